This design comes from an exercise in tuning for small area, a short achievable clock period and few clock cycles on the open sky130 flow, not from production work. At most, simulation tests tie the RTL to the original design; equivalence was not proved. Runs are listed by start time; runs that overlapped did not see each other's results, and the first one shown may already differ from the original design. Some runs may be left out. An edit can pass the tests and still lose a function that they never use. No functional check of the RTL was part of runs 6 to 14, 20, 22 and 23. The clock port is modelled as an ideal driver; clocking choices that lean on that would not hold on a real chip.

--- design/flow/run.sh ---
#!/bin/bash
# synth_recipe.tcl (not shown) runs the flow's synth.tcl, then flattens the netlist and writes it again
# the make line also repeats each setting of config.mk as NAME=value (left out here)
make -C /OpenROAD-flow-scripts/flow DESIGN_CONFIG=/design/flow/config.mk WORK_HOME=/design/flow/orfs CLKGATE_MAP_FILE= SYNTH_SCRIPT=/design/flow/synth_recipe.tcl finish
--- design/flow/config.mk ---
export PLATFORM = sky130hd
export DESIGN_NAME = lbp_stream
export DESIGN_NICKNAME = lbp_stream
export VERILOG_FILES = /design/flow/design.v
export SDC_FILE = /design/flow/constraint.sdc
export NUM_CORES = 4
export LEC_CHECK = 0
export CAP_MARGIN = 20
export CORE_MARGIN = 2
export CORE_UTILIZATION = 40
export SLEW_MARGIN = 20
--- design/flow/constraint.sdc ---
create_clock -name core_clock -period 5.7 [get_ports {clk}]
set_input_delay 1.1400 -clock core_clock [delete_from_list [all_inputs] [get_ports {clk}]]
set_output_delay 1.1400 -clock core_clock [all_outputs]
set_load 0.01 [all_outputs]
--- design/flow/design.v ---
`default_nettype none
package lbp_pkg;
    typedef enum logic [1:0] {
        IDLE  = 2'd0,
        RUN   = 2'd1,
        DRAIN = 2'd2,
        DONE  = 2'd3
    } state_t;
    localparam int C_NB_COUNT   = 8;
    localparam int C_TAP_CENTRE = 4;
    localparam logic [4*C_NB_COUNT-1:0] C_NB_TAP = 32'h8765_3210;
endpackage
`default_nettype wire
`default_nettype none
module lbp_line_buffer #(
    parameter int IMG_W = 128,
    parameter int DW    = 8,
    parameter int CW    = $clog2(IMG_W)
) (
    input  logic                clk,
    input  logic                shift_en,
    input  logic [DW-1:0]       din,
    input  logic [CW-1:0]       col,
    output logic [8:0][DW-1:0]  taps
);
    logic [DW-1:0] r_row1 [IMG_W];
    logic [DW-1:0] r_row2 [IMG_W];
    logic [DW-1:0] r_win  [3][2];
    logic [DW-1:0] w_col  [3];
    assign w_col[0] = r_row2[col];
    assign w_col[1] = r_row1[col];
    assign w_col[2] = din;
    always_ff @(posedge clk) begin
        if (shift_en) begin
            r_row1[col] <= din;
            r_row2[col] <= r_row1[col];
        end
    end
    always_ff @(posedge clk) begin
        if (shift_en) begin
            for (int i = 0; i < 3; i++) begin
                r_win[i][0] <= r_win[i][1];
                r_win[i][1] <= w_col[i];
            end
        end
    end
    for (genvar i = 0; i < 3; i++) begin : g_tap
        assign taps[3*i+0] = r_win[i][0];
        assign taps[3*i+1] = r_win[i][1];
        assign taps[3*i+2] = w_col[i];
    end
endmodule
`default_nettype wire
`default_nettype none
module lbp_stream #(
    parameter int IMG_W = 128,
    parameter int IMG_H = 128,
    parameter int DW    = 8,
    parameter int AW    = $clog2(IMG_W*IMG_H)
) (
    input  logic          clk,
    input  logic          reset,
    input  logic          gray_ready,
    input  logic [DW-1:0] thr,
    output logic          gray_req,
    output logic [AW-1:0] gray_addr,
    input  logic [DW-1:0] gray_data,
    output logic          lbp_valid,
    input  logic          lbp_ready,
    output logic [AW-1:0] lbp_addr,
    output logic [7:0]    lbp_data,
    output logic          finish
);
    localparam int CW = $clog2(IMG_W);
    localparam int RW = $clog2(IMG_H);
    localparam logic [AW-1:0] C_LAST_ADDR   = AW'(IMG_W*IMG_H - 1);
    localparam logic [AW-1:0] C_LAST_CENTRE = AW'((IMG_H-2)*IMG_W + IMG_W - 2);
    localparam logic [AW-1:0] C_CENTRE_OFS  = AW'(IMG_W + 1);
    lbp_pkg::state_t  r_state, w_state_nxt;
    logic [AW-1:0]    r_gaddr;
    logic             r_inflight;
    logic             r_skid_valid;
    logic [DW-1:0]    r_skid_data;
    logic [DW-1:0]    r_thr;
    logic [CW-1:0]    r_pcol;
    logic [RW-1:0]    r_prow;
    logic [AW-1:0]    r_paddr;
    logic             r_lbp_valid;
    logic [AW-1:0]    r_lbp_addr;
    logic [7:0]       r_lbp_data;
    logic             r_finish;
    logic             w_out_free;
    logic             w_req;
    logic             w_pix_avail;
    logic [DW-1:0]    w_pix;
    logic             w_consume;
    logic             w_emit;
    logic [8:0][DW-1:0] w_taps;
    logic [DW:0]      w_ref;
    logic [7:0]       w_code;
    assign w_out_free  = !r_lbp_valid || lbp_ready;
    assign w_req       = (r_state == lbp_pkg::RUN) && w_out_free && !r_skid_valid;
    assign w_pix_avail = r_skid_valid || r_inflight;
    assign w_pix       = r_skid_valid ? r_skid_data : gray_data;
    assign w_consume   = w_pix_avail && w_out_free;
    assign w_emit      = w_consume && (r_prow >= RW'(2)) && (r_pcol >= CW'(2));
    lbp_line_buffer #(
        .IMG_W (IMG_W),
        .DW    (DW),
        .CW    (CW)
    ) u_line_buffer (
        .clk      (clk),
        .shift_en (w_consume),
        .din      (w_pix),
        .col      (r_pcol),
        .taps     (w_taps)
    );
    assign w_ref = {1'b0, w_taps[lbp_pkg::C_TAP_CENTRE]} + {1'b0, r_thr};
    for (genvar i = 0; i < lbp_pkg::C_NB_COUNT; i++) begin : g_cmp
        assign w_code[i] = ({1'b0, w_taps[lbp_pkg::C_NB_TAP[4*i +: 4]]} >= w_ref);
    end
    always_ff @(posedge clk or posedge reset) begin
        if (reset) r_state <= lbp_pkg::IDLE;
        else       r_state <= w_state_nxt;
    end
    always_comb begin
        w_state_nxt = r_state;
        case (r_state)
            lbp_pkg::IDLE:  if (gray_ready) w_state_nxt = lbp_pkg::RUN;
            lbp_pkg::RUN:   if (w_req && (r_gaddr == C_LAST_ADDR)) w_state_nxt = lbp_pkg::DRAIN;
            lbp_pkg::DRAIN: if (r_lbp_valid && lbp_ready && (r_lbp_addr == C_LAST_CENTRE))
                       w_state_nxt = lbp_pkg::DONE;
            lbp_pkg::DONE:  w_state_nxt = lbp_pkg::DONE;
            default: w_state_nxt = lbp_pkg::IDLE;
        endcase
    end
    always_ff @(posedge clk or posedge reset) begin
        if (reset) begin
            r_gaddr    <= '0;
            r_inflight <= 1'b0;
            r_thr      <= '0;
        end else begin
            r_inflight <= w_req;
            if (w_req && (r_gaddr != C_LAST_ADDR))
                r_gaddr <= r_gaddr + AW'(1);
            if ((r_state == lbp_pkg::IDLE) && gray_ready)
                r_thr <= thr;
        end
    end
    always_ff @(posedge clk or posedge reset) begin
        if (reset) begin
            r_skid_valid <= 1'b0;
            r_skid_data  <= '0;
        end else if (r_skid_valid) begin
            if (w_consume) r_skid_valid <= 1'b0;
        end else if (r_inflight && !w_consume) begin
            r_skid_valid <= 1'b1;
            r_skid_data  <= gray_data;
        end
    end
    always_ff @(posedge clk or posedge reset) begin
        if (reset) begin
            r_pcol  <= '0;
            r_prow  <= '0;
            r_paddr <= '0;
        end else if (w_consume) begin
            r_paddr <= r_paddr + AW'(1);
            if (r_pcol == CW'(IMG_W-1)) begin
                r_pcol <= '0;
                r_prow <= r_prow + RW'(1);
            end else begin
                r_pcol <= r_pcol + CW'(1);
            end
        end
    end
    always_ff @(posedge clk or posedge reset) begin
        if (reset) begin
            r_lbp_valid <= 1'b0;
            r_lbp_addr  <= '0;
            r_lbp_data  <= '0;
        end else if (w_emit) begin
            r_lbp_valid <= 1'b1;
            r_lbp_addr  <= r_paddr - C_CENTRE_OFS;
            r_lbp_data  <= w_code;
        end else if (lbp_ready) begin
            r_lbp_valid <= 1'b0;
        end
    end
    always_ff @(posedge clk or posedge reset) begin
        if (reset) r_finish <= 1'b0;
        else       r_finish <= (r_state == lbp_pkg::DONE);
    end
    assign gray_req  = w_req;
    assign gray_addr = r_gaddr;
    assign lbp_valid = r_lbp_valid;
    assign lbp_addr  = r_lbp_addr;
    assign lbp_data  = r_lbp_data;
    assign finish    = r_finish;
endmodule
`default_nettype wire
==> results of run 1 <==
## cell usage in the layout (no fill, tap or decap), types with 100 or more instances in the layout
cell type,instances
o21ai_0,269
mux4_2,150
buf_4,307
a21oi_1,186
nand2_1,239
mux2_2,137
a22oi_1,100
a221oi_1,131
mux2i_1,327
edfxtp_1,2096
nor2_1,286
clkbuf_16,222
## kinds of logic after synthesis
group	share of synthesized area
compound gates	0.0798
simple gates	0.0372
xor+xnor	0.00522
mux	0.0952
buf+inv	0.0255
flops	0.746
fa+ha+maj	0.0116
## per-layer routing
metal	GRT usage	wire, µm	vias up
met5	0	40	-
met3	0.0542	28300	554
li1	-	-	20900
met1	0.328	106000	26200
met4	0.0934	11600	6
met2	0.360	121000	3085
## final cells by class
type,count,area (µm²)
timing repair buffer,410,3780
inverter,21,92.6
clock inverter,130,1200
fill,18600,117000
sequential,2182,65100
clock buffer,269,5730
tap,2854,3570
antenna,5,12.5
multi-input combinational,2513,20200
## worst max-delay path: cells and delay by family, from the launching register on
kind / cells / cell delay, ns
AOI/OAI and AO/OA: 5 / 0.94
and+or+nand+nor: 6 / 2.43
buffers and inverters: 1 / 0.29
DFF: 1 / 0.99
adders and majority gates: 1 / 0.32
## how the worst min path moves through the flow
stage	from	endpoint	slack, ns
after global routing	u_line_buffer.r_win[3][0]	u_line_buffer.r_win[2][0]	0.46
after CTS	u_line_buffer.r_win[5][0]	u_line_buffer.r_win[4][0]	0.45
final	u_line_buffer.r_win[3][0]	u_line_buffer.r_win[2][0]	0.45
after detailed placement	u_line_buffer.r_win[5][0]	u_line_buffer.r_win[4][0]	0.44
after global placement	u_line_buffer.r_win[1][0]	u_line_buffer.r_win[0][0]	0.43
after floorplan	u_line_buffer.r_win[1][0]	u_line_buffer.r_win[0][0]	0.43
## state kept, by name (all words and copies together), names as in the netlist, 2 cells and up
name                  flops
r_gaddr                  14
r_lbp_addr               14
r_lbp_data                8
r_paddr                  14
r_pcol                    7
r_prow                    7
r_skid_data               8
r_state                   2
r_thr                     8
u_line_buffer.r_row1   1024
u_line_buffer.r_row2   1024
u_line_buffer.r_win      48
## stage by stage
stage | cells | TNS, ns | setup WS, ns | hold WS [ns] | util
after global routing | 8379 | 0 | 0.543 | 0.461 | 0.460
after CTS | 8378 | 0 | 0.711 | 0.453 | 0.459
after global placement | 7979 | 0 | 0.658 | 0.433 | 0.427
final | 8384 | 0 | 0.556 | 0.452 | 0.460
after detailed placement | 7979 | 0 | 0.732 | 0.437 | 0.427
after floorplan | 5040 | -0.501 | -0.501 | 0.426 | -
==> flow_summary_export.csv, run 1 <==
group,metric,value,unit
run_status,status,"finished clean",
synthesis,synth-edff-count,2096,
synthesis,synth_cells,5040,
floorplanning,rows,171,
synthesis,ys_async_sr_fraction,0.0394,
timing,final-setup-viol-count,0,
critical_path,crit_path_max_incr_delay,0.99,ns
floorplanning,die_x,471,µm
placed_design,placed_cell_area,92700,µm²
synthesis,synth.most_common_cell,"edfxtp_1",
clocking,clkLatencyLatePin,0.88,ns
clocking,cts_tree,"built",
critical_path,regToRegEndpoint,"r_lbp_data[4]",
clocking,cts_buffer_depth,3,
critical_path,path_cells,"or2_4 -> buf_4 -> o21ai_0 -> a221oi_1 -> nor3_1 -> nor3_1 -> nor4_4 -> ha_1 -> nor2b_1 -> o21ai_0 -> a21oi_1 -> or4_1 -> a32o_1",
route,routed_wl,267000,µm
route,antenna_left,0,
timing,fmax,194,MHz
timing,layout_min_cycle_time,5.14,ns
critical_path,start_kind,"flip-flop",
cells_and_area,final_cell_area,99700,µm²
grt,antenna_found_initial,12,
route,wl_per_cell,31.9,µm
clocking,cts_hold_buf,0,
timing,rsz0062_at_grt,"false",
floorplanning,dieArea,222000,µm²
route,num_vias,50700,
job,cap_violations,0,
floorplanning,start_util,0.402,
critical_path,r2r_cells,13,
synthesis,synth_top_area_share,0.721,
grt,grt_pass1_wl,376000,µm
synthesis,ys_types,92,
clocking,cts.sinks,2182,
clocking,clock-root-buffer,"clkbuf_16",
timing,finClkSkew,0.0518,ns
min_path,min_path_type,"flip-flop to flip-flop",
route,dr.pass1.iters,8,
critical_path,endpoint,"r_lbp_data[4]",
floorplanning,coreArea,217000,µm²
cells_and_area,fin_nets,5447,
clocking,numCtsBuffers,219,
synthesis,synth_flop_cell,"edfxtp_1",
critical_path,cp.arrival,5.91,ns
critical_path,reg2reg_slack,0.56,ns
grt,grt_max_degree,130,
floorplanning,die_h,471,µm
grt,grt_pass1_vias,48900,
route,avgViaCountPerCell,6.05,
timing,tightest_slew,1.26,ns
route,drcViolationCount,0,
synthesis,synth-seq-cells,2182,
synthesis,syn-mean-instance-area,17.3,µm²
critical_path,cp.required,6.47,ns
synthesis,seq_area_frac_synth,0.746,
cells_and_area,drive_gt1_frac,0.180,
placed_design,gp_congestion,0.929,
clocking,clk_pin_slew_worst_paths,0.07,ns
synthesis,yosys_warnings,4,
critical_path,crit_path_max_fanout,38,
timing,min_period_over_period,0.902,
clocking,post_cts_resized,0,
synthesis,synth_common_cells,"2,096 x edfxtp_1, 327 x mux2i_1, 290 x nor2_1",
critical_path,crit_path_top_delay_cell,"dfrtp_4",
min_path,min_path_cells,0,
placed_design,dp.final_hpwl,161000,µm
clocking,h-tree-depth,4,
placed_design,port_buffers,58,
route,drt_iter0_markers,7193,
critical_path,reg2reg_from,"r_pcol[1]",
synthesis,synthesis.nets,5140,
cells_and_area,area_delta_synth_final,14.2,%
timing,slew_headroom,0.156,
critical_path,worstSetupEndpointType,"flip-flop",
synthesis,syn_area,87300,µm²
floorplanning,io_pins,59,
synthesis,synthTopCellsByArea,"edfxtp_1 72%, mux4_2 3.9%, mux2i_1 3.7%, dfrtp_1 2.5%, mux2_2 1.9%",
grt,grtUsageTotal,0.236,
critical_path,critPathLaunch,"r_pcol[1]",
grt,overflow,0,
timing,hold_viol,0,
timing,drv_slew,0,
synthesis,synth_area_leader_cell,"edfxtp_1",
clocking,cts_setup_buffers,0,
critical_path,worstSetupPathType,"flip-flop to flip-flop",
Testbench counts, summed over its fixed seeds: cycles 262,224.
Power of run 1 is not shown: the default activity estimate is doubtful for this run.
==> run 2: changes to the inputs <==
==> design/flow/design.v (replaced) <==
`default_nettype none
package lbp_pkg;
    localparam int C_LINE_DEPTH = 128 + 3;
    localparam int C_UP_BITS = 3;
    localparam int C_QDEPTH = 4;
endpackage
`default_nettype wire
`default_nettype none
module lbp_line_buffer #(
    parameter int DEPTH = 130,
    parameter int DW    = 8
) (
    input  logic                  clk,
    input  logic                  shift_en,
    input  logic [DW-1:0]         din,
    output logic [DEPTH*DW-1:0]   taps
);
    logic [DEPTH*DW-1:0] r_line;
    always_ff @(posedge clk) begin
        if (shift_en) r_line <= {r_line[(DEPTH-1)*DW-1:0], din};
    end
    assign taps = r_line;
endmodule
`default_nettype wire
`default_nettype none
module lbp_stream #(
    parameter int IMG_W = 128,
    parameter int IMG_H = 128,
    parameter int DW    = 8,
    parameter int AW    = $clog2(IMG_W*IMG_H)
) (
    input  logic          clk,
    input  logic          reset,
    input  logic          gray_ready,
    input  logic [DW-1:0] thr,
    output logic          gray_req,
    output logic [AW-1:0] gray_addr,
    input  logic [DW-1:0] gray_data,
    output logic          lbp_valid,
    input  logic          lbp_ready,
    output logic [AW-1:0] lbp_addr,
    output logic [7:0]    lbp_data,
    output logic          finish
);
    localparam int CW    = $clog2(IMG_W);
    localparam int RW    = $clog2(IMG_H);
    localparam int LD    = IMG_W + 2;             
    localparam int UB    = lbp_pkg::C_UP_BITS;
    localparam int QD    = lbp_pkg::C_QDEPTH;
    localparam int NW    = $clog2(QD + 1);
    localparam logic [AW-1:0] C_FIRST_CENTRE = AW'(IMG_W + 1);
    localparam logic [AW-1:0] C_LAST_CENTRE  = AW'((IMG_H-2)*IMG_W + IMG_W - 2);
    logic             r_started;
    logic             r_req;
    logic [AW:0]      r_gcnt;        
    logic             r_infl;        
    logic             r_v0;          
    logic [AW-1:0]    r_pcnt;        
    logic [DW-1:0]    r_thr;
    logic [NW-1:0]    r_qn;          
    logic             r_lbp_valid;
    logic [AW-1:0]    r_lbp_addr;
    logic             r_finish;
    logic [DW-1:0]        r_pix0;    
    logic [LD*DW-1:0]     w_line;    
    logic [IMG_W*UB-1:0]  w_upl;     
    logic [QD-1:0][7:0]   r_q;       
    logic [DW-1:0]    w_l [0:LD];
    logic [UB-1:0]    w_up_new;
    logic [UB-1:0]    w_up_old;
    logic [DW:0]      w_ref_c;       
    logic [DW:0]      w_ref_u;       
    logic [7:0]       w_code;
    logic             w_push;
    logic             w_pop;
    logic [NW-1:0]    w_qn_nxt;
    logic [AW:0]      w_gcnt_nxt;
    logic [NW+1:0]    w_pending;
    assign w_l[0] = r_pix0;
    for (genvar k = 1; k <= LD; k++) begin : g_tap
        assign w_l[k] = w_line[(k-1)*DW +: DW];
    end
    lbp_line_buffer #(
        .DEPTH (LD),
        .DW    (DW)
    ) u_pix_line (
        .clk      (clk),
        .shift_en (r_v0),
        .din      (r_pix0),
        .taps     (w_line)
    );
    lbp_line_buffer #(
        .DEPTH (IMG_W),
        .DW    (UB)
    ) u_up_line (
        .clk      (clk),
        .shift_en (r_v0),
        .din      (w_up_new),
        .taps     (w_upl)
    );
    always_ff @(posedge clk) begin
        r_pix0 <= gray_data;
    end
    assign w_ref_u = {1'b0, w_l[1]} + {1'b0, r_thr};
    assign w_up_new[0] = ({1'b0, w_l[IMG_W+2]} >= w_ref_u);
    assign w_up_new[1] = ({1'b0, w_l[IMG_W+1]} >= w_ref_u);
    assign w_up_new[2] = ({1'b0, w_l[IMG_W  ]} >= w_ref_u);
    assign w_up_old = w_upl[(IMG_W-1)*UB +: UB];
    assign w_ref_c  = {1'b0, w_l[IMG_W+1]} + {1'b0, r_thr};
    assign w_code[2:0] = w_up_old;
    assign w_code[3] = ({1'b0, w_l[IMG_W+2]} >= w_ref_c);
    assign w_code[4] = ({1'b0, w_l[IMG_W  ]} >= w_ref_c);
    assign w_code[5] = ({1'b0, w_l[2]} >= w_ref_c);
    assign w_code[6] = ({1'b0, w_l[1]} >= w_ref_c);
    assign w_code[7] = ({1'b0, w_l[0]} >= w_ref_c);
    assign w_push = r_v0 && (r_pcnt[AW-1:CW] >= RW'(2)) && (r_pcnt[CW-1:0] >= CW'(2));
    assign w_pop  = r_lbp_valid && lbp_ready;
    assign w_qn_nxt   = r_qn - NW'(w_pop) + NW'(w_push);
    assign w_gcnt_nxt = r_gcnt + (AW+1)'(r_req);
    assign w_pending  = (NW+2)'(w_qn_nxt) + (NW+2)'(r_infl) + (NW+2)'(r_req);
    always_ff @(posedge clk or posedge reset) begin
        if (reset) begin
            r_started <= 1'b0;
            r_req     <= 1'b0;
            r_gcnt    <= '0;
            r_infl    <= 1'b0;
            r_v0      <= 1'b0;
            r_pcnt    <= '0;
        end else begin
            if (gray_ready) r_started <= 1'b1;
            r_req  <= (r_started || gray_ready) && !w_gcnt_nxt[AW] &&
                      (w_pending < (NW+2)'(QD));
            r_gcnt <= w_gcnt_nxt;
            r_infl <= r_req;
            r_v0   <= r_infl;
            if (r_v0) r_pcnt <= r_pcnt + AW'(1);
        end
    end
    always_ff @(posedge clk) begin
        if (!r_started && gray_ready) r_thr <= thr;
    end
    always_ff @(posedge clk) begin
        for (int i = 0; i < QD; i++) begin
            if (w_pop) begin
                if (w_push && (r_qn == NW'(i+1)))
                    r_q[i] <= w_code;
                else if (i < QD-1)
                    r_q[i] <= r_q[(i < QD-1) ? i+1 : i];
            end else if (w_push && (r_qn == NW'(i))) begin
                r_q[i] <= w_code;
            end
        end
    end
    always_ff @(posedge clk or posedge reset) begin
        if (reset) begin
            r_qn        <= '0;
            r_lbp_valid <= 1'b0;
            r_lbp_addr  <= C_FIRST_CENTRE;
            r_finish    <= 1'b0;
        end else begin
            r_qn        <= w_qn_nxt;
            r_lbp_valid <= (w_qn_nxt != '0);
            if (w_pop) begin
                if (r_lbp_addr[CW-1:0] == CW'(IMG_W-2))
                    r_lbp_addr <= r_lbp_addr + AW'(3);
                else
                    r_lbp_addr <= r_lbp_addr + AW'(1);
                if (r_lbp_addr == C_LAST_CENTRE) r_finish <= 1'b1;
            end
        end
    end
    assign gray_req  = r_req;
    assign gray_addr = r_gcnt[AW-1:0];
    assign lbp_valid = r_lbp_valid;
    assign lbp_addr  = r_lbp_addr;
    assign lbp_data  = r_q[0];
    assign finish    = r_finish;
endmodule
`default_nettype wire
==> run 2 against run 1 <==
Net effect: design area is 43% lower; die area down 43%; first-iteration DRC count shrank 74%; sequential share of layout area rose by 15 points; worst hold slack worse by 0.060 ns; synthesized area is 44% lower; critical path depth shrank 2; core utilization up 0.51 points; critical path type unchanged; critical endpoint is now r_q[6]; largest cell class unchanged.
==> flow_summary_export.csv, run 2 <==
group,metric,value,unit
timing,hold_viol,0,
critical_path,path_delay_family,"compound AO/OA/AOI/OAI gates",
job,cap_violations,0,
route,avgViaCountPerCell,4.65,
clocking,cts_buffer_depth,3,
clocking,cts_hold_buf,0,
timing,fmax,278,MHz
cells_and_area,regMostFlops,"u_pix_line.r_line",
grt,overflow,0,
cells_and_area,final_cell_area,56600,µm²
synthesis,synth-edff-count,1448,
clocking,numCtsBuffers,145,
cells_and_area,diodes,0,
synthesis,ys_types,60,
clocking,cts_tree,"built",
critical_path,start_kind,"flip-flop",
route,wl_per_cell,16.8,µm
clocking,h-tree-depth,4,
synthesis,synth_area_leader_cell,"edfxtp_1",
floorplanning,rows,128,
cells_and_area,final_cell_mix,"1,448 x edfxtp_1, 150 x clkbuf_16, 79 x ha_1",
cells_and_area,area_delta_synth_final,15.2,%
floorplanning,io_pins,59,
placed_design,placed_cell_area,51700,µm²
synthesis,synth_top_area_share,0.886,
route,drcViolationCount,0,
clocking,clock-root-buffer,"clkbuf_16",
grt,grt_max_degree,200,
synthesis,synth_common_cells,"1,448 x edfxtp_1, 81 x ha_1, 76 x nand2_1",
floorplanning,dieArea,126000,µm²
floorplanning,start_util,0.403,
synthesis,ys_async_sr_fraction,0.0341,
min_path,min_path_cells,0,
synthesis,seq_area_frac_synth,0.922,
cells_and_area,top_regs,"u_pix_line.r_line (1040), u_up_line.r_line (384), r_q (32)",
critical_path,cp.required,6.16,ns
route,dr.pass1.iters,5,
route,antenna_left,0,
floorplanning,coreArea,122000,µm²
synthesis,syn_area,49100,µm²
run_status,status,"finished clean",
placed_design,gp_congestion,0.787,
timing,slew_headroom,0.298,
critical_path,path_cells,"ha_1 -> a21o_1 -> a21oi_1 -> xor2_1 -> ha_1 -> nand3_1 -> a21oi_1 -> a2111o_1 -> maj3_2 -> a21oi_2 -> o21ai_0",
synthesis,syn-mean-instance-area,23.7,µm²
critical_path,r2r_cells,11,
synthesis,synth-seq-cells,1524,
timing,finClkSkew,0.0281,ns
grt,grt_pass1_wl,106000,µm
clocking,post_cts_resized,0,
synthesis,synth.most_common_cell,"edfxtp_1",
timing,tightest_slew,1.05,ns
synthesis,synth_flop_cell,"edfxtp_1",
placed_design,dp.final_hpwl,33300,µm
critical_path,crit_path_max_incr_delay,0.51,ns
cells_and_area,mostFrequentLayoutCell,"edfxtp_1",
synthesis,synthTopCellsByArea,"edfxtp_1 89%, dfrtp_1 2.5%, ha_1 2.1%, dfxtp_1 0.98%, xnor2_1 0.61%",
critical_path,cp.depth,11,
grt,antenna_found_initial,4,
route,routed_wl,67200,µm
route,drt_iter0_markers,1872,
timing,tns,0,ns
timing,rsz0062_at_grt,"false",
critical_path,crit_path_top_delay_cell,"xor2_1",
clocking,clk_pin_slew_worst_paths,0.06,ns
critical_path,critPathLaunch,"r_thr[1]",
critical_path,worstSetupPathType,"flip-flop to flip-flop",
cells_and_area,fin_nets,2362,
cells_and_area,drive_gt1_frac,0.109,
min_path,min_path_type,"flip-flop to flip-flop",
floorplanning,die_h,354,µm
synthesis,synthesis.nets,2178,
timing,min_period_over_period,0.630,
critical_path,worstSetupEndpointType,"flip-flop",
critical_path,reg2reg_from,"r_thr[1]",
clocking,clkLatencyLatePin,0.74,ns
min_path,min_from,"r_infl",
synthesis,yosys_warnings,4,
route,num_vias,18600,
floorplanning,die_x,354,µm
timing,final-setup-viol-count,0,
critical_path,cp.arrival,4.05,ns
synthesis,synth_cells,2074,
grt,grt_pass1_vias,18400,
placed_design,port_buffers,58,
cells_and_area,largest_reg_flops,1040,
clocking,cts_setup_buffers,0,
critical_path,crit_buf_inv,0,
grt,grtUsageTotal,0.107,
critical_path,crit_path_max_fanout,5,
timing,drv_slew,0,
clocking,cts.sinks,1524,
timing,layout_min_cycle_time,3.59,ns
## run 2: cell types whose count changed in the layout (fill, tap and decap cells not counted), moves of 72 or more
cell,previous run,this run
mux2i_1,327,0
a22oi_1,100,0
a221oi_1,131,2
buf_4,307,9
nor2_1,286,43
mux4_2,150,0
edfxtp_1,2096,1448
nand2_1,239,76
o21ai_0,269,22
mux2_2,137,0
clkbuf_16,222,150
a21oi_1,186,41
## run 2: metal layers
layer / vias to the layer above / global-route usage / wire [µm]
met5: - / 0 / 0
met4: 0 / 0.0440 / 1850
met3: 156 / 0.0256 / 2900
met2: 362 / 0.141 / 27700
met1: 9525 / 0.168 / 34800
li1: 8551 / - / -
## run 2: worst register-to-register path, delay by kind of cell (launching register included)
| kind | cells | cell delay (ns) |
|---|---|---|
| xor gates and xnor gates | 1 | 0.51 |
| DFF | 1 | 0.46 |
| AOI/OAI and AO/OA | 6 | 1.25 |
| and+or+nand+nor | 1 | 0.08 |
| adders and majority gates | 3 | 1.02 |
## run 2: path summary, 6_finish.rpt
path                                      end  slack [ns]
worst max-delay path                   r_q[6]        2.11
worst min-delay path                     r_v0        0.39
worst max register to register         r_q[6]        2.11
worst min register to register           r_v0        0.39
max in group asynchronous                r_v0        4.25
min in group asynchronous       r_lbp_addr[5]        0.90
## run 2: layout make-up
type / instances / area, µm²
clock buffers: 181 / 3910
clock inverters: 79 / 907
flip-flops and latches: 1524 / 45300
inverters: 22 / 82.6
fillers: 9905 / 65200
repair buffers: 74 / 779
multi-input cells: 491 / 3580
well taps: 1625 / 2030
## run 2: cell families (layout without fill, tap and decap cells)
group                      Yosys count  count (layout)  synth area share
DFF                               1524            1524             0.922
and+or+nand+nor                    205             205            0.0198
AOI/OAI and AO/OA                  146             146            0.0198
adders and majority gates           88              88            0.0228
buffers and inverters               59             356           0.00637
xor gates and xnor gates            52              52           0.00928
## run 2: through the flow
stage	utilization	hold slack, ns	worst slack (ns)	cells
final	0.465	0.392	2.11	3996
after global routing	0.465	0.397	1.76	3996
after detailed placement	0.425	0.386	1.73	3736
after global placement	0.425	0.390	1.75	3736
after floorplan	-	0.354	-13.77	2074
after CTS	0.465	0.394	2.08	3996
Testbench counts for the RTL of run 2, summed over its fixed seeds: cycles 262,224.
Power of run 2 is not shown: the default activity estimate is doubtful for this run.
==> run 3: changes to the inputs <==
--- a/design/flow/design.v
+++ b/design/flow/design.v
@@ -1,24 +1,33 @@
 `default_nettype none
 package lbp_pkg;
-    localparam int C_LINE_DEPTH = 128 + 3;
     localparam int C_UP_BITS = 3;
-    localparam int C_QDEPTH = 4;
+    localparam int C_QDEPTH = 6;
 endpackage
 `default_nettype wire
 `default_nettype none
 module lbp_line_buffer #(
-    parameter int DEPTH = 130,
-    parameter int DW    = 8
+    parameter int DEPTH = 131,
+    parameter int DW    = 8,
+    parameter int UB    = 3
 ) (
     input  logic                  clk,
-    input  logic                  shift_en,
+    input  logic                  load,
     input  logic [DW-1:0]         din,
-    output logic [DEPTH*DW-1:0]   taps
+    input  logic                  upd,
+    input  logic [UB-1:0]         ub_in,
+    output logic [DEPTH*DW-1:0]   pix,
+    output logic [DEPTH*UB-1:0]   ub
 );
-    logic [DEPTH*DW-1:0] r_line;
+    logic [DEPTH*DW-1:0] r_pix;
+    logic [DEPTH*UB-1:0] r_ub;
     always_ff @(posedge clk) begin
-        if (shift_en) r_line <= {r_line[(DEPTH-1)*DW-1:0], din};
+        r_pix <= {r_pix[(DEPTH-1)*DW-1:0], (load ? din : r_pix[(DEPTH-1)*DW +: DW])};
+        r_ub  <= {r_ub[(DEPTH-1)*UB-1:2*UB],
+                  (upd ? ub_in : r_ub[UB +: UB]),
+                  r_ub[0 +: UB],
+                  r_ub[(DEPTH-1)*UB +: UB]};
     end
-    assign taps = r_line;
+    assign pix = r_pix;
+    assign ub  = r_ub;
 endmodule
 `default_nettype wire
@@ -45,5 +54,6 @@
     localparam int CW    = $clog2(IMG_W);
     localparam int RW    = $clog2(IMG_H);
-    localparam int LD    = IMG_W + 2;             
+    localparam int RD    = IMG_W + 3;             
+    localparam int PW    = $clog2(RD);
     localparam int UB    = lbp_pkg::C_UP_BITS;
     localparam int QD    = lbp_pkg::C_QDEPTH;
@@ -54,4 +64,5 @@
     logic             r_req;
     logic [AW:0]      r_gcnt;        
+    logic [PW-1:0]    r_ph;          
     logic             r_infl;        
     logic             r_v0;          
@@ -62,9 +73,8 @@
     logic [AW-1:0]    r_lbp_addr;
     logic             r_finish;
-    logic [DW-1:0]        r_pix0;    
-    logic [LD*DW-1:0]     w_line;    
-    logic [IMG_W*UB-1:0]  w_upl;     
+    logic [RD*DW-1:0]     w_pix;
+    logic [RD*UB-1:0]     w_ub;
     logic [QD-1:0][7:0]   r_q;       
-    logic [DW-1:0]    w_l [0:LD];
+    logic [DW-1:0]    w_l [0:RD-1];
     logic [UB-1:0]    w_up_new;
     logic [UB-1:0]    w_up_old;
@@ -74,37 +84,29 @@
     logic             w_push;
     logic             w_pop;
+    logic             w_req_nxt;
     logic [NW-1:0]    w_qn_nxt;
     logic [AW:0]      w_gcnt_nxt;
     logic [NW+1:0]    w_pending;
-    assign w_l[0] = r_pix0;
-    for (genvar k = 1; k <= LD; k++) begin : g_tap
-        assign w_l[k] = w_line[(k-1)*DW +: DW];
+    for (genvar k = 0; k < RD; k++) begin : g_tap
+        assign w_l[k] = w_pix[k*DW +: DW];
     end
     lbp_line_buffer #(
-        .DEPTH (LD),
-        .DW    (DW)
-    ) u_pix_line (
-        .clk      (clk),
-        .shift_en (r_v0),
-        .din      (r_pix0),
-        .taps     (w_line)
+        .DEPTH (RD),
+        .DW    (DW),
+        .UB    (UB)
+    ) u_ring (
+        .clk   (clk),
+        .load  (r_infl),
+        .din   (gray_data),
+        .upd   (r_v0),
+        .ub_in (w_up_new),
+        .pix   (w_pix),
+        .ub    (w_ub)
     );
-    lbp_line_buffer #(
-        .DEPTH (IMG_W),
-        .DW    (UB)
-    ) u_up_line (
-        .clk      (clk),
-        .shift_en (r_v0),
-        .din      (w_up_new),
-        .taps     (w_upl)
-    );
-    always_ff @(posedge clk) begin
-        r_pix0 <= gray_data;
-    end
     assign w_ref_u = {1'b0, w_l[1]} + {1'b0, r_thr};
     assign w_up_new[0] = ({1'b0, w_l[IMG_W+2]} >= w_ref_u);
     assign w_up_new[1] = ({1'b0, w_l[IMG_W+1]} >= w_ref_u);
     assign w_up_new[2] = ({1'b0, w_l[IMG_W  ]} >= w_ref_u);
-    assign w_up_old = w_upl[(IMG_W-1)*UB +: UB];
+    assign w_up_old = w_ub[(IMG_W+1)*UB +: UB];
     assign w_ref_c  = {1'b0, w_l[IMG_W+1]} + {1'b0, r_thr};
     assign w_code[2:0] = w_up_old;
@@ -119,4 +121,6 @@
     assign w_gcnt_nxt = r_gcnt + (AW+1)'(r_req);
     assign w_pending  = (NW+2)'(w_qn_nxt) + (NW+2)'(r_infl) + (NW+2)'(r_req);
+    assign w_req_nxt  = (r_started || gray_ready) && !w_gcnt_nxt[AW] &&
+                        (r_ph == '0) && (w_pending < (NW+2)'(QD));
     always_ff @(posedge clk or posedge reset) begin
         if (reset) begin
@@ -124,4 +128,5 @@
             r_req     <= 1'b0;
             r_gcnt    <= '0;
+            r_ph      <= '0;
             r_infl    <= 1'b0;
             r_v0      <= 1'b0;
@@ -129,7 +134,10 @@
         end else begin
             if (gray_ready) r_started <= 1'b1;
-            r_req  <= (r_started || gray_ready) && !w_gcnt_nxt[AW] &&
-                      (w_pending < (NW+2)'(QD));
+            r_req  <= w_req_nxt;
             r_gcnt <= w_gcnt_nxt;
+            if (w_req_nxt || !r_started || (r_ph == PW'(RD-1)))
+                r_ph <= '0;
+            else
+                r_ph <= r_ph + PW'(1);
             r_infl <= r_req;
             r_v0   <= r_infl;
==> run 3 against run 2 <==
Net effect: worst hold slack got worse by 0.084 ns; first-iteration DRC count decreased by 65%; still clean; non-clock buffer count decreased by 10; clock skew decreased by 0.0058 ns; critical endpoint is now r_q[45]; largest cell class unchanged.
==> flow_summary_export.csv, run 3 <==
group,metric,value,unit
synthesis,yosys_warnings,3,
cells_and_area,fin_nets,2424,
clocking,post_cts_resized,0,
grt,grt_pass1_vias,15200,
route,avgViaCountPerCell,4.06,
floorplanning,dieArea,92900,µm²
grt,overflow,0,
synthesis,synth_cells,2135,
grt,grt_max_degree,61,
grt,antenna_found_initial,5,
route,dr.pass1.iters,6,
critical_path,critPathLaunch,"r_thr[1]",
timing,drv_slew,0,
critical_path,worstSetupEndpointType,"flip-flop",
clocking,cts.sinks,1557,
route,drcViolationCount,0,
min_path,min_path_type,"flip-flop to flip-flop",
critical_path,crit_path_max_incr_delay,0.54,ns
floorplanning,start_util,0.403,
cells_and_area,drive_gt1_frac,0.115,
cells_and_area,top_regs,"u_ring.r_pix (1048), u_ring.r_ub (393), r_q (48)",
placed_design,post-place-ws,1.32,ns
critical_path,crit_path_top_delay_cell,"xnor2_1",
critical_path,endpoint,"r_q[45]",
timing,setup_slack,1.84,ns
cells_and_area,largest_reg_flops,1048,
clocking,cts_buffer_depth,3,
route,dr_wl_met2,19400,µm
synthesis,synth_flop_cell,"dfxtp_1",
floorplanning,die_h,305,µm
synthesis,synth_top_area_share,0.815,
route,wl_per_cell,13.3,µm
critical_path,cp.required,6.15,ns
job,cap_violations,0,
critical_path,crit_path_max_fanout,7,
grt,grtUsageTotal,0.107,
floorplanning,io_pins,59,
clocking,clk_pin_slew_worst_paths,0.07,ns
clocking,cts_setup_buffers,0,
critical_path,start_kind,"flip-flop",
route,drt_iter0_markers,660,
synthesis,syn-mean-instance-area,16.9,µm²
timing,hold_viol,0,
critical_path,path_cells,"ha_1 -> a21oi_1 -> nor2b_1 -> nor3_1 -> nor2_1 -> o41a_1 -> xnor2_1 -> ha_1 -> and3_1 -> a221oi_1 -> a22oi_1 -> mux2_2",
route,top_layer,"met4",
placed_design,port_buffers,58,
run_status,status,"finished clean",
timing,fmax,259,MHz
clocking,cts_tree,"built",
timing,rsz0062_at_grt,"false",
critical_path,cp.arrival,4.31,ns
synthesis,synth-seq-cells,1557,
grt,grt_pass1_wl,79600,µm
synthesis,synthesis.nets,2250,
clocking,clock-root-buffer,"clkbuf_16",
critical_path,worstSetupPathType,"flip-flop to flip-flop",
route,dr_wl_met3,2410,µm
critical_path,crit_top_cell,"ha_1",
placed_design,gp_congestion,0.735,
synthesis,ys_types,61,
clocking,numCtsBuffers,144,
timing,final-setup-viol-count,0,
timing,layout_min_cycle_time,3.86,ns
floorplanning,rows,110,
synthesis,synth_common_cells,"1,473 x dfxtp_1, 92 x ha_1, 58 x dfrtp_1",
placed_design,dp.final_hpwl,27800,µm
synthesis,synth_area_leader_cell,"dfxtp_1",
floorplanning,die_x,305,µm
timing,slew_headroom,0.236,
critical_path,r2r_cells,12,
clocking,h-tree-depth,4,
synthesis,synth.most_common_cell,"dfxtp_1",
timing,min_period_over_period,0.677,
critical_path,reg2reg_slack,1.84,ns
clocking,cts_hold_buf,0,
route,routed_wl,48000,µm
timing,whs,0.308,ns
route,num_vias,14600,
cells_and_area,area_delta_synth_final,19.0,%
floorplanning,coreArea,89900,µm²
route,wl_met1,24700,µm
timing,tns,0,ns
cells_and_area,final_cell_mix,"1,473 x dfxtp_1, 146 x clkbuf_16, 92 x ha_1",
cells_and_area,regMostFlops,"u_ring.r_pix",
synthesis,seq_area_frac_synth,0.876,
synthesis,ys_async_sr_fraction,0.0385,
timing,finClkSkew,0.0224,ns
critical_path,regToRegEndpoint,"r_q[45]",
cells_and_area,mostFrequentLayoutCell,"dfxtp_1",
critical_path,reg2reg_from,"r_thr[1]",
timing,tightest_slew,1.14,ns
route,antenna_left,0,
synthesis,synth-edff-count,24,
clocking,clkLatencyLatePin,0.71,ns
synthesis,synthTopCellsByArea,"dfxtp_1 81%, dfrtp_1 4.0%, ha_1 3.2%, edfxtp_1 2.0%, mux2i_1 0.97%",
synthesis,syn_area,36200,µm²
[run 3: cell types whose count changed in the layout (fill, tap and decap cells not counted), sizes merged, moves of 11 or more]
cell    before   now
mux2i        0    35
inv         26    37
nand2       76    45
mux2         0    23
o21ai       33    19
clkbuf     181   216
edfxtp    1448    24
a21oi       43    27
nor3         6    17
dfxtp       24  1473
ha          81    92
clkinv      57    26
[run 3: worst min path at each step]
| stage | cells past startpoint | to | from |
|---|---|---|---|
| global route | 0 | u_ring.r_ub[110] | u_ring.r_ub[107] |
| finish | 0 | u_ring.r_ub[110] | u_ring.r_ub[107] |
| global placement | 0 | u_ring.r_pix[433] | u_ring.r_pix[425] |
| detailed placement | 0 | u_ring.r_pix[1024] | u_ring.r_pix[1016] |
| floorplan | 0 | u_ring.r_pix[1000] | u_ring.r_pix[992] |
| CTS | 0 | u_ring.r_pix[901] | u_ring.r_pix[893] |
[run 3: worst max-delay path, delay by kind of cell, from the launching register on]
| kind | cells | cell delay (ns) |
|---|---|---|
| AO/OA/AOI/OAI | 4 | 1.04 |
| XOR/XNOR | 1 | 0.54 |
| multiplexers | 1 | 0.35 |
| flip-flops | 1 | 0.46 |
| AND/OR/NAND/NOR | 4 | 0.50 |
| adder cells (fa/ha/maj) | 2 | 0.70 |
[run 3: area by class of cell]
cell class | instances | area [µm²]
fill | 7474 | 46800
sequential | 1557 | 31700
clock buffer | 216 | 4330
multi-input combinational | 516 | 4160
tap | 1176 | 1470
clock inverter | 46 | 641
timing repair buffer | 64 | 626
inverter | 26 | 103
antenna | 2 | 5.00
[run 3: through the flow]
step,cells,cell area [µm²],utilization
global route,3601,43000,0.479
detailed placement,3339,38100,0.424
finish,3603,43000,0.479
CTS,3601,43000,0.479
floorplan,2135,36200,-
global placement,3339,38100,0.423
[run 3: kinds of logic after synthesis]
family	after synthesis	share of synthesized area
fa+ha+maj	95	0.0335
buf+inv	62	0.00934
mux	58	0.0177
compound gates	113	0.0214
xor+xnor	59	0.0147
flops	1557	0.876
simple gates	191	0.0270
[run 3: per-layer routing]
layer  vias to the layer above  GRT usage
li1                       7333          -
met1                      6958      0.150
met2                       235      0.150
met3                       113     0.0332
met4                         0     0.0528
met5                         -          0
Testbench counts for the RTL of run 3, summed over its fixed seeds: cycles 262,224.
Power of run 3 is not shown: the default activity estimate is doubtful for this run.
==> run 4: changes to the inputs <==
--- a/design/flow/design.v
+++ b/design/flow/design.v
@@ -67,5 +67,6 @@
     logic             r_infl;        
     logic             r_v0;          
-    logic [AW-1:0]    r_pcnt;        
+    logic             r_infl_code;   
+    logic             r_v0_code;     
     logic [DW-1:0]    r_thr;
     logic [NW-1:0]    r_qn;          
@@ -79,6 +80,10 @@
     logic [UB-1:0]    w_up_new;
     logic [UB-1:0]    w_up_old;
-    logic [DW:0]      w_ref_c;       
-    logic [DW:0]      w_ref_u;       
+    logic [DW:0]      w_ref_e;
+    logic [DW:0]      w_ref_u;
+    logic [DW:0]      r_ref_c;
+    logic [3:0]       r_cb;
+    logic [UB-1:0]    r_ub;
+    logic             w_code_rd;
     logic [7:0]       w_code;
     logic             w_push;
@@ -104,17 +109,23 @@
         .ub    (w_ub)
     );
-    assign w_ref_u = {1'b0, w_l[1]} + {1'b0, r_thr};
-    assign w_up_new[0] = ({1'b0, w_l[IMG_W+2]} >= w_ref_u);
-    assign w_up_new[1] = ({1'b0, w_l[IMG_W+1]} >= w_ref_u);
-    assign w_up_new[2] = ({1'b0, w_l[IMG_W  ]} >= w_ref_u);
-    assign w_up_old = w_ub[(IMG_W+1)*UB +: UB];
-    assign w_ref_c  = {1'b0, w_l[IMG_W+1]} + {1'b0, r_thr};
+    assign w_ref_e = {1'b0, w_l[IMG_W]} + {1'b0, r_thr};
+    assign w_ref_u = {1'b0, w_l[0]} + {1'b0, r_thr};
+    always_ff @(posedge clk) begin
+        r_ref_c  <= w_ref_e;
+        r_cb[0]  <= ({1'b0, w_l[IMG_W+1]} >= w_ref_e);
+        r_cb[1]  <= ({1'b0, w_l[IMG_W-1]} >= w_ref_e);
+        r_cb[2]  <= ({1'b0, w_l[1]}       >= w_ref_e);
+        r_cb[3]  <= ({1'b0, w_l[0]}       >= w_ref_e);
+        r_ub[0]  <= ({1'b0, w_l[IMG_W+1]} >= w_ref_u);
+        r_ub[1]  <= ({1'b0, w_l[IMG_W  ]} >= w_ref_u);
+        r_ub[2]  <= ({1'b0, w_l[IMG_W-1]} >= w_ref_u);
+    end
+    assign w_up_new = r_ub;
+    assign w_up_old    = w_ub[(IMG_W+1)*UB +: UB];
     assign w_code[2:0] = w_up_old;
-    assign w_code[3] = ({1'b0, w_l[IMG_W+2]} >= w_ref_c);
-    assign w_code[4] = ({1'b0, w_l[IMG_W  ]} >= w_ref_c);
-    assign w_code[5] = ({1'b0, w_l[2]} >= w_ref_c);
-    assign w_code[6] = ({1'b0, w_l[1]} >= w_ref_c);
-    assign w_code[7] = ({1'b0, w_l[0]} >= w_ref_c);
-    assign w_push = r_v0 && (r_pcnt[AW-1:CW] >= RW'(2)) && (r_pcnt[CW-1:0] >= CW'(2));
+    assign w_code[6:3] = r_cb;
+    assign w_code[7]   = ({1'b0, w_l[0]} >= r_ref_c);
+    assign w_code_rd = (r_gcnt[AW-1:CW] >= RW'(2)) && (r_gcnt[CW-1:0] >= CW'(2));
+    assign w_push    = r_v0_code;
     assign w_pop  = r_lbp_valid && lbp_ready;
     assign w_qn_nxt   = r_qn - NW'(w_pop) + NW'(w_push);
@@ -131,5 +142,6 @@
             r_infl    <= 1'b0;
             r_v0      <= 1'b0;
-            r_pcnt    <= '0;
+            r_infl_code <= 1'b0;
+            r_v0_code <= 1'b0;
         end else begin
             if (gray_ready) r_started <= 1'b1;
@@ -142,5 +154,6 @@
             r_infl <= r_req;
             r_v0   <= r_infl;
-            if (r_v0) r_pcnt <= r_pcnt + AW'(1);
+            r_infl_code <= r_req && w_code_rd;
+            r_v0_code <= r_infl_code;
         end
     end
==> run 4 against run 3 <==
Net effect: via count fell by 1.4%; routed wire length fell by 5.1%; non-clock buffer count fell by 4; die area fell by 1.3%; register-to-register slack improved by 0.38 ns; sequential share of layout area rose by 0.83 points; critical path depth rose by 3; first-iteration DRC count fell by 9.8%; critical endpoint is now r_ph[6]; largest cell class unchanged.
==> flow_summary_export.csv, run 4 <==
group,metric,value,unit
timing,tns,0,ns
clocking,cts_buffer_depth,3,
cells_and_area,top_regs,"u_ring.r_pix (1048), u_ring.r_ub (393), r_q (48)",
placed_design,placed_cells,3319,
cells_and_area,area_delta_synth_final,19.3,%
route,dr.pass1.iters,7,
cells_and_area,fin_nets,2400,
floorplanning,io_pins,59,
cells_and_area,final_cell_mix,"1,489 x dfxtp_1, 146 x clkbuf_16, 91 x nor2_1",
timing,tightest_slew,1.09,ns
timing,min_period_over_period,0.663,
critical_path,cp.required,6.30,ns
synthesis,seq_area_frac_synth,0.889,
min_path,min_path_type,"flip-flop to flip-flop",
floorplanning,die_h,303,µm
synthesis,synth_flop_cell,"dfxtp_1",
clocking,cts.sinks,1561,
grt,grt_pass1_vias,15000,
grt,grt_pass1_wl,76300,µm
synthesis,yosys_warnings,3,
cells_and_area,drive_gt1_frac,0.112,
synthesis,syn-mean-instance-area,16.8,µm²
run_status,status,"finished clean",
route,avgViaCountPerCell,4.04,
cells_and_area,mostFrequentLayoutCell,"dfxtp_1",
synthesis,synth-edff-count,24,
placed_design,port_buffers,58,
floorplanning,coreArea,88400,µm²
synthesis,synth_top_area_share,0.835,
critical_path,path_cells,"clkdlybuf4s50_1 -> nand2_1 -> inv_1 -> ha_1 -> inv_1 -> ha_1 -> inv_1 -> fa_1 -> xor2_1 -> xnor2_1 -> inv_1 -> a311o_1 -> a211o_1 -> o211ai_2 -> nor2_1",
timing,hold_viol,0,
critical_path,crit_top_cell,"inv_1",
clocking,clk_pin_slew_worst_paths,0.06,ns
grt,grtUsageTotal,0.104,
cells_and_area,final_cells,3575,
critical_path,crit_buf_inv,5,
clocking,post_cts_resized,0,
timing,finClkSkew,0.0362,ns
timing,slew_headroom,0.270,
timing,fmax,265,MHz
synthesis,synthesis.nets,2224,
grt,top_usage_layer,"met1",
timing,final-setup-viol-count,0,
clocking,numCtsBuffers,142,
clocking,cts_tree,"built",
timing,rsz0062_at_grt,"false",
route,drcViolationCount,0,
cells_and_area,diodes,0,
timing,drv_slew,0,
synthesis,synth.most_common_cell,"dfxtp_1",
placed_design,gp_congestion,0.750,
timing,layout_min_cycle_time,3.78,ns
grt,grt_max_degree,49,
synthesis,ys_async_sr_fraction,0.0307,
floorplanning,start_util,0.404,
route,num_vias,14400,
synthesis,ys_types,60,
job,cap_violations,0,
clocking,cts_hold_buf,0,
route,routed_wl,45600,µm
critical_path,path_delay_family,"buffers and inverters",
clocking,h-tree-depth,4,
route,wl_per_cell,12.7,µm
route,drt_iter0_markers,595,
clocking,cts_setup_buffers,0,
clocking,clock-root-buffer,"clkbuf_16",
cells_and_area,n_fill_cell,7372,
synthesis,synth-seq-cells,1561,
critical_path,cp.arrival,4.38,ns
route,antenna_left,0,
critical_path,worstSetupEndpointType,"flip-flop",
floorplanning,die_x,303,µm
critical_path,crit_path_max_fanout,14,
grt,global_route.usage.met1,0.147,
critical_path,start_kind,"input pin",
floorplanning,rows,109,
placed_design,dp.final_hpwl,26000,µm
critical_path,worstSetupPathType,"input pin to flip-flop",
floorplanning,dieArea,91700,µm²
grt,antenna_found_initial,2,
synthesis,synthTopCellsByArea,"dfxtp_1 83%, dfrtp_1 3.2%, ha_1 2.8%, edfxtp_1 2.0%, nor2_1 0.96%",
synthesis,synth_cells,2122,
grt,overflow,0,
synthesis,synth_area_leader_cell,"dfxtp_1",
cells_and_area,regMostFlops,"u_ring.r_pix",
grt,grt_util_met3,0.0277,
synthesis,synth_common_cells,"1,489 x dfxtp_1, 91 x nor2_1, 79 x ha_1",
clocking,clkLatencyLatePin,0.73,ns
cells_and_area,largest_reg_flops,1048,
critical_path,crit_path_top_delay_cell,"clkdlybuf4s50_1",
grt,gr-usage-met2,0.145,
synthesis,syn_area,35700,µm²
critical_path,crit_path_max_incr_delay,0.52,ns
## run 4: cell count changes in the layout (fill, tap and decap cells not counted), sizes merged, moves of 10 or more
cell    change
ha         -13
nand4      -12
inv        +15
nor2       +52
dfxtp      +16
bufinv     +10
o22ai      +25
mux2i      -34
clkbuf     -18
a22oi      -10
nand2      -12
dfrtp      -12
## run 4: metal layers
metal,part of all wire,vias to the layer above,routed length [µm]
li1,-,7226,-
met1,0.52,6866,23500
met2,0.41,244,18700
met3,0.045,103,2050
met4,0.028,2,1290
met5,0.00024,-,11
## run 4: cells by family (layout without fill, tap and decap cells)
logic type / after synthesis / count (layout) / share of synthesized area
AOI/OAI and AO/OA: 137 / 137 / 0.0269
xor gates and xnor gates: 45 / 45 / 0.0110
adders and majority gates: 85 / 85 / 0.0302
buffers and inverters: 68 / 356 / 0.00946
DFF: 1561 / 1561 / 0.889
muxes: 26 / 26 / 0.00816
and+or+nand+nor: 200 / 200 / 0.0257
## run 4: final cells by class
| class | count | area (µm²) | share of cell area |
|---|---|---|---|
| Sequential cell | 1561 | 31700 | 0.745 |
| Clock buffer | 198 | 4080 | 0.0958 |
| Multi-Input combinational cell | 493 | 3650 | 0.0857 |
| Tap cell | 1165 | 1460 | 0.0342 |
| Clock inverter | 58 | 927 | 0.0218 |
| Timing Repair Buffer | 60 | 596 | 0.0140 |
| Inverter | 40 | 150 | 0.00353 |
## run 4: metrics by stage
| step | setup WS [ns] | cell area [µm²] | util | hold WS (ns) |
|---|---|---|---|---|
| 6_report | 1.92 | 42600 | 0.482 | 0.293 |
| 5_1_grt | 1.64 | 42600 | 0.482 | 0.294 |
| 4_1_cts | 1.99 | 42600 | 0.482 | 0.285 |
| 3_5_place_dp | 1.19 | 37600 | 0.425 | 0.312 |
| 3_3_place_gp | 1.24 | 37600 | 0.425 | 0.310 |
| 2_1_floorplan | 1.86 | 35700 | - | 0.310 |
## run 4: worst register-to-register path, stage by stage (launching register included)
cell and delay (ns):
edfxtp_1 0.41, ha_1 0.39, a21o_1 0.19, a21oi_1 0.15, nand2_1 0.11, a21o_1 0.20, a21o_1 0.18, xor2_1 0.16
inv_1 0.17, ha_1 0.36, nand2_1 0.07, a21boi_0 0.07, o21ai_0 0.14, nand2b_1 0.08, a2111oi_0 0.43, o41ai_1 0.16
o211a_1 0.13
## run 4: final timing paths
kind,from,to,slack [ns],cells after the start
setup / recovery,lbp_ready,r_ph[6],1.92,15
hold / removal,u_ring.r_ub[130],u_ring.r_ub[133],0.29,0
setup reg to reg,r_thr[3],r_cb[3],2.22,16
hold reg to reg,u_ring.r_ub[130],u_ring.r_ub[133],0.29,0
max in group asynchronous,reset,r_lbp_addr[12],4.31,3
min in group asynchronous,reset,r_gcnt[8],0.90,3
Testbench counts for the RTL of run 4, summed over its fixed seeds: cycles 262,224.
Power of run 4 is not shown: the default activity estimate is doubtful for this run.
==> run 5: changes to the inputs <==
--- a/design/flow/config.mk
+++ b/design/flow/config.mk
@@ -8,4 +8,5 @@
 export CAP_MARGIN = 20
 export CORE_MARGIN = 2
-export CORE_UTILIZATION = 40
+export CORE_UTILIZATION = 60
+export CTS_BUF_LIST = sky130_fd_sc_hd__clkbuf_4 sky130_fd_sc_hd__clkbuf_8
 export SLEW_MARGIN = 20
==> run 5 against run 4 <==
Net effect: still clean on timing, DRC and antenna; sequential share of layout area rose by 1.4 points; worst hold slack got worse by 0.0023 ns; setup slack improved by 0.15 ns; critical path depth did not move; maximum frequency rose by 4.2%; critical endpoint is now r_ph[5].
==> flow_summary_export.csv, run 5 <==
group,metric,value,unit
run_status,status,"finished clean",
placed_design,placed_cell_area,37100,µm²
min_path,min_path_type,"flip-flop to flip-flop",
cells_and_area,mostFrequentLayoutCell,"dfxtp_1",
grt,grtUsageTotal,0.152,
timing,slew_headroom,0.425,
critical_path,start_kind,"input pin",
synthesis,syn-mean-instance-area,16.8,µm²
critical_path,crit_path_max_incr_delay,0.50,ns
clocking,numCtsBuffers,211,
floorplanning,start_util,0.606,
critical_path,path_delay_family,"buffers and inverters",
route,wl_per_cell,13.5,µm
placed_design,dp.final_hpwl,24400,µm
floorplanning,rows,89,
clocking,clock-root-buffer,"clkbuf_8",
timing,rsz0062_at_grt,"false",
clocking,clk_pin_slew_worst_paths,0.06,ns
critical_path,worstSetupEndpointType,"flip-flop",
route,dr.pass1.iters,4,
floorplanning,coreArea,58900,µm²
synthesis,syn_area,35700,µm²
cells_and_area,final_util,0.709,
grt,grt_pass1_wl,74000,µm
synthesis,synth.most_common_cell,"dfxtp_1",
timing,finClkSkew,0.0670,ns
critical_path,cp.required,6.36,ns
cells_and_area,drive_gt1_frac,0.166,
synthesis,synth_area_leader_cell,"dfxtp_1",
cells_and_area,final_cell_area,41800,µm²
timing,min_period_over_period,0.637,
grt,overflow,0,
synthesis,synth_common_cells,"1,489 x dfxtp_1, 91 x nor2_1, 79 x ha_1",
synthesis,synthTopCellsByArea,"dfxtp_1 83%, dfrtp_1 3.2%, ha_1 2.8%, edfxtp_1 2.0%, nor2_1 0.96%",
critical_path,crit_path_top_delay_cell,"clkdlybuf4s50_1",
timing,hold_viol,0,
timing,fmax,276,MHz
placed_design,post-place-ws,1.23,ns
clocking,post_cts_resized,0,
timing,layout_min_cycle_time,3.63,ns
critical_path,path_cells,"clkdlybuf4s50_1 -> nand2_1 -> inv_1 -> ha_1 -> inv_1 -> ha_1 -> inv_1 -> fa_1 -> xor2_1 -> xnor2_1 -> inv_1 -> a311o_1 -> a211o_1 -> o211ai_2 -> nor2_1",
timing,drv_slew,0,
cells_and_area,fin_nets,2469,
synthesis,seq_area_frac_synth,0.889,
clocking,cts_hold_buf,0,
critical_path,crit_buf_inv,5,
job,cap_violations,0,
synthesis,synthesis.nets,2224,
critical_path,worstSetupPathType,"input pin to flip-flop",
cells_and_area,top_regs,"u_ring.r_pix (1048), u_ring.r_ub (393), r_q (48)",
route,avgViaCountPerCell,4.46,
placed_design,gp_congestion,0.750,
floorplanning,die_h,248,µm
route,drt_iter0_markers,564,
route,num_vias,14700,
cells_and_area,final_cell_mix,"1,489 x dfxtp_1, 262 x clkbuf_8, 91 x nor2_1",
synthesis,ys_async_sr_fraction,0.0307,
clocking,h-tree-depth,4,
clocking,cts_setup_buffers,0,
critical_path,cp.arrival,4.29,ns
cells_and_area,largest_reg_flops,1048,
timing,tns,0,ns
timing,setup_slack,2.07,ns
synthesis,yosys_warnings,3,
cells_and_area,area_delta_synth_final,17.0,%
grt,grt_pass1_vias,15200,
critical_path,crit_path_max_fanout,14,
placed_design,port_buffers,58,
synthesis,synth_cells,2122,
synthesis,synth-seq-cells,1561,
clocking,cts_buffer_depth,3,
synthesis,synth_top_area_share,0.835,
clocking,cts_tree,"built",
synthesis,synth-edff-count,24,
clocking,clkLatencyLatePin,0.86,ns
clocking,cts.sinks,1561,
route,antenna_left,0,
grt,grt_max_degree,49,
floorplanning,dieArea,61500,µm²
synthesis,synth_flop_cell,"dfxtp_1",
floorplanning,io_pins,59,
floorplanning,die_x,248,µm
critical_path,crit_top_cell,"inv_1",
cells_and_area,regMostFlops,"u_ring.r_pix",
timing,tightest_slew,0.856,ns
route,drcViolationCount,0,
synthesis,ys_types,60,
timing,final-setup-viol-count,0,
grt,antenna_found_initial,1,
route,routed_wl,44600,µm
==> run 5: metrics by stage <==
stage	hold WS, ns	cells
finish	0.290	3306
floorplan	0.310	2122
detailed placement	0.312	2927
global route	0.298	3306
global placement	0.310	2927
CTS	0.287	3305
==> run 5: layer usage <==
layer  share of wire  up-vias  GRT usage
li1                -     7416          -
met3           0.047       99     0.0519
met5               0        -          0
met4           0.026        0     0.0837
met2            0.40      260      0.203
met1            0.53     6960      0.217
==> run 5: cell type report <==
| type | instances | area (µm²) |
|---|---|---|
| Antenna cell | 1 | 2.50 |
| Clock inverter | 35 | 483 |
| Fill cell | 3840 | 17100 |
| Clock buffer | 343 | 4210 |
| Timing Repair Buffer | 60 | 596 |
| Sequential cell | 1561 | 31700 |
| Tap cell | 773 | 967 |
| Multi-Input combinational cell | 493 | 3650 |
| Inverter | 40 | 150 |
==> run 5: path summary, 6_finish.rpt <==
kind	startpoint	end	slack [ns]	cells past startpoint
setup / recovery	lbp_ready	r_ph[5]	2.07	15
hold / removal	u_ring.r_pix[21]	u_ring.r_pix[29]	0.29	0
setup reg to reg	r_thr[3]	r_cb[2]	2.10	16
hold reg to reg	u_ring.r_pix[21]	u_ring.r_pix[29]	0.29	0
max in group asynchronous	reset	r_gcnt[8]	4.40	3
min in group asynchronous	reset	r_lbp_addr[5]	0.82	3
==> run 5: cell families after synthesis <==
kind of cell               after synthesis  synth area share
muxes                                   26           0.00816
DFF                                   1561             0.889
adders and majority gates               85            0.0302
xor gates and xnor gates                45            0.0110
buffers and inverters                   68           0.00946
AOI/OAI and AO/OA                      137            0.0269
and+or+nand+nor                        200            0.0257
Power of run 5 is not shown: the default activity estimate is doubtful for this run.
==> run 6: changes to the inputs <==
--- a/design/flow/design.v
+++ b/design/flow/design.v
@@ -2,5 +2,5 @@
 package lbp_pkg;
     localparam int C_UP_BITS = 3;
-    localparam int C_QDEPTH = 6;
+    localparam int C_QDEPTH = 5;
 endpackage
 `default_nettype wire
@@ -54,5 +54,5 @@
     localparam int CW    = $clog2(IMG_W);
     localparam int RW    = $clog2(IMG_H);
-    localparam int RD    = IMG_W + 3;             
+    localparam int RD    = IMG_W + 2;             
     localparam int PW    = $clog2(RD);
     localparam int UB    = lbp_pkg::C_UP_BITS;
@@ -71,4 +71,6 @@
     logic [DW-1:0]    r_thr;
     logic [NW-1:0]    r_qn;          
+    logic [NW-1:0]    r_cred;        
+    logic             r_req_code;    
     logic             r_lbp_valid;
     logic [AW-1:0]    r_lbp_addr;
@@ -85,5 +87,4 @@
     logic [3:0]       r_cb;
     logic [UB-1:0]    r_ub;
-    logic             w_code_rd;
     logic [7:0]       w_code;
     logic             w_push;
@@ -92,5 +93,12 @@
     logic [NW-1:0]    w_qn_nxt;
     logic [AW:0]      w_gcnt_nxt;
-    logic [NW+1:0]    w_pending;
+    logic             w_base;
+    logic             w_ok_hold;
+    logic             w_ok_pop;
+    logic             w_cr;
+    logic [NW-1:0]    w_cred_hold;
+    logic [NW-1:0]    w_cred_pop;
+    logic [NW-1:0]    w_qn_hold;
+    logic [NW-1:0]    w_qn_pop;
     for (genvar k = 0; k < RD; k++) begin : g_tap
         assign w_l[k] = w_pix[k*DW +: DW];
@@ -126,12 +134,17 @@
     assign w_code[6:3] = r_cb;
     assign w_code[7]   = ({1'b0, w_l[0]} >= r_ref_c);
-    assign w_code_rd = (r_gcnt[AW-1:CW] >= RW'(2)) && (r_gcnt[CW-1:0] >= CW'(2));
     assign w_push    = r_v0_code;
-    assign w_pop  = r_lbp_valid && lbp_ready;
-    assign w_qn_nxt   = r_qn - NW'(w_pop) + NW'(w_push);
+    assign w_pop     = r_lbp_valid && lbp_ready;
     assign w_gcnt_nxt = r_gcnt + (AW+1)'(r_req);
-    assign w_pending  = (NW+2)'(w_qn_nxt) + (NW+2)'(r_infl) + (NW+2)'(r_req);
-    assign w_req_nxt  = (r_started || gray_ready) && !w_gcnt_nxt[AW] &&
-                        (r_ph == '0) && (w_pending < (NW+2)'(QD));
+    assign w_cr = (w_gcnt_nxt[AW-1:CW] >= RW'(2)) && (w_gcnt_nxt[CW-1:0] >= CW'(2));
+    assign w_base      = (r_started || gray_ready) && !w_gcnt_nxt[AW] && (r_ph == '0);
+    assign w_ok_hold   = w_base && (r_cred <  NW'(QD));
+    assign w_ok_pop    = w_base && (r_cred <= NW'(QD));
+    assign w_cred_hold = r_cred + NW'(w_ok_hold && w_cr);
+    assign w_cred_pop  = r_cred - NW'(!(w_ok_pop && w_cr));
+    assign w_req_nxt   = w_pop ? w_ok_pop : w_ok_hold;
+    assign w_qn_hold   = r_qn + NW'(w_push);
+    assign w_qn_pop    = r_qn - NW'(!w_push);
+    assign w_qn_nxt    = w_pop ? w_qn_pop : w_qn_hold;
     always_ff @(posedge clk or posedge reset) begin
         if (reset) begin
@@ -143,4 +156,6 @@
             r_v0      <= 1'b0;
             r_infl_code <= 1'b0;
+            r_req_code <= 1'b0;
+            r_cred    <= '0;
             r_v0_code <= 1'b0;
         end else begin
@@ -154,5 +169,7 @@
             r_infl <= r_req;
             r_v0   <= r_infl;
-            r_infl_code <= r_req && w_code_rd;
+            r_req_code <= w_req_nxt && w_cr;
+            r_cred <= w_pop ? w_cred_pop : w_cred_hold;
+            r_infl_code <= r_req_code;
             r_v0_code <= r_infl_code;
         end
@@ -181,5 +198,5 @@
         end else begin
             r_qn        <= w_qn_nxt;
-            r_lbp_valid <= (w_qn_nxt != '0);
+            r_lbp_valid <= w_pop ? (w_qn_pop != '0) : (w_qn_hold != '0);
             if (w_pop) begin
                 if (r_lbp_addr[CW-1:0] == CW'(IMG_W-2))
--- a/design/flow/config.mk
+++ b/design/flow/config.mk
@@ -8,5 +8,5 @@
 export CAP_MARGIN = 20
 export CORE_MARGIN = 2
-export CORE_UTILIZATION = 60
-export CTS_BUF_LIST = sky130_fd_sc_hd__clkbuf_4 sky130_fd_sc_hd__clkbuf_8
+export CORE_UTILIZATION = 40
+export SETUP_SLACK_MARGIN = 3.0
 export SLEW_MARGIN = 20
==> run 6 against run 5 <==
Net effect: routed wire length increased by 6.7%; still clean; via count shrank 0.93%; core utilization is 22 points lower; highest routed layer unchanged; worst hold slack better by 0.018 ns.
==> flow_summary_export.csv, run 6 <==
group,metric,value,unit
run_status,status,"finished clean",
cells_and_area,regMostFlops,"u_ring.r_pix",
timing,hold_viol,0,
clocking,cts_hold_buf,0,
job,cap_violations,0,
floorplanning,coreArea,88400,µm²
critical_path,cp.arrival,3.50,ns
grt,grtUsageTotal,0.108,
placed_design,post-place-ws,1.88,ns
cells_and_area,fin_nets,2459,
floorplanning,dieArea,91500,µm²
synthesis,ys_types,54,
critical_path,reg2reg_from,"r_req",
route,drt_iter0_markers,686,
route,num_vias,14600,
floorplanning,rows,109,
route,antenna_left,0,
synthesis,synth_cells,2144,
clocking,cts_buffer_depth,3,
floorplanning,die_h,302,µm
clocking,h-tree-depth,4,
timing,fmax,345,MHz
synthesis,synthTopCellsByArea,"dfxtp_1 83%, dfrtp_1 3.5%, ha_1 3.2%, edfxtp_1 2.0%, xnor2_1 0.79%",
timing,slew_headroom,0.300,
cells_and_area,final_cell_mix,"1,467 x dfxtp_1, 147 x clkbuf_16, 83 x ha_1",
cells_and_area,largest_reg_flops,1040,
synthesis,synth-edff-count,24,
floorplanning,io_pins,59,
route,dr.pass1.iters,4,
route,dr_wl_met3,2430,µm
grt,antenna_found_initial,0,
critical_path,path_cells,"ha_2 -> ha_4 -> nand3_4 -> or3_4 -> mux2i_4 -> a2111oi_4 -> a211oi_2 -> a21o_1 -> ha_2 -> fa_1 -> inv_1",
critical_path,crit_top_cell,"ha_2",
synthesis,yosys_warnings,3,
route,dr_wl_met2,19600,µm
timing,tns,0,ns
synthesis,synth_area_leader_cell,"dfxtp_1",
synthesis,synthesis.nets,2260,
grt,grt_max_degree,53,
synthesis,syn_area,35600,µm²
cells_and_area,drive_gt1_frac,0.144,
synthesis,synth_top_area_share,0.826,
synthesis,synth.most_common_cell,"dfxtp_1",
synthesis,ys_async_sr_fraction,0.0336,
cells_and_area,diodes,0,
cells_and_area,mostFrequentLayoutCell,"dfxtp_1",
min_path,min_from,"u_ring.r_pix[90]",
clocking,numCtsBuffers,143,
route,top_layer,"met4",
critical_path,worstSetupEndpointType,"flip-flop",
cells_and_area,area_delta_synth_final,20.6,%
synthesis,synth-seq-cells,1546,
critical_path,crit_path_max_fanout,4,
route,drcViolationCount,0,
cells_and_area,final_cells,3623,
grt,grt_pass1_wl,79200,µm
synthesis,syn-mean-instance-area,16.6,µm²
critical_path,crit_path_top_delay_cell,"fa_1",
synthesis,synth_common_cells,"1,470 x dfxtp_1, 92 x ha_1, 62 x nand2_1",
timing,finClkSkew,0.0314,ns
timing,rsz0062_at_grt,"true",
placed_design,port_buffers,58,
clocking,clk_pin_slew_worst_paths,0.06,ns
critical_path,crit_path_max_incr_delay,0.48,ns
critical_path,critPathLaunch,"r_req",
route,routed_wl,47600,µm
route,wl_per_cell,13.1,µm
critical_path,cp.required,6.30,ns
clocking,clkLatencyLatePin,0.72,ns
timing,layout_min_cycle_time,2.90,ns
cells_and_area,top_regs,"u_ring.r_pix (1040), u_ring.r_ub (390), r_q (40)",
grt,overflow,0,
route,avgViaCountPerCell,4.03,
timing,final-setup-viol-count,0,
min_path,min_path_type,"flip-flop to flip-flop",
timing,tightest_slew,1.05,ns
floorplanning,die_x,302,µm
route,wl_met1,24200,µm
clocking,cts.sinks,1546,
synthesis,synth_flop_cell,"dfxtp_1",
floorplanning,start_util,0.403,
synthesis,seq_area_frac_synth,0.883,
timing,setup_slack,2.80,ns
timing,whs,0.308,ns
critical_path,worstSetupPathType,"flip-flop to flip-flop",
timing,drv_slew,0,
placed_design,dp.final_hpwl,26500,µm
critical_path,start_kind,"flip-flop",
grt,grt_pass1_vias,15300,
timing,min_period_over_period,0.509,
placed_design,placed_cells,3333,
clocking,clock-root-buffer,"clkbuf_16",
clocking,cts_tree,"built",
placed_design,gp_congestion,0.738,
run 6: cell count changes after synthesis, moves of 12 or more:
cell / change
nand2_1: +29
ha_1: +13
mux2_2: -15
o21ai_0: +26
nand3_1: -14
dfxtp_1: -19
nor2_1: -41
a21oi_1: +12
run 6: per-layer routing:
metal | global-route usage | up-vias
li1 | - | 7354
met1 | 0.154 | 6880
met2 | 0.151 | 248
met3 | 0.0321 | 116
met4 | 0.0506 | 0
met5 | 0 | -
run 6: logic make-up after synthesis:
logic type / count (synthesis) / synth area share
flip-flops: 1546 / 0.883
AO/OA/AOI/OAI: 176 / 0.0305
multiplexers: 14 / 0.00428
AND/OR/NAND/NOR: 176 / 0.0243
buffers and inverters: 86 / 0.0114
adder cells (fa/ha/maj): 96 / 0.0346
XOR/XNOR: 50 / 0.0123
run 6: area by class of cell:
type | instances | area, µm²
clock buffers | 208 | 4210
clock inverters | 52 | 795
fillers | 7357 | 45400
inverters | 51 | 193
multi-input cells | 512 | 4050
flip-flops and latches | 1546 | 31500
well taps | 1165 | 1460
repair buffers | 89 | 798
run 6: what timing repair did:
action	CTS	global route
endpoints found under the setup margin	83	33
gates resized for setup	82	40
pin swaps	15	27
setup buffers	23	6
run 6: stage by stage:
stage          area (µm²)   util
2_1_floorplan       35700      -
5_1_grt             43000  0.486
4_1_cts             42800  0.484
3_5_place_dp        37500  0.424
6_report            43000  0.486
3_3_place_gp        37500  0.424
run 6: worst max-delay path: cells and delay by family (launching register included):
kind	cells	cell delay [ns]
adder cells (fa/ha/maj)	4	1.00
AO/OA/AOI/OAI	3	0.68
AND/OR/NAND/NOR	2	0.47
flip-flops	1	0.37
multiplexers	1	0.20
buffers and inverters	1	0.05
run 6: final timing paths:
path / slack (ns) / cells after the start / endpoint
min in group asynchronous: 0.67 / 2 / r_lbp_addr[6]
max in group asynchronous: 4.51 / 3 / r_gcnt[3]
min: 0.31 / 0 / u_ring.r_pix[98]
min reg2reg: 0.31 / 0 / u_ring.r_pix[98]
max: 2.80 / 11 / r_cred[1]
max reg2reg: 2.80 / 11 / r_cred[1]
Power of run 6 is not shown: the default activity estimate is doubtful for this run.
==> run 7: changes to the inputs <==
==> design/flow/design.v (replaced) <==
`default_nettype none
package lbp_pkg;
    localparam int C_UP_BITS = 3;
    localparam int C_QDEPTH = 5;
endpackage
`default_nettype wire
`default_nettype none
module lbp_line_buffer #(
    parameter int DEPTH = 131,
    parameter int DW    = 8,
    parameter int UB    = 3
) (
    input  logic                  clk,
    input  logic                  load,
    input  logic [DW-1:0]         din,
    input  logic                  upd,
    input  logic [UB-1:0]         ub_in,
    output logic [DEPTH*DW-1:0]   pix,
    output logic [DEPTH*UB-1:0]   ub
);
    logic [DEPTH*DW-1:0] r_pix;
    logic [DEPTH*UB-1:0] r_ub;
    always_ff @(posedge clk) begin
        r_pix <= {r_pix[(DEPTH-1)*DW-1:0], (load ? din : r_pix[(DEPTH-1)*DW +: DW])};
        r_ub  <= {r_ub[(DEPTH-1)*UB-1:2*UB],
                  (upd ? ub_in : r_ub[UB +: UB]),
                  r_ub[0 +: UB],
                  r_ub[(DEPTH-1)*UB +: UB]};
    end
    assign pix = r_pix;
    assign ub  = r_ub;
endmodule
`default_nettype wire
`default_nettype none
module lbp_stream #(
    parameter int IMG_W = 128,
    parameter int IMG_H = 128,
    parameter int DW    = 8,
    parameter int AW    = $clog2(IMG_W*IMG_H)
) (
    input  logic          clk,
    input  logic          reset,
    input  logic          gray_ready,
    input  logic [DW-1:0] thr,
    output logic          gray_req,
    output logic [AW-1:0] gray_addr,
    input  logic [DW-1:0] gray_data,
    output logic          lbp_valid,
    input  logic          lbp_ready,
    output logic [AW-1:0] lbp_addr,
    output logic [7:0]    lbp_data,
    output logic          finish
);
    localparam int CW    = $clog2(IMG_W);
    localparam int RW    = $clog2(IMG_H);
    localparam int RD    = IMG_W + 2;             
    localparam int PW    = $clog2(RD);
    localparam int UB    = lbp_pkg::C_UP_BITS;
    localparam int QD    = lbp_pkg::C_QDEPTH;
    localparam int NW    = $clog2(QD + 1);
    logic             r_started;
    logic             r_req;
    logic [CW-1:0]    r_rcol;        
    logic [RW-1:0]    r_rrow;
    logic             r_rdone;       
    logic [PW-1:0]    r_ph;          
    logic             r_infl;        
    logic             r_v0;          
    logic             r_req_code;    
    logic             r_infl_code;   
    logic             r_v0_code;     
    logic [DW-1:0]    r_thr;
    logic [NW-1:0]    r_qn;          
    logic [NW-1:0]    r_cred;        
    logic             r_lbp_valid;
    logic [CW-1:0]    r_ocol;        
    logic [RW-1:0]    r_orow;
    logic             r_finish;
    logic [RD*DW-1:0]     w_pix;
    logic [RD*UB-1:0]     w_ub;
    logic [QD-1:0][7:0]   r_q;       
    logic [DW-1:0]        w_l [0:RD-1];
    logic [DW-1:0]        r_l_out;   
    logic [DW:0]          r_ref_c;   
    logic [DW:0]          r_ref_u;   
    logic [UB-1:0]        w_up_new;
    logic [7:0]           w_code;
    logic             w_push;
    logic             w_pop;
    logic             w_rlast;
    logic             w_rdone_nxt;
    logic             w_base;
    logic             w_cr;
    logic             w_ok_hold;
    logic             w_ok_pop;
    logic             w_req_nxt;
    logic [NW-1:0]    w_cred_hold;
    logic [NW-1:0]    w_cred_pop;
    logic [NW-1:0]    w_qn_hold;
    logic [NW-1:0]    w_qn_pop;
    for (genvar k = 0; k < RD; k++) begin : g_tap
        assign w_l[k] = w_pix[k*DW +: DW];
    end
    lbp_line_buffer #(
        .DEPTH (RD),
        .DW    (DW),
        .UB    (UB)
    ) u_ring (
        .clk   (clk),
        .load  (r_infl),
        .din   (gray_data),
        .upd   (r_v0),
        .ub_in (w_up_new),
        .pix   (w_pix),
        .ub    (w_ub)
    );
    always_ff @(posedge clk) begin
        r_l_out <= w_l[RD-1];
        r_ref_c <= {1'b0, w_l[IMG_W]} + {1'b0, r_thr};
        r_ref_u <= {1'b0, w_l[0]} + {1'b0, r_thr};
    end
    assign w_up_new[0] = ({1'b0, r_l_out}      >= r_ref_u);
    assign w_up_new[1] = ({1'b0, w_l[IMG_W+1]} >= r_ref_u);
    assign w_up_new[2] = ({1'b0, w_l[IMG_W]}   >= r_ref_u);
    assign w_code[2:0] = w_ub[(IMG_W+1)*UB +: UB];
    assign w_code[3]   = ({1'b0, r_l_out}  >= r_ref_c);
    assign w_code[4]   = ({1'b0, w_l[IMG_W]} >= r_ref_c);
    assign w_code[5]   = ({1'b0, w_l[2]}   >= r_ref_c);
    assign w_code[6]   = ({1'b0, w_l[1]}   >= r_ref_c);
    assign w_code[7]   = ({1'b0, w_l[0]}   >= r_ref_c);
    assign w_push = r_v0_code;
    assign w_pop  = r_lbp_valid && lbp_ready;
    assign w_rlast     = (r_rrow == RW'(IMG_H-1)) && (r_rcol == CW'(IMG_W-1));
    assign w_rdone_nxt = r_rdone || (r_req && w_rlast);
    assign w_cr = r_req ? ((r_rrow >= RW'(2)) && (r_rcol >= CW'(1)) && (r_rcol <= CW'(IMG_W-2)))
                        : ((r_rrow >= RW'(2)) && (r_rcol >= CW'(2)));
    assign w_base      = (r_started || gray_ready) && !w_rdone_nxt && (r_ph == '0);
    assign w_ok_hold   = w_base && (r_cred <  NW'(QD));
    assign w_ok_pop    = w_base && (r_cred <= NW'(QD));
    assign w_cred_hold = r_cred + NW'(w_ok_hold && w_cr);
    assign w_cred_pop  = r_cred - NW'(!(w_ok_pop && w_cr));
    assign w_req_nxt   = w_pop ? w_ok_pop : w_ok_hold;
    assign w_qn_hold   = r_qn + NW'(w_push);
    assign w_qn_pop    = r_qn - NW'(!w_push);
    always_ff @(posedge clk or posedge reset) begin
        if (reset) begin
            r_started   <= 1'b0;
            r_req       <= 1'b0;
            r_rcol      <= '0;
            r_rrow      <= '0;
            r_rdone     <= 1'b0;
            r_ph        <= '0;
            r_infl      <= 1'b0;
            r_v0        <= 1'b0;
            r_req_code  <= 1'b0;
            r_infl_code <= 1'b0;
            r_v0_code   <= 1'b0;
            r_cred      <= '0;
        end else begin
            if (gray_ready) r_started <= 1'b1;
            r_req   <= w_req_nxt;
            r_rdone <= w_rdone_nxt;
            if (r_req) begin
                r_rcol <= r_rcol + CW'(1);
                if (r_rcol == CW'(IMG_W-1)) r_rrow <= r_rrow + RW'(1);
            end
            if (w_req_nxt || !r_started || (r_ph == PW'(RD-1)))
                r_ph <= '0;
            else
                r_ph <= r_ph + PW'(1);
            r_infl      <= r_req;
            r_v0        <= r_infl;
            r_req_code  <= w_req_nxt && w_cr;
            r_infl_code <= r_req_code;
            r_v0_code   <= r_infl_code;
            r_cred      <= w_pop ? w_cred_pop : w_cred_hold;
        end
    end
    always_ff @(posedge clk) begin
        if (!r_started && gray_ready) r_thr <= thr;
    end
    always_ff @(posedge clk) begin
        for (int i = 0; i < QD; i++) begin
            if (w_pop) begin
                if (w_push && (r_qn == NW'(i+1)))
                    r_q[i] <= w_code;
                else if (i < QD-1)
                    r_q[i] <= r_q[(i < QD-1) ? i+1 : i];
            end else if (w_push && (r_qn == NW'(i))) begin
                r_q[i] <= w_code;
            end
        end
    end
    always_ff @(posedge clk or posedge reset) begin
        if (reset) begin
            r_qn        <= '0;
            r_lbp_valid <= 1'b0;
            r_ocol      <= CW'(1);
            r_orow      <= RW'(1);
            r_finish    <= 1'b0;
        end else begin
            r_qn        <= w_pop ? w_qn_pop : w_qn_hold;
            r_lbp_valid <= w_pop ? (w_qn_pop != '0) : (w_qn_hold != '0);
            if (w_pop) begin
                if (r_ocol == CW'(IMG_W-2)) begin
                    r_ocol <= CW'(1);
                    r_orow <= r_orow + RW'(1);
                end else begin
                    r_ocol <= r_ocol + CW'(1);
                end
                if ((r_orow == RW'(IMG_H-2)) && (r_ocol == CW'(IMG_W-2)))
                    r_finish <= 1'b1;
            end
        end
    end
    assign gray_req  = r_req;
    assign gray_addr = {r_rrow, r_rcol};
    assign lbp_valid = r_lbp_valid;
    assign lbp_addr  = {r_orow, r_ocol};
    assign lbp_data  = r_q[0];
    assign finish    = r_finish;
endmodule
`default_nettype wire
==> run 7 against run 6 <==
Net effect: still clean; via count decreased by 0.91%; maximum frequency increased by 8.1%; synthesized area about the same; non-clock buffer count decreased by 19; design area decreased by 1.2%; core utilization decreased by 0.57 points; global-route usage decreased by 0.13 points; setup slack improved by 0.22 ns; first-iteration DRC count increased by 5.8%; synthesized cell count decreased by 1.3%; highest routed layer unchanged.
==> flow_summary_export.csv, run 7 <==
group,metric,value,unit
critical_path,worstSetupEndpointType,"flip-flop",
placed_design,placed_cells,3320,
timing,finClkSkew,0.0156,ns
critical_path,reg2reg_slack,3.08,ns
timing,tightest_slew,0.920,ns
floorplanning,io_pins,59,
placed_design,placed_cell_area,37600,µm²
critical_path,worstSetupPathType,"input pin to flip-flop",
clocking,numCtsBuffers,139,
route,drt_iter0_markers,726,
synthesis,synth_top_area_share,0.831,
grt,overflow,0,
cells_and_area,final_cell_area,42500,µm²
synthesis,seq_area_frac_synth,0.888,
grt,grtUsageTotal,0.107,
floorplanning,die_x,303,µm
critical_path,crit_path_max_incr_delay,0.48,ns
grt,antenna_found_initial,0,
synthesis,synthesis.nets,2236,
critical_path,r2r_cells,10,
synthesis,yosys_warnings,3,
placed_design,port_buffers,58,
job,cap_violations,0,
grt,grt_max_degree,53,
clocking,cts_tree,"built",
cells_and_area,fin_nets,2427,
timing,layout_min_cycle_time,2.68,ns
min_path,min_path_type,"flip-flop to flip-flop",
clocking,cts_buffer_depth,3,
timing,tns,0,ns
placed_design,post-place-ws,2.18,ns
cells_and_area,multi_input_area,3720,µm²
timing,rsz0062_at_grt,"true",
cells_and_area,top_regs,"u_ring.r_pix (1040), u_ring.r_ub (390), r_q (40)",
timing,drv_slew,0,
min_path,min_path_cells,0,
synthesis,synth_common_cells,"1,480 x dfxtp_1, 97 x ha_1, 59 x inv_1",
timing,hold_viol,0,
cells_and_area,mostFrequentLayoutCell,"dfxtp_1",
synthesis,syn-mean-instance-area,16.8,µm²
synthesis,synth_area_leader_cell,"dfxtp_1",
critical_path,crit_path_max_fanout,5,
synthesis,synth-edff-count,24,
cells_and_area,final_cells,3582,
min_path,holdPathEnd,"u_ring.r_ub[52]",
grt,grt_pass1_wl,78000,µm
floorplanning,dieArea,91500,µm²
clocking,clock-root-buffer,"clkbuf_16",
synthesis,syn_area,35700,µm²
critical_path,path_delay_family,"simple AND/OR/NAND/NOR gates",
route,avgViaCountPerCell,4.04,
floorplanning,die_h,303,µm
cells_and_area,drive_gt1_frac,0.123,
critical_path,path_cells,"clkdlybuf4s50_1 -> or2_4 -> and4_4 -> nand3_4 -> a2111oi_4 -> nand2b_1 -> ha_2 -> fa_2 -> xnor2_2 -> xnor2_1",
critical_path,crit_buf_inv,1,
cells_and_area,n_fill_cell,7414,
min_path,min_from,"u_ring.r_ub[49]",
floorplanning,coreArea,88400,µm²
cells_and_area,diodes,0,
critical_path,reg2reg_from,"r_rrow[0]",
grt,grt_pass1_vias,15100,
route,routed_wl,46900,µm
clocking,cts.sinks,1556,
synthesis,synth-seq-cells,1556,
clocking,cts_hold_buf,0,
route,num_vias,14500,
cells_and_area,area_delta_synth_final,19.1,%
timing,fmax,373,MHz
critical_path,regToRegEndpoint,"r_cred[2]",
critical_path,cp.arrival,3.31,ns
synthesis,synthTopCellsByArea,"dfxtp_1 83%, dfrtp_1 3.5%, ha_1 3.4%, edfxtp_1 2.0%, xnor2_1 0.71%",
clocking,h-tree-depth,4,
synthesis,synth_flop_cell,"dfxtp_1",
timing,final-setup-viol-count,0,
critical_path,cp.required,6.32,ns
route,antenna_left,0,
clocking,clkLatencyLatePin,0.71,ns
synthesis,ys_types,60,
floorplanning,rows,109,
route,wl_per_cell,13.1,µm
route,drcViolationCount,0,
synthesis,synth.most_common_cell,"dfxtp_1",
cells_and_area,largest_reg_flops,1040,
synthesis,ys_async_sr_fraction,0.0334,
placed_design,dp.final_hpwl,26900,µm
cells_and_area,final_cell_mix,"1,480 x dfxtp_1, 143 x clkbuf_16, 94 x ha_1",
cells_and_area,regMostFlops,"u_ring.r_pix",
clocking,clk_pin_slew_worst_paths,0.06,ns
timing,slew_headroom,0.380,
critical_path,crit_path_top_delay_cell,"clkdlybuf4s50_1",
floorplanning,start_util,0.403,
critical_path,start_kind,"input pin",
synthesis,synth_cells,2116,
cells_and_area,regArea,31700,µm²
route,dr.pass1.iters,5,
run_status,status,"finished clean",
critical_path,cp.depth,10,
timing,setup_slack,3.02,ns
timing,min_period_over_period,0.471,
placed_design,gp_congestion,0.792,
## run 7: worst max-delay path by stage
stage / start / to / slack, ns
floorplan: gray_ready / r_cred[2] / 2.90
global placement: lbp_ready / r_q[0] / 2.23
detailed placement: lbp_ready / r_q[1] / 2.18
CTS: r_rrow[3] / gray_addr[10] / 2.78
global route: r_rrow[3] / gray_addr[10] / 2.97
finish: gray_ready / r_cred[2] / 3.02
## run 7: what timing repair did
item | CTS | global route
pin swaps | 1 | 3
gates cloned | 0 | 0
gates resized for setup | 78 | 12
setup buffers | 10 | 1
endpoints found under the setup margin | 44 | 9
## run 7: cell families after synthesis
logic type,after synthesis,share of synthesized area
buffers and inverters,79,0.00919
AND/OR/NAND/NOR,167,0.0238
adder cells (fa/ha/maj),100,0.0357
multiplexers,14,0.00439
AO/OA/AOI/OAI,160,0.0293
flip-flops,1556,0.888
XOR/XNOR,40,0.00983
## run 7: area by class of cell
cell class              instances  share of cell area
well taps                    1165              0.0343
flip-flops and latches       1556               0.746
inverters                      59             0.00525
multi-input cells             481              0.0876
repair buffers                 70              0.0140
clock buffers                 191              0.0949
clock inverters                60              0.0183
## run 7: per-layer routing
metal	global-route usage	wire (µm)	vias up
met4	0.0522	1370	0
met3	0.0375	2570	119
met2	0.141	18000	247
met1	0.154	24900	6825
met5	0	0	-
li1	-	-	7274
## run 7: through the flow
| step | util | hold slack (ns) |
|---|---|---|
| detailed placement | 0.426 | 0.312 |
| global placement | 0.426 | 0.310 |
| finish | 0.480 | 0.315 |
| global route | 0.480 | 0.316 |
| CTS | 0.480 | 0.311 |
| floorplan | - | 0.310 |
## run 7: worst register-to-register path: stages (launching register included)
cell and delay [ns]:
dfrtp_1 0.40, ha_2 0.22, nand3_1 0.08, or4_4 0.56
nand3_4 0.12, a2111oi_4 0.07, nand2b_1 0.17, ha_2 0.20
fa_2 0.40, xnor2_2 0.15, xnor2_1 0.17
Power of run 7 is not shown: the default activity estimate is doubtful for this run.
==> run 8: changes to the inputs <==
--- a/design/flow/config.mk
+++ b/design/flow/config.mk
@@ -6,4 +6,5 @@
 export NUM_CORES = 4
 export LEC_CHECK = 0
+export ABC_CLOCK_PERIOD_IN_PS = 2000
 export CAP_MARGIN = 20
 export CORE_MARGIN = 2
==> run 8 against run 7 <==
Net effect: still clean on timing, DRC and antenna; setup slack did not move; maximum frequency unchanged; critical path depth did not move; design area stayed put; critical path type unchanged; critical endpoint unchanged; largest cell class unchanged; highest routed layer unchanged.
==> flow_summary_export.csv, run 8 <==
group,metric,value,unit
timing,fmax,373,MHz
floorplanning,rows,109,
synthesis,synthTopCellsByArea,"dfxtp_1 83%, dfrtp_1 3.5%, ha_1 3.4%, edfxtp_1 2.0%, xnor2_1 0.71%",
critical_path,worstSetupEndpointType,"flip-flop",
synthesis,synth_flop_cell,"dfxtp_1",
clocking,h-tree-depth,4,
synthesis,synth-seq-cells,1556,
placed_design,placed_cell_area,37600,µm²
floorplanning,io_pins,59,
timing,finClkSkew,0.0156,ns
synthesis,synth_common_cells,"1,480 x dfxtp_1, 97 x ha_1, 59 x inv_1",
synthesis,synth_top_area_share,0.831,
critical_path,worstSetupPathType,"input pin to flip-flop",
route,antenna_left,0,
clocking,clkLatencyLatePin,0.71,ns
synthesis,ys_types,60,
floorplanning,dieArea,91500,µm²
cells_and_area,top_regs,"u_ring.r_pix (1040), u_ring.r_ub (390), r_q (40)",
grt,grt_pass1_vias,15100,
floorplanning,die_h,303,µm
clocking,clk_pin_slew_worst_paths,0.06,ns
critical_path,crit_path_max_incr_delay,0.48,ns
grt,grt_pass1_wl,78000,µm
route,wl_per_cell,13.1,µm
synthesis,ys_async_sr_fraction,0.0334,
route,routed_wl,46900,µm
critical_path,cp.required,6.32,ns
floorplanning,die_x,303,µm
clocking,clock-root-buffer,"clkbuf_16",
synthesis,synthesis.nets,2236,
timing,slew_headroom,0.380,
cells_and_area,final_cells,3582,
route,drt_iter0_markers,726,
cells_and_area,fin_nets,2427,
critical_path,crit_path_max_fanout,5,
grt,overflow,0,
critical_path,start_kind,"input pin",
clocking,cts_buffer_depth,3,
route,num_vias,14500,
timing,rsz0062_at_grt,"true",
placed_design,port_buffers,58,
route,dr.pass1.iters,5,
synthesis,syn_area,35700,µm²
synthesis,synth_area_leader_cell,"dfxtp_1",
cells_and_area,largest_reg_flops,1040,
placed_design,dp.final_hpwl,26900,µm
cells_and_area,regMostFlops,"u_ring.r_pix",
cells_and_area,drive_gt1_frac,0.123,
synthesis,synth-edff-count,24,
timing,hold_viol,0,
placed_design,gp_congestion,0.792,
cells_and_area,multi_input_area,3720,µm²
grt,grtUsageTotal,0.107,
cells_and_area,final_cell_area,42500,µm²
cells_and_area,final_util,0.480,
synthesis,yosys_warnings,3,
floorplanning,start_util,0.403,
timing,min_period_over_period,0.471,
cells_and_area,final_cell_mix,"1,480 x dfxtp_1, 143 x clkbuf_16, 94 x ha_1",
timing,tightest_slew,0.920,ns
synthesis,synth.most_common_cell,"dfxtp_1",
synthesis,syn-mean-instance-area,16.8,µm²
clocking,numCtsBuffers,139,
placed_design,placed_cells,3320,
clocking,cts_tree,"built",
critical_path,crit_path_top_delay_cell,"clkdlybuf4s50_1",
timing,drv_slew,0,
cells_and_area,regArea,31700,µm²
timing,final-setup-viol-count,0,
run_status,status,"finished clean",
job,cap_violations,0,
critical_path,path_cells,"clkdlybuf4s50_1 -> or2_4 -> and4_4 -> nand3_4 -> a2111oi_4 -> nand2b_1 -> ha_2 -> fa_2 -> xnor2_2 -> xnor2_1",
route,avgViaCountPerCell,4.04,
route,drcViolationCount,0,
timing,tns,0,ns
cells_and_area,mostFrequentLayoutCell,"dfxtp_1",
critical_path,cp.arrival,3.31,ns
cells_and_area,diodes,0,
timing,layout_min_cycle_time,2.68,ns
grt,antenna_found_initial,0,
clocking,cts.sinks,1556,
cells_and_area,n_fill_cell,7414,
synthesis,seq_area_frac_synth,0.888,
grt,grt_max_degree,53,
cells_and_area,area_delta_synth_final,19.1,%
min_path,min_path_type,"flip-flop to flip-flop",
synthesis,synth_cells,2116,
floorplanning,coreArea,88400,µm²
[run 8: area by class of cell]
type	instances	share of cell area
well taps	1165	0.0343
clock inverters	60	0.0183
repair buffers	70	0.0140
flip-flops and latches	1556	0.746
multi-input cells	481	0.0876
clock buffers	191	0.0949
inverters	59	0.00525
[run 8: logic make-up (layout without fill, tap and decap cells)]
| group | after synthesis | after routing | synth area share |
|---|---|---|---|
| XOR/XNOR | 40 | 40 | 0.00983 |
| adder cells (fa/ha/maj) | 100 | 100 | 0.0357 |
| buffers and inverters | 79 | 380 | 0.00919 |
| multiplexers | 14 | 14 | 0.00439 |
| flip-flops | 1556 | 1556 | 0.888 |
| AO/OA/AOI/OAI | 160 | 160 | 0.0293 |
| AND/OR/NAND/NOR | 167 | 167 | 0.0238 |
[run 8: path summary, 6_finish.rpt]
check	end	from	depth (start not counted)	slack [ns]
worst max-delay path	r_cred[2]	gray_ready	10	3.02
worst min-delay path	u_ring.r_ub[52]	u_ring.r_ub[49]	0	0.31
worst max register to register	r_cred[2]	r_rrow[0]	10	3.08
worst min register to register	u_ring.r_ub[52]	u_ring.r_ub[49]	0	0.31
max in group asynchronous	r_rcol[3]	reset	2	4.15
min in group asynchronous	r_orow[2]	reset	2	0.93
[run 8: through the flow]
| step | worst slack (ns) | hold WS (ns) |
|---|---|---|
| 4_1_cts | 2.78 | 0.311 |
| 2_1_floorplan | 2.90 | 0.310 |
| 3_3_place_gp | 2.23 | 0.310 |
| 5_1_grt | 2.97 | 0.316 |
| 3_5_place_dp | 2.18 | 0.312 |
| 6_report | 3.02 | 0.315 |
[run 8: worst max-delay path, delay by kind of cell]
kind / cells / cell delay (ns)
AO/OA/AOI/OAI: 1 / 0.35
XOR/XNOR: 2 / 0.26
adder cells (fa/ha/maj): 2 / 0.42
buffers and inverters: 1 / 0.48
AND/OR/NAND/NOR: 4 / 0.65
[run 8: routing by layer]
metal / GRT usage / routed length (µm) / vias up
li1: - / - / 7274
met1: 0.154 / 24900 / 6825
met2: 0.141 / 18000 / 247
met3: 0.0375 / 2570 / 119
met4: 0.0522 / 1370 / 0
met5: 0 / 0 / -
[run 8: repair_timing]
action	in CTS	in global routing
hold buffers	0	0
endpoints found under the setup margin	44	9
setup buffers	10	1
gates resized for setup	78	12
pin swaps	1	3
Power of run 8 is not shown: the default activity estimate is doubtful for this run.
==> run 9: changes to the inputs <==
--- a/design/flow/config.mk
+++ b/design/flow/config.mk
@@ -6,8 +6,7 @@
 export NUM_CORES = 4
 export LEC_CHECK = 0
-export ABC_CLOCK_PERIOD_IN_PS = 2000
 export CAP_MARGIN = 20
 export CORE_MARGIN = 2
 export CORE_UTILIZATION = 40
-export SETUP_SLACK_MARGIN = 3.0
+export SETUP_SLACK_MARGIN = 3.5
 export SLEW_MARGIN = 20
==> run 9 against run 8 <==
Net effect: worst hold slack gained 0.0033 ns; cell count up 1.2%; design area rose by 1.3%; core utilization is 0.62 points higher; critical path depth down 8; first-iteration DRC count down 20%; still clean on timing, DRC and antenna; maximum frequency rose by 5.8%; global-route usage grew 0.33 points; synthesized cell count unchanged; count of clock-buffer cells in the layout grew 17; die area unchanged; sequential cell count unchanged.
==> flow_summary_export.csv, run 9 <==
group,metric,value,unit
run_status,status,"finished clean",
route,drcViolationCount,0,
clocking,clock-root-buffer,"clkbuf_16",
grt,grt_max_degree,53,
route,routed_wl,48600,µm
route,dr.pass1.iters,4,
critical_path,cp.required,4.56,ns
route,wl_per_cell,13.4,µm
cells_and_area,mostFrequentLayoutCell,"dfxtp_1",
cells_and_area,drive_gt1_frac,0.155,
grt,grt_pass1_vias,15500,
critical_path,worstSetupEndpointType,"output pin",
grt,grtUsageTotal,0.110,
clocking,h-tree-depth,4,
route,num_vias,14800,
job,cap_violations,0,
timing,final-setup-viol-count,0,
clocking,cts_tree,"built",
synthesis,ys_types,60,
cells_and_area,fin_nets,2475,
route,drt_iter0_markers,583,
grt,antenna_found_initial,0,
clocking,cts.sinks,1556,
cells_and_area,final_cells,3625,
floorplanning,die_x,303,µm
synthesis,seq_area_frac_synth,0.888,
cells_and_area,n_fill_cell,7340,
floorplanning,coreArea,88400,µm²
min_path,min_path_type,"flip-flop to flip-flop",
critical_path,cp.arrival,1.40,ns
route,avgViaCountPerCell,4.08,
cells_and_area,regArea,31700,µm²
clocking,cts_buffer_depth,3,
cells_and_area,area_delta_synth_final,20.6,%
critical_path,start_kind,"flip-flop",
timing,layout_min_cycle_time,2.54,ns
timing,tightest_slew,0.922,ns
cells_and_area,final_cell_area,43000,µm²
timing,finClkSkew,0.0112,ns
synthesis,synth-edff-count,24,
placed_design,gp_congestion,0.823,
floorplanning,dieArea,91500,µm²
timing,rsz0062_at_grt,"true",
timing,fmax,394,MHz
synthesis,ys_async_sr_fraction,0.0334,
placed_design,placed_cells,3320,
grt,overflow,0,
timing,hold_viol,0,
clocking,clk_pin_slew_worst_paths,0.06,ns
cells_and_area,top_regs,"u_ring.r_pix (1040), u_ring.r_ub (390), r_q (40)",
synthesis,synth_cells,2116,
synthesis,synth_flop_cell,"dfxtp_1",
timing,min_period_over_period,0.445,
synthesis,yosys_warnings,3,
synthesis,synth_top_area_share,0.831,
synthesis,synthTopCellsByArea,"dfxtp_1 83%, dfrtp_1 3.5%, ha_1 3.4%, edfxtp_1 2.0%, xnor2_1 0.71%",
floorplanning,die_h,303,µm
clocking,numCtsBuffers,140,
placed_design,port_buffers,58,
clocking,clkLatencyLatePin,0.69,ns
cells_and_area,regMostFlops,"u_ring.r_pix",
synthesis,syn-mean-instance-area,16.8,µm²
critical_path,worstSetupPathType,"flip-flop to output pin",
synthesis,synth_area_leader_cell,"dfxtp_1",
route,antenna_left,0,
synthesis,syn_area,35700,µm²
grt,grt_pass1_wl,80600,µm
synthesis,synth-seq-cells,1556,
timing,tns,0,ns
cells_and_area,multi_input_area,3820,µm²
floorplanning,start_util,0.403,
critical_path,crit_path_max_fanout,5,
synthesis,synth_common_cells,"1,480 x dfxtp_1, 97 x ha_1, 59 x inv_1",
synthesis,synthesis.nets,2236,
synthesis,synth.most_common_cell,"dfxtp_1",
timing,drv_slew,0,
cells_and_area,final_cell_mix,"1,480 x dfxtp_1, 152 x clkbuf_16, 93 x ha_1",
cells_and_area,largest_reg_flops,1040,
placed_design,dp.final_hpwl,27400,µm
floorplanning,io_pins,59,
placed_design,placed_cell_area,37600,µm²
floorplanning,rows,109,
timing,slew_headroom,0.379,
==> run 9: critical path: stages, from the launching register on <==
cell and delay (ns):
dfrtp_2 0.46, buf_6 0.13, buf_6 0.11
==> run 9: metrics by stage <==
stage,utilization,setup WS [ns],hold WS [ns]
2_1_floorplan,-,2.90,0.310
3_3_place_gp,0.426,2.28,0.310
3_5_place_dp,0.426,2.26,0.312
4_1_cts,0.483,3.16,0.321
5_1_grt,0.487,3.08,0.318
6_report,0.487,3.16,0.318
==> run 9: final timing paths <==
kind / start / end / slack, ns / depth (start not counted)
max: r_rcol[0] / gray_addr[0] / 3.16 / 2
min: u_ring.r_pix[217] / u_ring.r_pix[225] / 0.32 / 0
min in group asynchronous: reset / r_orow[3] / 0.84 / 2
min reg2reg: u_ring.r_pix[217] / u_ring.r_pix[225] / 0.32 / 0
max in group asynchronous: reset / r_rrow[6] / 4.33 / 3
max reg2reg: r_ph[4] / r_cred[2] / 3.20 / 10
==> run 9: repair_timing <==
item | 4_1_cts | 5_1_grt
hold buffers | 0 | 0
setup buffers | 35 | 22
pin swaps | 13 | 11
resized for setup | 217 | 30
endpoints found under the setup margin | 98 | 85
cloned | 0 | 0
==> run 9: cells by family (layout without fill, tap and decap cells) <==
kind of cell,count (synthesis),after routing,synth area share
AOI/OAI and AO/OA,160,160,0.0293
xor gates and xnor gates,40,40,0.00983
adders and majority gates,100,100,0.0357
buffers and inverters,79,422,0.00919
DFF,1556,1556,0.888
muxes,14,14,0.00439
other,0,1,0
and+or+nand+nor,167,167,0.0238
==> run 9: cell type report <==
class	count	area share
antenna	1	0.0000582
clock buffer	208	0.100
sequential	1556	0.736
inverter	59	0.00524
tap	1165	0.0339
multi-input combinational	481	0.0888
timing repair buffer	117	0.0234
clock inverter	38	0.0121
==> run 9: layer usage <==
layer,part of all wire,up-vias,track usage
met5,0,-,0
met4,0.030,0,0.0558
met3,0.058,128,0.0371
met2,0.40,274,0.150
met1,0.52,7018,0.156
li1,-,7373,-
Power of run 9 is not shown: the default activity estimate is doubtful for this run.
==> run 10: changes to the inputs <==
--- a/design/flow/config.mk
+++ b/design/flow/config.mk
@@ -9,4 +9,6 @@
 export CORE_MARGIN = 2
 export CORE_UTILIZATION = 40
+export CTS_CLUSTER_DIAMETER = 100
+export CTS_CLUSTER_SIZE = 30
 export SETUP_SLACK_MARGIN = 3.5
 export SLEW_MARGIN = 20
==> run 10 against run 9 <==
Net effect: first-iteration DRC count rose by 9.8%; core utilization shrank 3.5 points; maximum frequency about the same; sequential cell count is the same; worst hold slack better by 0.0019 ns; critical path type is now input pin to flip-flop; count of clock-buffer cells in the layout is 136 lower; synthesized cell count unchanged; register-to-register slack got worse by 0.02 ns; routed wire length decreased by 4.7%; via count fell by 4.3%; global-route usage decreased by 0.82 points.
==> flow_summary_export.csv, run 10 <==
group,metric,value,unit
run_status,status,"finished clean",
timing,fmax,394,MHz
cells_and_area,top_regs,"u_ring.r_pix (1040), u_ring.r_ub (390), r_q (40)",
grt,overflow,0,
floorplanning,io_pins,59,
cells_and_area,regMostFlops,"u_ring.r_pix",
grt,grt_max_degree,53,
critical_path,cp.arrival,3.07,ns
critical_path,r2r_cells,10,
grt,antenna_found_initial,1,
min_path,min_path_type,"flip-flop to flip-flop",
critical_path,reg2reg_slack,3.18,ns
critical_path,path_cells,"dlygate4sd2_1 -> or2_4 -> and4_4 -> nand3_4 -> buf_4 -> o21ai_4 -> nand2b_4 -> ha_4 -> fa_2 -> xnor2_2 -> xnor2_1",
grt,grt_pass1_vias,14500,
clocking,clk_pin_slew_worst_paths,0.11,ns
route,antenna_left,0,
route,dr.pass1.iters,4,
synthesis,ys_async_sr_fraction,0.0334,
synthesis,synth.most_common_cell,"dfxtp_1",
synthesis,synth_cells,2116,
synthesis,syn_area,35700,µm²
synthesis,synthTopCellsByArea,"dfxtp_1 83%, dfrtp_1 3.5%, ha_1 3.4%, edfxtp_1 2.0%, xnor2_1 0.71%",
route,wl_per_cell,13.4,µm
cells_and_area,diodes,0,
cells_and_area,largest_reg_flops,1040,
timing,drv_slew,0,
timing,finClkSkew,0.0246,ns
clocking,clock-root-buffer,"clkbuf_16",
critical_path,crit_buf_inv,2,
placed_design,port_buffers,58,
cells_and_area,area_delta_synth_final,11.9,%
clocking,cts_tree,"built",
route,avgViaCountPerCell,4.09,
route,routed_wl,46300,µm
synthesis,synth-edff-count,24,
synthesis,synthesis.nets,2236,
synthesis,ys_types,60,
synthesis,yosys_warnings,3,
placed_design,gp_congestion,0.823,
critical_path,cp.required,6.24,ns
clocking,h-tree-depth,2,
critical_path,reg2reg_from,"r_rrow[0]",
critical_path,regToRegEndpoint,"r_cred[2]",
timing,hold_viol,0,
synthesis,synth_common_cells,"1,480 x dfxtp_1, 97 x ha_1, 59 x inv_1",
timing,rsz0062_at_grt,"true",
timing,layout_min_cycle_time,2.54,ns
placed_design,dp.final_hpwl,27400,µm
timing,final-setup-viol-count,0,
synthesis,synth-seq-cells,1556,
clocking,numCtsBuffers,58,
critical_path,start_kind,"input pin",
timing,tightest_slew,0.938,ns
cells_and_area,final_cell_mix,"1,479 x dfxtp_1, 93 x ha_1, 61 x clkbuf_16",
floorplanning,die_h,303,µm
clocking,cts_hold_buf,0,
critical_path,crit_path_max_incr_delay,0.38,ns
synthesis,syn-mean-instance-area,16.8,µm²
critical_path,worstSetupEndpointType,"flip-flop",
timing,slew_headroom,0.368,
critical_path,worstSetupPathType,"input pin to flip-flop",
cells_and_area,mostFrequentLayoutCell,"dfxtp_1",
route,num_vias,14200,
route,drcViolationCount,0,
timing,min_period_over_period,0.445,
floorplanning,start_util,0.403,
cells_and_area,fin_nets,2398,
min_path,min_path_cells,0,
job,cap_violations,0,
min_path,holdPathEnd,"u_ring.r_ub[60]",
clocking,cts_buffer_depth,3,
grt,grt_pass1_wl,76200,µm
synthesis,seq_area_frac_synth,0.888,
floorplanning,coreArea,88400,µm²
cells_and_area,drive_gt1_frac,0.102,
cells_and_area,n_fill_cell,7590,
grt,grtUsageTotal,0.102,
critical_path,path_delay_family,"simple AND/OR/NAND/NOR gates",
synthesis,synth_flop_cell,"dfxtp_1",
critical_path,crit_path_top_delay_cell,"fa_2",
synthesis,synth_area_leader_cell,"dfxtp_1",
route,drt_iter0_markers,640,
timing,tns,0,ns
critical_path,crit_path_max_fanout,4,
synthesis,synth_top_area_share,0.831,
floorplanning,die_x,303,µm
floorplanning,rows,109,
floorplanning,dieArea,91500,µm²
min_path,min_from,"u_ring.r_ub[57]",
clocking,cts.sinks,1556,
clocking,clkLatencyLatePin,0.65,ns
[run 10: cells by family (layout without fill, tap and decap cells)]
family                   count (synthesis)  in the layout  share of synthesized area
AND/OR/NAND/NOR                        167            167                     0.0238
adder cells (fa/ha/maj)                100            100                     0.0357
multiplexers                            14             14                    0.00439
flip-flops                            1556           1556                      0.888
XOR/XNOR                                40             40                    0.00983
AO/OA/AOI/OAI                          160            160                     0.0293
buffers and inverters                   79            256                    0.00919
[run 10: routing by layer]
layer | vias up | routed length [µm] | share of wire | track usage
met2 | 163 | 18300 | 0.40 | 0.145
met3 | 84 | 1870 | 0.040 | 0.0214
li1 | 7104 | - | - | -
met5 | - | 0 | 0 | 0
met1 | 6805 | 24900 | 0.54 | 0.156
met4 | 0 | 1160 | 0.025 | 0.0319
[run 10: worst max-delay path by stage]
stage	start	cells after the start	slack, ns	end
floorplan	gray_ready	9	2.90	r_cred[2]
global placement	gray_ready	10	2.28	r_cred[2]
detailed placement	lbp_ready	4	2.26	r_q[2]
CTS	r_rrow[0]	1	3.16	gray_addr[7]
global route	r_rcol[0]	11	3.09	r_cred[2]
finish	gray_ready	11	3.16	r_cred[2]
[run 10: stage by stage]
stage               hold WS, ns   util  cells  setup slack [ns]  instance area, µm²
floorplan                 0.310      -   2116              2.90               35700
global placement          0.310  0.426   3320              2.28               37600
detailed placement        0.312  0.426   3320              2.26               37600
CTS                       0.320  0.447   3434              3.16               39500
global route              0.324  0.452   3458              3.09               39900
finish                    0.320  0.452   3458              3.16               39900
[run 10: what timing repair did]
action,CTS,global route
setup buffers,39,22
setup endpoints to repair,100,83
gates cloned,0,1
pin swaps,14,14
gates resized for setup,219,43
[run 10: cell type report]
| type | count | area [µm²] | area share |
|---|---|---|---|
| Tap cell | 1165 | 1460 | 0.0365 |
| Inverter | 59 | 228 | 0.00571 |
| Sequential cell | 1556 | 31700 | 0.794 |
| Timing Repair Buffer | 122 | 1080 | 0.0271 |
| Multi-Input combinational cell | 481 | 3850 | 0.0964 |
| Clock inverter | 3 | 76.3 | 0.00191 |
| Clock buffer | 72 | 1550 | 0.0387 |
Power of run 10 is not shown: the default activity estimate is doubtful for this run.
==> run 11: changes to the inputs <==
--- a/design/flow/design.v
+++ b/design/flow/design.v
@@ -58,5 +58,4 @@
     localparam int UB    = lbp_pkg::C_UP_BITS;
     localparam int QD    = lbp_pkg::C_QDEPTH;
-    localparam int NW    = $clog2(QD + 1);
     logic             r_started;
     logic             r_req;
@@ -71,6 +70,6 @@
     logic             r_v0_code;     
     logic [DW-1:0]    r_thr;
-    logic [NW-1:0]    r_qn;          
-    logic [NW-1:0]    r_cred;        
+    logic [QD-1:0]    r_qn;          
+    logic [QD-1:0]    r_cred;        
     logic             r_lbp_valid;
     logic [CW-1:0]    r_ocol;        
@@ -95,8 +94,8 @@
     logic             w_ok_pop;
     logic             w_req_nxt;
-    logic [NW-1:0]    w_cred_hold;
-    logic [NW-1:0]    w_cred_pop;
-    logic [NW-1:0]    w_qn_hold;
-    logic [NW-1:0]    w_qn_pop;
+    logic [QD-1:0]    w_cred_hold;
+    logic [QD-1:0]    w_cred_pop;
+    logic [QD-1:0]    w_qn_hold;
+    logic [QD-1:0]    w_qn_pop;
     for (genvar k = 0; k < RD; k++) begin : g_tap
         assign w_l[k] = w_pix[k*DW +: DW];
@@ -135,12 +134,12 @@
     assign w_cr = r_req ? ((r_rrow >= RW'(2)) && (r_rcol >= CW'(1)) && (r_rcol <= CW'(IMG_W-2)))
                         : ((r_rrow >= RW'(2)) && (r_rcol >= CW'(2)));
-    assign w_base      = (r_started || gray_ready) && !w_rdone_nxt && (r_ph == '0);
-    assign w_ok_hold   = w_base && (r_cred <  NW'(QD));
-    assign w_ok_pop    = w_base && (r_cred <= NW'(QD));
-    assign w_cred_hold = r_cred + NW'(w_ok_hold && w_cr);
-    assign w_cred_pop  = r_cred - NW'(!(w_ok_pop && w_cr));
+    assign w_base      = r_started && !w_rdone_nxt && (r_ph == '0);
+    assign w_ok_hold   = w_base && !r_cred[QD-1];
+    assign w_ok_pop    = w_base;
+    assign w_cred_hold = (w_ok_hold && w_cr) ? {r_cred[QD-2:0], 1'b1} : r_cred;
+    assign w_cred_pop  = (w_ok_pop  && w_cr) ? r_cred : {1'b0, r_cred[QD-1:1]};
     assign w_req_nxt   = w_pop ? w_ok_pop : w_ok_hold;
-    assign w_qn_hold   = r_qn + NW'(w_push);
-    assign w_qn_pop    = r_qn - NW'(!w_push);
+    assign w_qn_hold   = w_push ? {r_qn[QD-2:0], 1'b1} : r_qn;
+    assign w_qn_pop    = w_push ? r_qn : {1'b0, r_qn[QD-1:1]};
     always_ff @(posedge clk or posedge reset) begin
         if (reset) begin
@@ -180,12 +179,14 @@
         if (!r_started && gray_ready) r_thr <= thr;
     end
+    logic [QD:0] w_qtop;
+    assign w_qtop = {r_qn, 1'b1} & ~{1'b0, r_qn};
     always_ff @(posedge clk) begin
         for (int i = 0; i < QD; i++) begin
             if (w_pop) begin
-                if (w_push && (r_qn == NW'(i+1)))
+                if (w_push && w_qtop[i+1])
                     r_q[i] <= w_code;
                 else if (i < QD-1)
                     r_q[i] <= r_q[(i < QD-1) ? i+1 : i];
-            end else if (w_push && (r_qn == NW'(i))) begin
+            end else if (w_push && w_qtop[i]) begin
                 r_q[i] <= w_code;
             end
@@ -201,5 +202,5 @@
         end else begin
             r_qn        <= w_pop ? w_qn_pop : w_qn_hold;
-            r_lbp_valid <= w_pop ? (w_qn_pop != '0) : (w_qn_hold != '0);
+            r_lbp_valid <= w_pop ? w_qn_pop[0] : w_qn_hold[0];
             if (w_pop) begin
                 if (r_ocol == CW'(IMG_W-2)) begin
==> run 11 against run 10 <==
Net effect: still clean; non-clock buffer count is 10 lower; sequential share of layout area is 0.70 points higher; register-to-register slack better by 0.23 ns; sequential cell count is 3 higher; count of clock-buffer cells in the layout is 1 lower; global-route usage is 0.17 points lower; critical path depth is 10 lower; highest routed layer is now met5.
==> flow_summary_export.csv, run 11 <==
group,metric,value,unit
cells_and_area,top_regs,"u_ring.r_pix (1040), u_ring.r_ub (390), r_q (40)",
synthesis,synthesis.nets,2238,
job,cap_violations,0,
synthesis,synth_top_area_share,0.831,
critical_path,r2r_cells,6,
min_path,min_path_type,"flip-flop to flip-flop",
floorplanning,coreArea,88400,µm²
timing,drv_slew,0,
synthesis,seq_area_frac_synth,0.890,
cells_and_area,area_delta_synth_final,11.2,%
critical_path,path_cells,"buf_6",
synthesis,syn_area,35700,µm²
critical_path,crit_path_top_delay_cell,"dfstp_2",
grt,antenna_found_initial,2,
grt,grtUsageTotal,0.100,
critical_path,cp.depth,1,
route,wl_per_cell,13.1,µm
timing,whs,0.315,ns
synthesis,synth_common_cells,"1,480 x dfxtp_1, 92 x ha_1, 58 x nand2_1",
clocking,clkLatencyLatePin,0.66,ns
timing,finClkSkew,0.0267,ns
critical_path,crit_path_max_incr_delay,0.58,ns
route,drt_iter0_markers,575,
cells_and_area,largest_reg_flops,1040,
cells_and_area,final_cell_mix,"1,479 x dfxtp_1, 91 x ha_1, 58 x clkbuf_16",
clocking,clk_pin_slew_worst_paths,0.12,ns
cells_and_area,fin_nets,2391,
min_path,holdPathEnd,"u_ring.r_ub[37]",
route,dr.pass1.iters,6,
clocking,cts_tree,"built",
critical_path,cp.arrival,1.35,ns
timing,rsz0062_at_grt,"true",
route,drcViolationCount,0,
clocking,cts_buffer_depth,3,
critical_path,reg2reg_slack,3.41,ns
critical_path,regToRegEndpoint,"r_cred[3]",
synthesis,synthTopCellsByArea,"dfxtp_1 83%, dfrtp_1 3.7%, ha_1 3.2%, edfxtp_1 2.0%, a21oi_1 0.76%",
floorplanning,rows,109,
critical_path,crit_path_max_fanout,2,
synthesis,synth_area_leader_cell,"dfxtp_1",
synthesis,synth-edff-count,24,
cells_and_area,regMostFlops,"u_ring.r_pix",
cells_and_area,n_fill_cell,7638,
cells_and_area,mostFrequentLayoutCell,"dfxtp_1",
grt,overflow,0,
cells_and_area,final_util,0.449,
floorplanning,io_pins,59,
critical_path,worstSetupPathType,"flip-flop to output pin",
route,num_vias,14200,
critical_path,path_delay_family,"flip-flops",
synthesis,ys_types,55,
synthesis,synth_cells,2124,
clocking,clock-root-buffer,"clkbuf_16",
clocking,cts.sinks,1559,
timing,final-setup-viol-count,0,
synthesis,syn-mean-instance-area,16.8,µm²
cells_and_area,drive_gt1_frac,0.0943,
timing,tightest_slew,0.785,ns
route,routed_wl,45300,µm
route,avgViaCountPerCell,4.10,
timing,layout_min_cycle_time,2.49,ns
clocking,numCtsBuffers,57,
min_path,min_path_cells,0,
cells_and_area,final_cell_area,39700,µm²
floorplanning,dieArea,91500,µm²
placed_design,placed_cell_area,37600,µm²
timing,hold_viol,0,
timing,slew_headroom,0.477,
placed_design,dp.final_hpwl,26600,µm
synthesis,ys_async_sr_fraction,0.0353,
floorplanning,die_h,303,µm
synthesis,synth-seq-cells,1559,
synthesis,synth_flop_cell,"dfxtp_1",
synthesis,synth.most_common_cell,"dfxtp_1",
min_path,min_from,"u_ring.r_ub[34]",
route,antenna_left,0,
clocking,cts_hold_buf,0,
grt,grt_pass1_wl,74800,µm
clocking,h-tree-depth,2,
critical_path,cp.required,4.56,ns
grt,grt_max_degree,56,
placed_design,gp_congestion,0.758,
grt,grt_pass1_vias,14500,
timing,tns,0,ns
placed_design,port_buffers,58,
run_status,status,"finished clean",
critical_path,worstSetupEndpointType,"output pin",
floorplanning,die_x,303,µm
floorplanning,start_util,0.403,
timing,min_period_over_period,0.437,
synthesis,yosys_warnings,3,
critical_path,reg2reg_from,"r_ph[3]",
critical_path,crit_buf_inv,1,
critical_path,start_kind,"flip-flop",
timing,fmax,402,MHz
[run 11: cell count changes in the layout (fill, tap and decap cells not counted), sizes merged, moves of 7 or more]
cell | previous run | this run
a31o | 0 | 7
buf | 102 | 93
a211oi | 9 | 2
inv | 58 | 51
nand2 | 49 | 58
mux2i | 1 | 11
a21oi | 45 | 54
[run 11: per-stage QoR]
step / worst slack, ns / cells
2_1_floorplan: 3.47 / 2124
3_3_place_gp: 2.02 / 3333
3_5_place_dp: 1.98 / 3333
4_1_cts: 3.16 / 3450
5_1_grt: 3.15 / 3456
6_report: 3.21 / 3457
[run 11: kinds of logic (layout without fill, tap and decap cells)]
logic type | count (synthesis) | in the layout | share of synthesized area
flops | 1559 | 1559 | 0.890
mux | 21 | 21 | 0.00625
xor+xnor | 40 | 40 | 0.00983
compound gates | 158 | 158 | 0.0270
buf+inv | 69 | 236 | 0.00814
other cells | 0 | 1 | 0
fa+ha+maj | 94 | 94 | 0.0334
simple gates | 183 | 183 | 0.0254
[run 11: worst max path at each step]
stage	from	end
after floorplan	r_ph[2]	r_cred[3]
after global placement	lbp_ready	r_orow[5]
after detailed placement	lbp_ready	r_orow[5]
after CTS	r_ocol[0]	lbp_addr[0]
after global routing	r_ocol[0]	lbp_addr[0]
final	r_ocol[0]	lbp_addr[0]
[run 11: layout make-up]
cell class | count | area, µm² | share of cell area
sequential | 1559 | 31700 | 0.801
multi-input combinational | 496 | 3760 | 0.0948
clock buffer | 71 | 1500 | 0.0378
tap | 1165 | 1460 | 0.0368
timing repair buffer | 112 | 956 | 0.0241
inverter | 51 | 195 | 0.00492
clock inverter | 2 | 36.3 | 0.000915
antenna | 1 | 2.50 | 0.0000631
[run 11: routing by layer]
layer | wire [µm] | global-route usage
met1 | 23400 | 0.147
met2 | 18400 | 0.146
met3 | 2060 | 0.0228
met4 | 1340 | 0.0360
met5 | 25 | 0
[run 11: timing repair]
item / CTS / global route
endpoints found under the setup margin: 109 / 90
setup buffers: 44 / 6
pin swaps: 12 / 4
resized for setup: 214 / 27
gates cloned: 0 / 0
Power of run 11 is not shown: the default activity estimate is doubtful for this run.
==> run 12: changes to the inputs <==
--- a/design/flow/config.mk
+++ b/design/flow/config.mk
@@ -9,6 +9,6 @@
 export CORE_MARGIN = 2
 export CORE_UTILIZATION = 40
-export CTS_CLUSTER_DIAMETER = 100
+export CTS_CLUSTER_DIAMETER = 60
 export CTS_CLUSTER_SIZE = 30
-export SETUP_SLACK_MARGIN = 3.5
+export SETUP_SLACK_MARGIN = 3.8
 export SLEW_MARGIN = 20
==> run 12 against run 11 <==
Net effect: synthesized cell count unchanged; routed wire length increased by 2.8%; critical path depth unchanged; worst hold slack improved by 0.0034 ns; sequential share of layout area decreased by 2.5 points; maximum frequency decreased by 1.1%; register-to-register slack improved by 0.03 ns; non-clock buffer count increased by 6; largest cell class unchanged; highest routed layer is now met4.
==> flow_summary_export.csv, run 12 <==
group,metric,value,unit
run_status,status,"finished clean",
synthesis,synth-edff-count,24,
cells_and_area,fin_nets,2414,
synthesis,ys_async_sr_fraction,0.0353,
synthesis,synth_area_leader_cell,"dfxtp_1",
route,routed_wl,46500,µm
critical_path,path_delay_family,"flip-flops",
grt,grtUsageTotal,0.103,
timing,min_period_over_period,0.442,
clocking,numCtsBuffers,73,
critical_path,path_cells,"buf_6",
critical_path,crit_path_top_delay_cell,"edfxtp_1",
cells_and_area,final_util,0.464,
clocking,cts_tree,"built",
timing,tns,0,ns
clocking,cts.sinks,1559,
floorplanning,coreArea,88400,µm²
synthesis,syn_area,35700,µm²
route,avgViaCountPerCell,4.10,
synthesis,ys_types,55,
timing,tightest_slew,0.740,ns
floorplanning,die_x,303,µm
grt,grt_pass1_vias,14800,
route,dr.pass1.iters,5,
grt,antenna_found_initial,0,
critical_path,crit_path_max_incr_delay,0.55,ns
route,num_vias,14400,
route,drcViolationCount,0,
synthesis,synth_cells,2124,
timing,finClkSkew,0.0218,ns
timing,setup_slack,3.18,ns
floorplanning,io_pins,59,
clocking,clock-root-buffer,"clkbuf_16",
synthesis,synth.most_common_cell,"dfxtp_1",
timing,drv_slew,0,
placed_design,dp.final_hpwl,26600,µm
route,drt_iter0_markers,701,
placed_design,port_buffers,58,
synthesis,synth_common_cells,"1,480 x dfxtp_1, 92 x ha_1, 58 x nand2_1",
clocking,clk_pin_slew_worst_paths,0.10,ns
critical_path,worstSetupEndpointType,"output pin",
min_path,min_path_type,"flip-flop to flip-flop",
synthesis,syn-mean-instance-area,16.8,µm²
timing,hold_viol,0,
critical_path,worstSetupPathType,"flip-flop to output pin",
synthesis,seq_area_frac_synth,0.890,
grt,grt_pass1_wl,76000,µm
synthesis,yosys_warnings,3,
cells_and_area,n_fill_cell,7523,
synthesis,synthesis.nets,2238,
clocking,clkLatencyLatePin,0.63,ns
clocking,h-tree-depth,3,
grt,overflow,0,
grt,grt_max_degree,56,
timing,final-setup-viol-count,0,
placed_design,gp_congestion,0.784,
cells_and_area,diodes,0,
route,wl_per_cell,13.3,µm
timing,layout_min_cycle_time,2.52,ns
timing,slew_headroom,0.507,
synthesis,synthTopCellsByArea,"dfxtp_1 83%, dfrtp_1 3.7%, ha_1 3.2%, edfxtp_1 2.0%, a21oi_1 0.76%",
cells_and_area,mostFrequentLayoutCell,"dfxtp_1",
synthesis,synth_flop_cell,"dfxtp_1",
cells_and_area,regArea,31800,µm²
floorplanning,start_util,0.403,
cells_and_area,final_cell_mix,"1,474 x dfxtp_1, 85 x ha_1, 75 x clkbuf_16",
critical_path,start_kind,"flip-flop",
synthesis,synth-seq-cells,1559,
critical_path,crit_path_max_fanout,1,
timing,rsz0062_at_grt,"true",
route,antenna_left,0,
timing,fmax,397,MHz
clocking,cts_hold_buf,0,
cells_and_area,top_regs,"u_ring.r_pix (1040), u_ring.r_ub (390), r_q (40)",
cells_and_area,drive_gt1_frac,0.135,
placed_design,placed_cell_area,37700,µm²
critical_path,cp.required,4.56,ns
cells_and_area,final_cell_area,41000,µm²
cells_and_area,largest_reg_flops,1040,
floorplanning,rows,109,
floorplanning,die_h,303,µm
cells_and_area,multi_input_area,4030,µm²
cells_and_area,area_delta_synth_final,14.9,%
critical_path,crit_buf_inv,1,
synthesis,synth_top_area_share,0.831,
floorplanning,dieArea,91500,µm²
job,cap_violations,0,
critical_path,cp.arrival,1.38,ns
placed_design,post-place-ws,2.30,ns
clocking,cts_buffer_depth,3,
cells_and_area,regMostFlops,"u_ring.r_pix",
[run 12: timing repair]
item | in CTS | in global routing
gates cloned | 1 | 0
endpoints found under the hold margin | 0 | 0
pin swaps | 25 | 29
setup endpoints to repair | 117 | 88
setup buffers | 44 | 15
gates resized for setup | 227 | 49
[run 12: final cells by class]
class	count	share of cell area
clock buffer	81	0.0471
tap	1165	0.0356
timing repair buffer	118	0.0246
inverter	51	0.00477
multi-input combinational	497	0.0984
sequential	1559	0.775
clock inverter	36	0.0142
[run 12: worst reg2reg max path, cell delays in order (launching register included)]
cell      delay (ns)
dfrtp_1         0.39
or4_4           0.56
nor4_4          0.21
o311ai_4        0.17
or2_4           0.28
or3_4           0.35
a31o_1          0.18
[run 12: logic make-up after synthesis]
family                     count (synthesis)  synth area share
AOI/OAI and AO/OA                        158            0.0270
xor gates and xnor gates                  40           0.00983
and+or+nand+nor                          183            0.0254
muxes                                     21           0.00625
buffers and inverters                     69           0.00814
DFF                                     1559             0.890
adders and majority gates                 94            0.0334
[run 12: final timing paths]
| path | start | endpoint | slack (ns) | depth (start not counted) |
|---|---|---|---|---|
| setup / recovery | r_q[6] | lbp_data[6] | 3.18 | 1 |
| hold / removal | u_ring.r_pix[133] | u_ring.r_pix[141] | 0.32 | 0 |
| setup reg to reg | r_ph[6] | r_cred[3] | 3.44 | 6 |
| hold reg to reg | u_ring.r_pix[133] | u_ring.r_pix[141] | 0.32 | 0 |
| max in group asynchronous | reset | r_qn[0] | 4.09 | 3 |
| min in group asynchronous | reset | r_orow[5] | 1.07 | 3 |
[run 12: metal layers]
| metal | share of wire | wire length [µm] | global-route usage |
|---|---|---|---|
| met5 | 0 | 0 | 0 |
| met4 | 0.024 | 1110 | 0.0392 |
| met3 | 0.046 | 2160 | 0.0236 |
| met2 | 0.40 | 18800 | 0.147 |
| met1 | 0.53 | 24500 | 0.150 |
[run 12: stage by stage]
stage	std cells	hold slack, ns
5_1_grt	3507	0.325
4_1_cts	3492	0.320
3_5_place_dp	3330	0.312
2_1_floorplan	2124	0.310
3_3_place_gp	3330	0.310
6_report	3507	0.318
Power of run 12 is not shown: the default activity estimate is doubtful for this run.
==> run 13: changes to the inputs <==
==> design/flow/flow/run.sh (new file) <==
#!/bin/bash
# Layout flow: the standard ORFS flow (standard.sh, with its standard
# synthesis) run whole, with two changes passed as ORFS variables:
#  - the port buffers that placement inserts are buf_4 cells instead of the
#    default choice (a slow delay cell), one per input and output port;
#  - clock tree synthesis clusters up to 30 sinks per leaf buffer and does not
#    insert dummy loads.
# make's full output goes to make.log here; ORFS keeps each step's log under
# orfs/logs/.
set -euo pipefail
bash standard.sh \
  "BUFFER_PORTS_ARGS=-buffer_cell sky130_fd_sc_hd__buf_4" \
  "CTS_ARGS=-sink_clustering_enable -repair_clock_nets -dont_use_dummy_load -sink_clustering_size 30 -sink_clustering_max_diameter 100" \
  finish > make.log 2>&1
==> design/flow/standard.sh (new file) <==
#!/bin/bash
# synth_recipe.tcl (not shown) runs the flow's synth.tcl, then flattens the netlist and writes it again
# the make line also repeats each setting of config.mk as NAME=value (left out here)
make -C /OpenROAD-flow-scripts/flow DESIGN_CONFIG=/design/flow/config.mk WORK_HOME=/design/flow/orfs CLKGATE_MAP_FILE= SYNTH_SCRIPT=/design/flow/synth_recipe.tcl "${@:-finish}"
--- a/design/flow/config.mk
+++ b/design/flow/config.mk
@@ -9,6 +9,6 @@
 export CORE_MARGIN = 2
 export CORE_UTILIZATION = 40
-export CTS_CLUSTER_DIAMETER = 60
+export CTS_CLUSTER_DIAMETER = 100
 export CTS_CLUSTER_SIZE = 30
-export SETUP_SLACK_MARGIN = 3.8
+export SETUP_SLACK_MARGIN = 3.5
 export SLEW_MARGIN = 20
removed: design/flow/run.sh
==> run 13 against run 12 <==
Net effect: cell count down 2.0%; critical path type unchanged; still clean; design area fell by 3.6%; synthesized area stayed put; global-route usage is 0.38 points lower; maximum frequency increased by 3.8%; non-clock buffer count decreased by 9; largest cell class unchanged; synthesized cell count is the same; setup slack improved by 0.092 ns.
==> flow_summary_export.csv, run 13 <==
group,metric,value,unit
synthesis,syn_area,35700,µm²
route,num_vias,14100,
critical_path,cp.required,4.56,ns
timing,rsz0062_at_grt,"true",
timing,slew_headroom,0.431,
synthesis,synth_top_area_share,0.831,
cells_and_area,regArea,31700,µm²
route,avgViaCountPerCell,4.11,
route,routed_wl,44600,µm
clocking,clk_pin_slew_worst_paths,0.11,ns
grt,grtUsageTotal,0.0988,
synthesis,synth_common_cells,"1,480 x dfxtp_1, 92 x ha_1, 58 x nand2_1",
cells_and_area,fin_nets,2388,
floorplanning,dieArea,91500,µm²
min_path,min_path_type,"flip-flop to flip-flop",
route,drcViolationCount,0,
critical_path,crit_path_max_incr_delay,0.57,ns
synthesis,synth-edff-count,24,
floorplanning,die_x,303,µm
timing,fmax,412,MHz
synthesis,synth_cells,2124,
cells_and_area,n_fill_cell,7690,
clocking,numCtsBuffers,57,
floorplanning,start_util,0.403,
cells_and_area,mostFrequentLayoutCell,"dfxtp_1",
route,antenna_left,0,
synthesis,synth.most_common_cell,"dfxtp_1",
grt,antenna_found_initial,1,
grt,grt_max_degree,56,
clocking,cts_tree,"built",
synthesis,synthTopCellsByArea,"dfxtp_1 83%, dfrtp_1 3.7%, ha_1 3.2%, edfxtp_1 2.0%, a21oi_1 0.76%",
critical_path,crit_path_top_delay_cell,"dfstp_2",
clocking,cts_hold_buf,0,
timing,drv_slew,0,
synthesis,syn-mean-instance-area,16.8,µm²
route,drt_iter0_markers,712,
timing,min_period_over_period,0.425,
floorplanning,io_pins,59,
floorplanning,die_h,303,µm
timing,tightest_slew,0.848,ns
run_status,status,"finished clean",
route,dr.pass1.iters,5,
grt,grt_pass1_vias,14300,
clocking,h-tree-depth,2,
synthesis,ys_async_sr_fraction,0.0353,
cells_and_area,drive_gt1_frac,0.0951,
clocking,clkLatencyLatePin,0.65,ns
placed_design,gp_congestion,0.786,
synthesis,synth_area_leader_cell,"dfxtp_1",
timing,final-setup-viol-count,0,
clocking,cts_buffer_depth,3,
cells_and_area,final_cell_mix,"1,479 x dfxtp_1, 91 x ha_1, 68 x buf_4",
critical_path,path_delay_family,"flip-flops",
critical_path,worstSetupPathType,"flip-flop to output pin",
clocking,cts.sinks,1559,
timing,layout_min_cycle_time,2.42,ns
timing,hold_viol,0,
cells_and_area,area_delta_synth_final,10.8,%
route,wl_per_cell,13.0,µm
placed_design,placed_cell_area,37500,µm²
job,cap_violations,0,
synthesis,synth_flop_cell,"dfxtp_1",
critical_path,crit_buf_inv,1,
synthesis,yosys_warnings,3,
cells_and_area,regMostFlops,"u_ring.r_pix",
synthesis,seq_area_frac_synth,0.890,
cells_and_area,final_cell_area,39500,µm²
critical_path,path_cells,"buf_6",
cells_and_area,top_regs,"u_ring.r_pix (1040), u_ring.r_ub (390), r_q (40)",
critical_path,start_kind,"flip-flop",
cells_and_area,multi_input_area,3710,µm²
critical_path,worstSetupEndpointType,"output pin",
placed_design,dp.final_hpwl,26000,µm
synthesis,synthesis.nets,2238,
cells_and_area,largest_reg_flops,1040,
critical_path,crit_path_max_fanout,2,
timing,finClkSkew,0.0549,ns
synthesis,synth-seq-cells,1559,
floorplanning,rows,109,
floorplanning,coreArea,88400,µm²
timing,tns,0,ns
clocking,clock-root-buffer,"clkbuf_16",
placed_design,port_buffers,58,
synthesis,ys_types,55,
critical_path,cp.arrival,1.28,ns
grt,grt_pass1_wl,73700,µm
grt,overflow,0,
==> run 13: cell types whose count changed in the layout (fill, tap and decap cells not counted), sizes merged <==
| cell | previous run | this run |
|---|---|---|
| clkinvlp | 3 | 1 |
| clkdlybuf4s15 | 1 | 0 |
| clkinv | 11 | 0 |
| buf | 99 | 109 |
| bufinv | 4 | 0 |
| and2 | 8 | 7 |
| diode | 0 | 1 |
| clkdlybuf4s50 | 18 | 0 |
| inv | 69 | 50 |
| clkbuf | 81 | 57 |
==> run 13: layout make-up <==
type,instances,area share
clock buffer,57,0.0361
tap,1165,0.0369
antenna,1,0.0000633
multi-input combinational,496,0.0938
timing repair buffer,109,0.0246
sequential,1559,0.804
inverter,51,0.00494
==> run 13: through the flow <==
| step | setup slack, ns | hold WS, ns | utilization | cells |
|---|---|---|---|---|
| detailed placement | 2.59 | 0.312 | 0.424 | 3332 |
| finish | 3.28 | 0.286 | 0.447 | 3438 |
| global placement | 2.66 | 0.310 | 0.424 | 3332 |
| floorplan | 3.47 | 0.310 | - | 2124 |
| CTS | 3.22 | 0.280 | 0.446 | 3429 |
| global route | 3.20 | 0.288 | 0.447 | 3437 |
==> run 13: cell families after synthesis <==
| kind of cell | after synthesis | synth area share |
|---|---|---|
| adder cells (fa/ha/maj) | 94 | 0.0334 |
| AO/OA/AOI/OAI | 158 | 0.0270 |
| XOR/XNOR | 40 | 0.00983 |
| buffers and inverters | 69 | 0.00814 |
| multiplexers | 21 | 0.00625 |
| flip-flops | 1559 | 0.890 |
| AND/OR/NAND/NOR | 183 | 0.0254 |
==> run 13: layer usage <==
metal  routed length (µm)  global-route usage  share of wire
met1                23400               0.148           0.52
met3                 1940              0.0206          0.043
met4                 1190              0.0346          0.027
met5                    0                   0              0
met2                18100               0.141           0.41
==> run 13: path summary, 6_finish.rpt <==
check | to | start | cells past startpoint | slack [ns]
worst min-delay path | u_ring.r_pix[533] | u_ring.r_pix[525] | 0 | 0.29
max in group asynchronous | r_qn[0] | reset | 3 | 4.34
worst min register to register | u_ring.r_pix[533] | u_ring.r_pix[525] | 0 | 0.29
worst max register to register | r_cred[3] | r_ph[6] | 6 | 3.40
worst max-delay path | lbp_addr[0] | r_ocol[0] | 1 | 3.28
min in group asynchronous | r_rcol[3] | reset | 3 | 0.77
==> run 13: repair_timing <==
action | CTS | global route
gates resized for setup | 61 | 10
endpoints found under the setup margin | 66 | 59
setup buffers | 40 | 8
pin swaps | 3 | 3
cloned | 0 | 0
Power of run 13 is not shown: the default activity estimate is doubtful for this run.
==> run 14: changes to the inputs <==
==> design/flow/run.sh (new file) <==
#!/bin/bash
# synth_recipe.tcl (not shown) runs the flow's synth.tcl, then flattens the netlist and writes it again
# the make line also repeats each setting of config.mk as NAME=value (left out here)
make -C /OpenROAD-flow-scripts/flow DESIGN_CONFIG=/design/flow/config.mk WORK_HOME=/design/flow/orfs CLKGATE_MAP_FILE= SYNTH_SCRIPT=/design/flow/synth_recipe.tcl finish
--- a/design/flow/config.mk
+++ b/design/flow/config.mk
@@ -8,7 +8,8 @@
 export CAP_MARGIN = 20
 export CORE_MARGIN = 2
-export CORE_UTILIZATION = 40
+export CORE_UTILIZATION = 65
 export CTS_CLUSTER_DIAMETER = 100
 export CTS_CLUSTER_SIZE = 30
+export PLACE_DENSITY = 0.75
 export SETUP_SLACK_MARGIN = 3.5
 export SLEW_MARGIN = 20
removed: design/flow/flow/run.sh
removed: design/flow/standard.sh
==> run 14 against run 13 <==
Net effect: still clean on timing, DRC and antenna; cell count down 13%; routed wire length increased by 4.2%; register-to-register slack got worse by 0.13 ns; die area down 38%; synthesized cell count stayed put; via count barely moved; design area decreased by 1.1%; maximum frequency fell by 2.0%.
==> flow_summary_export.csv, run 14 <==
group,metric,value,unit
critical_path,cp.required,4.56,ns
critical_path,crit_buf_inv,1,
cells_and_area,top_regs,"u_ring.r_pix (1040), u_ring.r_ub (390), r_q (40)",
synthesis,synth-seq-cells,1559,
critical_path,worstSetupPathType,"flip-flop to output pin",
timing,min_period_over_period,0.434,
clocking,cts_buffer_depth,3,
critical_path,crit_path_max_incr_delay,0.58,ns
cells_and_area,drive_gt1_frac,0.0936,
timing,layout_min_cycle_time,2.48,ns
synthesis,synthesis.nets,2238,
critical_path,crit_path_max_fanout,2,
cells_and_area,final_cell_mix,"1,480 x dfxtp_1, 90 x ha_1, 59 x clkbuf_16",
synthesis,synth_cells,2124,
floorplanning,rows,85,
route,avgViaCountPerCell,4.72,
timing,drv_slew,0,
clocking,cts_tree,"built",
synthesis,synth.most_common_cell,"dfxtp_1",
clocking,clkLatencyLatePin,0.64,ns
critical_path,path_cells,"buf_6",
job,cap_violations,0,
timing,final-setup-viol-count,0,
placed_design,gp_congestion,0.786,
grt,overflow,0,
critical_path,start_kind,"flip-flop",
run_status,status,"finished clean",
synthesis,synth-edff-count,24,
synthesis,synthTopCellsByArea,"dfxtp_1 83%, dfrtp_1 3.7%, ha_1 3.2%, edfxtp_1 2.0%, a21oi_1 0.76%",
clocking,clk_pin_slew_worst_paths,0.10,ns
timing,finClkSkew,0.0272,ns
clocking,h-tree-depth,2,
floorplanning,io_pins,59,
floorplanning,start_util,0.660,
critical_path,crit_path_top_delay_cell,"dfstp_2",
clocking,cts.sinks,1559,
clocking,clock-root-buffer,"clkbuf_16",
critical_path,worstSetupEndpointType,"output pin",
route,routed_wl,46500,µm
floorplanning,die_h,238,µm
route,drcViolationCount,0,
cells_and_area,final_util,0.723,
synthesis,ys_async_sr_fraction,0.0353,
synthesis,syn-mean-instance-area,16.8,µm²
cells_and_area,regMostFlops,"u_ring.r_pix",
grt,grtUsageTotal,0.167,
floorplanning,die_x,238,µm
route,drt_iter0_markers,670,
grt,grt_max_degree,56,
cells_and_area,largest_reg_flops,1040,
placed_design,dp.final_hpwl,26100,µm
timing,tightest_slew,0.878,ns
clocking,numCtsBuffers,57,
synthesis,yosys_warnings,3,
timing,fmax,404,MHz
timing,setup_slack,3.22,ns
cells_and_area,fin_nets,2389,
route,dr.pass1.iters,5,
placed_design,port_buffers,58,
synthesis,synth_top_area_share,0.831,
timing,hold_viol,0,
timing,rsz0062_at_grt,"true",
placed_design,post-place-ws,2.07,ns
grt,grt_pass1_wl,75900,µm
timing,slew_headroom,0.411,
floorplanning,coreArea,54000,µm²
synthesis,seq_area_frac_synth,0.890,
route,antenna_left,0,
synthesis,ys_types,55,
route,num_vias,14100,
synthesis,syn_area,35700,µm²
synthesis,synth_flop_cell,"dfxtp_1",
timing,whs,0.328,ns
floorplanning,dieArea,56700,µm²
synthesis,synth_area_leader_cell,"dfxtp_1",
grt,grt_pass1_vias,14500,
cells_and_area,diodes,0,
timing,tns,0,ns
cells_and_area,mostFrequentLayoutCell,"dfxtp_1",
synthesis,synth_common_cells,"1,480 x dfxtp_1, 92 x ha_1, 58 x nand2_1",
cells_and_area,area_delta_synth_final,9.59,%
min_path,min_path_type,"flip-flop to flip-flop",
critical_path,path_delay_family,"flip-flops",
route,wl_per_cell,15.5,µm
grt,antenna_found_initial,0,
critical_path,cp.arrival,1.34,ns
-- run 14: worst paths after layout --
kind,end,startpoint,depth (start not counted),slack (ns)
max in group asynchronous,r_qn[0],reset,3,4.03
worst min register to register,u_ring.r_pix[498],u_ring.r_pix[490],0,0.33
worst max register to register,r_cred[1],r_rcol[2],10,3.27
worst min-delay path,u_ring.r_pix[498],u_ring.r_pix[490],0,0.33
min in group asynchronous,r_rrow[6],reset,3,1.08
worst max-delay path,lbp_addr[0],r_ocol[0],1,3.22
-- run 14: area by class of cell --
class,count,area (µm²)
inverter,51,195
tap,696,871
clock buffer,80,1560
multi-input combinational,496,3770
sequential,1559,31700
fill,3266,15000
timing repair buffer,110,927
clock inverter,1,8.76
-- run 14: kinds of logic (layout without fill, tap and decap cells) --
family | Yosys count | after routing | synth area share
AO/OA/AOI/OAI | 158 | 158 | 0.0270
XOR/XNOR | 40 | 40 | 0.00983
adder cells (fa/ha/maj) | 94 | 94 | 0.0334
buffers and inverters | 69 | 242 | 0.00814
flip-flops | 1559 | 1559 | 0.890
multiplexers | 21 | 21 | 0.00625
AND/OR/NAND/NOR | 183 | 183 | 0.0254
-- run 14: timing repair --
| action | CTS | global route |
|---|---|---|
| setup endpoints to repair | 98 | 53 |
| resized for setup | 220 | 23 |
| setup buffers | 39 | 11 |
| pin swaps | 9 | 4 |
| hold buffers | 0 | 0 |
-- run 14: metal layers --
metal  wire length (µm)  track usage  vias up  part of all wire
li1                   -            -     7102                 -
met1              23400        0.249     6755              0.50
met2              20200        0.255      195              0.43
met3               2010       0.0324       67             0.043
met4                888       0.0432        0             0.019
met5                  0            0        -                 0
-- run 14: per-stage QoR --
step / cells / area [µm²]
after floorplan: 2124 / 35700
after global placement: 2862 / 37000
after detailed placement: 2862 / 37000
after CTS: 2982 / 38900
after global routing: 2993 / 39100
final: 2993 / 39100
Power of run 14 is not shown: the default activity estimate is doubtful for this run.
==> run 15: changes to the inputs <==
--- a/design/flow/design.v
+++ b/design/flow/design.v
@@ -146,6 +146,4 @@
             r_started   <= 1'b0;
             r_req       <= 1'b0;
-            r_rcol      <= '0;
-            r_rrow      <= '0;
             r_rdone     <= 1'b0;
             r_ph        <= '0;
@@ -160,8 +158,4 @@
             r_req   <= w_req_nxt;
             r_rdone <= w_rdone_nxt;
-            if (r_req) begin
-                r_rcol <= r_rcol + CW'(1);
-                if (r_rcol == CW'(IMG_W-1)) r_rrow <= r_rrow + RW'(1);
-            end
             if (w_req_nxt || !r_started || (r_ph == PW'(RD-1)))
                 r_ph <= '0;
@@ -177,4 +171,25 @@
     end
     always_ff @(posedge clk) begin
+        if (!r_started) begin
+            r_rcol <= '0;
+            r_rrow <= '0;
+            r_ocol <= CW'(1);
+            r_orow <= RW'(1);
+        end else begin
+            if (r_req) begin
+                r_rcol <= r_rcol + CW'(1);
+                if (r_rcol == CW'(IMG_W-1)) r_rrow <= r_rrow + RW'(1);
+            end
+            if (w_pop) begin
+                if (r_ocol == CW'(IMG_W-2)) begin
+                    r_ocol <= CW'(1);
+                    r_orow <= r_orow + RW'(1);
+                end else begin
+                    r_ocol <= r_ocol + CW'(1);
+                end
+            end
+        end
+    end
+    always_ff @(posedge clk) begin
         if (!r_started && gray_ready) r_thr <= thr;
     end
@@ -197,20 +212,10 @@
             r_qn        <= '0;
             r_lbp_valid <= 1'b0;
-            r_ocol      <= CW'(1);
-            r_orow      <= RW'(1);
             r_finish    <= 1'b0;
         end else begin
             r_qn        <= w_pop ? w_qn_pop : w_qn_hold;
             r_lbp_valid <= w_pop ? w_qn_pop[0] : w_qn_hold[0];
-            if (w_pop) begin
-                if (r_ocol == CW'(IMG_W-2)) begin
-                    r_ocol <= CW'(1);
-                    r_orow <= r_orow + RW'(1);
-                end else begin
-                    r_ocol <= r_ocol + CW'(1);
-                end
-                if ((r_orow == RW'(IMG_H-2)) && (r_ocol == CW'(IMG_W-2)))
-                    r_finish <= 1'b1;
-            end
+            if (w_pop && (r_orow == RW'(IMG_H-2)) && (r_ocol == CW'(IMG_W-2)))
+                r_finish <= 1'b1;
         end
     end
--- a/design/flow/config.mk
+++ b/design/flow/config.mk
@@ -8,8 +8,7 @@
 export CAP_MARGIN = 20
 export CORE_MARGIN = 2
-export CORE_UTILIZATION = 65
+export CORE_UTILIZATION = 40
 export CTS_CLUSTER_DIAMETER = 100
 export CTS_CLUSTER_SIZE = 30
-export PLACE_DENSITY = 0.75
 export SETUP_SLACK_MARGIN = 3.5
 export SLEW_MARGIN = 20
==> run 15 against run 14 <==
Net effect: largest cell class unchanged; setup slack got worse by 0.028 ns; cell count rose by 16%; sequential cell count did not move; critical path type is now flip-flop to flip-flop; still clean; synthesized cell count rose by 0.42%; non-clock buffer count fell by 2; count of clock-buffer cells in the layout fell by 9; clock skew rose by 0.032 ns.
==> flow_summary_export.csv, run 15 <==
group,metric,value,unit
placed_design,dp.final_hpwl,27800,µm
grt,grt_pass1_wl,75500,µm
cells_and_area,final_cells,3465,
synthesis,synth.most_common_cell,"dfxtp_1",
floorplanning,die_x,302,µm
clocking,clock-root-buffer,"clkbuf_16",
floorplanning,start_util,0.404,
route,wl_per_cell,13.4,µm
critical_path,cp.arrival,3.09,ns
timing,min_period_over_period,0.439,
timing,whs,0.283,ns
route,drt_iter0_markers,674,
synthesis,syn_area,35600,µm²
grt,grtUsageTotal,0.103,
timing,tightest_slew,0.638,ns
synthesis,synthTopCellsByArea,"dfxtp_1 85%, ha_1 3.2%, edfxtp_1 2.0%, dfrtp_1 1.9%, a21oi_1 0.74%",
timing,drv_slew,0,
cells_and_area,mostFrequentLayoutCell,"dfxtp_1",
route,drcViolationCount,0,
timing,hold_viol,0,
synthesis,seq_area_frac_synth,0.887,
cells_and_area,fin_nets,2396,
clocking,clkLatencyLatePin,0.68,ns
synthesis,ys_async_sr_fraction,0.0173,
critical_path,crit_path_top_delay_cell,"dfrtp_2",
critical_path,reg2reg_from,"r_req",
cells_and_area,drive_gt1_frac,0.0992,
clocking,h-tree-depth,2,
route,avgViaCountPerCell,4.09,
route,antenna_left,0,
min_path,min_path_type,"flip-flop to flip-flop",
timing,final-setup-viol-count,0,
cells_and_area,final_cell_mix,"1,479 x dfxtp_1, 92 x ha_1, 58 x clkbuf_16",
critical_path,crit_top_cell,"buf_4",
placed_design,placed_cells,3340,
critical_path,regToRegEndpoint,"r_cred[3]",
critical_path,start_kind,"flip-flop",
clocking,cts.sinks,1559,
synthesis,yosys_warnings,3,
placed_design,gp_congestion,0.782,
critical_path,path_cells,"buf_4 -> buf_8 -> nand4_1 -> o41ai_2 -> buf_4 -> or4_4 -> or2_4 -> or4b_4 -> o31ai_2",
synthesis,ys_types,51,
synthesis,synthesis.nets,2247,
critical_path,critPathLaunch,"r_req",
critical_path,cp.required,6.29,ns
grt,antenna_found_initial,0,
min_path,min_path_cells,0,
route,num_vias,14200,
clocking,cts_buffer_depth,3,
placed_design,port_buffers,58,
timing,tns,0,ns
floorplanning,rows,109,
critical_path,crit_path_max_incr_delay,0.50,ns
critical_path,cp.depth,9,
clocking,clk_pin_slew_worst_paths,0.11,ns
synthesis,synth-edff-count,24,
critical_path,worstSetupPathType,"flip-flop to flip-flop",
timing,slew_headroom,0.574,
critical_path,path_delay_family,"simple AND/OR/NAND/NOR gates",
critical_path,r2r_cells,9,
route,routed_wl,46500,µm
grt,grt_pass1_vias,14400,
floorplanning,coreArea,88200,µm²
synthesis,synth_cells,2133,
critical_path,reg2reg_slack,3.20,ns
grt,overflow,0,
floorplanning,dieArea,91400,µm²
timing,layout_min_cycle_time,2.50,ns
timing,fmax,399,MHz
critical_path,endpoint,"r_cred[3]",
cells_and_area,largest_reg_flops,1040,
clocking,numCtsBuffers,58,
synthesis,synth_area_leader_cell,"dfxtp_1",
floorplanning,die_h,302,µm
timing,rsz0062_at_grt,"true",
cells_and_area,regMostFlops,"u_ring.r_pix",
synthesis,syn-mean-instance-area,16.7,µm²
cells_and_area,area_delta_synth_final,11.8,%
timing,finClkSkew,0.0593,ns
cells_and_area,top_regs,"u_ring.r_pix (1040), u_ring.r_ub (390), r_q (40)",
clocking,cts_tree,"built",
synthesis,synth_top_area_share,0.848,
synthesis,synth_flop_cell,"dfxtp_1",
grt,grt_max_degree,32,
synthesis,synth_common_cells,"1,508 x dfxtp_1, 92 x ha_1, 56 x nand2_1",
synthesis,synth-seq-cells,1559,
critical_path,crit_buf_inv,3,
floorplanning,io_pins,59,
critical_path,crit_path_max_fanout,4,
run_status,status,"finished clean",
job,cap_violations,0,
route,dr.pass1.iters,7,
critical_path,worstSetupEndpointType,"flip-flop",
## run 15: cells by family after synthesis
| logic type | after synthesis | share of synthesized area |
|---|---|---|
| simple gates | 194 | 0.0279 |
| fa+ha+maj | 94 | 0.0334 |
| mux | 23 | 0.00682 |
| compound gates | 156 | 0.0270 |
| xor+xnor | 39 | 0.00959 |
| buf+inv | 68 | 0.00826 |
| flops | 1559 | 0.887 |
## run 15: cell type report
cell class / instances / area, µm²
Fill cell: 7477 / 48400
Sequential cell: 1559 / 31700
Multi-Input combinational cell: 507 / 3860
Clock buffer: 71 / 1510
Tap cell: 1165 / 1460
Timing Repair Buffer: 108 / 1010
Inverter: 48 / 180
Clock inverter: 5 / 126
Antenna cell: 2 / 5.00
## run 15: metal layers
| layer | track usage | wire, µm | vias to the layer above |
|---|---|---|---|
| li1 | - | - | 7131 |
| met1 | 0.152 | 24500 | 6774 |
| met2 | 0.146 | 18200 | 184 |
| met3 | 0.0268 | 2610 | 72 |
| met4 | 0.0338 | 1180 | 0 |
| met5 | 0 | 0 | - |
## run 15: worst min-delay path by stage
| stage | start | to | slack (ns) |
|---|---|---|---|
| 2_1_floorplan | u_ring.r_pix[992] | u_ring.r_pix[1000] | 0.31 |
| 3_3_place_gp | u_ring.r_pix[401] | u_ring.r_pix[409] | 0.31 |
| 3_5_place_dp | u_ring.r_pix[246] | u_ring.r_pix[254] | 0.31 |
| 4_1_cts | u_ring.r_pix[255] | u_ring.r_pix[263] | 0.26 |
| 5_1_grt | u_ring.r_pix[151] | u_ring.r_pix[159] | 0.27 |
| 6_report | u_ring.r_pix[151] | u_ring.r_pix[159] | 0.28 |
## run 15: worst register-to-register path: stages (launching register included)
cell and delay, ns:
dfrtp_2 0.50, buf_4 0.17, buf_8 0.12, nand4_1 0.11, o41ai_2 0.09, buf_4 0.18, or4_4 0.43, or2_4 0.25
or4b_4 0.48, o31ai_2 0.08
## run 15: timing repair
action | in CTS | in global routing
setup endpoints to repair | 110 | 85
hold buffers | 0 | 0
gates cloned | 0 | 1
setup buffers | 39 | 7
pin swaps | 5 | 3
resized for setup | 289 | 11
## run 15: metrics by stage
step	util	worst slack (ns)	cell area (µm²)
2_1_floorplan	-	3.37	35600
3_3_place_gp	0.426	2.32	37600
3_5_place_dp	0.426	2.26	37600
4_1_cts	0.450	3.16	39700
5_1_grt	0.451	3.15	39800
6_report	0.451	3.20	39800
Testbench counts for the RTL of run 15, summed over its fixed seeds: cycles 262,240.
Power of run 15 is not shown: the default activity estimate is doubtful for this run.
==> run 16: changes to the inputs <==
==> design/flow/flow/run.sh (new file) <==
#!/bin/bash
# Layout flow: the standard ORFS flow (standard.sh, with its standard
# synthesis) run whole, with two changes passed as ORFS variables:
#  - the port buffers that placement inserts are buf_4 cells instead of the
#    default choice (a slow delay cell), one per input and output port;
#  - clock tree synthesis clusters up to 30 sinks per leaf buffer and does not
#    insert dummy loads.
# make's full output goes to make.log here; ORFS keeps each step's log under
# orfs/logs/.
set -euo pipefail
bash standard.sh \
  "BUFFER_PORTS_ARGS=-buffer_cell sky130_fd_sc_hd__buf_4" \
  "CTS_ARGS=-sink_clustering_enable -repair_clock_nets -dont_use_dummy_load -sink_clustering_size 30 -sink_clustering_max_diameter 100" \
  finish > make.log 2>&1
==> design/flow/standard.sh (new file) <==
#!/bin/bash
# synth_recipe.tcl (not shown) runs the flow's synth.tcl, then flattens the netlist and writes it again
# the make line also repeats each setting of config.mk as NAME=value (left out here)
make -C /OpenROAD-flow-scripts/flow DESIGN_CONFIG=/design/flow/config.mk WORK_HOME=/design/flow/orfs CLKGATE_MAP_FILE= SYNTH_SCRIPT=/design/flow/synth_recipe.tcl "${@:-finish}"
removed: design/flow/run.sh
==> run 16 against run 15 <==
Net effect: still clean; die area stayed put; maximum frequency is 3.7% higher; cell count is 0.81% lower; non-clock buffer count is 7 lower; routed wire length is 0.95% lower; first-iteration DRC count is 14% higher.
==> flow_summary_export.csv, run 16 <==
group,metric,value,unit
synthesis,synth.most_common_cell,"dfxtp_1",
synthesis,synth_flop_cell,"dfxtp_1",
floorplanning,die_h,302,µm
min_path,min_path_type,"flip-flop to flip-flop",
job,cap_violations,0,
placed_design,post-place-ws,2.74,ns
cells_and_area,area_delta_synth_final,11.2,%
synthesis,yosys_warnings,3,
timing,slew_headroom,0.474,
synthesis,syn_area,35600,µm²
cells_and_area,fin_nets,2388,
synthesis,synth_cells,2133,
critical_path,crit_path_max_incr_delay,0.47,ns
timing,tightest_slew,0.785,ns
route,antenna_left,0,
grt,grtUsageTotal,0.102,
cells_and_area,largest_reg_flops,1040,
timing,layout_min_cycle_time,2.41,ns
clocking,clk_pin_slew_worst_paths,0.10,ns
placed_design,port_buffers,58,
cells_and_area,diodes,0,
timing,finClkSkew,0.113,ns
critical_path,crit_path_top_delay_cell,"edfxtp_1",
critical_path,path_cells,"buf_6",
critical_path,crit_buf_inv,1,
synthesis,syn-mean-instance-area,16.7,µm²
synthesis,synth_area_leader_cell,"dfxtp_1",
timing,setup_slack,3.29,ns
route,wl_per_cell,13.4,µm
run_status,status,"finished clean",
synthesis,ys_async_sr_fraction,0.0173,
cells_and_area,final_cell_area,39600,µm²
placed_design,gp_congestion,0.778,
synthesis,ys_types,51,
synthesis,synthesis.nets,2247,
timing,tns,0,ns
route,avgViaCountPerCell,4.07,
placed_design,dp.final_hpwl,27400,µm
cells_and_area,drive_gt1_frac,0.105,
floorplanning,coreArea,88200,µm²
synthesis,seq_area_frac_synth,0.887,
clocking,clock-root-buffer,"clkbuf_16",
timing,hold_viol,0,
synthesis,synth_top_area_share,0.848,
critical_path,path_delay_family,"flip-flops",
critical_path,start_kind,"flip-flop",
synthesis,synth_common_cells,"1,508 x dfxtp_1, 92 x ha_1, 56 x nand2_1",
cells_and_area,top_regs,"u_ring.r_pix (1040), u_ring.r_ub (390), r_q (40)",
clocking,cts_tree,"built",
clocking,clkLatencyLatePin,0.67,ns
timing,drv_slew,0,
clocking,cts_buffer_depth,3,
critical_path,cp.arrival,1.27,ns
clocking,h-tree-depth,2,
synthesis,synthTopCellsByArea,"dfxtp_1 85%, ha_1 3.2%, edfxtp_1 2.0%, dfrtp_1 1.9%, a21oi_1 0.74%",
floorplanning,io_pins,59,
placed_design,placed_cell_area,37400,µm²
grt,grt_max_degree,31,
synthesis,synth-edff-count,24,
floorplanning,dieArea,91400,µm²
cells_and_area,mostFrequentLayoutCell,"dfxtp_1",
grt,grt_pass1_vias,14300,
route,drt_iter0_markers,769,
grt,overflow,0,
grt,grt_pass1_wl,75300,µm
timing,min_period_over_period,0.423,
route,dr.pass1.iters,7,
floorplanning,die_x,302,µm
critical_path,crit_path_max_fanout,1,
cells_and_area,final_cell_mix,"1,478 x dfxtp_1, 91 x ha_1, 58 x clkbuf_16, 58 x buf_4, 54 x nand2_1",
floorplanning,start_util,0.404,
route,num_vias,14000,
critical_path,worstSetupPathType,"flip-flop to output pin",
synthesis,synth-seq-cells,1559,
timing,rsz0062_at_grt,"true",
route,drcViolationCount,0,
timing,fmax,414,MHz
grt,antenna_found_initial,0,
critical_path,worstSetupEndpointType,"output pin",
clocking,cts_hold_buf,0,
route,routed_wl,46100,µm
critical_path,cp.required,4.56,ns
clocking,cts.sinks,1559,
clocking,numCtsBuffers,58,
floorplanning,rows,109,
cells_and_area,regMostFlops,"u_ring.r_pix",
timing,final-setup-viol-count,0,
[run 16: changes by cell type in the layout (fill, tap and decap cells not counted), moves of 4 or more]
cell | before | now
buf_4 | 49 | 58
clkbuf_1 | 12 | 0
buf_2 | 4 | 0
clkdlybuf4s50_1 | 18 | 0
buf_8 | 6 | 0
buf_6 | 30 | 43
[run 16: stage by stage]
step / util / hold WS [ns] / instances
detailed placement: 0.424 / 0.312 / 3337
CTS: 0.447 / 0.202 / 3433
finish: 0.449 / 0.215 / 3437
floorplan: - / 0.310 / 2133
global placement: 0.424 / 0.310 / 3337
global route: 0.449 / 0.225 / 3437
[run 16: logic make-up after synthesis]
family | Yosys count | share of synthesized area
buffers and inverters | 68 | 0.00826
AND/OR/NAND/NOR | 194 | 0.0279
flip-flops | 1559 | 0.887
multiplexers | 23 | 0.00682
AO/OA/AOI/OAI | 156 | 0.0270
XOR/XNOR | 39 | 0.00959
adder cells (fa/ha/maj) | 94 | 0.0334
[run 16: area by class of cell]
cell class | instances | area [µm²]
Sequential cell | 1559 | 31700
Timing Repair Buffer | 101 | 920
Clock buffer | 58 | 1450
Tap cell | 1165 | 1460
Multi-Input combinational cell | 506 | 3890
Fill cell | 7587 | 48700
Inverter | 48 | 180
[run 16: final timing paths]
kind                              startpoint                end  slack (ns)  cells after the start
max in group asynchronous              reset           r_finish        4.58                      2
max                                   r_q[0]        lbp_data[0]        3.29                      1
min in group asynchronous              reset        r_infl_code        0.58                      2
max reg2reg                          r_ph[2]          r_cred[3]        3.31                      5
min                        u_ring.r_pix[236]  u_ring.r_pix[244]        0.21                      0
min reg2reg                u_ring.r_pix[236]  u_ring.r_pix[244]        0.21                      0
[run 16: what timing repair did]
action / CTS / global route
endpoints found under the setup margin: 66 / 56
gates resized for setup: 110 / 22
setup buffers: 38 / 4
pin swaps: 11 / 8
[run 16: per-layer routing]
layer  up-vias  global-route usage  share of wire
met2       182               0.146           0.40
met5         -                   0              0
met1      6655               0.150           0.52
met3        70              0.0289          0.058
met4         0              0.0297          0.021
li1       7077                   -              -
Power of run 16 is not shown: the default activity estimate is doubtful for this run.
==> run 17: changes to the inputs <==
==> design/flow/flow/run.sh (replaced) <==
#!/bin/bash
# Layout flow: the standard ORFS flow (standard.sh, with its standard
# synthesis) run whole, with two changes passed as ORFS variables:
#  - the port buffers that placement inserts are buf_2 cells instead of the
#    default choice (a slow delay cell), one per input and output port;
#  - clock tree synthesis clusters up to 30 sinks per leaf buffer and does not
#    insert dummy loads.
# make's full output goes to make.log here; ORFS keeps each step's log under
# orfs/logs/.
set -euo pipefail
bash standard.sh \
  "BUFFER_PORTS_ARGS=-buffer_cell sky130_fd_sc_hd__buf_2" \
  "CTS_ARGS=-sink_clustering_enable -repair_clock_nets -dont_use_dummy_load -sink_clustering_size 30 -sink_clustering_max_diameter 100" \
  finish > make.log 2>&1
--- a/design/flow/config.mk
+++ b/design/flow/config.mk
@@ -11,4 +11,4 @@
 export CTS_CLUSTER_DIAMETER = 100
 export CTS_CLUSTER_SIZE = 30
-export SETUP_SLACK_MARGIN = 3.5
+export SETUP_SLACK_MARGIN = 3.4
 export SLEW_MARGIN = 20
==> run 17 against run 16 <==
Net effect: count of clock-buffer cells in the layout did not move; core utilization down 0.30 points; non-clock buffer count down 6; design area shrank 0.66%; first-iteration DRC count is 8.3% lower; die area unchanged; global-route usage is 0.094 points lower; register-to-register slack barely moved; largest cell class unchanged.
==> flow_summary_export.csv, run 17 <==
group,metric,value,unit
route,antenna_left,0,
cells_and_area,drive_gt1_frac,0.0984,
synthesis,synth.most_common_cell,"dfxtp_1",
route,wl_per_cell,13.4,µm
grt,gr-usage-met2,0.141,
route,num_vias,13900,
clocking,cts.sinks,1559,
critical_path,crit_path_max_incr_delay,0.46,ns
critical_path,start_kind,"flip-flop",
critical_path,crit_path_max_fanout,1,
timing,slew_headroom,0.577,
synthesis,synth_compound_area_frac,0.0270,
clocking,cts_hold_buf,0,
route,routed_wl,46100,µm
placed_design,gp_congestion,0.795,
clocking,cts_buffer_depth,3,
grt,top_usage_layer,"met1",
floorplanning,io_pins,59,
critical_path,path_delay_family,"flip-flops",
run_status,status,"finished clean",
synthesis,synth-edff-count,24,
timing,finClkSkew,0.0857,ns
floorplanning,dieArea,91400,µm²
floorplanning,die_h,302,µm
synthesis,synthAdderAreaFrac,0.0334,
synthesis,synth_flop_cell,"dfxtp_1",
synthesis,synth_mux_area_frac,0.00682,
route,dr.pass1.iters,6,
route,avgViaCountPerCell,4.05,
critical_path,worstSetupEndpointType,"output pin",
synthesis,syn_area,35600,µm²
grt,grtUsageTotal,0.101,
timing,final-setup-viol-count,0,
timing,fmax,412,MHz
cells_and_area,largest_reg_flops,1040,
grt,grt_pass1_wl,74500,µm
placed_design,dp.final_hpwl,27400,µm
grt,grt_max_degree,31,
synthesis,synth_area_leader_cell,"dfxtp_1",
cells_and_area,regMostFlops,"u_ring.r_pix",
cells_and_area,mostFrequentLayoutCell,"dfxtp_1",
critical_path,path_cells,"buf_6",
synthesis,yosys.area_share.xor_xnor,0.00959,
route,drt_iter0_markers,705,
timing,tns,0,ns
timing,min_period_over_period,0.426,
timing,rsz0062_at_grt,"true",
cells_and_area,n_fill_cell,7657,
timing,tightest_slew,0.617,ns
synthesis,ys_types,51,
critical_path,cp.required,4.56,ns
synthesis,yosys_warnings,3,
route,drcViolationCount,0,
cells_and_area,fin_nets,2382,
grt,grt_util_met3,0.0266,
floorplanning,rows,109,
floorplanning,coreArea,88200,µm²
critical_path,cp.arrival,1.29,ns
clocking,h-tree-depth,2,
synthesis,synthTopCellsByArea,"dfxtp_1 85%, ha_1 3.2%, edfxtp_1 2.0%, dfrtp_1 1.9%, a21oi_1 0.74%",
cells_and_area,area_delta_synth_final,10.4,%
critical_path,r2r_cells,5,
synthesis,seq_area_frac_synth,0.887,
floorplanning,start_util,0.404,
synthesis,synth_cells,2133,
timing,layout_min_cycle_time,2.43,ns
grt,overflow,0,
clocking,clk_pin_slew_worst_paths,0.12,ns
synthesis,syn-mean-instance-area,16.7,µm²
synthesis,synth_comb_area_leader,"adder cells",
critical_path,crit_buf_inv,1,
placed_design,port_buffers,58,
critical_path,crit_path_top_delay_cell,"edfxtp_1",
clocking,clkLatencyLatePin,0.65,ns
synthesis,synth-seq-cells,1559,
min_path,min_path_type,"flip-flop to flip-flop",
critical_path,cp.depth,1,
clocking,cts_tree,"built",
job,cap_violations,0,
timing,drv_slew,0,
clocking,numCtsBuffers,58,
cells_and_area,final_cell_mix,"1,479 x dfxtp_1, 90 x ha_1, 58 x clkbuf_16",
floorplanning,die_x,302,µm
critical_path,worstSetupPathType,"flip-flop to output pin",
synthesis,synth_top_area_share,0.848,
synthesis,synth_common_cells,"1,508 x dfxtp_1, 92 x ha_1, 56 x nand2_1",
grt,grt_pass1_vias,14100,
synthesis,synthesis.nets,2247,
grt,antenna_found_initial,0,
synthesis,synth-simple-area-share,0.0279,
grt,global_route.usage.met1,0.153,
clocking,clock-root-buffer,"clkbuf_16",
synthesis,ys_async_sr_fraction,0.0173,
min_path,min_path_cells,0,
cells_and_area,top_regs,"u_ring.r_pix (1040), u_ring.r_ub (390), r_q (40)",
timing,hold_viol,0,
cells_and_area,final_util,0.446,
run 17: changes by cell type in the layout (fill, tap and decap cells not counted), sizes merged:
| cell | previous run | this run |
|---|---|---|
| buf | 101 | 95 |
| diode | 0 | 2 |
run 17: cells by family after synthesis:
| family | count (synthesis) |
|---|---|
| buffers and inverters | 68 |
| multiplexers | 23 |
| flip-flops | 1559 |
| XOR/XNOR | 39 |
| adder cells (fa/ha/maj) | 94 |
| AND/OR/NAND/NOR | 194 |
| AO/OA/AOI/OAI | 156 |
run 17: final cells by class:
type / instances / area (µm²) / area share
flip-flops and latches: 1559 / 31700 / 0.806
multi-input cells: 506 / 3830 / 0.0973
well taps: 1165 / 1460 / 0.0371
clock buffers: 58 / 1450 / 0.0369
repair buffers: 95 / 717 / 0.0182
inverters: 48 / 180 / 0.00458
diodes: 2 / 5.00 / 0.000127
run 17: worst paths after layout:
path	start	end	slack [ns]
worst max-delay path	r_q[6]	lbp_data[6]	3.27
worst min-delay path	u_ring.r_pix[183]	u_ring.r_pix[191]	0.25
worst max register to register	r_ph[6]	r_cred[3]	3.30
worst min register to register	u_ring.r_pix[183]	u_ring.r_pix[191]	0.25
max in group asynchronous	reset	r_finish	4.65
min in group asynchronous	reset	r_qn[2]	0.46
run 17: repair_timing:
action,4_1_cts,5_1_grt
endpoints found under the setup margin,55,71
resized for setup,82,23
pin swaps,3,3
setup buffers,20,15
run 17: through the flow:
stage	worst slack [ns]	instance area, µm²	cells	hold WS [ns]
2_1_floorplan	3.37	35600	2133	0.310
3_3_place_gp	2.74	37300	3337	0.310
3_5_place_dp	2.69	37300	3338	0.312
4_1_cts	3.19	39100	3416	0.240
5_1_grt	3.20	39300	3431	0.244
6_report	3.27	39300	3433	0.249
run 17: routing by layer:
layer / up-vias / wire length [µm]
met4: 0 / 913
met3: 68 / 2540
met2: 180 / 17900
met1: 6587 / 24800
met5: - / 0
li1: 7072 / -
Power of run 17 is not shown: the default activity estimate is doubtful for this run.
==> run 18: changes to the inputs <==
--- a/design/flow/config.mk
+++ b/design/flow/config.mk
@@ -6,4 +6,5 @@
 export NUM_CORES = 4
 export LEC_CHECK = 0
+export ABC_AREA = 1
 export CAP_MARGIN = 20
 export CORE_MARGIN = 2
==> run 18 against run 17 <==
Net effect: worst hold slack better by 0.037 ns; design area is 1.8% higher; via count is 10% higher; first-iteration DRC count is 7.0% higher; core utilization is 0.14 points lower; non-clock buffer count is 4 lower; count of clock-buffer cells in the layout stayed put; sequential cell count stayed put; cell count is 8.3% higher; critical endpoint is now gray_req; largest cell class unchanged; highest routed layer unchanged.
==> flow_summary_export.csv, run 18 <==
group,metric,value,unit
timing,rsz0062_at_grt,"true",
cells_and_area,fin_nets,2658,
timing,min_period_over_period,0.432,
critical_path,path_delay_family,"flip-flops",
cells_and_area,mostFrequentLayoutCell,"dfxtp_1",
critical_path,start_kind,"flip-flop",
route,routed_wl,48700,µm
timing,tightest_slew,0.923,ns
synthesis,synth-seq-cells,1559,
clocking,numCtsBuffers,58,
grt,grt_pass1_vias,15600,
critical_path,crit_buf_inv,1,
floorplanning,die_h,306,µm
clocking,cts_hold_buf,0,
cells_and_area,final_cell_mix,"1,480 x dfxtp_1, 286 x nand2_1, 102 x inv_1",
placed_design,dp.final_hpwl,29500,µm
floorplanning,io_pins,59,
floorplanning,start_util,0.404,
synthesis,synth_top_area_share,0.829,
cells_and_area,drive_gt1_frac,0.0850,
synthesis,synthesis.nets,2529,
critical_path,crit_path_max_fanout,2,
critical_path,crit_path_max_incr_delay,0.53,ns
timing,tns,0,ns
grt,grt_pass1_wl,80200,µm
route,drt_iter0_markers,754,
floorplanning,dieArea,93500,µm²
synthesis,seq_area_frac_synth,0.867,
synthesis,synth_cells,2415,
route,avgViaCountPerCell,4.12,
critical_path,crit_path_top_delay_cell,"dfrtp_4",
cells_and_area,largest_reg_flops,1040,
placed_design,gp_congestion,0.787,
timing,drv_slew,0,
grt,grtUsageTotal,0.105,
route,wl_per_cell,13.1,µm
clocking,clkLatencyLatePin,0.66,ns
route,drcViolationCount,0,
placed_design,port_buffers,58,
critical_path,cp.arrival,1.32,ns
timing,whs,0.286,ns
floorplanning,die_x,306,µm
critical_path,reg2reg_from,"r_ref_c[2]",
critical_path,cp.required,4.56,ns
timing,finClkSkew,0.0503,ns
floorplanning,rows,110,
grt,overflow,0,
critical_path,path_cells,"buf_6",
synthesis,synth_area_leader_cell,"dfxtp_1",
clocking,cts_buffer_depth,3,
synthesis,syn-mean-instance-area,15.1,µm²
route,num_vias,15300,
synthesis,ys_types,45,
critical_path,worstSetupPathType,"flip-flop to output pin",
synthesis,synth_common_cells,"1,508 x dfxtp_1, 286 x nand2_1, 102 x inv_1",
synthesis,synth-edff-count,24,
route,antenna_left,0,
critical_path,worstSetupEndpointType,"output pin",
synthesis,synthTopCellsByArea,"dfxtp_1 83%, ha_1 3.2%, nand2_1 2.9%, edfxtp_1 2.0%, dfrtp_1 1.9%",
cells_and_area,regMostFlops,"u_ring.r_pix",
clocking,cts.sinks,1559,
clocking,cts_tree,"built",
min_path,min_path_type,"flip-flop to flip-flop",
cells_and_area,top_regs,"u_ring.r_pix (1040), u_ring.r_ub (390), r_q (40)",
grt,grt_max_degree,53,
synthesis,ys_async_sr_fraction,0.0173,
timing,layout_min_cycle_time,2.46,ns
floorplanning,coreArea,90100,µm²
clocking,h-tree-depth,2,
timing,slew_headroom,0.383,
critical_path,critPathLaunch,"r_req",
job,cap_violations,0,
cells_and_area,area_delta_synth_final,9.95,%
route,dr.pass1.iters,5,
synthesis,syn_area,36400,µm²
clocking,clk_pin_slew_worst_paths,0.11,ns
timing,fmax,406,MHz
timing,hold_viol,0,
grt,antenna_found_initial,1,
synthesis,synth_flop_cell,"dfxtp_1",
synthesis,yosys_warnings,3,
synthesis,synth.most_common_cell,"dfxtp_1",
clocking,clock-root-buffer,"clkbuf_16",
run_status,status,"finished clean",
timing,final-setup-viol-count,0,
min_path,min_from,"u_ring.r_pix[375]",
## run 18: changes by cell type after synthesis, sizes merged, moves of 19 or more
cell / before / now
nor2: 33 / 93
nand2: 56 / 288
o22ai: 24 / 0
inv: 48 / 108
xnor2: 26 / 6
nand3: 10 / 50
and2: 20 / 1
## run 18: cells by family (layout without fill, tap and decap cells)
family | count (synthesis) | count (layout) | synth area share
buffers and inverters | 130 | 257 | 0.0146
adder cells (fa/ha/maj) | 94 | 94 | 0.0327
other | 0 | 1 | 0
AND/OR/NAND/NOR | 481 | 481 | 0.0576
flip-flops | 1559 | 1559 | 0.867
multiplexers | 28 | 28 | 0.00794
XOR/XNOR | 19 | 19 | 0.00457
AO/OA/AOI/OAI | 104 | 104 | 0.0154
## run 18: per-stage QoR
stage	instance area, µm²	instances	setup WS, ns	util
finish	40000	3719	3.24	0.444
global route	40000	3718	3.17	0.444
CTS	40000	3716	3.16	0.443
detailed placement	38100	3628	2.13	0.422
global placement	38100	3628	2.20	0.422
floorplan	36400	2415	3.44	-
## run 18: final cells by class
class / count / area, µm²
fill: 7802 / 50100
sequential: 1559 / 31700
multi-input combinational: 726 / 4330
tap: 1176 / 1470
clock buffer: 58 / 1450
timing repair buffer: 91 / 716
inverter: 108 / 408
antenna: 1 / 2.50
## run 18: worst reg2reg max path: cells and delay by family, from the launching register on
family,cells,cell delay [ns]
buffers and inverters,1,0.12
AND/OR/NAND/NOR,10,1.05
adder cells (fa/ha/maj),1,0.36
flip-flops,1,0.33
## run 18: metal layers
layer | wire [µm] | global-route usage | vias up
li1 | - | - | 7807
met1 | 25600 | 0.154 | 7210
met2 | 19100 | 0.150 | 193
met3 | 2470 | 0.0259 | 98
met4 | 1480 | 0.0379 | 0
met5 | 0 | 0 | -
## run 18: worst paths after layout
kind                                      to  slack, ns  cells past startpoint
min in group asynchronous           r_finish       0.55                      3
setup reg to reg                     r_q[39]       3.62                     12
max in group asynchronous          r_started       4.77                      3
setup / recovery                    gray_req       3.24                      1
hold / removal             u_ring.r_pix[383]       0.29                      0
hold reg to reg            u_ring.r_pix[383]       0.29                      0
## run 18: what timing repair did
action / CTS / global route
gates cloned: 0 / 0
setup endpoints to repair: 109 / 55
gates resized for setup: 73 / 11
setup buffers: 30 / 2
Power of run 18 is not shown: the default activity estimate is doubtful for this run.
==> run 19: changes to the inputs <==
--- a/design/flow/config.mk
+++ b/design/flow/config.mk
@@ -6,10 +6,10 @@
 export NUM_CORES = 4
 export LEC_CHECK = 0
-export ABC_AREA = 1
 export CAP_MARGIN = 20
 export CORE_MARGIN = 2
-export CORE_UTILIZATION = 40
+export CORE_UTILIZATION = 55
 export CTS_CLUSTER_DIAMETER = 100
 export CTS_CLUSTER_SIZE = 30
+export PLACE_DENSITY = 0.7
 export SETUP_SLACK_MARGIN = 3.4
 export SLEW_MARGIN = 20
==> run 19 against run 18 <==
Net effect: cell count shrank 16%; register-to-register slack worse by 0.26 ns; sequential share of layout area is 2.3 points higher; count of clock-buffer cells in the layout down 1; non-clock buffer count increased by 13; design area decreased by 2.8%; synthesized cell count fell by 12%; critical path depth stayed put; die area shrank 29%.
==> flow_summary_export.csv, run 19 <==
group,metric,value,unit
grt,grt_pass1_wl,74700,µm
timing,finClkSkew,0.0371,ns
synthesis,ys_async_sr_fraction,0.0173,
timing,slew_headroom,0.513,
timing,whs,0.303,ns
synthesis,synth_mux_area_frac,0.00682,
grt,grt_max_degree,31,
synthesis,synth_comb_area_leader,"adder cells",
synthesis,synthAdderAreaFrac,0.0334,
clocking,cts_tree,"built",
min_path,min_path_type,"flip-flop to flip-flop",
critical_path,start_kind,"flip-flop",
grt,grtUsageTotal,0.138,
floorplanning,die_h,258,µm
critical_path,crit_path_max_fanout,5,
cells_and_area,fin_nets,2390,
clocking,numCtsBuffers,57,
critical_path,worstSetupPathType,"flip-flop to output pin",
route,drcViolationCount,0,
synthesis,ys_types,51,
timing,drv_slew,0,
synthesis,synth_compound_area_frac,0.0270,
cells_and_area,largest_reg_flops,1040,
synthesis,synthTopCellsByArea,"dfxtp_1 85%, ha_1 3.2%, edfxtp_1 2.0%, dfrtp_1 1.9%, a21oi_1 0.74%",
timing,min_period_over_period,0.419,
placed_design,port_buffers,58,
clocking,cts_buffer_depth,3,
route,routed_wl,45300,µm
synthesis,synth_area_leader_cell,"dfxtp_1",
timing,tns,0,ns
floorplanning,dieArea,66800,µm²
synthesis,syn-mean-instance-area,16.7,µm²
timing,tightest_slew,0.729,ns
cells_and_area,drive_gt1_frac,0.0998,
timing,final-setup-viol-count,0,
placed_design,gp_congestion,0.800,
cells_and_area,top_regs,"u_ring.r_pix (1040), u_ring.r_ub (390), r_q (40)",
route,num_vias,14000,
synthesis,synth-edff-count,24,
floorplanning,start_util,0.554,
synthesis,synth-seq-cells,1559,
critical_path,path_delay_family,"flip-flops",
critical_path,crit_path_top_delay_cell,"dfrtp_2",
clocking,clock-root-buffer,"clkbuf_16",
cells_and_area,mostFrequentLayoutCell,"dfxtp_1",
grt,antenna_found_initial,1,
timing,setup_slack,3.31,ns
route,wl_per_cell,14.5,µm
clocking,h-tree-depth,2,
synthesis,synthesis.nets,2247,
synthesis,yosys.area_share.xor_xnor,0.00959,
synthesis,synth-simple-area-share,0.0279,
cells_and_area,area_delta_synth_final,9.35,%
critical_path,crit_path_max_incr_delay,0.47,ns
cells_and_area,regMostFlops,"u_ring.r_pix",
synthesis,synth.most_common_cell,"dfxtp_1",
route,dr.pass1.iters,5,
synthesis,synth_top_area_share,0.848,
critical_path,worstSetupEndpointType,"output pin",
grt,grt_pass1_vias,14500,
route,avgViaCountPerCell,4.47,
critical_path,cp.arrival,1.25,ns
floorplanning,coreArea,64200,µm²
job,cap_violations,0,
synthesis,yosys_warnings,3,
clocking,clk_pin_slew_worst_paths,0.11,ns
route,antenna_left,0,
floorplanning,rows,93,
clocking,cts.sinks,1559,
clocking,cts_hold_buf,0,
route,drt_iter0_markers,696,
synthesis,synth_cells,2133,
floorplanning,die_x,258,µm
timing,hold_viol,0,
cells_and_area,final_cell_mix,"1,480 x dfxtp_1, 91 x ha_1, 57 x clkbuf_16",
critical_path,cp.required,4.56,ns
timing,fmax,419,MHz
critical_path,crit_buf_inv,1,
timing,layout_min_cycle_time,2.39,ns
clocking,clkLatencyLatePin,0.64,ns
synthesis,seq_area_frac_synth,0.887,
run_status,status,"finished clean",
synthesis,synth_common_cells,"1,508 x dfxtp_1, 92 x ha_1, 56 x nand2_1",
synthesis,synth_flop_cell,"dfxtp_1",
placed_design,post-place-ws,2.67,ns
timing,rsz0062_at_grt,"true",
synthesis,syn_area,35600,µm²
floorplanning,io_pins,59,
critical_path,path_cells,"buf_6",
placed_design,dp.final_hpwl,26500,µm
grt,overflow,0,
run 19: path summary, 6_finish.rpt:
path | depth (start not counted) | startpoint | slack, ns | end
setup / recovery | 1 | r_req | 3.31 | gray_req
hold / removal | 0 | u_ring.r_pix[371] | 0.30 | u_ring.r_pix[379]
setup reg to reg | 7 | r_req | 3.36 | r_cred[3]
hold reg to reg | 0 | u_ring.r_pix[371] | 0.30 | u_ring.r_pix[379]
max in group asynchronous | 3 | reset | 4.76 | r_qn[0]
min in group asynchronous | 3 | reset | 0.60 | r_finish
run 19: area by class of cell:
type	count	area (µm²)
antenna	1	2.50
timing repair buffer	104	787
fill	4688	25300
sequential	1559	31700
multi-input combinational	506	3800
inverter	48	180
tap	855	1070
clock buffer	57	1430
run 19: per-layer routing:
layer,share of wire,track usage,vias up
met3,0.045,0.0277,77
met1,0.53,0.211,6651
li1,-,-,7094
met5,0,0,-
met4,0.022,0.0414,0
met2,0.41,0.199,177
run 19: per-stage QoR:
step	util	cell area, µm²	std cells
2_1_floorplan	-	35600	2133
3_5_place_dp	0.574	36900	3027
4_1_cts	0.604	38800	3120
6_report	0.606	38900	3130
5_1_grt	0.606	38900	3129
3_3_place_gp	0.574	36900	3027
run 19: logic make-up after synthesis:
logic type               after synthesis
XOR/XNOR                              39
multiplexers                          23
AND/OR/NAND/NOR                      194
buffers and inverters                 68
flip-flops                          1559
adder cells (fa/ha/maj)               94
AO/OA/AOI/OAI                        156
run 19: what timing repair did:
item,CTS,global route
resized for setup,88,17
pin swaps,1,4
endpoints found under the setup margin,54,73
setup buffers,36,9
Power of run 19 is not shown: the default activity estimate is doubtful for this run.
==> run 20: changes to the inputs <==
--- a/design/flow/design.v
+++ b/design/flow/design.v
@@ -7,5 +7,5 @@
 `default_nettype none
 module lbp_line_buffer #(
-    parameter int DEPTH = 131,
+    parameter int DEPTH = 130,
     parameter int DW    = 8,
     parameter int UB    = 3
@@ -23,7 +23,6 @@
     always_ff @(posedge clk) begin
         r_pix <= {r_pix[(DEPTH-1)*DW-1:0], (load ? din : r_pix[(DEPTH-1)*DW +: DW])};
-        r_ub  <= {r_ub[(DEPTH-1)*UB-1:2*UB],
-                  (upd ? ub_in : r_ub[UB +: UB]),
-                  r_ub[0 +: UB],
+        r_ub  <= {r_ub[(DEPTH-1)*UB-1:UB],
+                  (upd ? ub_in : r_ub[0 +: UB]),
                   r_ub[(DEPTH-1)*UB +: UB]};
     end
@@ -65,8 +64,6 @@
     logic [PW-1:0]    r_ph;          
     logic             r_infl;        
-    logic             r_v0;          
     logic             r_req_code;    
     logic             r_infl_code;   
-    logic             r_v0_code;     
     logic [DW-1:0]    r_thr;
     logic [QD-1:0]    r_qn;          
@@ -80,5 +77,5 @@
     logic [QD-1:0][7:0]   r_q;       
     logic [DW-1:0]        w_l [0:RD-1];
-    logic [DW-1:0]        r_l_out;   
+    logic [DW-1:0]        w_in;      
     logic [DW:0]          r_ref_c;   
     logic [DW:0]          r_ref_u;   
@@ -109,24 +106,24 @@
         .load  (r_infl),
         .din   (gray_data),
-        .upd   (r_v0),
+        .upd   (r_infl),
         .ub_in (w_up_new),
         .pix   (w_pix),
         .ub    (w_ub)
     );
-    always_ff @(posedge clk) begin
-        r_l_out <= w_l[RD-1];
-        r_ref_c <= {1'b0, w_l[IMG_W]} + {1'b0, r_thr};
-        r_ref_u <= {1'b0, w_l[0]} + {1'b0, r_thr};
-    end
-    assign w_up_new[0] = ({1'b0, r_l_out}      >= r_ref_u);
-    assign w_up_new[1] = ({1'b0, w_l[IMG_W+1]} >= r_ref_u);
-    assign w_up_new[2] = ({1'b0, w_l[IMG_W]}   >= r_ref_u);
-    assign w_code[2:0] = w_ub[(IMG_W+1)*UB +: UB];
-    assign w_code[3]   = ({1'b0, r_l_out}  >= r_ref_c);
-    assign w_code[4]   = ({1'b0, w_l[IMG_W]} >= r_ref_c);
-    assign w_code[5]   = ({1'b0, w_l[2]}   >= r_ref_c);
-    assign w_code[6]   = ({1'b0, w_l[1]}   >= r_ref_c);
-    assign w_code[7]   = ({1'b0, w_l[0]}   >= r_ref_c);
-    assign w_push = r_v0_code;
+    assign w_in = r_infl ? gray_data : w_l[RD-1];
+    always_ff @(posedge clk) begin
+        r_ref_c <= {1'b0, w_l[IMG_W-1]} + {1'b0, r_thr};
+        r_ref_u <= {1'b0, w_in} + {1'b0, r_thr};
+    end
+    assign w_up_new[0] = ({1'b0, w_l[IMG_W+1]} >= r_ref_u);
+    assign w_up_new[1] = ({1'b0, w_l[IMG_W]}   >= r_ref_u);
+    assign w_up_new[2] = ({1'b0, w_l[IMG_W-1]} >= r_ref_u);
+    assign w_code[2:0] = w_ub[IMG_W*UB +: UB];
+    assign w_code[3]   = ({1'b0, w_l[IMG_W+1]} >= r_ref_c);
+    assign w_code[4]   = ({1'b0, w_l[IMG_W-1]} >= r_ref_c);
+    assign w_code[5]   = ({1'b0, w_l[1]}       >= r_ref_c);
+    assign w_code[6]   = ({1'b0, w_l[0]}       >= r_ref_c);
+    assign w_code[7]   = ({1'b0, gray_data}    >= r_ref_c);
+    assign w_push = r_infl_code;
     assign w_pop  = r_lbp_valid && lbp_ready;
     assign w_rlast     = (r_rrow == RW'(IMG_H-1)) && (r_rcol == CW'(IMG_W-1));
@@ -149,8 +146,6 @@
             r_ph        <= '0;
             r_infl      <= 1'b0;
-            r_v0        <= 1'b0;
             r_req_code  <= 1'b0;
             r_infl_code <= 1'b0;
-            r_v0_code   <= 1'b0;
             r_cred      <= '0;
         end else begin
@@ -163,8 +158,6 @@
                 r_ph <= r_ph + PW'(1);
             r_infl      <= r_req;
-            r_v0        <= r_infl;
             r_req_code  <= w_req_nxt && w_cr;
             r_infl_code <= r_req_code;
-            r_v0_code   <= r_infl_code;
             r_cred      <= w_pop ? w_cred_pop : w_cred_hold;
         end
==> run 20 against run 19 <==
Net effect: still clean on timing, DRC and antenna; global-route usage is 0.097 points higher; maximum frequency up 0.99%; critical path depth increased by 6; synthesized area down 0.13%; routed wire length is 0.87% higher; non-clock buffer count grew 3; count of clock-buffer cells in the layout rose by 1; sequential share of layout area is 0.69 points lower; critical path type is now flip-flop to flip-flop; critical endpoint is now r_cred[3].
==> flow_summary_export.csv, run 20 <==
group,metric,value,unit
run_status,status,"finished clean",
timing,hold_viol,0,
route,drcViolationCount,0,
critical_path,cp.arrival,2.86,ns
synthesis,synth_compound_area_frac,0.0280,
grt,overflow,0,
route,avgViaCountPerCell,4.47,
clocking,cts_tree,"built",
timing,layout_min_cycle_time,2.37,ns
route,wl_per_cell,14.5,µm
placed_design,post-place-ws,2.71,ns
cells_and_area,fin_nets,2412,
grt,grtUsageTotal,0.139,
placed_design,port_buffers,58,
cells_and_area,largest_reg_flops,1040,
critical_path,worstSetupEndpointType,"flip-flop",
synthesis,synth_mux_area_frac,0.00577,
synthesis,synth-edff-count,24,
critical_path,cp.required,6.20,ns
synthesis,synth-seq-cells,1549,
route,routed_wl,45700,µm
floorplanning,dieArea,66700,µm²
grt,grt_max_degree,34,
cells_and_area,diodes,0,
cells_and_area,mostFrequentLayoutCell,"dfxtp_1",
floorplanning,coreArea,64200,µm²
synthesis,synth.most_common_cell,"dfxtp_1",
route,num_vias,14100,
cells_and_area,final_util,0.607,
timing,drv_slew,0,
route,antenna_left,0,
route,drt_iter0_markers,719,
cells_and_area,area_delta_synth_final,9.70,%
timing,rsz0062_at_grt,"true",
synthesis,yosys.area_share.xor_xnor,0.00960,
critical_path,crit_path_max_fanout,8,
timing,slew_headroom,0.538,
floorplanning,die_h,258,µm
cells_and_area,top_regs,"u_ring.r_pix (1040), u_ring.r_ub (390), r_q (40)",
synthesis,seq_area_frac_synth,0.882,
floorplanning,io_pins,59,
floorplanning,rows,93,
cells_and_area,drive_gt1_frac,0.111,
timing,tns,0,ns
grt,antenna_found_initial,0,
synthesis,synthAdderAreaFrac,0.0335,
timing,whs,0.265,ns
synthesis,synth_comb_area_leader,"adder cells",
cells_and_area,final_cell_mix,"1,470 x dfxtp_1, 84 x ha_1, 66 x nand2_1",
placed_design,dp.final_hpwl,26600,µm
clocking,cts_buffer_depth,3,
synthesis,syn_area,35600,µm²
synthesis,synth_top_area_share,0.844,
grt,grt_pass1_vias,14400,
synthesis,synth_common_cells,"1,500 x dfxtp_1, 92 x ha_1, 66 x nand2_1",
clocking,numCtsBuffers,58,
critical_path,start_kind,"flip-flop",
min_path,min_path_type,"flip-flop to flip-flop",
synthesis,ys_types,56,
grt,grt_pass1_wl,75100,µm
clocking,clk_pin_slew_worst_paths,0.10,ns
timing,finClkSkew,0.101,ns
synthesis,synth_flop_cell,"dfxtp_1",
synthesis,synthTopCellsByArea,"dfxtp_1 84%, ha_1 3.2%, edfxtp_1 2.0%, dfrtp_1 1.8%, nand2_1 0.70%",
timing,final-setup-viol-count,0,
clocking,clock-root-buffer,"clkbuf_16",
clocking,h-tree-depth,2,
route,dr.pass1.iters,4,
clocking,clkLatencyLatePin,0.66,ns
job,cap_violations,0,
synthesis,synth-simple-area-share,0.0334,
synthesis,yosys_warnings,3,
critical_path,worstSetupPathType,"flip-flop to flip-flop",
timing,min_period_over_period,0.415,
synthesis,synth_cells,2155,
timing,fmax,423,MHz
floorplanning,die_x,258,µm
timing,tightest_slew,0.692,ns
synthesis,synthesis.nets,2269,
cells_and_area,regMostFlops,"u_ring.r_pix",
timing,setup_slack,3.33,ns
synthesis,syn-mean-instance-area,16.5,µm²
floorplanning,start_util,0.554,
clocking,cts.sinks,1549,
synthesis,ys_async_sr_fraction,0.0161,
synthesis,synth_area_leader_cell,"dfxtp_1",
placed_design,gp_congestion,0.798,
run 20: cell count changes in the layout (fill, tap and decap cells not counted), moves of 9 or more:
cell,delta
a21oi_1,-15
buf_2,+9
nand2_1,+12
inv_1,-16
o21ai_1,+9
nor2_1,+25
dfxtp_1,-10
run 20: repair_timing:
| item | in CTS | in global routing |
|---|---|---|
| resized for setup | 60 | 27 |
| setup buffers | 24 | 21 |
| setup endpoints to repair | 58 | 41 |
| pin swaps | 2 | 11 |
| hold buffers | 0 | 0 |
run 20: worst paths after layout:
path                                   start                end  slack [ns]  depth (start not counted)
max in group asynchronous              reset            r_qn[0]        4.78                          3
hold / removal             u_ring.r_pix[931]  u_ring.r_pix[939]        0.27                          0
setup reg to reg                   r_rrow[3]          r_cred[3]        3.33                          7
hold reg to reg            u_ring.r_pix[931]  u_ring.r_pix[939]        0.27                          0
setup / recovery                   r_rrow[3]          r_cred[3]        3.33                          7
min in group asynchronous              reset             r_infl        0.60                          3
run 20: cell families after synthesis:
kind of cell,after synthesis
compound gates,155
flops,1549
buf+inv,61
fa+ha+maj,94
mux,19
simple gates,238
xor+xnor,39
run 20: metrics by stage:
step	instances	area, µm²
floorplan	2155	35700
global placement	3048	37000
detailed placement	3048	37000
CTS	3130	38800
global route	3151	39000
finish	3151	39000
run 20: final cells by class:
class / count / area [µm²]
clock buffer: 58 / 1450
fill: 4729 / 25200
inverter: 37 / 153
multi-input combinational: 545 / 4110
sequential: 1549 / 31500
tap: 855 / 1070
timing repair buffer: 107 / 768
run 20: critical path, stage by stage, from the launching register on:
cell	delay (ns)
dfxtp_4	0.36
buf_4	0.15
nand4_1	0.16
o41ai_2	0.12
or4_4	0.55
or2_4	0.31
or4b_1	0.47
o31ai_1	0.08
run 20: layer usage:
layer  GRT usage  up-vias  routed length [µm]
li1            -     7184                   -
met1       0.211     6693               24000
met2       0.204      144               19000
met3      0.0259       72                1600
met4      0.0419        0                1070
met5           0        -                   0
Power of run 20 is not shown: the default activity estimate is doubtful for this run.
==> run 21: changes to the inputs <==
--- a/design/flow/design.v
+++ b/design/flow/design.v
@@ -2,5 +2,5 @@
 package lbp_pkg;
     localparam int C_UP_BITS = 3;
-    localparam int C_QDEPTH = 5;
+    localparam int C_QDEPTH = 4;
 endpackage
 `default_nettype wire
==> run 21 against run 20 <==
Net effect: maximum frequency grew 1.8%; sequential cell count fell by 10; worst hold slack improved by 0.0083 ns; register-to-register slack better by 0.07 ns; routed wire length shrank 2.0%; synthesized cell count down 3.3%; global-route usage fell by 0.23 points; die area shrank 1.1%; highest routed layer unchanged.
==> flow_summary_export.csv, run 21 <==
group,metric,value,unit
grt,top_usage_layer,"met1",
floorplanning,start_util,0.557,
clocking,cts_hold_buf,0,
critical_path,reg2reg_from,"r_ref_c[6]",
cells_and_area,multi_input_area,4030,µm²
run_status,status,"finished clean",
cells_and_area,top_regs,"u_ring.r_pix (1040), u_ring.r_ub (390), r_q (32)",
placed_design,port_buffers,58,
critical_path,path_cells,"buf_6",
route,drt_iter0_markers,672,
clocking,cts.sinks,1539,
grt,grt_pass1_wl,73400,µm
timing,hold_viol,0,
critical_path,reg2reg_slack,3.40,ns
synthesis,synthTopCellsByArea,"dfxtp_1 85%, ha_1 3.3%, edfxtp_1 2.0%, dfrtp_1 1.6%, xnor2_1 0.77%",
placed_design,placed_cell_area,36600,µm²
route,antenna_left,0,
synthesis,synth-edff-count,24,
cells_and_area,drive_gt1_frac,0.125,
job,cap_violations,0,
route,wl_per_cell,14.5,µm
clocking,clkLatencyLatePin,0.65,ns
timing,tightest_slew,0.740,ns
clocking,clk_pin_slew_worst_paths,0.11,ns
timing,layout_min_cycle_time,2.32,ns
route,avgViaCountPerCell,4.48,
route,num_vias,13800,
min_path,min_path_type,"flip-flop to flip-flop",
grt,global_route.usage.met1,0.208,
grt,grt_pass1_vias,14100,
timing,drv_slew,0,
critical_path,regToRegEndpoint,"r_q[3]",
timing,fmax,430,MHz
floorplanning,rows,92,
critical_path,crit_path_max_fanout,2,
critical_path,cp.depth,1,
floorplanning,io_pins,59,
floorplanning,coreArea,63200,µm²
synthesis,seq_area_frac_synth,0.886,
synthesis,synth.most_common_cell,"dfxtp_1",
clocking,cts_buffer_depth,3,
critical_path,r2r_cells,8,
clocking,h-tree-depth,2,
critical_path,critPathLaunch,"r_req",
route,routed_wl,44800,µm
timing,finClkSkew,0.0637,ns
floorplanning,dieArea,66000,µm²
clocking,numCtsBuffers,57,
grt,overflow,0,
timing,final-setup-viol-count,0,
critical_path,start_kind,"flip-flop",
critical_path,endpoint,"gray_req",
critical_path,worstSetupEndpointType,"output pin",
critical_path,cp.arrival,1.18,ns
cells_and_area,fin_nets,2346,
grt,grtUsageTotal,0.137,
critical_path,crit_buf_inv,1,
synthesis,synth_top_area_share,0.849,
timing,whs,0.273,ns
cells_and_area,largest_reg_flops,1040,
clocking,cts_tree,"built",
critical_path,crit_path_top_delay_cell,"dfrtp_2",
timing,tns,0,ns
route,dr.pass1.iters,4,
cells_and_area,regArea,31300,µm²
critical_path,crit_path_max_incr_delay,0.44,ns
critical_path,path_delay_family,"flip-flops",
cells_and_area,mostFrequentLayoutCell,"dfxtp_1",
clocking,clock-root-buffer,"clkbuf_16",
timing,slew_headroom,0.505,
critical_path,cp.required,4.56,ns
grt,grt_util_met3,0.0235,
placed_design,dp.final_hpwl,25500,µm
timing,min_period_over_period,0.408,
cells_and_area,final_cell_mix,"1,461 x dfxtp_1, 81 x ha_1, 57 x clkbuf_16",
cells_and_area,area_delta_synth_final,10.2,%
synthesis,ys_types,60,
synthesis,synth_common_cells,"1,492 x dfxtp_1, 92 x ha_1, 49 x nor2_1",
placed_design,gp_congestion,0.826,
synthesis,synth_area_leader_cell,"dfxtp_1",
cells_and_area,regMostFlops,"u_ring.r_pix",
grt,grt_max_degree,31,
grt,antenna_found_initial,3,
timing,rsz0062_at_grt,"true",
synthesis,synth_flop_cell,"dfxtp_1",
cells_and_area,final_cell_area,38800,µm²
route,drcViolationCount,0,
synthesis,synthesis.nets,2197,
critical_path,worstSetupPathType,"flip-flop to output pin",
synthesis,syn-mean-instance-area,16.9,µm²
synthesis,syn_area,35200,µm²
floorplanning,die_h,257,µm
synthesis,synth-seq-cells,1539,
synthesis,synth_cells,2083,
floorplanning,die_x,257,µm
synthesis,ys_async_sr_fraction,0.0149,
grt,gr-usage-met2,0.199,
cells_and_area,n_fill_cell,4524,
synthesis,yosys_warnings,3,
-- run 21: repair_timing --
item | CTS | global route
setup buffers | 35 | 14
pin swaps | 1 | 6
endpoints found under the hold margin | 0 | 0
resized for setup | 80 | 33
setup endpoints to repair | 67 | 67
gates cloned | 0 | 0
-- run 21: how the worst min path moves through the flow --
stage / start / endpoint / cells after the start
after floorplan: u_ring.r_pix[992] / u_ring.r_pix[1000] / 0
after global placement: u_ring.r_pix[1000] / u_ring.r_pix[1008] / 0
after detailed placement: u_ring.r_pix[1011] / u_ring.r_pix[1019] / 0
after CTS: u_ring.r_ub[122] / u_ring.r_ub[125] / 0
after global routing: u_ring.r_ub[104] / u_ring.r_ub[107] / 0
final: u_ring.r_pix[385] / u_ring.r_pix[393] / 0
-- run 21: layout make-up --
| class | count | area share |
|---|---|---|
| Sequential cell | 1539 | 0.807 |
| Antenna cell | 1 | 0.0000646 |
| Tap cell | 846 | 0.0273 |
| Clock buffer | 57 | 0.0368 |
| Timing Repair Buffer | 107 | 0.0208 |
| Inverter | 44 | 0.00462 |
| Multi-Input combinational cell | 483 | 0.104 |
-- run 21: cell families (layout without fill, tap and decap cells) --
| kind of cell | Yosys count | count (layout) | synth area share |
|---|---|---|---|
| DFF | 1539 | 1539 | 0.886 |
| and+or+nand+nor | 198 | 198 | 0.0300 |
| AOI/OAI and AO/OA | 125 | 125 | 0.0248 |
| adders and majority gates | 94 | 94 | 0.0339 |
| buffers and inverters | 61 | 208 | 0.00747 |
| xor gates and xnor gates | 42 | 42 | 0.0105 |
| muxes | 24 | 24 | 0.00761 |
| other | 0 | 1 | 0 |
-- run 21: per-layer routing --
metal,share of wire,vias to the layer above
met5,0,-
met4,0.022,0
met3,0.034,76
met2,0.41,176
met1,0.53,6590
li1,-,6948
-- run 21: through the flow --
stage / cells / worst slack (ns) / utilization
finish: 3077 / 3.38 / 0.613
global route: 3077 / 3.31 / 0.613
CTS: 3062 / 3.33 / 0.609
detailed placement: 2970 / 2.71 / 0.579
global placement: 2970 / 2.81 / 0.579
floorplan: 2083 / 3.14 / -
Testbench counts for the RTL of run 21, summed over its fixed seeds: cycles 262,224.
Power of run 21 is not shown: the default activity estimate is doubtful for this run.
==> run 22: changes to the inputs <==
--- a/design/flow/design.v
+++ b/design/flow/design.v
@@ -54,7 +54,17 @@
     localparam int RW    = $clog2(IMG_H);
     localparam int RD    = IMG_W + 2;             
-    localparam int PW    = $clog2(RD);
+    localparam int PW    = 8;                     
     localparam int UB    = lbp_pkg::C_UP_BITS;
     localparam int QD    = lbp_pkg::C_QDEPTH;
+    function automatic logic [7:0] f_lfsr(input logic [7:0] v);
+        f_lfsr = {v[6:0], v[7] ^ v[5] ^ v[4] ^ v[3]};
+    endfunction
+    function automatic logic [7:0] f_lfsr_after(input logic [7:0] v, input int n);
+        f_lfsr_after = v;
+        for (int i = 0; i < n; i++)
+            f_lfsr_after = f_lfsr(f_lfsr_after);
+    endfunction
+    localparam logic [7:0] C_PH_FIRST = 8'h01;
+    localparam logic [7:0] C_PH_LAST  = f_lfsr_after(C_PH_FIRST, RD-1);
     logic             r_started;
     logic             r_req;
@@ -131,5 +141,5 @@
     assign w_cr = r_req ? ((r_rrow >= RW'(2)) && (r_rcol >= CW'(1)) && (r_rcol <= CW'(IMG_W-2)))
                         : ((r_rrow >= RW'(2)) && (r_rcol >= CW'(2)));
-    assign w_base      = r_started && !w_rdone_nxt && (r_ph == '0);
+    assign w_base      = r_started && !w_rdone_nxt && (r_ph == C_PH_FIRST);
     assign w_ok_hold   = w_base && !r_cred[QD-1];
     assign w_ok_pop    = w_base;
@@ -144,5 +154,4 @@
             r_req       <= 1'b0;
             r_rdone     <= 1'b0;
-            r_ph        <= '0;
             r_infl      <= 1'b0;
             r_req_code  <= 1'b0;
@@ -153,8 +162,4 @@
             r_req   <= w_req_nxt;
             r_rdone <= w_rdone_nxt;
-            if (w_req_nxt || !r_started || (r_ph == PW'(RD-1)))
-                r_ph <= '0;
-            else
-                r_ph <= r_ph + PW'(1);
             r_infl      <= r_req;
             r_req_code  <= w_req_nxt && w_cr;
@@ -185,4 +190,10 @@
     end
     always_ff @(posedge clk) begin
+        if (w_req_nxt || !r_started || (r_ph == C_PH_LAST))
+            r_ph <= C_PH_FIRST;
+        else
+            r_ph <= f_lfsr(r_ph);
+    end
+    always_ff @(posedge clk) begin
         if (!r_started && gray_ready) r_thr <= thr;
     end
==> run 22 against run 21 <==
Net effect: setup slack improved by 0.0060 ns; register-to-register slack gained 0.08 ns; count of clock-buffer cells in the layout is the same; clock skew grew 0.0031 ns; sequential cell count unchanged; sequential share of layout area increased by 0.29 points; maximum frequency rose by 0.26%; via count is 1.7% lower; routed wire length decreased by 2.8%; first-iteration DRC count increased by 2.4%; largest cell class unchanged.
==> flow_summary_export.csv, run 22 <==
group,metric,value,unit
clocking,cts_hold_buf,0,
clocking,cts_tree,"built",
clocking,clkLatencyLatePin,0.65,ns
critical_path,crit_path_max_fanout,2,
clocking,numCtsBuffers,57,
synthesis,synth-simple-area-share,0.0297,
grt,overflow,0,
critical_path,path_cells,"buf_6",
placed_design,placed_cells,2955,
synthesis,syn_area,35000,µm²
synthesis,synthAdderAreaFrac,0.0329,
cells_and_area,drive_gt1_frac,0.121,
grt,antenna_found_initial,1,
critical_path,reg2reg_slack,3.48,ns
timing,finClkSkew,0.0669,ns
critical_path,worstSetupPathType,"flip-flop to output pin",
synthesis,synth_mux_area_frac,0.00771,
critical_path,crit_path_max_incr_delay,0.44,ns
route,drt_iter0_markers,688,
critical_path,worstSetupEndpointType,"output pin",
synthesis,seq_area_frac_synth,0.888,
synthesis,synth_common_cells,"1,500 x dfxtp_1, 89 x ha_1, 44 x nor2_1",
floorplanning,die_x,256,µm
synthesis,synth-seq-cells,1539,
cells_and_area,largest_reg_flops,1040,
floorplanning,coreArea,63100,µm²
critical_path,cp.arrival,1.18,ns
cells_and_area,top_regs,"u_ring.r_pix (1040), u_ring.r_ub (390), r_q (32)",
cells_and_area,regMostFlops,"u_ring.r_pix",
route,wl_per_cell,14.2,µm
timing,layout_min_cycle_time,2.32,ns
critical_path,crit_buf_inv,1,
placed_design,dp.final_hpwl,24600,µm
synthesis,ys_types,59,
clocking,cts.sinks,1539,
timing,tightest_slew,0.902,ns
route,dr.pass1.iters,4,
route,drcViolationCount,0,
cells_and_area,n_fill_cell,4587,
timing,final-setup-viol-count,0,
critical_path,path_delay_family,"flip-flops",
synthesis,synth_flop_cell,"dfxtp_1",
route,avgViaCountPerCell,4.44,
critical_path,start_kind,"flip-flop",
floorplanning,io_pins,59,
synthesis,synth_comb_area_leader,"adder cells",
timing,fmax,431,MHz
cells_and_area,mostFrequentLayoutCell,"dfxtp_1",
placed_design,gp_congestion,0.774,
synthesis,synth_top_area_share,0.857,
floorplanning,dieArea,65800,µm²
route,num_vias,13600,
grt,grtUsageTotal,0.133,
grt,grt_max_degree,31,
min_path,min_path_type,"flip-flop to flip-flop",
timing,slew_headroom,0.397,
synthesis,ys_async_sr_fraction,0.00975,
timing,tns,0,ns
floorplanning,rows,92,
synthesis,yosys_warnings,3,
cells_and_area,final_cells,3054,
clocking,cts_buffer_depth,3,
synthesis,synthTopCellsByArea,"dfxtp_1 86%, ha_1 3.2%, edfxtp_1 2.1%, dfrtp_1 1.1%, mux2_2 0.77%",
timing,min_period_over_period,0.407,
grt,grt_pass1_vias,13800,
synthesis,synthesis.nets,2180,
clocking,clock-root-buffer,"clkbuf_16",
timing,drv_slew,0,
clocking,clk_pin_slew_worst_paths,0.11,ns
synthesis,syn-mean-instance-area,16.9,µm²
synthesis,synth_area_leader_cell,"dfxtp_1",
floorplanning,start_util,0.556,
synthesis,synth-edff-count,24,
cells_and_area,area_delta_synth_final,10.0,%
cells_and_area,final_cell_mix,"1,470 x dfxtp_1, 80 x ha_1, 57 x clkbuf_16",
clocking,h-tree-depth,2,
timing,whs,0.269,ns
route,routed_wl,43500,µm
critical_path,cp.required,4.56,ns
critical_path,crit_path_top_delay_cell,"dfrtp_2",
run_status,status,"finished clean",
job,cap_violations,0,
route,antenna_left,0,
timing,hold_viol,0,
synthesis,synth_cells,2069,
grt,grt_pass1_wl,71700,µm
placed_design,port_buffers,58,
timing,rsz0062_at_grt,"true",
synthesis,synth_compound_area_frac,0.0245,
cells_and_area,fin_nets,2320,
synthesis,yosys.area_share.xor_xnor,0.00975,
floorplanning,die_h,256,µm
synthesis,synth.most_common_cell,"dfxtp_1",
run 22: changes by cell type after synthesis, sizes merged, moves of 5 or more:
cell   delta
dfxtp     +8
nand4     -5
and2      +5
nand2     +6
o21ai     -6
dfrtp     -8
nor2      -6
run 22: layout make-up:
cell class	count	area (µm²)	area share
Antenna cell	1	2.50	0.0000649
Clock buffer	57	1430	0.0370
Inverter	40	156	0.00406
Multi-Input combinational cell	470	3940	0.102
Sequential cell	1539	31200	0.809
Tap cell	846	1060	0.0274
Timing Repair Buffer	101	761	0.0197
run 22: worst paths after layout:
kind	cells after the start	start	end
max	1	r_qn[0]	lbp_valid
min	0	u_ring.r_pix[552]	u_ring.r_pix[560]
max reg2reg	7	r_ref_c[7]	r_q[30]
min reg2reg	0	u_ring.r_pix[552]	u_ring.r_pix[560]
max in group asynchronous	2	reset	r_infl
min in group asynchronous	2	reset	r_qn[2]
run 22: per-layer routing:
layer  part of all wire  GRT usage  vias up
met5                  0          0        -
met4              0.025     0.0389        0
met3              0.035     0.0280       83
met2               0.41      0.194      155
met1               0.54      0.200     6436
li1                   -          -     6880
run 22: timing repair:
item / CTS / global route
pin swaps: 1 / 5
hold endpoints to repair: 0 / 0
setup endpoints to repair: 51 / 54
resized for setup: 75 / 27
setup buffers: 30 / 11
run 22: cells by family after synthesis:
| family | count (synthesis) |
|---|---|
| DFF | 1539 |
| AOI/OAI and AO/OA | 120 |
| and+or+nand+nor | 196 |
| muxes | 24 |
| buffers and inverters | 60 |
| xor gates and xnor gates | 39 |
| adders and majority gates | 91 |
run 22: metrics by stage:
stage / util / setup WS (ns) / area [µm²]
finish: 0.611 / 3.38 / 38600
global route: 0.611 / 3.32 / 38600
CTS: 0.608 / 3.32 / 38300
detailed placement: 0.578 / 2.78 / 36500
global placement: 0.578 / 2.79 / 36500
floorplan: - / 3.14 / 35200
Power of run 22 is not shown: the default activity estimate is doubtful for this run.
==> run 23: changes to the inputs <==
--- a/design/flow/config.mk
+++ b/design/flow/config.mk
@@ -8,8 +8,8 @@
 export CAP_MARGIN = 20
 export CORE_MARGIN = 2
-export CORE_UTILIZATION = 55
+export CORE_UTILIZATION = 65
 export CTS_CLUSTER_DIAMETER = 100
 export CTS_CLUSTER_SIZE = 30
-export PLACE_DENSITY = 0.7
+export PLACE_DENSITY = 0.75
 export SETUP_SLACK_MARGIN = 3.4
 export SLEW_MARGIN = 20
==> run 23 against run 22 <==
Net effect: global-route usage is 3.9 points higher; clock skew is 0.019 ns lower; still clean; highest routed layer unchanged; core utilization is 10 points higher.
==> flow_summary_export.csv, run 23 <==
group,metric,value,unit
run_status,status,"finished clean",
synthesis,ys_async_sr_fraction,0.00975,
route,num_vias,13600,
critical_path,critPathLaunch,"r_req",
timing,tightest_slew,0.940,ns
synthesis,synth_common_cells,"1,500 x dfxtp_1, 89 x ha_1, 44 x nor2_1",
critical_path,cp.arrival,1.25,ns
critical_path,reg2reg_from,"r_ref_c[6]",
route,dr.pass1.iters,4,
floorplanning,dieArea,55800,µm²
route,wl_per_cell,16.1,µm
timing,layout_min_cycle_time,2.39,ns
clocking,clock-root-buffer,"clkbuf_16",
critical_path,endpoint,"gray_req",
synthesis,synthesis.nets,2180,
synthesis,syn_area,35000,µm²
clocking,cts_hold_buf,0,
critical_path,start_kind,"flip-flop",
critical_path,path_cells,"buf_6",
critical_path,crit_path_max_fanout,2,
timing,final-setup-viol-count,0,
timing,hold_viol,0,
synthesis,synth_top_area_share,0.857,
cells_and_area,regMostFlops,"u_ring.r_pix",
critical_path,regToRegEndpoint,"r_q[7]",
placed_design,gp_congestion,0.809,
floorplanning,coreArea,53600,µm²
clocking,numCtsBuffers,57,
synthesis,synthTopCellsByArea,"dfxtp_1 86%, ha_1 3.2%, edfxtp_1 2.1%, dfrtp_1 1.1%, mux2_2 0.77%",
timing,finClkSkew,0.0479,ns
timing,tns,0,ns
clocking,cts_tree,"built",
critical_path,cp.required,4.56,ns
clocking,clk_pin_slew_worst_paths,0.11,ns
synthesis,syn-mean-instance-area,16.9,µm²
synthesis,ys_types,59,
critical_path,path_delay_family,"flip-flops",
floorplanning,die_h,236,µm
grt,grt_pass1_vias,14200,
clocking,h-tree-depth,2,
min_path,min_path_type,"flip-flop to flip-flop",
cells_and_area,mostFrequentLayoutCell,"dfxtp_1",
cells_and_area,area_delta_synth_final,9.17,%
floorplanning,die_x,236,µm
critical_path,crit_path_max_incr_delay,0.48,ns
critical_path,reg2reg_slack,3.42,ns
cells_and_area,final_cell_mix,"1,470 x dfxtp_1, 79 x ha_1, 57 x clkbuf_16",
timing,min_period_over_period,0.419,
cells_and_area,fin_nets,2314,
critical_path,cp.depth,1,
timing,rsz0062_at_grt,"true",
timing,fmax,419,MHz
route,antenna_left,0,
synthesis,synth_cells,2069,
job,cap_violations,0,
floorplanning,rows,85,
synthesis,synth.most_common_cell,"dfxtp_1",
route,routed_wl,46600,µm
critical_path,worstSetupEndpointType,"output pin",
grt,grtUsageTotal,0.172,
cells_and_area,largest_reg_flops,1040,
timing,slew_headroom,0.372,
critical_path,crit_buf_inv,1,
floorplanning,io_pins,59,
cells_and_area,drive_gt1_frac,0.121,
clocking,cts.sinks,1539,
synthesis,synth_area_leader_cell,"dfxtp_1",
synthesis,synth-seq-cells,1539,
critical_path,worstSetupPathType,"flip-flop to output pin",
placed_design,port_buffers,58,
synthesis,synth-edff-count,24,
route,avgViaCountPerCell,4.71,
timing,drv_slew,0,
placed_design,dp.final_hpwl,25300,µm
floorplanning,start_util,0.654,
route,drcViolationCount,0,
synthesis,seq_area_frac_synth,0.888,
synthesis,yosys_warnings,3,
grt,grt_pass1_wl,76200,µm
synthesis,synth_flop_cell,"dfxtp_1",
clocking,cts_buffer_depth,3,
critical_path,r2r_cells,8,
critical_path,crit_path_top_delay_cell,"dfrtp_2",
grt,grt_max_degree,31,
clocking,clkLatencyLatePin,0.64,ns
cells_and_area,top_regs,"u_ring.r_pix (1040), u_ring.r_ub (390), r_q (32)",
route,drt_iter0_markers,708,
cells_and_area,diodes,0,
grt,antenna_found_initial,0,
grt,overflow,0,
## run 23: what timing repair did
action                                  4_1_cts  5_1_grt
endpoints found under the setup margin       71       35
gates resized for setup                      71       26
pin swaps                                     0        3
setup buffers                                33        4
## run 23: layout make-up
cell class                      instances  area (µm²)
Sequential cell                      1539       31200
Timing Repair Buffer                   95         657
Fill cell                            3270       15300
Multi-Input combinational cell        470        3940
Tap cell                              696         871
Inverter                               40         156
Clock buffer                           57        1430
## run 23: worst min path at each step
stage,start,end,slack (ns),cells after the start
floorplan,u_ring.r_pix[992],u_ring.r_pix[1000],0.31,0
global placement,u_ring.r_pix[920],u_ring.r_pix[928],0.31,0
detailed placement,u_ring.r_pix[141],u_ring.r_pix[149],0.31,0
CTS,u_ring.r_pix[224],u_ring.r_pix[232],0.28,0
global route,u_ring.r_pix[224],u_ring.r_pix[232],0.28,0
finish,u_ring.r_pix[224],u_ring.r_pix[232],0.27,0
## run 23: logic make-up (layout without fill, tap and decap cells)
logic type / after synthesis / after routing / share of synthesized area
buffers and inverters: 60 / 192 / 0.00743
adder cells (fa/ha/maj): 91 / 91 / 0.0329
XOR/XNOR: 39 / 39 / 0.00975
AND/OR/NAND/NOR: 196 / 196 / 0.0297
AO/OA/AOI/OAI: 120 / 120 / 0.0245
flip-flops: 1539 / 1539 / 0.888
multiplexers: 24 / 24 / 0.00771
## run 23: through the flow
step / util / setup WS (ns) / hold WS [ns] / instances / area, µm²
floorplan: - / 3.14 / 0.310 / 2069 / 35200
global placement: 0.677 / 2.67 / 0.312 / 2803 / 36300
detailed placement: 0.677 / 2.58 / 0.312 / 2803 / 36300
CTS: 0.711 / 3.27 / 0.277 / 2893 / 38100
global route: 0.714 / 3.26 / 0.278 / 2897 / 38300
finish: 0.714 / 3.31 / 0.274 / 2897 / 38300
## run 23: metal layers
layer / vias to the layer above / part of all wire / wire length, µm / global-route usage
li1: 6860 / - / - / -
met1: 6487 / 0.49 / 23000 / 0.249
met2: 200 / 0.44 / 20700 / 0.268
met3: 87 / 0.037 / 1720 / 0.0276
met4: 0 / 0.026 / 1230 / 0.0556
met5: - / 0 / 0 / 0
Power of run 23 is not shown: the default activity estimate is doubtful for this run.
==> run 24: changes to the inputs <==
--- a/design/flow/design.v
+++ b/design/flow/design.v
@@ -63,5 +63,6 @@
         f_lfsr_after = v;
         for (int i = 0; i < n; i++)
-            f_lfsr_after = f_lfsr(f_lfsr_after);
+            f_lfsr_after = {f_lfsr_after[6:0], f_lfsr_after[7] ^ f_lfsr_after[5] ^
+                            f_lfsr_after[4] ^ f_lfsr_after[3]};
     endfunction
     localparam logic [7:0] C_PH_FIRST = 8'h01;
--- a/design/flow/config.mk
+++ b/design/flow/config.mk
@@ -8,8 +8,8 @@
 export CAP_MARGIN = 20
 export CORE_MARGIN = 2
-export CORE_UTILIZATION = 65
+export CORE_UTILIZATION = 55
 export CTS_CLUSTER_DIAMETER = 100
 export CTS_CLUSTER_SIZE = 30
-export PLACE_DENSITY = 0.75
+export PLACE_DENSITY = 0.7
 export SETUP_SLACK_MARGIN = 3.4
 export SLEW_MARGIN = 20
==> run 24 against run 23 <==
Net effect: routed wire length shrank 6.6%; global-route usage shrank 3.9 points; first-iteration DRC count shrank 2.8%; critical path type unchanged; synthesized area is the same; highest routed layer unchanged; still clean on timing, DRC and antenna; sequential share of layout area shrank 0.64 points; critical endpoint is now lbp_valid; die area grew 18%.
==> flow_summary_export.csv, run 24 <==
group,metric,value,unit
timing,setup_slack,3.38,ns
route,dr.pass1.iters,4,
critical_path,crit_path_max_incr_delay,0.44,ns
floorplanning,start_util,0.556,
run_status,status,"finished clean",
floorplanning,rows,92,
synthesis,synth_flop_cell,"dfxtp_1",
cells_and_area,largest_reg_flops,1040,
clocking,numCtsBuffers,57,
placed_design,post-place-ws,2.78,ns
grt,grt_pass1_vias,13800,
cells_and_area,top_regs,"u_ring.r_pix (1040), u_ring.r_ub (390), r_q (32)",
route,num_vias,13600,
grt,grt_max_degree,31,
route,routed_wl,43500,µm
critical_path,endpoint,"lbp_valid",
timing,finClkSkew,0.0669,ns
placed_design,port_buffers,58,
synthesis,ys_async_sr_fraction,0.00975,
timing,layout_min_cycle_time,2.32,ns
grt,grt_pass1_wl,71700,µm
timing,rsz0062_at_grt,"true",
clocking,h-tree-depth,2,
critical_path,start_kind,"flip-flop",
clocking,clock-root-buffer,"clkbuf_16",
synthesis,syn-mean-instance-area,16.9,µm²
timing,tightest_slew,0.902,ns
cells_and_area,area_delta_synth_final,10.0,%
placed_design,dp.final_hpwl,24600,µm
critical_path,critPathLaunch,"r_qn[0]",
critical_path,cp.required,4.56,ns
floorplanning,coreArea,63100,µm²
grt,overflow,0,
timing,slew_headroom,0.397,
floorplanning,dieArea,65800,µm²
critical_path,path_delay_family,"flip-flops",
route,avgViaCountPerCell,4.44,
cells_and_area,drive_gt1_frac,0.121,
critical_path,r2r_cells,7,
timing,tns,0,ns
cells_and_area,regMostFlops,"u_ring.r_pix",
critical_path,worstSetupPathType,"flip-flop to output pin",
synthesis,synth-seq-cells,1539,
timing,final-setup-viol-count,0,
clocking,clkLatencyLatePin,0.65,ns
synthesis,synth-edff-count,24,
critical_path,reg2reg_from,"r_ref_c[7]",
critical_path,reg2reg_slack,3.48,ns
job,cap_violations,0,
synthesis,syn_area,35000,µm²
timing,drv_slew,0,
synthesis,seq_area_frac_synth,0.888,
grt,grtUsageTotal,0.133,
synthesis,synth_area_leader_cell,"dfxtp_1",
synthesis,yosys_warnings,3,
cells_and_area,fin_nets,2320,
route,drcViolationCount,0,
clocking,clk_pin_slew_worst_paths,0.11,ns
critical_path,crit_path_max_fanout,2,
grt,antenna_found_initial,1,
clocking,cts.sinks,1539,
clocking,cts_tree,"built",
cells_and_area,mostFrequentLayoutCell,"dfxtp_1",
route,antenna_left,0,
cells_and_area,final_cell_mix,"1,470 x dfxtp_1, 80 x ha_1, 57 x clkbuf_16",
synthesis,synth_top_area_share,0.857,
critical_path,regToRegEndpoint,"r_q[30]",
clocking,cts_buffer_depth,3,
synthesis,synth_common_cells,"1,500 x dfxtp_1, 89 x ha_1, 44 x nor2_1",
synthesis,synthesis.nets,2180,
synthesis,synth.most_common_cell,"dfxtp_1",
min_path,min_path_type,"flip-flop to flip-flop",
floorplanning,die_h,256,µm
critical_path,crit_buf_inv,1,
route,wl_per_cell,14.2,µm
critical_path,cp.arrival,1.18,ns
placed_design,gp_congestion,0.774,
timing,hold_viol,0,
route,drt_iter0_markers,688,
timing,min_period_over_period,0.407,
synthesis,synthTopCellsByArea,"dfxtp_1 86%, ha_1 3.2%, edfxtp_1 2.1%, dfrtp_1 1.1%, mux2_2 0.77%",
synthesis,synth_cells,2069,
timing,fmax,431,MHz
critical_path,crit_path_top_delay_cell,"dfrtp_2",
critical_path,worstSetupEndpointType,"output pin",
critical_path,path_cells,"buf_6",
floorplanning,io_pins,59,
floorplanning,die_x,256,µm
critical_path,cp.depth,1,
cells_and_area,n_fill_cell,4587,
synthesis,ys_types,59,
## run 24: cell counts after synthesis
No cell type changed its count.
## run 24: cells by family (layout without fill, tap and decap cells)
group,Yosys count,count (layout),share of synthesized area
adders and majority gates,91,91,0.0329
xor gates and xnor gates,39,39,0.00975
AOI/OAI and AO/OA,120,120,0.0245
other,0,1,0
buffers and inverters,60,198,0.00743
muxes,24,24,0.00771
and+or+nand+nor,196,196,0.0297
DFF,1539,1539,0.888
## run 24: cell type report
class	count	area (µm²)	area share
clock buffers	57	1430	0.0370
flip-flops and latches	1539	31200	0.809
repair buffers	101	761	0.0197
inverters	40	156	0.00406
multi-input cells	470	3940	0.102
well taps	846	1060	0.0274
diodes	1	2.50	0.0000649
## run 24: worst min-delay path by stage
stage | start | cells past startpoint | endpoint
after floorplan | u_ring.r_pix[992] | 0 | u_ring.r_pix[1000]
after global placement | u_ring.r_pix[491] | 0 | u_ring.r_pix[499]
after detailed placement | u_ring.r_pix[144] | 0 | u_ring.r_pix[152]
after CTS | u_ring.r_pix[552] | 0 | u_ring.r_pix[560]
after global routing | u_ring.r_pix[552] | 0 | u_ring.r_pix[560]
final | u_ring.r_pix[552] | 0 | u_ring.r_pix[560]
## run 24: through the flow
step | std cells | cell area (µm²) | util | hold slack, ns
4_1_cts | 3042 | 38300 | 0.608 | 0.266
3_5_place_dp | 2955 | 36500 | 0.578 | 0.312
6_report | 3054 | 38600 | 0.611 | 0.269
5_1_grt | 3053 | 38600 | 0.611 | 0.264
2_1_floorplan | 2069 | 35200 | - | 0.310
3_3_place_gp | 2955 | 36500 | 0.578 | 0.311
## run 24: what timing repair did
action	CTS	global route
resized for setup	75	27
pin swaps	1	5
endpoints found under the setup margin	51	54
setup buffers	30	11
hold buffers	0	0
## run 24: layer usage
metal,GRT usage,wire [µm],part of all wire
met5,0,0,0
met4,0.0389,1080,0.025
met3,0.0280,1510,0.035
met2,0.194,17600,0.41
met1,0.200,23300,0.54
Testbench counts for the RTL of run 24, summed over its fixed seeds: cycles 262,224.
Power of run 24 is not shown: the default activity estimate is doubtful for this run.
==> run 25: changes to the inputs <==
--- a/design/flow/config.mk
+++ b/design/flow/config.mk
@@ -12,4 +12,4 @@
 export CTS_CLUSTER_SIZE = 30
 export PLACE_DENSITY = 0.7
-export SETUP_SLACK_MARGIN = 3.4
+export SETUP_SLACK_MARGIN = 3.5
 export SLEW_MARGIN = 20
==> run 25 against run 24 <==
Net effect: still clean on timing, DRC and antenna; design area up 0.62%; global-route usage up 0.41 points; non-clock buffer count up 6.
==> flow_summary_export.csv, run 25 <==
group,metric,value,unit
clocking,clk_pin_slew_worst_paths,0.11,ns
critical_path,crit_path_top_delay_cell,"dfrtp_2",
cells_and_area,diodes,0,
synthesis,ys_async_sr_fraction,0.00975,
synthesis,seq_area_frac_synth,0.888,
floorplanning,die_x,256,µm
floorplanning,io_pins,59,
timing,layout_min_cycle_time,2.39,ns
critical_path,cp.required,4.56,ns
synthesis,synth-seq-cells,1539,
floorplanning,die_h,256,µm
cells_and_area,regMostFlops,"u_ring.r_pix",
route,dr_wl_met2,18200,µm
clocking,clkLatencyLatePin,0.64,ns
synthesis,synth-edff-count,24,
grt,grt_max_degree,31,
synthesis,syn-mean-instance-area,16.9,µm²
timing,rsz0062_at_grt,"true",
cells_and_area,drive_gt1_frac,0.132,
floorplanning,coreArea,63100,µm²
placed_design,gp_congestion,0.774,
critical_path,worstSetupPathType,"flip-flop to output pin",
min_path,min_from,"u_ring.r_pix[921]",
min_path,min_path_type,"flip-flop to flip-flop",
cells_and_area,top_regs,"u_ring.r_pix (1040), u_ring.r_ub (390), r_q (32)",
critical_path,worstSetupEndpointType,"output pin",
clocking,cts_buffer_depth,3,
route,wl_per_cell,14.4,µm
clocking,clock-root-buffer,"clkbuf_16",
timing,final-setup-viol-count,0,
cells_and_area,fin_nets,2326,
synthesis,synth_common_cells,"1,500 x dfxtp_1, 89 x ha_1, 44 x nor2_1",
cells_and_area,area_delta_synth_final,10.7,%
route,top_layer,"met4",
synthesis,synth_top_area_share,0.857,
floorplanning,rows,92,
floorplanning,start_util,0.556,
clocking,numCtsBuffers,57,
route,num_vias,13600,
synthesis,yosys_warnings,3,
timing,min_period_over_period,0.419,
synthesis,synth.most_common_cell,"dfxtp_1",
timing,hold_viol,0,
route,antenna_left,0,
synthesis,synth_area_leader_cell,"dfxtp_1",
cells_and_area,mostFrequentLayoutCell,"dfxtp_1",
timing,tns,0,ns
synthesis,synthTopCellsByArea,"dfxtp_1 86%, ha_1 3.2%, edfxtp_1 2.1%, dfrtp_1 1.1%, mux2_2 0.77%",
clocking,h-tree-depth,2,
cells_and_area,final_cell_mix,"1,468 x dfxtp_1, 78 x ha_1, 57 x clkbuf_16",
grt,grt_pass1_vias,13900,
timing,finClkSkew,0.0432,ns
timing,fmax,419,MHz
route,dr.pass1.iters,4,
clocking,cts.sinks,1539,
cells_and_area,largest_reg_flops,1040,
timing,drv_slew,0,
grt,antenna_found_initial,1,
synthesis,synth_flop_cell,"dfxtp_1",
critical_path,reg2reg_from,"r_ref_c[7]",
placed_design,dp.final_hpwl,25200,µm
critical_path,crit_buf_inv,1,
critical_path,crit_path_max_fanout,2,
timing,slew_headroom,0.363,
clocking,cts_hold_buf,0,
grt,grtUsageTotal,0.137,
synthesis,ys_types,59,
route,drcViolationCount,0,
critical_path,crit_path_max_incr_delay,0.48,ns
placed_design,port_buffers,58,
job,cap_violations,0,
clocking,cts_tree,"built",
route,dr_wl_met3,1620,µm
synthesis,synth_cells,2069,
critical_path,path_delay_family,"flip-flops",
grt,grt_pass1_wl,73300,µm
critical_path,critPathLaunch,"r_req",
route,avgViaCountPerCell,4.45,
critical_path,path_cells,"buf_6",
critical_path,cp.arrival,1.25,ns
synthesis,syn_area,35000,µm²
timing,tightest_slew,0.954,ns
route,routed_wl,44100,µm
route,drt_iter0_markers,564,
critical_path,start_kind,"flip-flop",
synthesis,synthesis.nets,2180,
floorplanning,dieArea,65800,µm²
route,wl_met1,23000,µm
grt,overflow,0,
run_status,status,"finished clean",
run 25: repair_timing:
item                                   4_1_cts  5_1_grt
resized for setup                          106       34
setup buffers                               43        4
setup endpoints to repair                   67       67
endpoints found under the hold margin        0        0
cloned                                       0        0
pin swaps                                    1       10
run 25: final cells by class:
cell class              instances  area, µm²
flip-flops and latches       1539      31200
fillers                      4528      24300
multi-input cells             470       4060
clock buffers                  57       1430
well taps                     846       1060
repair buffers                107        887
inverters                      40        160
run 25: metrics by stage:
stage,cell area (µm²),worst slack [ns],hold WS (ns),utilization,std cells
after global placement,36500,2.79,0.313,0.578,2955
after floorplan,35300,3.14,0.310,-,2069
after global routing,38800,3.25,0.317,0.615,3059
final,38800,3.31,0.317,0.615,3059
after detailed placement,36500,2.82,0.312,0.578,2955
after CTS,38600,3.25,0.312,0.612,3055
run 25: cell families after synthesis:
family                   share of synthesized area
flip-flops                                   0.888
AND/OR/NAND/NOR                             0.0297
AO/OA/AOI/OAI                               0.0245
adder cells (fa/ha/maj)                     0.0329
buffers and inverters                      0.00743
XOR/XNOR                                   0.00975
multiplexers                               0.00771
run 25: final timing paths:
| kind | to | slack [ns] | cells past startpoint |
|---|---|---|---|
| setup / recovery | gray_req | 3.31 | 1 |
| hold / removal | u_ring.r_pix[929] | 0.32 | 0 |
| setup reg to reg | r_q[5] | 3.49 | 9 |
| hold reg to reg | u_ring.r_pix[929] | 0.32 | 0 |
| max in group asynchronous | r_infl | 4.47 | 2 |
| min in group asynchronous | r_rdone | 0.64 | 2 |
run 25: routing by layer:
metal / GRT usage / up-vias
li1: - / 6898
met1: 0.207 / 6465
met2: 0.199 / 160
met3: 0.0234 / 91
met4: 0.0488 / 0
met5: 0 / -
Power of run 25 is not shown: the default activity estimate is doubtful for this run.
==> run 26: changes to the inputs <==
--- a/design/flow/config.mk
+++ b/design/flow/config.mk
@@ -8,8 +8,8 @@
 export CAP_MARGIN = 20
 export CORE_MARGIN = 2
-export CORE_UTILIZATION = 55
+export CORE_UTILIZATION = 50
 export CTS_CLUSTER_DIAMETER = 100
 export CTS_CLUSTER_SIZE = 30
-export PLACE_DENSITY = 0.7
-export SETUP_SLACK_MARGIN = 3.5
+export PLACE_DENSITY = 0.6
+export SETUP_SLACK_MARGIN = 3.4
 export SLEW_MARGIN = 20
==> run 26 against run 25 <==
Net effect: synthesized cell count is the same; synthesized area is the same; sequential share of layout area grew 0.33 points; worst hold slack lost 0.029 ns; routed wire length shrank 2.3%; cell count grew 2.8%; core utilization shrank 6.0 points; count of clock-buffer cells in the layout grew 1; register-to-register slack lost 0.08 ns.
==> flow_summary_export.csv, run 26 <==
group,metric,value,unit
route,num_vias,13600,
critical_path,crit_path_top_delay_cell,"dfrtp_2",
floorplanning,start_util,0.503,
clocking,h-tree-depth,2,
synthesis,synth_area_leader_cell,"dfxtp_1",
synthesis,ys_async_sr_fraction,0.00975,
cells_and_area,top_regs,"u_ring.r_pix (1040), u_ring.r_ub (390), r_q (32)",
min_path,min_from,"u_ring.r_pix[176]",
route,avgViaCountPerCell,4.32,
clocking,clk_pin_slew_worst_paths,0.11,ns
critical_path,worstSetupPathType,"flip-flop to output pin",
min_path,min_path_cells,0,
run_status,status,"finished clean",
cells_and_area,final_cell_mix,"1,469 x dfxtp_1, 80 x ha_1, 58 x clkbuf_16",
grt,overflow,0,
cells_and_area,area_delta_synth_final,10.3,%
synthesis,ys_types,59,
synthesis,synth_cells,2069,
route,drt_iter0_markers,500,
timing,min_period_over_period,0.417,
floorplanning,coreArea,69700,µm²
clocking,cts_tree,"built",
timing,slew_headroom,0.279,
synthesis,seq_area_frac_synth,0.888,
grt,grt_pass1_vias,13700,
route,antenna_left,0,
synthesis,synth.most_common_cell,"dfxtp_1",
synthesis,synth-seq-cells,1539,
timing,fmax,420,MHz
route,drcViolationCount,0,
route,dr.pass1.iters,4,
critical_path,path_delay_family,"flip-flops",
critical_path,path_cells,"buf_6",
grt,grt_max_degree,31,
floorplanning,die_x,269,µm
synthesis,syn_area,35000,µm²
critical_path,crit_path_max_fanout,2,
placed_design,gp_congestion,0.751,
route,routed_wl,43100,µm
floorplanning,die_h,269,µm
clocking,cts.sinks,1539,
clocking,cts_buffer_depth,3,
cells_and_area,diodes,0,
synthesis,synth_common_cells,"1,500 x dfxtp_1, 89 x ha_1, 44 x nor2_1",
placed_design,port_buffers,58,
critical_path,worstSetupEndpointType,"output pin",
min_path,min_path_type,"flip-flop to flip-flop",
clocking,clock-root-buffer,"clkbuf_16",
critical_path,crit_path_max_incr_delay,0.48,ns
critical_path,cp.required,4.56,ns
synthesis,yosys_warnings,3,
floorplanning,rows,97,
grt,grtUsageTotal,0.122,
cells_and_area,fin_nets,2319,
grt,grt_pass1_wl,71000,µm
critical_path,regToRegEndpoint,"r_q[27]",
timing,final-setup-viol-count,0,
critical_path,start_kind,"flip-flop",
min_path,holdPathEnd,"u_ring.r_pix[184]",
timing,drv_slew,0,
timing,tns,0,ns
clocking,clkLatencyLatePin,0.64,ns
grt,antenna_found_initial,1,
synthesis,synthesis.nets,2180,
clocking,numCtsBuffers,58,
critical_path,crit_buf_inv,1,
cells_and_area,regMostFlops,"u_ring.r_pix",
timing,tightest_slew,1.08,ns
job,cap_violations,0,
critical_path,reg2reg_from,"r_ref_c[7]",
cells_and_area,mostFrequentLayoutCell,"dfxtp_1",
synthesis,synth-edff-count,24,
cells_and_area,largest_reg_flops,1040,
route,wl_per_cell,13.7,µm
synthesis,syn-mean-instance-area,16.9,µm²
critical_path,r2r_cells,8,
critical_path,reg2reg_slack,3.41,ns
synthesis,synth_top_area_share,0.857,
timing,rsz0062_at_grt,"true",
timing,finClkSkew,0.0489,ns
placed_design,dp.final_hpwl,24900,µm
clocking,cts_hold_buf,0,
floorplanning,io_pins,59,
synthesis,synth_flop_cell,"dfxtp_1",
timing,layout_min_cycle_time,2.38,ns
timing,hold_viol,0,
floorplanning,dieArea,72200,µm²
cells_and_area,drive_gt1_frac,0.124,
synthesis,synthTopCellsByArea,"dfxtp_1 86%, ha_1 3.2%, edfxtp_1 2.1%, dfrtp_1 1.1%, mux2_2 0.77%",
critical_path,cp.arrival,1.24,ns
[run 26: cell counts after synthesis]
Identical to the previous run, type by type.
[run 26: layer usage]
metal | wire length [µm] | up-vias | track usage
li1 | - | 6878 | -
met1 | 22800 | 6459 | 0.183
met2 | 17500 | 157 | 0.178
met3 | 1530 | 84 | 0.0226
met4 | 1270 | 0 | 0.0435
met5 | 0 | - | 0
[run 26: worst max-delay path by stage]
| stage | cells past startpoint | to | slack (ns) | from |
|---|---|---|---|---|
| floorplan | 7 | r_ref_u[7] | 3.14 | gray_data[1] |
| global placement | 5 | r_q[15] | 2.60 | lbp_ready |
| detailed placement | 5 | r_q[15] | 2.51 | lbp_ready |
| CTS | 1 | gray_req | 3.25 | r_req |
| global route | 1 | gray_req | 3.26 | r_req |
| finish | 1 | gray_req | 3.32 | r_req |
[run 26: cell families after synthesis]
logic type	Yosys count	share of synthesized area
buf+inv	60	0.00743
mux	24	0.00771
simple gates	196	0.0297
fa+ha+maj	91	0.0329
flops	1539	0.888
xor+xnor	39	0.00975
compound gates	120	0.0245
[run 26: cell type report]
class | instances | area [µm²]
Fill cell | 5507 | 31000
Tap cell | 940 | 1180
Timing Repair Buffer | 99 | 694
Sequential cell | 1539 | 31200
Multi-Input combinational cell | 470 | 3950
Inverter | 40 | 156
Clock buffer | 58 | 1450
[run 26: worst reg2reg max path: stages (launching register included)]
cell and delay (ns):
dfxtp_2 0.36, clkinvlp_4 0.10, buf_4 0.15, ha_1 0.32, and3_1 0.22, a221oi_2 0.28
o21ai_2 0.15, nor2b_1 0.18, mux2_2 0.28
[run 26: repair_timing]
| action | 4_1_cts | 5_1_grt |
|---|---|---|
| setup buffers | 32 | 8 |
| setup endpoints to repair | 68 | 47 |
| gates resized for setup | 77 | 26 |
| gates cloned | 0 | 0 |
| pin swaps | 0 | 3 |
[run 26: metrics by stage]
stage | std cells | setup slack, ns | cell area (µm²) | util | hold WS (ns)
after floorplan | 2069 | 3.14 | 35200 | - | 0.310
after detailed placement | 3048 | 2.51 | 36600 | 0.525 | 0.312
after global placement | 3048 | 2.60 | 36600 | 0.525 | 0.311
final | 3146 | 3.32 | 38600 | 0.555 | 0.288
after global routing | 3146 | 3.26 | 38600 | 0.555 | 0.286
after CTS | 3138 | 3.25 | 38500 | 0.553 | 0.288
Power of run 26 is not shown: the default activity estimate is doubtful for this run.
==> run 27: changes to the inputs <==
--- a/design/flow/config.mk
+++ b/design/flow/config.mk
@@ -8,8 +8,9 @@
 export CAP_MARGIN = 20
 export CORE_MARGIN = 2
-export CORE_UTILIZATION = 50
+export CORE_UTILIZATION = 55
 export CTS_CLUSTER_DIAMETER = 100
 export CTS_CLUSTER_SIZE = 30
-export PLACE_DENSITY = 0.6
+export GPL_TIMING_DRIVEN = 0
+export PLACE_DENSITY = 0.7
 export SETUP_SLACK_MARGIN = 3.4
 export SLEW_MARGIN = 20
==> run 27 against run 26 <==
Net effect: cell count down 2.6%; maximum frequency down 1.7%; critical path type unchanged; via count down 0.49%; highest routed layer unchanged; worst hold slack worse by 0.00086 ns; setup slack worse by 0.042 ns; critical path depth up 1; register-to-register slack better by 0.07 ns; die area down 9.0%; core utilization up 5.7 points; design area down 0.21%; synthesized cell count unchanged; first-iteration DRC count up 21%; largest cell class unchanged.
==> flow_summary_export.csv, run 27 <==
group,metric,value,unit
cells_and_area,largest_reg_flops,1040,
synthesis,synth-seq-cells,1539,
floorplanning,die_h,256,µm
cells_and_area,mostFrequentLayoutCell,"dfxtp_1",
synthesis,synth.most_common_cell,"dfxtp_1",
clocking,clk_pin_slew_worst_paths,0.11,ns
timing,fmax,413,MHz
route,num_vias,13500,
timing,hold_viol,0,
synthesis,synth_top_area_share,0.857,
critical_path,start_kind,"flip-flop",
critical_path,worstSetupPathType,"flip-flop to output pin",
synthesis,ys_types,59,
floorplanning,io_pins,59,
grt,antenna_found_initial,0,
critical_path,worstSetupEndpointType,"output pin",
timing,finClkSkew,0.0489,ns
critical_path,cp.depth,2,
grt,grtUsageTotal,0.133,
cells_and_area,final_cell_mix,"1,471 x dfxtp_1, 81 x ha_1, 57 x clkbuf_16",
critical_path,path_delay_family,"flip-flops",
cells_and_area,area_delta_synth_final,10.0,%
min_path,min_path_cells,0,
grt,overflow,0,
timing,layout_min_cycle_time,2.42,ns
critical_path,crit_path_top_delay_cell,"edfxtp_1",
clocking,clkLatencyLatePin,0.65,ns
synthesis,ys_async_sr_fraction,0.00975,
floorplanning,start_util,0.556,
route,avgViaCountPerCell,4.41,
grt,grt_pass1_wl,71600,µm
critical_path,critPathLaunch,"r_q[7]",
placed_design,gp_congestion,0.801,
cells_and_area,diodes,0,
clocking,cts_tree,"built",
critical_path,path_cells,"buf_6 -> buf_6",
synthesis,syn_area,35000,µm²
cells_and_area,regMostFlops,"u_ring.r_pix",
critical_path,crit_buf_inv,2,
grt,grt_pass1_vias,14100,
synthesis,synth_area_leader_cell,"dfxtp_1",
synthesis,synth_common_cells,"1,500 x dfxtp_1, 89 x ha_1, 44 x nor2_1",
timing,slew_headroom,0.395,
floorplanning,rows,92,
synthesis,synth_flop_cell,"dfxtp_1",
critical_path,crit_top_cell,"buf_6",
placed_design,port_buffers,57,
synthesis,yosys_warnings,3,
timing,tightest_slew,0.906,ns
grt,grt_max_degree,31,
clocking,numCtsBuffers,57,
clocking,h-tree-depth,2,
floorplanning,dieArea,65800,µm²
timing,drv_slew,0,
route,drcViolationCount,0,
route,routed_wl,42800,µm
cells_and_area,drive_gt1_frac,0.120,
floorplanning,die_x,256,µm
timing,whs,0.287,ns
run_status,status,"finished clean",
route,antenna_left,0,
floorplanning,coreArea,63100,µm²
route,wl_per_cell,14.0,µm
timing,final-setup-viol-count,0,
synthesis,synth-edff-count,24,
critical_path,reg2reg_from,"r_infl",
job,cap_violations,0,
timing,tns,0,ns
critical_path,crit_path_max_fanout,1,
critical_path,r2r_cells,8,
synthesis,seq_area_frac_synth,0.888,
min_path,min_from,"u_ring.r_pix[320]",
timing,rsz0062_at_grt,"true",
route,drt_iter0_markers,606,
timing,min_period_over_period,0.425,
synthesis,synthTopCellsByArea,"dfxtp_1 86%, ha_1 3.2%, edfxtp_1 2.1%, dfrtp_1 1.1%, mux2_2 0.77%",
cells_and_area,final_util,0.611,
synthesis,syn-mean-instance-area,16.9,µm²
route,dr.pass1.iters,4,
cells_and_area,fin_nets,2330,
min_path,min_path_type,"flip-flop to flip-flop",
cells_and_area,top_regs,"u_ring.r_pix (1040), u_ring.r_ub (390), r_q (32)",
clocking,clock-root-buffer,"clkbuf_16",
critical_path,crit_path_max_incr_delay,0.42,ns
critical_path,cp.arrival,1.28,ns
clocking,cts.sinks,1539,
critical_path,cp.required,4.56,ns
synthesis,synth_cells,2069,
clocking,cts_buffer_depth,3,
placed_design,dp.final_hpwl,24700,µm
synthesis,synthesis.nets,2180,
run 27: cell type report:
type	instances	area, µm²
Clock buffer	57	1430
Timing Repair Buffer	91	697
Sequential cell	1539	31200
Fill cell	4623	24500
Multi-Input combinational cell	470	3880
Buffer	20	151
Tap cell	846	1060
Inverter	40	153
run 27: per-layer routing:
| layer | vias up | global-route usage | wire length, µm |
|---|---|---|---|
| met3 | 80 | 0.0248 | 1670 |
| met5 | - | 0 | 0 |
| met1 | 6389 | 0.196 | 22200 |
| li1 | 6897 | - | - |
| met4 | 0 | 0.0493 | 1210 |
| met2 | 146 | 0.196 | 17700 |
run 27: path summary, 6_finish.rpt:
path                                endpoint  slack, ns
setup / recovery                 lbp_data[7]       3.28
hold / removal             u_ring.r_pix[328]       0.29
setup reg to reg                  r_ref_u[6]       3.48
hold reg to reg            u_ring.r_pix[328]       0.29
max in group asynchronous             r_infl       4.52
min in group asynchronous          r_started       0.65
run 27: through the flow:
stage               setup slack (ns)  cell area [µm²]  instances
CTS                             3.22            38400       3057
floorplan                       3.14            35200       2069
detailed placement              2.73            36600       2972
finish                          3.28            38600       3063
global route                    3.21            38600       3063
global placement                2.74            36600       2972
run 27: what timing repair did:
item | CTS | global route
endpoints found under the hold margin | 0 | 0
resized for setup | 81 | 15
pin swaps | 0 | 8
setup endpoints to repair | 54 | 39
setup buffers | 28 | 6
hold buffers | 0 | 0
run 27: kinds of logic (layout without fill, tap and decap cells):
group                    count (synthesis)  after routing  share of synthesized area
flip-flops                            1539           1539                      0.888
adder cells (fa/ha/maj)                 91             91                     0.0329
AO/OA/AOI/OAI                          120            120                     0.0245
buffers and inverters                   60            208                    0.00743
AND/OR/NAND/NOR                        196            196                     0.0297
multiplexers                            24             24                    0.00771
XOR/XNOR                                39             39                    0.00975
Power of run 27 is not shown: the default activity estimate is doubtful for this run.

-- re-timing with driven ports --
The flow's constraints put no driver on any port. The routed layouts listed below were extracted and timed again, unchanged, in two steps.
Step 1 sets driving cells, clkbuf_16 on the clock port and buf_2 on the other inputs (assumed; they add their load-dependent delay and slew).
Step 2 also shifts input and output timing later by t, the mid clock arrival at the registers, as if the neighbouring blocks saw the same clock.
Slacks: ideal / step 1 / step 2; pairs: ideal / step 1.
run | t, ns | setup WS [ns] | worst register clock-pin slew, ns | worst slew at a driven data input, ns
run 1 | 0.949 | 0.556 / 0.556 / 0.556 | 0.07 / 0.07 | 0.05
run 2 | 0.796 | 2.109 / 2.109 / 1.696 | 0.06 / 0.06 | 0.06
run 3 | 0.770 | 1.840 / 1.840 / 1.257 | 0.07 / 0.07 | 0.11
run 4 | 0.770 | 1.919 / 1.934 / 1.164 | 0.07 / 0.07 | 0.10
run 5 | 0.880 | 2.071 / 2.096 / 1.218 | 0.08 / 0.08 | 0.06
run 6 | 0.760 | 2.798 / 2.798 / 2.085 | 0.07 / 0.07 | 0.09
run 7 | 0.758 | 3.016 / 3.013 / 2.280 | 0.06 / 0.06 | 0.04
run 8 | 0.758 | 3.016 / 3.013 / 2.280 | 0.06 / 0.06 | 0.04
run 9 | 0.748 | 3.163 / 3.102 / 2.519 | 0.07 / 0.07 | 0.04
run 10 | 0.700 | 3.164 / 3.111 / 2.499 | 0.11 / 0.11 | 0.04
run 11 | 0.705 | 3.210 / 3.149 / 3.085 | 0.12 / 0.12 | 0.08
run 12 | 0.686 | 3.183 / 3.125 / 3.177 | 0.10 / 0.10 | 0.04
run 13 | 0.685 | 3.275 / 3.214 / 2.819 | 0.11 / 0.11 | 0.09
run 14 | 0.690 | 3.224 / 3.164 / 2.900 | 0.12 / 0.12 | 0.07
run 15 | 0.702 | 3.196 / 3.163 / 3.074 | 0.12 / 0.12 | 0.07
run 16 | 0.676 | 3.286 / 3.224 / 2.860 | 0.11 / 0.11 | 0.10
run 17 | 0.660 | 3.274 / 3.214 / 2.918 | 0.12 / 0.12 | 0.07
run 18 | 0.686 | 3.237 / 3.178 / 2.906 | 0.11 / 0.11 | 0.04
run 19 | 0.681 | 3.311 / 3.252 / 2.961 | 0.12 / 0.12 | 0.10
run 20 | 0.669 | 3.334 / 3.278 / 2.897 | 0.11 / 0.11 | 0.04
run 21 | 0.678 | 3.376 / 3.320 / 2.853 | 0.11 / 0.11 | 0.09
run 22 | 0.657 | 3.382 / 3.325 / 2.848 | 0.12 / 0.12 | 0.04
run 23 | 0.679 | 3.314 / 3.256 / 2.848 | 0.12 / 0.12 | 0.03
run 24 | 0.657 | 3.382 / 3.325 / 2.848 | 0.12 / 0.12 | 0.04
run 25 | 0.673 | 3.311 / 3.252 / 2.902 | 0.11 / 0.11 | 0.04
run 26 | 0.678 | 3.322 / 3.261 / 2.790 | 0.11 / 0.11 | 0.05
run 27 | 0.670 | 3.280 / 3.222 / 2.766 | 0.12 / 0.12 | 0.06
After both steps every run listed still meets setup and hold. The setup slack of run 5, which loses most, moves by +0.025 ns with the drivers and by -0.853 ns with both steps.
